This design comes from an exercise in tuning for small area and a short achievable clock period on the open sky130 flow, not from production work. Where RTL was checked, it was by simulation tests only, not by an equivalence proof against the original. Order is by start time. A run may have started before the one above it ended, and the first run may already hold edits. Not every run is shown, and edits may drop behaviour that the tests do not exercise. Function not checked in runs 6 to 11 and 13 to 21: the RTL went through the layout flow alone.

===== flow/design.v =====
`default_nettype none
package bits_pkg;
  localparam int CACHE_BITS = 128;
  localparam int WORD_BITS = 64;
  localparam int WORD_BYTES = 8;
  localparam int BYTE_COUNT_BITS = $clog2(WORD_BYTES + 1);
  localparam int SPACE_LIMIT = CACHE_BITS - WORD_BITS;
  localparam int TAKE_CODES = 18;
  localparam int TAKE_BITS = 5;
  typedef logic [CACHE_BITS-1:0] cache_t;
  typedef logic [WORD_BITS-1:0] word_t;
  typedef logic [WORD_BYTES-1:0] byte_mask_t;
  typedef logic [$clog2(CACHE_BITS + 1)-1:0] fill_level_t;
  typedef logic [TAKE_BITS-1:0] take_code_t;
  localparam fill_level_t LIT_BASE_BITS = 8'd11;
  localparam fill_level_t LIT_STEP_BITS = 8'd5;
  localparam int LIT_CODES = 16;
  localparam take_code_t OP_TYPE1_CODE = 5'd16;
  localparam take_code_t OP_TYPE2_CODE = 5'd17;
  localparam fill_level_t OP_TYPE1_BITS = 8'd22;
  localparam fill_level_t OP_TYPE2_BITS = 8'd18;
  typedef struct packed {
    logic valid;
    word_t word;
    fill_level_t bits;
  } fill_t;
  typedef enum logic [0:0] {
    FILL_IDLE = 1'b0,
    FILL_ACK = 1'b1
  } fill_state_e;
endpackage
`default_nettype wire
`default_nettype none
import bits_pkg::*;
module bits_fill_ctrl
(
  input logic clk,
  input logic resetB,
  input logic mem_req,
  input bits_pkg::word_t instruction_word,
  input bits_pkg::byte_mask_t valid_bytes,
  output logic mem_ack,
  input logic space_available,
  input logic load_taken,
  output bits_pkg::fill_t load
);
  logic [BYTE_COUNT_BITS-1:0] byte_count;
  bits_pkg::fill_level_t word_bits;
  bits_pkg::fill_state_e state;
  bits_pkg::fill_state_e state_next;
  always_comb
  begin
    byte_count = '0;
    for (int i = 0; i < WORD_BYTES; i++)
    begin
      byte_count = byte_count + (BYTE_COUNT_BITS)'(valid_bytes[i]);
    end
  end
  assign word_bits = bits_pkg::fill_level_t'({byte_count, 3'b000});
  always_comb
  begin
    load.valid = (state == FILL_IDLE) && mem_req && space_available;
    load.word = instruction_word;
    load.bits = word_bits;
  end
  always_comb
  begin
    state_next = state;
    case (state)
      FILL_IDLE:
      begin
        if (load_taken)
        begin
          state_next = FILL_ACK;
        end
      end
      FILL_ACK:
      begin
        if (!mem_req)
        begin
          state_next = FILL_IDLE;
        end
      end
      default:
      begin
        state_next = FILL_IDLE;
      end
    endcase
  end
  always_ff @(posedge clk or negedge resetB)
  begin
    if (!resetB)
    begin
      state <= FILL_IDLE;
    end
    else
    begin
      state <= state_next;
    end
  end
  assign mem_ack = (state == FILL_ACK);
endmodule
`default_nettype wire
`default_nettype none
import bits_pkg::*;
module bits_bit_buffer
(
  input logic clk,
  input logic resetB,
  input bits_pkg::take_code_t take,
  input bits_pkg::fill_t load,
  output logic load_taken,
  output bits_pkg::cache_t instruction_cache,
  output logic space_available
);
  bits_pkg::fill_level_t fill_level;
  bits_pkg::fill_level_t fill_next;
  bits_pkg::fill_level_t take_len;
  logic take_code_ok;
  logic take_valid;
  bits_pkg::cache_t cache_next;
  bits_pkg::cache_t cache_shifted;
  bits_pkg::cache_t word_placed;
  bits_pkg::cache_t keep_mask;
  function automatic bits_pkg::fill_level_t take_length(input bits_pkg::take_code_t code);
    bits_pkg::fill_level_t len;
    begin
      len = '0;
      if (code < bits_pkg::take_code_t'(LIT_CODES))
      begin
        len = LIT_BASE_BITS + LIT_STEP_BITS * bits_pkg::fill_level_t'(code);
      end
      else if (code == OP_TYPE1_CODE)
      begin
        len = OP_TYPE1_BITS;
      end
      else if (code == OP_TYPE2_CODE)
      begin
        len = OP_TYPE2_BITS;
      end
      take_length = len;
    end
  endfunction
  always_comb
  begin
    take_len = take_length(take);
    take_code_ok = (take < bits_pkg::take_code_t'(TAKE_CODES));
    take_valid = take_code_ok && (take_len <= fill_level);
  end
  assign load_taken = load.valid && !take_valid;
  assign cache_shifted = instruction_cache << take_len;
  assign word_placed = {load.word, {(CACHE_BITS - WORD_BITS){1'b0}}} >> fill_level;
  assign keep_mask = ~({CACHE_BITS{1'b1}} >> fill_level);
  always_comb
  begin
    cache_next = instruction_cache;
    fill_next = fill_level;
    if (take_valid)
    begin
      cache_next = cache_shifted;
      fill_next = fill_level - take_len;
    end
    else if (load_taken)
    begin
      cache_next = (instruction_cache & keep_mask) | word_placed;
      fill_next = fill_level + load.bits;
    end
  end
  always_ff @(posedge clk or negedge resetB)
  begin
    if (!resetB)
    begin
      instruction_cache <= '0;
      fill_level <= '0;
    end
    else
    begin
      instruction_cache <= cache_next;
      fill_level <= fill_next;
    end
  end
  assign space_available = (fill_level <= bits_pkg::fill_level_t'(SPACE_LIMIT));
endmodule
`default_nettype wire
`default_nettype none
import bits_pkg::*;
module bits_instruction_cache
(
  input logic clk,
  input logic resetB,
  input logic mem_req,
  output logic mem_ack,
  input bits_pkg::word_t instruction_word,
  input bits_pkg::byte_mask_t valid_bytes,
  input bits_pkg::take_code_t instruction_process,
  output bits_pkg::cache_t instruction_cache,
  output logic space_available
);
  bits_pkg::fill_t load;
  logic load_taken;
  bits_fill_ctrl u_fill_ctrl (
    .clk (clk),
    .resetB (resetB),
    .mem_req (mem_req),
    .instruction_word (instruction_word),
    .valid_bytes (valid_bytes),
    .mem_ack (mem_ack),
    .space_available (space_available),
    .load_taken (load_taken),
    .load (load)
  );
  bits_bit_buffer u_bit_buffer (
    .clk (clk),
    .resetB (resetB),
    .take (instruction_process),
    .load (load),
    .load_taken (load_taken),
    .instruction_cache (instruction_cache),
    .space_available (space_available)
  );
endmodule
`default_nettype wire

===== flow/run.sh =====
#!/bin/bash
# synth_recipe.tcl (not shown) runs the flow's synth.tcl, then flattens the netlist and writes it again
# the make line also repeats each setting of config.mk as NAME=value (left out here)
make -C /OpenROAD-flow-scripts/flow DESIGN_CONFIG=/design/flow/config.mk WORK_HOME=/design/flow/orfs CLKGATE_MAP_FILE= SYNTH_SCRIPT=/design/flow/synth_recipe.tcl finish

===== flow/config.mk =====
export PLATFORM = sky130hd
export DESIGN_NAME = bits_instruction_cache
export DESIGN_NICKNAME = bits_instruction_cache
export VERILOG_FILES = /design/flow/design.v
export SDC_FILE = /design/flow/constraint.sdc
export NUM_CORES = 4
export LEC_CHECK = 0
export CAP_MARGIN = 20
export CORE_MARGIN = 2
export CORE_UTILIZATION = 30
export PLACE_DENSITY = 0.45
export SLEW_MARGIN = 20

===== flow/constraint.sdc =====
create_clock -name core_clock -period 6.5 [get_ports {clk}]
set_input_delay 1.3000 -clock core_clock [delete_from_list [all_inputs] [get_ports {clk}]]
set_output_delay 1.3000 -clock core_clock [all_outputs]
set_load 0.01 [all_outputs]

==> flow_summary.ini, run 1 <==
[outcome]
outcome = no timing/DRC/antenna violations

[global_route]
antenna_found_initial = 13
grt_overflow = 0
grt_pass1_vias = 27400
globalRouteTotalUtil_pct = 43.7
grt_pass1_wl_um = 239000
grt_max_degree = 119

[logic_synthesis]
ys_ff_latch = 137
synth_ff_type = dfrtp_1
synth_edf_count = 0
ys_warn_count = 2
avgSynthCellArea_um2 = 7.92
seq_area_frac_synth_pct = 14.9
mappedNetlistArea_mm2 = 0.0230
async_flop_share_pct = 100
syn-instance-count = 2910
synth.distinct_cells = 98

[worst_setup_path]
crit_arrival_ps = 6400
critPathMaxFanout = 112
critPathKind = input pin to register
start_kind = input pin
crit_chain = clkdlybuf4s50_1, inv_1, ha_1, fa_1, nand2b_1, nand2_4, buf_12, mux2i_1, a2bb2oi_1, nand2_1, a32oi_1, nand4_1, buf_4, a31oi_1
reg2reg_slack_ps = 1890
worst_setup_path_end_kind = register
path_buf_inv = 4
cp_top_family = compound AO/OA/AOI/OAI gates
worstReg2RegEnd = u_bit_buffer.instruction_cache[57]$_DFFE_PN0P_
max_stage_delay_ps = 920
critPathSlowestCell = a32oi_1
rr_startpoint = u_bit_buffer.fill_level[0]$_DFFE_PN0P_
r2r_cells = 8
worstPathRequired_ps = 6890

[place]
gp_congestion = 1.07
numPortBuffers = 209
dp_hpwl_um = 141000
place_ws_ps = 261

[clocking]
tritoncts = done
clockBufferDepth = 2
cts_max_level = 4
post_cts_resized = 0
clk_latency_ps = 480
clkTransAtPathRegs_ps = 70
root_buffer = clkbuf_16
postCtsSetupRepairBufs = 0
cts_buffers = 17
cts_sinks = 137
holdBufCountCts = 0

[timing]
tns_ps = 0
rsz0062_at_grt = false
worst_slack_ps = 490
fin_crit_sh_pct = 92.5
fin_worst_skew_ps = 18.9
hold_viol = 0
min_period_ps = 6010
tightest_slew_ps = 1150
fmax_mhz = 166
finalMaxSlewViolations = 0
relSlewSlack_pct = 22.7
setup_viol = 0

[detailed_routing]
totalWireLength_um = 177000
firstDrtPassIters = 7
dr_wl_met2_um = 73500
drc_errors = 0
vias = 28600
initialDrtViolationCount = 4562
drtAntennaViolNets = 0
avgRoutedWirePerCell_um = 42.7
wl_met3_um = 20100
highest_layer = met5
wl_met1_um = 69500
vias_per_cell = 6.91

[die]
initial_core_util_pct = 30.3
coreArea_mm2 = 0.0759
die-area_mm2 = 0.0790
fp.dieW_um = 281
io_pins = 210
die_h_um = 281
rows = 101

[worst_hold_path]
whs_path_depth = 2
min_to = u_bit_buffer.instruction_cache[127]$_DFFE_PN0P_
hold_start = u_bit_buffer.instruction_cache[127]$_DFFE_PN0P_
hold_class = register to register

[layout]
nets = 3203
drive_gt1_share_pct = 17.5
syn_to_final_growth_pct = 20.5

[flow_run]
maxCapViolCount = 0
## cell usage after synthesis, types with 11 or more instances
cell type	number	area, um2
and3_1	13	81.3
a31oi_1	37	231
dfrtp_1	137	3430
buf_2	85	425
mux2_2	130	1460
o2bb2ai_1	15	131
nand4_1	23	144
or2_2	11	68.8
a221oi_1	24	210
a32oi_1	14	123
o211ai_1	60	450
a21oi_1	150	751
o22a_1	22	193
nor2_1	199	747
o22ai_1	53	332
ha_1	24	300
a22oi_1	60	450
inv_1	40	150
nand2_1	350	1310
o21a_1	22	165
mux4_2	81	1820
a211o_1	18	158
buf_4	24	180
a221o_1	12	120
a211oi_1	36	270
mux2i_1	405	4050
nor3_1	59	295
nand2b_1	14	87.6
a21o_1	16	120
nand3_1	92	460
and2_1	14	87.6
a22o_1	19	166
a2bb2oi_1	13	114
o21ai_0	237	1190
a21boi_0	14	105
buf_1	30	113
clkbuf_1	128	480
o31ai_1	16	120
o221ai_1	50	438
## layout by cell type, fill, tap and decap left out, drive strengths merged, types with 16 or more instances in the layout
cell,synthesis,routed
o22ai,53,53
nor3,59,59
o21a,22,22
clkdlybuf4s50,0,206
a21boi,16,16
a21oi,150,150
nand2,351,351
nor2,202,202
o31ai,17,17
a21o,16,16
mux2i,406,406
a211oi,37,37
a22o,19,19
a221oi,24,24
a31oi,37,37
dfrtp,137,137
nand3,92,92
mux4,81,81
ha,24,24
clkbuf,129,19
a22oi,60,60
o22a,22,22
inv,47,49
nand4,23,23
o221ai,50,50
mux2,131,131
buf,144,229
a211o,18,18
o211ai,60,60
o21ai,240,240
## flip-flops by register name (all words and copies together) (netlist names), named ones only
signal                          count
u_bit_buffer.instruction_cache    127
u_fill_ctrl.state                   1
u_bit_buffer.fill_level             8
## metal layers
layer,track usage (%),vias up
met5,0,-
met4,27.8,16
met3,12.2,492
met2,64.2,2189
met1,56.1,14300
li1,-,11600
## how the worst max path moves through the flow
stage | cells past startpoint | startpoint | slack, ps | end
floorplan | 21 | instruction_process[2] | 440 | u_bit_buffer.instruction_cache[119]$_DFFE_PN0P_
global placement | 14 | instruction_process[1] | 260 | u_bit_buffer.instruction_cache[126]$_DFFE_PN0P_
detailed placement | 14 | instruction_process[1] | 260 | u_bit_buffer.instruction_cache[126]$_DFFE_PN0P_
CTS | 14 | instruction_process[1] | 740 | u_bit_buffer.instruction_cache[126]$_DFFE_PN0P_
global route | 19 | instruction_process[2] | 450 | u_bit_buffer.instruction_cache[78]$_DFFE_PN0P_
finish | 14 | instruction_process[1] | 490 | u_bit_buffer.instruction_cache[126]$_DFFE_PN0P_
## area by class of cell
| type | instances | area, um2 |
|---|---|---|
| clock inverters | 13 | 193 |
| diodes | 3 | 7.51 |
| well taps | 1030 | 1290 |
| inverters | 50 | 200 |
| clock buffers | 19 | 443 |
| fillers | 7944 | 48200 |
| flip-flops and latches | 137 | 3440 |
| repair buffers | 435 | 3940 |
| multi-input cells | 2450 | 18200 |
## cells by family after synthesis
| logic type | share of synthesized area (%) |
|---|---|
| AO/OA/AOI/OAI | 28.3 |
| XOR/XNOR | 0.375 |
| adder cells (fa/ha/maj) | 2.00 |
| buffers and inverters | 6.30 |
| flip-flops | 14.9 |
| multiplexers | 32.0 |
| other | 0.0163 |
| AND/OR/NAND/NOR | 16.1 |
## worst min-delay path: stages, from the launching register on
cell and delay (ps):
dfrtp_1 410, nor2_1 110, a211oi_1 60
## metrics by stage
step / hold WS (ps) / instances / cell area (um2) / utilization [%]
4_1_cts: 630 / 4134 / 27700 / 36.5
2_1_floorplan: 573 / 2910 / 23000 / -
6_report: 626 / 4137 / 27800 / 36.5
3_5_place_dp: 622 / 4102 / 27100 / 35.7
3_3_place_gp: 621 / 4102 / 27100 / 35.7
5_1_grt: 660 / 4134 / 27800 / 36.5
Power of run 1 is not shown: the default activity estimate is doubtful for this run.
==> run 2: changes to the inputs <==
--- a/flow/design.v
+++ b/flow/design.v
@@ -115,2 +115,3 @@
 );
+  localparam int STAGES = 7;
   bits_pkg::fill_level_t fill_level;
@@ -120,6 +121,6 @@
   logic take_valid;
+  logic [STAGES-1:0] shift_amt;
+  bits_pkg::cache_t shift_out;
   bits_pkg::cache_t cache_next;
-  bits_pkg::cache_t cache_shifted;
-  bits_pkg::cache_t word_placed;
-  bits_pkg::cache_t keep_mask;
+  logic [WORD_BITS-1:0] keep_hi;
   function automatic bits_pkg::fill_level_t take_length(input bits_pkg::take_code_t code);
@@ -150,8 +151,46 @@
   assign load_taken = load.valid && !take_valid;
-  assign cache_shifted = instruction_cache << take_len;
-  assign word_placed = {load.word, {(CACHE_BITS - WORD_BITS){1'b0}}} >> fill_level;
-  assign keep_mask = ~({CACHE_BITS{1'b1}} >> fill_level);
-  always_comb
-  begin
-    cache_next = instruction_cache;
+  always_comb
+  begin
+    shift_amt = '0;
+    if (take_valid)
+    begin
+      shift_amt = take_len[STAGES-1:0];
+    end
+    else if (load_taken)
+    begin
+      shift_amt = STAGES'(WORD_BITS) - fill_level[STAGES-1:0];
+    end
+  end
+  logic [CACHE_BITS-1:0] stage [STAGES+1];
+  for (genvar i = 0; i < WORD_BITS; i++)
+  begin : g_in
+    bits_muxi u_in (.s(load_taken), .a(load.word[i]), .b(instruction_cache[i]), .y(stage[0][i]));
+  end
+  assign stage[0][CACHE_BITS-1:WORD_BITS] = ~instruction_cache[CACHE_BITS-1:WORD_BITS];
+  for (genvar s = 0; s < STAGES; s++)
+  begin : g_stage
+    for (genvar i = 0; i < CACHE_BITS; i++)
+    begin : g_bit
+      if (i >= (1 << s))
+      begin : g_mux
+        bits_muxi u_mux (.s(shift_amt[s]), .a(stage[s][i - (1 << s)]), .b(stage[s][i]), .y(stage[s+1][i]));
+      end
+      else
+      begin : g_pass
+        assign stage[s+1][i] = ~stage[s][i];
+      end
+    end
+  end
+  assign shift_out = stage[STAGES];
+  for (genvar j = 0; j < WORD_BITS; j++)
+  begin : g_keep
+    assign keep_hi[j] = load_taken && (fill_level > bits_pkg::fill_level_t'(WORD_BITS - 1 - j));
+  end
+  assign cache_next[WORD_BITS-1:0] = shift_out[WORD_BITS-1:0];
+  for (genvar j = 0; j < WORD_BITS; j++)
+  begin : g_hi
+    assign cache_next[WORD_BITS + j] = keep_hi[j] ? instruction_cache[WORD_BITS + j] : shift_out[WORD_BITS + j];
+  end
+  always_comb
+  begin
     fill_next = fill_level;
@@ -159,3 +198,2 @@
     begin
-      cache_next = cache_shifted;
       fill_next = fill_level - take_len;
@@ -164,3 +202,2 @@
     begin
-      cache_next = (instruction_cache & keep_mask) | word_placed;
       fill_next = fill_level + load.bits;
@@ -168,2 +205,6 @@
   end
+  always_ff @(posedge clk)
+  begin
+    instruction_cache <= cache_next;
+  end
   always_ff @(posedge clk or negedge resetB)
@@ -172,3 +213,2 @@
     begin
-      instruction_cache <= '0;
       fill_level <= '0;
@@ -177,3 +217,2 @@
     begin
-      instruction_cache <= cache_next;
       fill_level <= fill_next;
@@ -182,2 +221,13 @@
   assign space_available = (fill_level <= bits_pkg::fill_level_t'(SPACE_LIMIT));
+endmodule
+`default_nettype wire
+`default_nettype none
+module bits_muxi
+(
+  input logic s,
+  input logic a,
+  input logic b,
+  output logic y
+);
+  assign y = ~(s ? a : b);
 endmodule
--- a/flow/config.mk
+++ b/flow/config.mk
@@ -12 +12,2 @@
 export SLEW_MARGIN = 20
+export SYNTH_HIERARCHICAL = 1
==> flow_summary.ini, run 2 <==
[logic_synthesis]
synth_xor_area_share_pct = 0.924
synth.distinct_cells = 59
yosys.area_share.simple_pct = 4.72
async_flop_share_pct = 6.57
ys_warn_count = 10
ys_ff_latch = 137
synth_comb_area_leader = multiplexers
synth-compound-area-share_pct = 4.63
netlist_top_cells_area = mux2i_1 (55%), edfxtp_1 (13%), dfxtp_1 (8.4%), inv_1 (3.9%), buf_4 (3.6%)
synth_most_common_cell = mux2i_1
syn-instance-count = 1557
seq_area_frac_synth_pct = 22.6
synthMuxAreaShare_pct = 55.5
synthAdderAreaFrac_pct = 3.53
synth_ff_type = edfxtp_1
mappedNetlistArea_mm2 = 0.0152
synth_top_area_cell = mux2i_1
avgSynthCellArea_um2 = 9.75
synthDominantCellAreaShare_pct = 55.3
yosys-top-cells-count = mux2i_1 (839), inv_1 (156), nand2_1 (74)
synth_edf_count = 64

[layout]
nets = 2254
fillers = 5010
layout_common_cells = mux2i_1 (778), buf_4 (411), clkdlybuf4s50_1 (206)
reg_top3 = u_bit_buffer.instruction_cache (128), u_bit_buffer.fill_level (8), u_fill_ctrl.state (1)
top_register = u_bit_buffer.instruction_cache
final-seq-area_mm2 = 0.00343
drive_gt1_share_pct = 26.2
syn_to_final_growth_pct = 46.4
largest_register_ffs = 128
layout_commonest_cell = mux2i_1
multiInputGateArea_mm2 = 0.0110

[die]
io_pins = 210
rows = 82
coreArea_mm2 = 0.0501
die-area_mm2 = 0.0524
fp.dieW_um = 229
initial_core_util_pct = 30.3
die_h_um = 229

[clocking]
clk_latency_ps = 500
clkTransAtPathRegs_ps = 70
root_buffer = clkbuf_16
cts_sinks = 137
cts_max_level = 4
cts_buffers = 17
holdBufCountCts = 0
tritoncts = done
clockBufferDepth = 2

[timing]
finalMaxSlewViolations = 0
setup_viol = 0
fin_crit_sh_pct = 98.3
tightest_slew_ps = 1130
timing.hold.ws_ps = 574
hold_viol = 0
fin_worst_skew_ps = 17.8
fmax_mhz = 157
rsz0062_at_grt = false
min_period_ps = 6390
relSlewSlack_pct = 24.1

[worst_setup_path]
worst_setup_path_end_kind = register
crit_start = instruction_process[4]
worstPathRequired_ps = 6720
critPathSlowestCell = clkdlybuf4s50_1
max_stage_delay_ps = 520
start_kind = input pin
rr_startpoint = u_bit_buffer.fill_level[1]$_DFFE_PN0P_
reg2reg_slack_ps = 1420
critPathMostFrequentCell = mux2i_1
critPathMaxFanout = 13
critPathKind = input pin to register
crit_arrival_ps = 6610
path_buf_inv = 6
cp_top_family = multiplexers

[global_route]
grt_pass1_wl_um = 99200
grt_max_degree = 65
antenna_found_initial = 0
grt_pass1_vias = 14800
globalRouteTotalUtil_pct = 25.9
grt_overflow = 0

[detailed_routing]
totalWireLength_um = 69600
initialDrtViolationCount = 1013
vias_per_cell = 5.10
avgRoutedWirePerCell_um = 24.7
vias = 14400
drc_errors = 0
drtAntennaViolNets = 0
firstDrtPassIters = 6

[worst_hold_path]
hold_start = u_fill_ctrl.state$_DFF_PN0_
hold_class = register to register

[place]
numPortBuffers = 209
dp_hpwl_um = 57100
gp_congestion = 0.915

[flow_run]
maxCapViolCount = 0

[outcome]
outcome = no timing/DRC/antenna violations
[run 2: layout make-up]
type	count	share of cell area, %
clock inverter	6	0.152
inverter	157	2.65
clock buffer	26	2.34
multi-input combinational	1171	49.5
tap	672	3.79
timing repair buffer	652	26.1
antenna	1	0.0113
sequential	137	15.4
[run 2: logic make-up after synthesis]
logic type,Yosys count
buffers and inverters,252
adders and majority gates,38
other,1
and+or+nand+nor,156
muxes,841
DFF,137
xor gates and xnor gates,16
AOI/OAI and AO/OA,116
[run 2: worst paths after layout]
path,end,depth (start not counted)
worst max register to register,u_bit_buffer.instruction_cache[102]$_DFFE_PN_,22
worst min-delay path,u_fill_ctrl.state$_DFF_PN0_,1
worst max-delay path,u_bit_buffer.instruction_cache[102]$_DFFE_PN_,26
worst min register to register,u_fill_ctrl.state$_DFF_PN0_,1
min in group asynchronous,u_fill_ctrl.state$_DFF_PN0_,1
max in group asynchronous,u_bit_buffer.fill_level[0]$_DFFE_PN0P_,1
[run 2: timing repair]
item                                    in CTS  in global routing
gates resized for setup                     28                 52
setup buffers                                3                  8
pin swaps                                    1                  2
gates cloned                                 0                  2
endpoints found under the setup margin      35                 77
[run 2: per-layer routing]
layer  part of all wire [%]  wire length [um]  vias up  track usage, %
li1                       -                 -     6756               -
met1                     46             32300     7176            34.5
met2                     47             32700      386            43.2
met3                    4.5              3110       62            4.32
met4                    2.2              1520        0            6.68
met5                      0                 0        -               0
[run 2: Yosys stat by module (local to each module, per instance), a selection]
module	cells	area [um2]	flip-flops and latches	copies in the design
bits_muxi	1	10.0	0	833
bits_bit_buffer	630	6090	136	1
bits_fill_ctrl	94	741	1	1
[run 2: metrics by stage]
step	TNS, ps	util (%)	instances	instance area [um2]	setup WS (ps)
3_3_place_gp	-41750	42.3	2776	21200	-845
4_1_cts	-3.69	43.7	2811	21900	-3.69
5_1_grt	0	44.4	2821	22200	8.56
3_5_place_dp	-47370	42.3	2776	21200	-879
2_1_floorplan	-196990	-	1560	15300	-2020
6_report	0	44.4	2822	22200	112
Power of run 2 is left out: the tool's default activity adds up to more than one toggle a clock period on the data nets, which glitch-free logic cannot reach.
==> run 3: changes to the inputs <==
--- a/flow/design.v
+++ b/flow/design.v
@@ -39,3 +39,2 @@
   input logic mem_req,
-  input bits_pkg::word_t instruction_word,
   input bits_pkg::byte_mask_t valid_bytes,
@@ -44,6 +43,5 @@
   input logic load_taken,
-  output bits_pkg::fill_t load
+  output logic load_valid,
+  output logic [BYTE_COUNT_BITS-1:0] load_bytes
 );
-  logic [BYTE_COUNT_BITS-1:0] byte_count;
-  bits_pkg::fill_level_t word_bits;
   bits_pkg::fill_state_e state;
@@ -52,15 +50,9 @@
   begin
-    byte_count = '0;
+    load_bytes = '0;
     for (int i = 0; i < WORD_BYTES; i++)
     begin
-      byte_count = byte_count + (BYTE_COUNT_BITS)'(valid_bytes[i]);
-    end
-  end
-  assign word_bits = bits_pkg::fill_level_t'({byte_count, 3'b000});
-  always_comb
-  begin
-    load.valid = (state == FILL_IDLE) && mem_req && space_available;
-    load.word = instruction_word;
-    load.bits = word_bits;
-  end
+      load_bytes = load_bytes + (BYTE_COUNT_BITS)'(valid_bytes[i]);
+    end
+  end
+  assign load_valid = (state == FILL_IDLE) && mem_req && space_available;
   always_comb
@@ -110,3 +102,5 @@
   input bits_pkg::take_code_t take,
-  input bits_pkg::fill_t load,
+  input logic load_valid,
+  input bits_pkg::word_t load_word,
+  input logic [BYTE_COUNT_BITS-1:0] load_bytes,
   output logic load_taken,
@@ -116,10 +110,11 @@
   localparam int STAGES = 7;
-  bits_pkg::fill_level_t fill_level;
-  bits_pkg::fill_level_t fill_next;
+  bits_pkg::fill_level_t room;
+  bits_pkg::fill_level_t room_next;
+  bits_pkg::fill_level_t room_delta;
   bits_pkg::fill_level_t take_len;
-  logic take_code_ok;
+  logic [TAKE_CODES-1:0] take_fits;
   logic take_valid;
+  logic [STAGES-1:0] load_amt;
   logic [STAGES-1:0] shift_amt;
   bits_pkg::cache_t shift_out;
-  bits_pkg::cache_t cache_next;
   logic [WORD_BITS-1:0] keep_hi;
@@ -128,15 +123,23 @@
     begin
-      len = '0;
-      if (code < bits_pkg::take_code_t'(LIT_CODES))
-      begin
-        len = LIT_BASE_BITS + LIT_STEP_BITS * bits_pkg::fill_level_t'(code);
-      end
-      else if (code == OP_TYPE1_CODE)
-      begin
-        len = OP_TYPE1_BITS;
-      end
-      else if (code == OP_TYPE2_CODE)
-      begin
-        len = OP_TYPE2_BITS;
-      end
+      case (code)
+      5'd0: len = 8'd11;
+      5'd1: len = 8'd16;
+      5'd2: len = 8'd21;
+      5'd3: len = 8'd26;
+      5'd4: len = 8'd31;
+      5'd5: len = 8'd36;
+      5'd6: len = 8'd41;
+      5'd7: len = 8'd46;
+      5'd8: len = 8'd51;
+      5'd9: len = 8'd56;
+      5'd10: len = 8'd61;
+      5'd11: len = 8'd66;
+      5'd12: len = 8'd71;
+      5'd13: len = 8'd76;
+      5'd14: len = 8'd81;
+      5'd15: len = 8'd86;
+      5'd16: len = 8'd22;
+      5'd17: len = 8'd18;
+      default: len = 8'd0;
+      endcase
       take_length = len;
@@ -144,2 +147,6 @@
   endfunction
+  for (genvar c = 0; c < TAKE_CODES; c++)
+  begin : g_fits
+    assign take_fits[c] = (room <= bits_pkg::fill_level_t'(CACHE_BITS) - take_length(bits_pkg::take_code_t'(c)));
+  end
   always_comb
@@ -147,9 +154,13 @@
     take_len = take_length(take);
-    take_code_ok = (take < bits_pkg::take_code_t'(TAKE_CODES));
-    take_valid = take_code_ok && (take_len <= fill_level);
-  end
-  assign load_taken = load.valid && !take_valid;
-  always_comb
-  begin
-    shift_amt = '0;
+    take_valid = 1'b0;
+    if (take < bits_pkg::take_code_t'(TAKE_CODES))
+    begin
+      take_valid = take_fits[take];
+    end
+  end
+  assign load_taken = load_valid && !take_valid;
+  assign space_available = room[7] | room[6];
+  assign load_amt = {room[7], room[5:0]};
+  always_comb
+  begin
     if (take_valid)
@@ -158,5 +169,9 @@
     end
-    else if (load_taken)
-    begin
-      shift_amt = STAGES'(WORD_BITS) - fill_level[STAGES-1:0];
+    else if (load_valid)
+    begin
+      shift_amt = load_amt;
+    end
+    else
+    begin
+      shift_amt = '0;
     end
@@ -166,3 +181,3 @@
   begin : g_in
-    bits_muxi u_in (.s(load_taken), .a(load.word[i]), .b(instruction_cache[i]), .y(stage[0][i]));
+    bits_muxi u_in (.s(load_taken), .a(load_word[i]), .b(instruction_cache[i]), .y(stage[0][i]));
   end
@@ -184,17 +199,26 @@
   assign shift_out = stage[STAGES];
-  for (genvar j = 0; j < WORD_BITS; j++)
-  begin : g_keep
-    assign keep_hi[j] = load_taken && (fill_level > bits_pkg::fill_level_t'(WORD_BITS - 1 - j));
-  end
-  assign cache_next[WORD_BITS-1:0] = shift_out[WORD_BITS-1:0];
-  for (genvar j = 0; j < WORD_BITS; j++)
-  begin : g_hi
-    assign cache_next[WORD_BITS + j] = keep_hi[j] ? instruction_cache[WORD_BITS + j] : shift_out[WORD_BITS + j];
-  end
-  always_comb
-  begin
-    fill_next = fill_level;
+  logic [WORD_BITS-1:0] amt_le;
+  logic [WORD_BITS-1:0] therm [STAGES];
+  assign therm[0] = {WORD_BITS{1'b1}};
+  for (genvar k = 0; k < STAGES - 1; k++)
+  begin : g_therm
+    for (genvar j = 0; j < (2 << k); j++)
+    begin : g_bit
+      if (j < (1 << k))
+      begin : g_lo
+        assign therm[k+1][j] = !load_amt[k] && therm[k][j];
+      end
+      else
+      begin : g_hi
+        assign therm[k+1][j] = !load_amt[k] || therm[k][j - (1 << k)];
+      end
+    end
+  end
+  assign amt_le = load_amt[STAGES-1] ? '0 : therm[STAGES-1];
+  assign keep_hi = amt_le & {WORD_BITS{load_taken}};
+  always_comb
+  begin
     if (take_valid)
     begin
-      fill_next = fill_level - take_len;
+      room_delta = take_len;
     end
@@ -202,8 +226,20 @@
     begin
-      fill_next = fill_level + load.bits;
-    end
-  end
+      room_delta = -bits_pkg::fill_level_t'({load_bytes, 3'b000});
+    end
+    else
+    begin
+      room_delta = '0;
+    end
+  end
+  assign room_next = room + room_delta;
   always_ff @(posedge clk)
   begin
-    instruction_cache <= cache_next;
+    for (int j = 0; j < WORD_BITS; j++)
+    begin
+      instruction_cache[j] <= shift_out[j];
+      if (!keep_hi[j])
+      begin
+        instruction_cache[WORD_BITS + j] <= shift_out[WORD_BITS + j];
+      end
+    end
   end
@@ -213,3 +249,3 @@
     begin
-      fill_level <= '0;
+      room <= bits_pkg::fill_level_t'(CACHE_BITS);
     end
@@ -217,6 +253,5 @@
     begin
-      fill_level <= fill_next;
-    end
-  end
-  assign space_available = (fill_level <= bits_pkg::fill_level_t'(SPACE_LIMIT));
+      room <= room_next;
+    end
+  end
 endmodule
@@ -248,3 +283,4 @@
 );
-  bits_pkg::fill_t load;
+  logic load_valid;
+  logic [BYTE_COUNT_BITS-1:0] load_bytes;
   logic load_taken;
@@ -254,3 +290,2 @@
     .mem_req (mem_req),
-    .instruction_word (instruction_word),
     .valid_bytes (valid_bytes),
@@ -259,3 +294,4 @@
     .load_taken (load_taken),
-    .load (load)
+    .load_valid (load_valid),
+    .load_bytes (load_bytes)
   );
@@ -265,3 +301,5 @@
     .take (instruction_process),
-    .load (load),
+    .load_valid (load_valid),
+    .load_word (instruction_word),
+    .load_bytes (load_bytes),
     .load_taken (load_taken),
==> flow_summary.ini, run 3 <==
[logic_synthesis]
synth_most_common_cell = mux2i_1
synth_top_area_cell = mux2i_1
ys_ff_latch = 137
yosys-top-cells-count = mux2i_1 (834), inv_1 (153), dfxtp_1 (64), edfxtp_1 (64), nand2_1 (64)
netlist_top_cells_area = mux2i_1 (59%), edfxtp_1 (13%), dfxtp_1 (9.0%), inv_1 (4.0%), nand2_1 (1.7%)
synth_edf_count = 64
seq_area_frac_synth_pct = 24.1
mappedNetlistArea_mm2 = 0.0143
synth.distinct_cells = 57
ys_warn_count = 12
synthDominantCellAreaShare_pct = 58.6
avgSynthCellArea_um2 = 9.98
async_flop_share_pct = 6.57
synth_ff_type = edfxtp_1
syn-instance-count = 1428

[layout]
largest_register_ffs = 128
top_register = u_bit_buffer.instruction_cache
drive_gt1_share_pct = 13.0
nets = 1911
layout_common_cells = mux2i_1 (834), clkdlybuf4s50_1 (209), buf_4 (168)
fillers = 4725
reg_top3 = u_bit_buffer.instruction_cache (128), u_bit_buffer.room (8), u_fill_ctrl.state (1)
layout_commonest_cell = mux2i_1
multiInputGateArea_mm2 = 0.0101
fin_area_mm2 = 0.0192
syn_to_final_growth_pct = 34.6
final-seq-area_mm2 = 0.00343

[timing]
rsz0062_at_grt = false
fin_crit_sh_pct = 95.9
tightest_slew_ps = 933
relSlewSlack_pct = 37.8
setup_viol = 0
min_period_ps = 6230
timing.hold.ws_ps = 586
fin_worst_skew_ps = 18.8
hold_viol = 0
fmax_mhz = 160
finalMaxSlewViolations = 0

[global_route]
grt_pass1_wl_um = 91500
grt_pass1_vias = 13300
grt_overflow = 0
antenna_found_initial = 2
grt_max_degree = 68
globalRouteTotalUtil_pct = 25.5

[clocking]
post_cts_resized = 0
holdBufCountCts = 0
tritoncts = done
cts_max_level = 4
clk_latency_ps = 470
cts_buffers = 17
clockBufferDepth = 2
cts_sinks = 137
postCtsSetupRepairBufs = 0
root_buffer = clkbuf_16
clkTransAtPathRegs_ps = 70

[worst_setup_path]
critPathKind = input pin to register
reg2reg_slack_ps = 660
worstPathRequired_ps = 6730
r2r_cells = 18
critPathMaxFanout = 21
worstReg2RegEnd = u_bit_buffer.instruction_cache[120]$_DFFE_PN_
rr_startpoint = u_bit_buffer.room[1]$_DFF_PN0_
worst_setup_path_end_kind = register
crit_arrival_ps = 6460
start_kind = input pin

[detailed_routing]
drc_errors = 0
vias = 12800
totalWireLength_um = 64300
drtAntennaViolNets = 0
vias_per_cell = 5.29
avgRoutedWirePerCell_um = 26.5
firstDrtPassIters = 5
initialDrtViolationCount = 911

[die]
io_pins = 210
initial_core_util_pct = 30.5
rows = 79
fp.dieW_um = 222
coreArea_mm2 = 0.0468
die_h_um = 222
die-area_mm2 = 0.0493

[place]
placed_cell_area_mm2 = 0.0186
gp_congestion = 0.936
dp_hpwl_um = 53700
numPortBuffers = 209

[flow_run]
maxCapViolCount = 0

[worst_hold_path]
hold_start = u_fill_ctrl.state$_DFF_PN0_
min_to = u_fill_ctrl.state$_DFF_PN0_
hold_class = register to register
whs_path_depth = 1

[outcome]
outcome = no timing/DRC/antenna violations
==> run 3: cell count changes after synthesis, moves of 10 or more <==
cell	previous run	this run
buf_2	4	14
nand2_1	74	64
ha_1	30	18
o21ai_0	55	45
a21oi_1	23	13
buf_4	72	5
==> run 3: how the worst max path moves through the flow <==
stage,from,endpoint,slack [ps],depth (start not counted)
after global placement,instruction_process[1],u_bit_buffer.instruction_cache[120]$_DFFE_PN_,-170,17
after floorplan,instruction_process[2],u_bit_buffer.instruction_cache[127]$_DFFE_PN_,120,15
final,instruction_process[0],u_bit_buffer.instruction_cache[120]$_DFFE_PN_,270,19
after CTS,instruction_process[0],u_bit_buffer.instruction_cache[120]$_DFFE_PN_,430,19
after detailed placement,instruction_process[0],u_bit_buffer.instruction_cache[110]$_DFFE_PN_,-40,19
after global routing,instruction_process[2],u_bit_buffer.instruction_cache[110]$_DFFE_PN_,90,19
==> run 3: layout make-up <==
class | instances | area share (%)
multi-input cells | 1104 | 52.7
repair buffers | 393 | 19.2
flip-flops and latches | 137 | 17.9
well taps | 607 | 3.96
inverters | 155 | 3.06
clock buffers | 24 | 2.90
clock inverters | 8 | 0.261
diodes | 2 | 0.0261
==> run 3: per-stage QoR <==
| step | setup slack, ps | util [%] | setup TNS (ps) | cells |
|---|---|---|---|---|
| 6_report | 268 | 41.0 | 0 | 2430 |
| 3_3_place_gp | -171 | 39.7 | -210 | 2395 |
| 3_5_place_dp | -38.7 | 39.7 | -70.5 | 2396 |
| 4_1_cts | 430 | 41.0 | 0 | 2428 |
| 2_1_floorplan | 116 | - | 0 | 1428 |
| 5_1_grt | 86.5 | 41.0 | 0 | 2428 |
==> run 3: cells by family after synthesis <==
| group | count (synthesis) | synth area share, % |
|---|---|---|
| multiplexers | 835 | 58.7 |
| buffers and inverters | 187 | 5.37 |
| AO/OA/AOI/OAI | 97 | 4.38 |
| adder cells (fa/ha/maj) | 23 | 2.28 |
| flip-flops | 137 | 24.1 |
| AND/OR/NAND/NOR | 138 | 4.55 |
| XOR/XNOR | 11 | 0.676 |
==> run 3: per-layer routing <==
| layer | up-vias | track usage, % | wire length [um] |
|---|---|---|---|
| li1 | 5997 | - | - |
| met1 | 6417 | 34.3 | 29600 |
| met2 | 381 | 42.7 | 30400 |
| met3 | 51 | 3.79 | 3040 |
| met4 | 0 | 6.82 | 1310 |
| met5 | - | 0 | 0 |
==> run 3: worst max-delay path, stage by stage <==
cell and delay, ps:
clkdlybuf4s50_1 720, buf_4 230, a41o_1 170, a21oi_1 70, o31ai_2 460, and3_4 340
nand2_4 100, inv_6 200, a21o_4 220, buf_12 200, buf_12 200, mux2i_1 460
mux2i_1 240, buf_4 190, mux2i_1 190, mux2i_1 130, mux2i_1 370, mux2i_1 220
mux2i_1 410
==> run 3: modules after synthesis (local to each module, per instance), excerpt <==
| module | copies in the design | flip-flops and latches |
|---|---|---|
| bits_fill_ctrl | 1 | 1 |
| bits_bit_buffer | 1 | 136 |
| bits_muxi | 833 | 0 |
Power of run 3 is left out for the same reason.
==> run 4: changes to the inputs <==
--- a/flow/config.mk
+++ b/flow/config.mk
@@ -7,2 +7,3 @@
 export LEC_CHECK = 0
+export ABC_CLOCK_PERIOD_IN_PS = 4000
 export CAP_MARGIN = 20
@@ -11,2 +12,3 @@
 export PLACE_DENSITY = 0.45
+export SETUP_SLACK_MARGIN = 1.5
 export SLEW_MARGIN = 20
==> flow_summary.ini, run 4 <==
[layout]
nets = 1936
fin_cells = 2453
drive_gt1_share_pct = 24.8
final-seq-area_mm2 = 0.00344
fin_area_mm2 = 0.0206
reg_top3 = u_bit_buffer.instruction_cache (128), u_bit_buffer.room (8), u_fill_ctrl.state (1)
layout_commonest_cell = mux2i_1
diodes = 0
layout_common_cells = mux2i_1 (672), clkdlybuf4s50_1 (202), buf_4 (180)
top_register = u_bit_buffer.instruction_cache
largest_register_ffs = 128
syn_to_final_growth_pct = 44.9
multiInputGateArea_mm2 = 0.0112
fillers = 4537

[global_route]
antenna_found_initial = 1
grt_pass1_wl_um = 95800
globalRouteTotalUtil_pct = 27.0
grt_max_degree = 40
grt_overflow = 0
grt_pass1_vias = 13600

[timing]
tightest_slew_ps = 994
fin_crit_sh_pct = 77.4
min_period_ps = 5030
setup_viol = 0
fmax_mhz = 199
rsz0062_at_grt = true
finalMaxSlewViolations = 0
fin_worst_skew_ps = 13.6
relSlewSlack_pct = 33.5
tns_ps = 0
hold_viol = 0

[clocking]
tritoncts = done
cts_sinks = 137
cts_max_level = 4
holdBufCountCts = 0
root_buffer = clkbuf_16
clk_latency_ps = 500
cts_buffers = 17
clockBufferDepth = 2
clkTransAtPathRegs_ps = 70

[worst_setup_path]
worstPathRequired_ps = 6730
r2r_cells = 16
critPathKind = input pin to register
critPathSlowestCell = a2111oi_2
critPathMaxFanout = 13
rr_startpoint = u_bit_buffer.room[0]$_DFF_PN0_
reg2reg_slack_ps = 1560
worst_setup_path_end_kind = register
max_stage_delay_ps = 490
critPathMostFrequentCell = mux2i_1
crit_chain = buf_4, and2_4, nor4b_2, a2111oi_2, o31ai_4, and3_4, nand2_8, clkinv_16, buf_16, buf_4, mux2i_1, mux2i_1, buf_4, mux2i_2, mux2i_1, mux2i_1, mux2i_1, mux2i_2, mux2i_2
start_kind = input pin
worstReg2RegEnd = u_bit_buffer.instruction_cache[99]$_DFFE_PN_
crit_arrival_ps = 5260

[outcome]
outcome = no timing/DRC/antenna violations

[logic_synthesis]
synth_comb_area_leader = multiplexers
yosys-top-cells-count = mux2i_1 (834), inv_1 (153), dfxtp_1 (64), edfxtp_1 (64), nand2_1 (64)
ys_warn_count = 12
ys_ff_latch = 137
netlist_top_cells_area = mux2i_1 (59%), edfxtp_1 (13%), dfxtp_1 (9.0%), inv_1 (4.0%), nand2_1 (1.7%)
synth_most_common_cell = mux2i_1
synthAdderAreaFrac_pct = 2.28
yosys.area_share.simple_pct = 4.55
synth_ff_type = edfxtp_1
synth_top_area_cell = mux2i_1
seq_area_frac_synth_pct = 24.1
mappedNetlistArea_mm2 = 0.0143
synth-compound-area-share_pct = 4.38
syn-instance-count = 1428
avgSynthCellArea_um2 = 9.98
synth_edf_count = 64
synth_xor_area_share_pct = 0.676
synthDominantCellAreaShare_pct = 58.6
synth.distinct_cells = 57
synthMuxAreaShare_pct = 58.7
async_flop_share_pct = 6.57

[detailed_routing]
drtAntennaViolNets = 0
initialDrtViolationCount = 1018
vias_per_cell = 5.44
avgRoutedWirePerCell_um = 27.8
totalWireLength_um = 68200
drc_errors = 0
firstDrtPassIters = 5
vias = 13300

[die]
rows = 79
coreArea_mm2 = 0.0468
die-area_mm2 = 0.0493
initial_core_util_pct = 30.5
fp.dieW_um = 222
io_pins = 210
die_h_um = 222

[worst_hold_path]
hold_start = u_fill_ctrl.state$_DFF_PN0_
hold_class = register to register
whs_path_depth = 1
min_to = u_fill_ctrl.state$_DFF_PN0_

[place]
dp_hpwl_um = 53900
placed_cells = 2347
gp_congestion = 0.928
numPortBuffers = 209
placed_cell_area_mm2 = 0.0182

[flow_run]
maxCapViolCount = 0
==> run 4: cell counts after synthesis <==
No cell type changed its count.
==> run 4: cell families after synthesis <==
group	Yosys count
compound gates	97
flops	137
xor+xnor	11
fa+ha+maj	23
mux	835
simple gates	138
buf+inv	187
==> run 4: worst max-delay path by stage <==
stage / start / to / cells after the start
2_1_floorplan: instruction_process[0] / u_bit_buffer.instruction_cache[112]$_DFFE_PN_ / 10
3_3_place_gp: instruction_process[1] / u_bit_buffer.instruction_cache[109]$_DFFE_PN_ / 19
3_5_place_dp: instruction_process[1] / u_bit_buffer.instruction_cache[109]$_DFFE_PN_ / 19
4_1_cts: instruction_process[0] / u_bit_buffer.instruction_cache[73]$_DFFE_PN_ / 21
5_1_grt: instruction_process[1] / u_bit_buffer.instruction_cache[122]$_DFFE_PN_ / 20
6_report: instruction_process[1] / u_bit_buffer.instruction_cache[99]$_DFFE_PN_ / 19
==> run 4: layout make-up <==
type,count,area share [%]
Clock buffer,19,2.10
Clock inverter,13,0.824
Inverter,155,2.95
Multi-Input combinational cell,1105,54.3
Sequential cell,137,16.6
Tap cell,607,3.68
Timing Repair Buffer,415,19.4
Timing Repair inverter,2,0.0970
==> run 4: timing repair <==
item                       in CTS  in global routing
cloned                          4                  2
setup endpoints to repair     113                 90
pin swaps                      14                 16
gates resized for setup       170                104
setup buffers                  42                 26
==> run 4: per-stage QoR <==
stage	setup WS, ps	hold WS (ps)	utilization [%]
after CTS	1500	591	42.6
after global placement	-44.1	597	38.9
after detailed placement	-77.4	566	38.9
after global routing	1460	595	44.2
final	1470	593	44.2
after floorplan	407	586	-
==> run 4: critical path: cells and delay by family <==
family,cells,cell delay [ps]
and+or+nand+nor,4,730
muxes,8,1750
buffers and inverters,5,780
AOI/OAI and AO/OA,2,670
==> run 4: per-layer routing <==
metal  global-route usage (%)  share of wire (%)  vias up
met1                     37.0                 46     6759
met5                        0                  0        -
met4                     9.15                2.8        0
met2                     43.2                 46      439
li1                         -                  -     6068
met3                     4.04                4.7       75
==> run 4: modules after synthesis (local to each module, per instance), excerpt <==
module / cells / flip-flops and latches
bits_fill_ctrl: 28 / 1
bits_muxi: 1 / 0
bits_bit_buffer: 567 / 136
Power of run 4 is left out for the same reason.
==> run 5: changes to the inputs <==
--- a/flow/config.mk
+++ b/flow/config.mk
@@ -12,3 +12,3 @@
 export PLACE_DENSITY = 0.45
-export SETUP_SLACK_MARGIN = 1.5
+export SETUP_SLACK_MARGIN = 2.5
 export SLEW_MARGIN = 20
==> flow_summary.ini, run 5 <==
[detailed_routing]
drtAntennaViolNets = 0
initialDrtViolationCount = 1200
totalWireLength_um = 68900
firstDrtPassIters = 5
drc_errors = 0
vias = 13700
vias_per_cell = 5.38
avgRoutedWirePerCell_um = 27.1

[worst_setup_path]
r2r_cells = 19
critPathKind = input pin to register
worst_setup_path_end_kind = register
critPathMaxFanout = 7
critPathSlowestCell = a2111o_1
start_kind = input pin
worstPathRequired_ps = 6730
critPathMostFrequentCell = mux2i_1
crit_arrival_ps = 5050
max_stage_delay_ps = 420
crit_chain = buf_12, nand3b_1, a2111oi_2, a2111o_1, o211ai_4, and3_4, nand2_8, inv_16, buf_16, buf_12, buf_16, buf_12, mux2i_4, mux2i_2, mux2i_2, mux2i_1, mux2i_1, mux2i_1, mux2i_2, mux2i_1

[global_route]
grt_pass1_vias = 14200
grt_overflow = 0
grt_pass1_wl_um = 98200
globalRouteTotalUtil_pct = 27.5
antenna_found_initial = 2
use_met3_pct = 4.27
grt_max_degree = 97
busiest_layer = met2
use_met1_pct = 37.2
grt_util_met2_pct = 44.7

[die]
io_pins = 210
fp.dieW_um = 222
coreArea_mm2 = 0.0468
initial_core_util_pct = 30.5
die_h_um = 222
rows = 79
die-area_mm2 = 0.0493

[flow_run]
maxCapViolCount = 0

[timing]
fmax_mhz = 207
hold_viol = 0
tns_ps = 0
finalMaxSlewViolations = 0
min_period_ps = 4820
worst_slack_ps = 1680
relSlewSlack_pct = 40.6
fin_worst_skew_ps = 15.4
tightest_slew_ps = 887
fin_crit_sh_pct = 74.2
rsz0062_at_grt = true
timing.hold.ws_ps = 592
setup_viol = 0

[layout]
fillers = 4390
layout_commonest_cell = mux2i_1
layout_common_cells = mux2i_1 (568), clkdlybuf4s50_1 (201), buf_4 (193)
diodes = 0
reg_top3 = u_bit_buffer.instruction_cache (128), u_bit_buffer.room (8), u_fill_ctrl.state (1)
nets = 2026
largest_register_ffs = 128
drive_gt1_share_pct = 36.2
fin_cells = 2543
top_register = u_bit_buffer.instruction_cache
syn_to_final_growth_pct = 60.5

[clocking]
holdBufCountCts = 0
cts_buffers = 17
clockBufferDepth = 2
cts_sinks = 137
cts_max_level = 4
tritoncts = done
root_buffer = clkbuf_16
clk_latency_ps = 500
clkTransAtPathRegs_ps = 70

[worst_hold_path]
whs_path_depth = 1
hold_class = register to register

[outcome]
outcome = no timing/DRC/antenna violations

[place]
dp_hpwl_um = 52800
placed_cells = 2362
numPortBuffers = 209
gp_congestion = 0.903
place_ws_ps = -161

[logic_synthesis]
avgSynthCellArea_um2 = 9.98
ys_ff_latch = 137
synthDominantCellAreaShare_pct = 58.6
syn-instance-count = 1428
seq_area_frac_synth_pct = 24.1
synth_ff_type = edfxtp_1
synth_most_common_cell = mux2i_1
synth.distinct_cells = 57
synth_edf_count = 64
yosys-top-cells-count = mux2i_1 (834), inv_1 (153), dfxtp_1 (64), edfxtp_1 (64), nand2_1 (64)
ys_warn_count = 12
async_flop_share_pct = 6.57
synth_top_area_cell = mux2i_1
netlist_top_cells_area = mux2i_1 (59%), edfxtp_1 (13%), dfxtp_1 (9.0%), inv_1 (4.0%), nand2_1 (1.7%)
mappedNetlistArea_mm2 = 0.0143
-- run 5: cell counts after synthesis --
Identical to the previous run, type by type.
-- run 5: logic make-up after synthesis --
family / Yosys count / share of synthesized area [%]
multiplexers: 835 / 58.7
buffers and inverters: 187 / 5.37
AND/OR/NAND/NOR: 138 / 4.55
flip-flops: 137 / 24.1
AO/OA/AOI/OAI: 97 / 4.38
adder cells (fa/ha/maj): 23 / 2.28
XOR/XNOR: 11 / 0.676
-- run 5: repair_timing --
action / in CTS / in global routing
cloned: 10 / 0
gates resized for setup: 433 / 168
endpoints found under the setup margin: 155 / 125
pin swaps: 24 / 24
setup buffers: 114 / 25
-- run 5: path summary, 6_finish.rpt --
path                                                                      end  slack [ps]                      startpoint
worst max-delay path            u_bit_buffer.instruction_cache[108]$_DFFE_PN_        1680          instruction_process[1]
worst min-delay path                              u_fill_ctrl.state$_DFF_PN0_         590     u_fill_ctrl.state$_DFF_PN0_
worst max register to register  u_bit_buffer.instruction_cache[108]$_DFFE_PN_        1740  u_bit_buffer.room[3]$_DFF_PN0_
worst min register to register                    u_fill_ctrl.state$_DFF_PN0_         590     u_fill_ctrl.state$_DFF_PN0_
max in group asynchronous                      u_bit_buffer.room[2]$_DFF_PN0_        5010                          resetB
min in group asynchronous                      u_bit_buffer.room[3]$_DFF_PN0_        1130                          resetB
-- run 5: metrics by stage --
stage	instance area, um2	util [%]
after global routing	22900	48.9
final	22900	48.9
after global placement	18300	39.2
after detailed placement	18300	39.2
after floorplan	14300	-
after CTS	21900	46.8
-- run 5: layer usage --
layer / up-vias / routed length [um]
met5: - / 0
met4: 0 / 2210
met3: 85 / 3210
met2: 406 / 31900
met1: 6918 / 31600
li1: 6277 / -
-- run 5: worst max-delay path, delay by kind of cell --
| kind | cells | cell delay [ps] |
|---|---|---|
| AO/OA/AOI/OAI | 3 | 660 |
| buffers and inverters | 6 | 730 |
| multiplexers | 8 | 1800 |
| AND/OR/NAND/NOR | 3 | 500 |
-- run 5: Yosys stat by module (local to each module, per instance), a selection --
module | cells | cell area (um2) | times used
bits_bit_buffer | 567 | 5680 | 1
bits_fill_ctrl | 28 | 238 | 1
bits_muxi | 1 | 10.0 | 833
-- run 5: area by class of cell --
type	count	area (um2)	area share, %
clock buffer	21	450	1.97
clock inverter	11	105	0.459
inverter	155	617	2.70
multi-input combinational	1107	12300	53.9
sequential	137	3440	15.1
tap	607	759	3.32
timing repair buffer	503	5120	22.4
timing repair inverter	2	40.0	0.175
Power of run 5 is left out for the same reason.
==> run 6: changes to the inputs <==
--- a/flow/design.v
+++ b/flow/design.v
@@ -181,3 +181,3 @@
   begin : g_in
-    bits_muxi u_in (.s(load_taken), .a(load_word[i]), .b(instruction_cache[i]), .y(stage[0][i]));
+    bits_oai22 u_in (.sa_n(load_taken), .a(instruction_cache[i]), .sb_n(!load_taken), .b(load_word[i]), .y(stage[0][i]));
   end
@@ -190,3 +190,3 @@
       begin : g_mux
-        bits_muxi u_mux (.s(shift_amt[s]), .a(stage[s][i - (1 << s)]), .b(stage[s][i]), .y(stage[s+1][i]));
+        bits_oai22 u_mux (.sa_n(shift_amt[s]), .a(stage[s][i]), .sb_n(!shift_amt[s]), .b(stage[s][i - (1 << s)]), .y(stage[s+1][i]));
       end
@@ -259,6 +259,7 @@
 `default_nettype none
-module bits_muxi
+module bits_oai22
 (
-  input logic s,
+  input logic sa_n,
   input logic a,
+  input logic sb_n,
   input logic b,
@@ -266,3 +267,3 @@
 );
-  assign y = ~(s ? a : b);
+  assign y = ~((a | sa_n) & (b | sb_n));
 endmodule
--- a/flow/config.mk
+++ b/flow/config.mk
@@ -12,3 +12,3 @@
 export PLACE_DENSITY = 0.45
-export SETUP_SLACK_MARGIN = 2.5
+export SETUP_SLACK_MARGIN = 2.0
 export SLEW_MARGIN = 20
==> flow_summary.ini, run 6 <==
[clocking]
clkTransAtPathRegs_ps = 60
clk_latency_ps = 470
clockBufferDepth = 2
cts_max_level = 4
root_buffer = clkbuf_16
cts_buffers = 17
cts_sinks = 137
holdBufCountCts = 0
tritoncts = done

[logic_synthesis]
syn-instance-count = 1410
synth_ff_type = edfxtp_1
async_flop_share_pct = 6.57
synth_edf_count = 64
ys_ff_latch = 137
netlist_top_cells_area = o22ai_1 (47%), edfxtp_1 (17%), dfxtp_1 (12%), inv_1 (5.1%), ha_1 (1.9%)
synthDominantCellAreaShare_pct = 47.1
yosys-top-cells-count = o22ai_1 (836), inv_1 (152), dfxtp_1 (64), edfxtp_1 (64), nand2_1 (36)
avgSynthCellArea_um2 = 7.87
ys_warn_count = 12
mappedNetlistArea_mm2 = 0.0111
synth_most_common_cell = o22ai_1
synth.distinct_cells = 62
seq_area_frac_synth_pct = 30.9
synth_top_area_cell = o22ai_1

[layout]
fin_area_mm2 = 0.0218
nets = 1989
post-route-util_pct = 59.6
top_register = u_bit_buffer.instruction_cache
diodes = 0
syn_to_final_growth_pct = 96.1
reg_top3 = u_bit_buffer.instruction_cache (128), u_bit_buffer.room (8), u_fill_ctrl.state (1)
drive_gt1_share_pct = 47.1
layout_commonest_cell = o22ai_2
layout_common_cells = o22ai_2 (419), o22ai_1 (319), clkdlybuf4s50_1 (201)
fin_cells = 2368
largest_register_ffs = 128

[die]
die-area_mm2 = 0.0386
fp.dieW_um = 196
die_h_um = 196
initial_core_util_pct = 30.4
rows = 70
coreArea_mm2 = 0.0365
io_pins = 210

[timing]
fin_worst_skew_ps = 15.0
rsz0062_at_grt = true
fin_crit_sh_pct = 75.9
min_period_ps = 4930
tightest_slew_ps = 1130
fmax_mhz = 203
tns_ps = 0
relSlewSlack_pct = 24.3
setup_viol = 0
finalMaxSlewViolations = 0
hold_viol = 0

[detailed_routing]
vias = 17000
vias_per_cell = 7.18
drtAntennaViolNets = 0
firstDrtPassIters = 6
totalWireLength_um = 79900
drc_errors = 0
avgRoutedWirePerCell_um = 33.7
initialDrtViolationCount = 2413

[flow_run]
maxCapViolCount = 0

[outcome]
outcome = no timing/DRC/antenna violations

[place]
numPortBuffers = 209
placed_cell_area_mm2 = 0.0152
gp_congestion = 0.953
placed_cells = 2201
dp_hpwl_um = 53200

[worst_setup_path]
crit_arrival_ps = 5330
worstPathRequired_ps = 6900
critPathMaxFanout = 3
critPathMostFrequentCell = fa_1
cp_top_family = adder cells
worst_setup_path_end_kind = register
start_kind = input pin
max_stage_delay_ps = 520
critPathSlowestCell = fa_1
critPathKind = input pin to register
crit_chain = buf_6, fa_1, inv_1, fa_1, fa_1, inv_1, ha_2, inv_2, fa_1, inv_2, inv_2, ha_4, nand2_2, a31oi_2, ha_1, nand2_1, o21ai_2, o41ai_2, xnor2_1, xor2_1
path_buf_inv = 6

[global_route]
antenna_found_initial = 2
grt_overflow = 0
globalRouteTotalUtil_pct = 40.1
grt_max_degree = 97
grt_pass1_vias = 16400
grt_pass1_wl_um = 113000

[worst_hold_path]
hold_class = register to register
[run 6: cell count changes after synthesis, moves of 8 or more]
cell      delta
o22ai_1    +834
mux2i_1    -833
nand2_1     -28
o21ai_0     -26
o211ai_1    +14
o21ai_1     +13
nand3_1      +8
[run 6: kinds of logic (layout without fill, tap and decap cells)]
group / Yosys count / in the layout / synth area share, %
AO/OA/AOI/OAI: 938 / 940 / 53.1
XOR/XNOR: 11 / 11 / 0.868
adder cells (fa/ha/maj): 22 / 22 / 2.82
buffers and inverters: 183 / 671 / 6.76
flip-flops: 137 / 137 / 30.9
multiplexers: 2 / 2 / 0.225
AND/OR/NAND/NOR: 117 / 117 / 5.36
[run 6: worst reg2reg max path: stages (launching register included)]
cell	delay, ps
dfrtp_1	510
buf_4	270
nor2_1	110
buf_4	320
o22ai_1	130
nor4_1	290
o311ai_2	170
o32a_4	270
buf_4	170
buf_4	200
a211oi_2	400
a21o_4	370
buf_6	380
buf_4	280
o22ai_1	140
o22ai_1	190
o22ai_1	100
o22ai_1	310
[run 6: modules after synthesis, one instance, submodules excluded, excerpt]
module,cells inside,area (um2),times used,flip-flops and latches
bits_oai22,1,6.26,833,0
bits_fill_ctrl,25,226,1,1
bits_bit_buffer,552,5670,1,136
[run 6: cell type report]
| type | count | area (um2) |
|---|---|---|
| well taps | 468 | 586 |
| repair inverters | 1 | 6.26 |
| multi-input cells | 1092 | 11200 |
| flip-flops and latches | 137 | 3440 |
| clock inverters | 14 | 113 |
| fillers | 3185 | 14800 |
| clock buffers | 18 | 429 |
| repair buffers | 485 | 5400 |
| inverters | 153 | 582 |
[run 6: worst paths after layout]
| kind | startpoint | endpoint | slack [ps] | depth (start not counted) |
|---|---|---|---|---|
| setup / recovery | valid_bytes[0] | u_bit_buffer.room[7]$_DFF_PN1_ | 1570 | 20 |
| hold / removal | u_fill_ctrl.state$_DFF_PN0_ | u_fill_ctrl.state$_DFF_PN0_ | 590 | 1 |
| setup reg to reg | u_bit_buffer.room[5]$_DFF_PN0_ | u_bit_buffer.instruction_cache[121]$_DFFE_PN_ | 1680 | 17 |
| hold reg to reg | u_fill_ctrl.state$_DFF_PN0_ | u_fill_ctrl.state$_DFF_PN0_ | 590 | 1 |
| max in group asynchronous | resetB | u_bit_buffer.room[1]$_DFF_PN0_ | 5010 | 1 |
| min in group asynchronous | resetB | u_bit_buffer.room[1]$_DFF_PN0_ | 1140 | 1 |
[run 6: timing repair]
item,4_1_cts,5_1_grt
endpoints found under the setup margin,130,107
setup buffers,99,9
gates cloned,26,1
resized for setup,704,64
pin swaps,163,18
[run 6: per-layer routing]
| layer | track usage [%] | up-vias | share of wire, % |
|---|---|---|---|
| met4 | 21.3 | 2 | 6.3 |
| li1 | - | 7070 | - |
| met5 | 0 | - | 0.023 |
| met3 | 9.03 | 278 | 10 |
| met1 | 52.0 | 8425 | 40 |
| met2 | 62.0 | 1232 | 44 |
[run 6: per-stage QoR]
stage	hold WS, ps	setup slack [ps]
2_1_floorplan	582	-299
3_3_place_gp	567	-11.0
3_5_place_dp	564	-54.5
4_1_cts	590	1550
5_1_grt	629	1350
6_report	586	1570
Power of run 6 is left out for the same reason.
==> run 7: changes to the inputs <==
--- a/flow/design.v
+++ b/flow/design.v
@@ -112,3 +112,2 @@
   bits_pkg::fill_level_t room_next;
-  bits_pkg::fill_level_t room_delta;
   bits_pkg::fill_level_t take_len;
@@ -147,5 +146,26 @@
   endfunction
+  function automatic logic at_most(input bits_pkg::fill_level_t x, input bits_pkg::fill_level_t k);
+    logic gt;
+    logic eq;
+    begin
+      gt = 1'b0;
+      eq = 1'b1;
+      for (int i = $bits(x) - 1; i >= 0; i--)
+      begin
+        if (k[i])
+        begin
+          eq = eq & x[i];
+        end
+        else
+        begin
+          gt = gt | (eq & x[i]);
+          eq = eq & !x[i];
+        end
+      end
+      at_most = !gt;
+    end
+  endfunction
   for (genvar c = 0; c < TAKE_CODES; c++)
   begin : g_fits
-    assign take_fits[c] = (room <= bits_pkg::fill_level_t'(CACHE_BITS) - take_length(bits_pkg::take_code_t'(c)));
+    assign take_fits[c] = at_most(room, bits_pkg::fill_level_t'(CACHE_BITS) - take_length(bits_pkg::take_code_t'(c)));
   end
@@ -199,21 +219,25 @@
   assign shift_out = stage[STAGES];
-  logic [WORD_BITS-1:0] amt_le;
-  logic [WORD_BITS-1:0] therm [STAGES];
-  assign therm[0] = {WORD_BITS{1'b1}};
-  for (genvar k = 0; k < STAGES - 1; k++)
-  begin : g_therm
-    for (genvar j = 0; j < (2 << k); j++)
-    begin : g_bit
-      if (j < (1 << k))
-      begin : g_lo
-        assign therm[k+1][j] = !load_amt[k] && therm[k][j];
-      end
-      else
-      begin : g_hi
-        assign therm[k+1][j] = !load_amt[k] || therm[k][j - (1 << k)];
-      end
+  logic [7:0] grp_lt;
+  logic [7:0] grp_eq;
+  logic [7:0] low_le;
+  always_comb
+  begin
+    for (int p = 0; p < 8; p++)
+    begin
+      grp_lt[p] = load_taken && (load_amt[6:3] < 4'(p));
+      grp_eq[p] = load_taken && (load_amt[6:3] == 4'(p));
     end
+    for (int q = 0; q < 8; q++)
+    begin
+      low_le[q] = (load_amt[2:0] <= 3'(q));
+    end
+  end
+  for (genvar j = 0; j < WORD_BITS; j++)
+  begin : g_keep
+    assign keep_hi[j] = grp_lt[j / 8] || (grp_eq[j / 8] && low_le[j % 8]);
   end
-  assign amt_le = load_amt[STAGES-1] ? '0 : therm[STAGES-1];
-  assign keep_hi = amt_le & {WORD_BITS{load_taken}};
+  bits_pkg::fill_level_t room_take;
+  bits_pkg::fill_level_t room_load;
+  assign room_take = room + take_len;
+  assign room_load = room - bits_pkg::fill_level_t'({load_bytes, 3'b000});
   always_comb
@@ -222,3 +246,3 @@
     begin
-      room_delta = take_len;
+      room_next = room_take;
     end
@@ -226,3 +250,3 @@
     begin
-      room_delta = -bits_pkg::fill_level_t'({load_bytes, 3'b000});
+      room_next = room_load;
     end
@@ -230,6 +254,5 @@
     begin
-      room_delta = '0;
+      room_next = room;
     end
   end
-  assign room_next = room + room_delta;
   always_ff @(posedge clk)
==> flow/flow/run.sh (new file) <==
#!/bin/bash
# The standard layout, with every input and output port buffered by a plain
# buffer (sky130_fd_sc_hd__buf_1) instead of the delay buffer that
# buffer_ports picks on its own. The resizer may still size these up.
set -euo pipefail
export BUFFER_PORTS_ARGS="-buffer_cell sky130_fd_sc_hd__buf_1"
bash standard.sh > standard.log 2>&1
==> flow/standard.sh (new file) <==
#!/bin/bash
# synth_recipe.tcl (not shown) runs the flow's synth.tcl, then flattens the netlist and writes it again
# the make line also repeats each setting of config.mk as NAME=value (left out here)
make -C /OpenROAD-flow-scripts/flow DESIGN_CONFIG=/design/flow/config.mk WORK_HOME=/design/flow/orfs CLKGATE_MAP_FILE= SYNTH_SCRIPT=/design/flow/synth_recipe.tcl "${@:-finish}"
--- a/flow/config.mk
+++ b/flow/config.mk
@@ -7,3 +7,2 @@
 export LEC_CHECK = 0
-export ABC_CLOCK_PERIOD_IN_PS = 4000
 export CAP_MARGIN = 20
removed: flow/run.sh
==> flow_summary.ini, run 7 <==
[layout]
final-seq-area_mm2 = 0.00343
multiInputGateArea_mm2 = 0.0128
fillers = 3119
largest_register_ffs = 128
reg_top3 = u_bit_buffer.instruction_cache (128), u_bit_buffer.room (8), u_fill_ctrl.state (1)
nets = 2040
drive_gt1_share_pct = 49.9
layout_common_cells = o22ai_2 (399), o22ai_1 (236), buf_1 (204)
syn_to_final_growth_pct = 94.9
layout_commonest_cell = o22ai_2
top_register = u_bit_buffer.instruction_cache

[logic_synthesis]
async_flop_share_pct = 6.57
mappedNetlistArea_mm2 = 0.0114
yosys-top-cells-count = o22ai_1 (834), inv_1 (152), dfxtp_1 (64), edfxtp_1 (64), nand2_1 (40)
yosys.area_share.simple_pct = 6.08
synthMuxAreaShare_pct = 2.32
synth.distinct_cells = 66
seq_area_frac_synth_pct = 30.0
ys_ff_latch = 137
netlist_top_cells_area = o22ai_1 (46%), edfxtp_1 (17%), dfxtp_1 (11%), inv_1 (5.0%), ha_1 (2.2%)
synthDominantCellAreaShare_pct = 45.6
synth_most_common_cell = o22ai_1
synthAdderAreaFrac_pct = 3.24
syn-instance-count = 1454
avgSynthCellArea_um2 = 7.87
synth_comb_area_leader = compound AO/OA/AOI/OAI gates
ys_warn_count = 10
synth-compound-area-share_pct = 51.3
synth_top_area_cell = o22ai_1
synth_edf_count = 64
synth_xor_area_share_pct = 0.536
synth_ff_type = edfxtp_1

[detailed_routing]
initialDrtViolationCount = 2453
firstDrtPassIters = 8
avgRoutedWirePerCell_um = 35.0
drtAntennaViolNets = 0
drc_errors = 0
totalWireLength_um = 86000
vias = 17900
vias_per_cell = 7.27

[timing]
fin_worst_skew_ps = 16.3
tightest_slew_ps = 1160
rsz0062_at_grt = true
finalMaxSlewViolations = 0
hold_viol = 0
min_period_ps = 4890
fin_crit_sh_pct = 75.2
worst_slack_ps = 1610
relSlewSlack_pct = 22.8
setup_viol = 0
fmax_mhz = 204
tns_ps = 0

[worst_hold_path]
min_to = u_fill_ctrl.state$_DFF_PN0_
hold_start = u_fill_ctrl.state$_DFF_PN0_
hold_class = register to register
whs_path_depth = 1

[die]
die_h_um = 199
io_pins = 210
fp.dieW_um = 199
initial_core_util_pct = 30.5
rows = 71
coreArea_mm2 = 0.0376
die-area_mm2 = 0.0397

[place]
place_ws_ps = 294
gp_congestion = 0.978
dp_hpwl_um = 53600
numPortBuffers = 209

[global_route]
antenna_found_initial = 6
grt_max_degree = 65
globalRouteTotalUtil_pct = 39.5
grt_overflow = 0
grt_pass1_vias = 16000
grt_pass1_wl_um = 112000

[clocking]
tritoncts = done
cts_sinks = 137
clk_latency_ps = 470
root_buffer = clkbuf_16
clkTransAtPathRegs_ps = 70
cts_max_level = 4
clockBufferDepth = 2
holdBufCountCts = 0
cts_buffers = 17

[worst_setup_path]
critPathMaxFanout = 8
critPathKind = input pin to register
worst_setup_path_end_kind = register
worstReg2RegEnd = u_bit_buffer.instruction_cache[77]$_DFFE_PN_
crit_arrival_ps = 5160
start_kind = input pin
reg2reg_slack_ps = 1710
r2r_cells = 19
rr_startpoint = u_bit_buffer.room[0]$_DFFE_PN0P_
worstPathRequired_ps = 6770

[flow_run]
maxCapViolCount = 0

[outcome]
outcome = no timing/DRC/antenna violations
[run 7: cell count changes after synthesis, sizes merged, moves of 8 or more]
cell and delta:
nand3 +16, mux2i +12, clkbuf +11, nor2 -10
or3 +10, mux2 +9, a21o -8
[run 7: worst max-delay path by stage]
stage                           start                                             to  slack (ps)  cells after the start
2_1_floorplan  instruction_process[3]  u_bit_buffer.instruction_cache[127]$_DFFE_PN_         160                     14
3_3_place_gp   instruction_process[0]  u_bit_buffer.instruction_cache[120]$_DFFE_PN_         290                     16
3_5_place_dp   instruction_process[0]  u_bit_buffer.instruction_cache[104]$_DFFE_PN_         290                     17
4_1_cts        instruction_process[3]  u_bit_buffer.instruction_cache[104]$_DFFE_PN_        1860                     18
5_1_grt        instruction_process[3]   u_bit_buffer.instruction_cache[87]$_DFFE_PN_        1620                     20
6_report       instruction_process[3]   u_bit_buffer.instruction_cache[87]$_DFFE_PN_        1610                     20
[run 7: final cells by class]
class | count | area share (%)
Multi-Input combinational cell | 1132 | 57.5
Timing Repair Buffer | 493 | 18.7
Sequential cell | 137 | 15.4
Tap cell | 511 | 2.87
Inverter | 153 | 2.62
Clock buffer | 25 | 2.57
Clock inverter | 7 | 0.309
Antenna cell | 3 | 0.0337
[run 7: kinds of logic (layout without fill, tap and decap cells)]
logic type	Yosys count	count (layout)
AOI/OAI and AO/OA	933	933
xor gates and xnor gates	7	7
adders and majority gates	26	26
buffers and inverters	190	678
DFF	137	137
muxes	23	27
other	0	3
and+or+nand+nor	138	139
[run 7: repair_timing]
action,CTS,global route
resized for setup,628,282
pin swaps,128,132
setup buffers,65,59
gates cloned,26,7
endpoints found under the setup margin,121,108
[run 7: metrics by stage]
step                      cells  instance area [um2]  hold WS [ps]  utilization (%)
after global routing       2458                22300           605             59.3
after CTS                  2390                19900           585             52.8
final                      2461                22300           585             59.4
after detailed placement   2267                14000           567             37.3
after global placement     2267                14000           557             37.3
after floorplan            1454                11600           604                -
[run 7: Yosys stat by module (local to each module, per instance), a selection]
module / cells inside / copies in the design / area (um2)
bits_oai22: 1 / 833 / 6.26
bits_bit_buffer: 596 / 1 / 6010
bits_fill_ctrl: 25 / 1 / 226
[run 7: critical path, stage by stage]
cell and delay, ps:
buf_6 90, or3_4 380, or3_1 320, o22a_1 230, o211ai_4 110, o21ai_4 70, buf_12 160, buf_4 150
nand2_8 180, buf_12 140, buf_16 140, o22ai_2 130, o22ai_4 300, o22ai_4 160, o22ai_4 230, o22ai_2 160
o22ai_2 400, buf_4 230, inv_1 50, o22ai_2 170
[run 7: per-layer routing]
metal	part of all wire [%]	vias up	routed length (um)	global-route usage, %
met5	0.0093	-	8	0
met4	7.7	2	6610	20.6
met3	12	423	9990	9.96
met2	43	1418	36700	60.2
met1	38	8819	32700	51.4
li1	-	7241	-	-
Power of run 7 is left out for the same reason.
==> run 8: changes to the inputs <==
--- a/flow/design.v
+++ b/flow/design.v
@@ -48,9 +48,28 @@
   bits_pkg::fill_state_e state_next;
+  logic [WORD_BYTES-1:0] sorted [7];
+  logic [WORD_BYTES-1:0] at_least;
+  function automatic logic [WORD_BYTES-1:0] exchange(input logic [WORD_BYTES-1:0] v, input int a, input int b);
+    logic [WORD_BYTES-1:0] r;
+    begin
+      r = v;
+      r[a] = v[a] | v[b];
+      r[b] = v[a] & v[b];
+      exchange = r;
+    end
+  endfunction
   always_comb
   begin
-    load_bytes = '0;
-    for (int i = 0; i < WORD_BYTES; i++)
-    begin
-      load_bytes = load_bytes + (BYTE_COUNT_BITS)'(valid_bytes[i]);
-    end
+    sorted[0] = valid_bytes;
+    sorted[1] = exchange(exchange(exchange(exchange(sorted[0], 0, 1), 2, 3), 4, 5), 6, 7);
+    sorted[2] = exchange(exchange(exchange(exchange(sorted[1], 0, 2), 1, 3), 4, 6), 5, 7);
+    sorted[3] = exchange(exchange(sorted[2], 1, 2), 5, 6);
+    sorted[4] = exchange(exchange(exchange(exchange(sorted[3], 0, 4), 1, 5), 2, 6), 3, 7);
+    sorted[5] = exchange(exchange(sorted[4], 2, 4), 3, 5);
+    sorted[6] = exchange(exchange(exchange(sorted[5], 1, 2), 3, 4), 5, 6);
+    at_least = sorted[6];
+    load_bytes[3] = at_least[7];
+    load_bytes[2] = at_least[3] & !at_least[7];
+    load_bytes[1] = (at_least[1] & !at_least[3]) | (at_least[5] & !at_least[7]);
+    load_bytes[0] = (at_least[0] & !at_least[1]) | (at_least[2] & !at_least[3])
+                  | (at_least[4] & !at_least[5]) | (at_least[6] & !at_least[7]);
   end
@@ -241,3 +260,3 @@
   assign room_take = room + take_len;
-  assign room_load = room - bits_pkg::fill_level_t'({load_bytes, 3'b000});
+  assign room_load = {room[7:3] - 5'(load_bytes), room[2:0]};
   always_comb
--- a/flow/config.mk
+++ b/flow/config.mk
@@ -11,3 +11,2 @@
 export PLACE_DENSITY = 0.45
-export SETUP_SLACK_MARGIN = 2.0
 export SLEW_MARGIN = 20
==> flow_summary.ini, run 8 <==
[timing]
relSlewSlack_pct = 31.0
rsz0062_at_grt = false
fin_crit_sh_pct = 88.8
tightest_slew_ps = 1030
worst_slack_ps = 725
fmax_mhz = 173
min_period_ps = 5780
setup_viol = 0
fin_worst_skew_ps = 16.5
hold_viol = 0
finalMaxSlewViolations = 0

[detailed_routing]
totalWireLength_um = 68400
vias = 15600
vias_per_cell = 6.77
drc_errors = 0
avgRoutedWirePerCell_um = 29.6
firstDrtPassIters = 6
drtAntennaViolNets = 0
initialDrtViolationCount = 1912

[die]
die-area_mm2 = 0.0399
rows = 71
die_h_um = 200
initial_core_util_pct = 30.5
io_pins = 210
fp.dieW_um = 200
coreArea_mm2 = 0.0377

[logic_synthesis]
synth_comb_area_leader = compound AO/OA/AOI/OAI gates
synth-compound-area-share_pct = 52.4
syn-instance-count = 1461
netlist_top_cells_area = o22ai_1 (45%), edfxtp_1 (17%), dfxtp_1 (11%), inv_1 (4.8%), o211ai_1 (2.3%)
async_flop_share_pct = 6.57
synth_ff_type = edfxtp_1
ys_ff_latch = 137
synth_xor_area_share_pct = 0.914
synth_top_area_cell = o22ai_1
synthMuxAreaShare_pct = 2.29
synth_most_common_cell = o22ai_1
synth_edf_count = 64
yosys-top-cells-count = o22ai_1 (834), inv_1 (148), dfxtp_1 (64), edfxtp_1 (64), nor2_1 (37)
seq_area_frac_synth_pct = 29.8
synth.distinct_cells = 60
yosys.area_share.simple_pct = 5.66
mappedNetlistArea_mm2 = 0.0115
synthAdderAreaFrac_pct = 2.37
avgSynthCellArea_um2 = 7.87
synthDominantCellAreaShare_pct = 45.4
ys_warn_count = 11

[worst_setup_path]
reg2reg_slack_ps = 800
critPathKind = input pin to register
critPathMostFrequentCell = o22ai_1
worst_setup_path_end_kind = register
crit_chain = buf_1, inv_2, o2111ai_1, a31oi_1, or4_4, a211oi_4, inv_2, buf_4, o22ai_1, o22ai_1, o22ai_1, o22ai_1, o22ai_1, o22ai_1, o22ai_1, o22ai_1
path_buf_inv = 4
rr_startpoint = u_bit_buffer.room[3]$_DFFE_PN0P_
r2r_cells = 15
worstReg2RegEnd = u_bit_buffer.instruction_cache[104]$_DFFE_PN_
cp_top_family = compound AO/OA/AOI/OAI gates
critPathSlowestCell = or4_4
worstPathRequired_ps = 6620
critPathMaxFanout = 27
max_stage_delay_ps = 610
crit_arrival_ps = 5900
start_kind = input pin

[global_route]
grt_pass1_vias = 14600
grt_overflow = 0
grt_pass1_wl_um = 96800
antenna_found_initial = 1
grt_max_degree = 99
globalRouteTotalUtil_pct = 33.4

[layout]
layout_commonest_cell = o22ai_1
layout_common_cells = o22ai_1 (834), buf_1 (209), inv_1 (146)
drive_gt1_share_pct = 11.0
reg_top3 = u_bit_buffer.instruction_cache (128), u_bit_buffer.room (8), u_fill_ctrl.state (1)
largest_register_ffs = 128
top_register = u_bit_buffer.instruction_cache
syn_to_final_growth_pct = 27.2
nets = 1885
diodes = 0

[worst_hold_path]
hold_start = u_fill_ctrl.state$_DFF_PN0_
whs_path_depth = 1
hold_class = register to register
min_to = u_fill_ctrl.state$_DFF_PN0_

[clocking]
clockBufferDepth = 2
post_cts_resized = 0
cts_sinks = 137
cts_buffers = 17
postCtsSetupRepairBufs = 0
holdBufCountCts = 0
clkTransAtPathRegs_ps = 70
clk_latency_ps = 460
tritoncts = done
cts_max_level = 4
root_buffer = clkbuf_16

[place]
dp_hpwl_um = 53400
numPortBuffers = 209
gp_congestion = 0.954
place_ws_ps = 320

[flow_run]
maxCapViolCount = 0

[outcome]
outcome = no timing/DRC/antenna violations
[run 8: cells by family (layout without fill, tap and decap cells)]
logic type / count (synthesis) / count (layout)
buffers and inverters: 186 / 523
and+or+nand+nor: 135 / 135
adders and majority gates: 21 / 21
AOI/OAI and AO/OA: 945 / 945
DFF: 137 / 137
xor gates and xnor gates: 12 / 12
muxes: 25 / 25
[run 8: worst max-delay path by stage]
stage,to,cells after the start,slack [ps],start
after floorplan,u_bit_buffer.instruction_cache[127]$_DFFE_PN_,15,-220,instruction_process[0]
after global placement,u_bit_buffer.instruction_cache[126]$_DFFE_PN_,16,300,instruction_process[1]
after detailed placement,u_bit_buffer.instruction_cache[126]$_DFFE_PN_,16,320,instruction_process[1]
after CTS,u_bit_buffer.instruction_cache[126]$_DFFE_PN_,16,810,instruction_process[1]
after global routing,u_bit_buffer.instruction_cache[126]$_DFFE_PN_,16,570,instruction_process[1]
final,u_bit_buffer.instruction_cache[104]$_DFFE_PN_,16,720,instruction_process[1]
[run 8: through the flow]
stage	cells	hold slack [ps]	TNS, ps	area [um2]	utilization (%)
floorplan	1461	587	-291	11600	-
global placement	2278	540	0	14100	37.4
detailed placement	2278	558	0	14100	37.4
CTS	2309	574	0	14600	38.8
global route	2309	589	0	14600	38.8
finish	2309	572	0	14600	38.8
[run 8: cell type report]
class / count / area [um2]
clock inverter: 9 / 63.8
fill: 4101 / 23000
inverter: 150 / 563
tap: 511 / 639
timing repair buffer: 342 / 2010
sequential: 137 / 3430
multi-input combinational: 1138 / 7440
clock buffer: 22 / 484
[run 8: per-module statistics from Yosys, one instance, submodules excluded, a selection]
module	cells inside	flip-flops and latches	area, um2	times used
bits_bit_buffer	573	136	5930	1
bits_oai22	1	0	6.26	833
bits_fill_ctrl	55	1	355	1
[run 8: worst register-to-register path, delay by kind of cell, from the launching register on]
family          cells  cell delay, ps
buf+inv             3             920
simple gates        2             980
compound gates     10            2820
flops               1             650
[run 8: per-layer routing]
layer / vias to the layer above / track usage [%] / wire length, um
met3: 134 / 4.97 / 5210
met4: 2 / 13.2 / 2840
met5: - / 0 / 13
li1: 6966 / - / -
met1: 7661 / 44.2 / 28800
met2: 866 / 54.9 / 31600
Power of run 8 is left out for the same reason.
==> run 9: changes to the inputs <==
--- a/flow/config.mk
+++ b/flow/config.mk
@@ -11,2 +11,3 @@
 export PLACE_DENSITY = 0.45
+export SETUP_SLACK_MARGIN = 1.0
 export SLEW_MARGIN = 20
==> flow_summary.ini, run 9 <==
[die]
die-area_mm2 = 0.0399
coreArea_mm2 = 0.0377
io_pins = 210
initial_core_util_pct = 30.5
die_h_um = 200
fp.dieW_um = 200
rows = 71

[clocking]
holdBufCountCts = 0
cts_buffers = 17
root_buffer = clkbuf_16
clkTransAtPathRegs_ps = 60
cts_sinks = 137
clk_latency_ps = 460
cts_max_level = 4
tritoncts = done
clockBufferDepth = 2

[global_route]
antenna_found_initial = 1
grt_max_degree = 75
grt_pass1_vias = 14300
grt_pass1_wl_um = 95200
globalRouteTotalUtil_pct = 32.7
grt_overflow = 0

[logic_synthesis]
synth_ff_type = edfxtp_1
yosys-top-cells-count = o22ai_1 (834), inv_1 (148), dfxtp_1 (64), edfxtp_1 (64), nor2_1 (37)
ys_ff_latch = 137
synthMuxAreaShare_pct = 2.29
ys_warn_count = 11
async_flop_share_pct = 6.57
synth_xor_area_share_pct = 0.914
seq_area_frac_synth_pct = 29.8
synthDominantCellAreaShare_pct = 45.4
synth_comb_area_leader = compound AO/OA/AOI/OAI gates
synthAdderAreaFrac_pct = 2.37
synth-compound-area-share_pct = 52.4
mappedNetlistArea_mm2 = 0.0115
netlist_top_cells_area = o22ai_1 (45%), edfxtp_1 (17%), dfxtp_1 (11%), inv_1 (4.8%), o211ai_1 (2.3%)
yosys.area_share.simple_pct = 5.66
synth_edf_count = 64
synth_most_common_cell = o22ai_1
synth.distinct_cells = 60
avgSynthCellArea_um2 = 7.87
synth_top_area_cell = o22ai_1
syn-instance-count = 1461

[timing]
fin_worst_skew_ps = 11.8
setup_viol = 0
tightest_slew_ps = 996
finalMaxSlewViolations = 0
fin_crit_sh_pct = 84.8
hold_viol = 0
fmax_mhz = 181
relSlewSlack_pct = 32.9
rsz0062_at_grt = true
min_period_ps = 5510
worst_slack_ps = 989

[layout]
multiInputGateArea_mm2 = 0.00773
fillers = 4158
drive_gt1_share_pct = 12.2
largest_register_ffs = 128
fin_cells = 2288
top_register = u_bit_buffer.instruction_cache
layout_common_cells = o22ai_1 (795), buf_1 (208), inv_1 (146)
layout_commonest_cell = o22ai_1
reg_top3 = u_bit_buffer.instruction_cache (128), u_bit_buffer.room (8), u_fill_ctrl.state (1)
nets = 1862
final-seq-area_mm2 = 0.00343
syn_to_final_growth_pct = 28.9

[detailed_routing]
vias = 15800
drtAntennaViolNets = 0
vias_per_cell = 6.90
avgRoutedWirePerCell_um = 29.9
initialDrtViolationCount = 1940
firstDrtPassIters = 8
totalWireLength_um = 68400
drc_errors = 0

[flow_run]
maxCapViolCount = 0

[worst_setup_path]
critPathMaxFanout = 40
worstPathRequired_ps = 6640
critPathKind = input pin to register
crit_arrival_ps = 5650
start_kind = input pin
worst_setup_path_end_kind = register

[place]
place_ws_ps = 346
numPortBuffers = 209
placed_cells = 2249
gp_congestion = 0.979
dp_hpwl_um = 51600

[worst_hold_path]
hold_class = register to register

[outcome]
outcome = no timing/DRC/antenna violations
-- run 9: cell counts after synthesis --
No cell type changed its count.
-- run 9: final timing paths --
path / endpoint / startpoint / slack, ps / depth (start not counted)
max: u_bit_buffer.instruction_cache[127]$_DFFE_PN_ / instruction_process[1] / 990 / 16
min: u_fill_ctrl.state$_DFF_PN0_ / u_fill_ctrl.state$_DFF_PN0_ / 560 / 1
max reg2reg: u_bit_buffer.instruction_cache[127]$_DFFE_PN_ / u_bit_buffer.room[3]$_DFFE_PN0P_ / 1150 / 15
min reg2reg: u_fill_ctrl.state$_DFF_PN0_ / u_fill_ctrl.state$_DFF_PN0_ / 560 / 1
max in group asynchronous: u_bit_buffer.room[0]$_DFFE_PN0P_ / resetB / 5270 / 1
min in group asynchronous: u_bit_buffer.room[2]$_DFFE_PN0P_ / resetB / 830 / 1
-- run 9: routing by layer --
metal | vias to the layer above | GRT usage, % | part of all wire [%]
met3 | 171 | 4.54 | 8.9
met1 | 7740 | 45.1 | 42
met4 | 0 | 14.5 | 5.2
met5 | - | 0 | 0
met2 | 970 | 51.0 | 44
li1 | 6915 | - | -
-- run 9: Yosys stat by module, one instance, submodules excluded, excerpt --
module / flops+latches / cell area, um2
bits_bit_buffer: 136 / 5930
bits_fill_ctrl: 1 / 355
bits_oai22: 0 / 6.26
-- run 9: through the flow --
step	hold WS, ps	utilization [%]	TNS, ps	area, um2
CTS	563	38.4	0	14500
global placement	535	36.7	0	13800
floorplan	587	-	-249	11600
finish	558	39.4	0	14800
detailed placement	547	36.7	0	13800
global route	578	39.4	0	14800
-- run 9: area by class of cell --
type	instances	area share, %
Inverter	150	3.80
Multi-Input combinational cell	1139	52.1
Tap cell	511	4.31
Antenna cell	1	0.0169
Timing Repair Buffer	318	12.6
Clock buffer	18	3.04
Clock inverter	14	0.971
Sequential cell	137	23.1
-- run 9: timing repair --
item / in CTS / in global routing
setup endpoints to repair: 10 / 52
gates resized for setup: 6 / 43
pin swaps: 0 / 2
cloned: 0 / 3
setup buffers: 0 / 3
-- run 9: critical path, cell delays in order --
cell,delay [ps]
buf_1,180
buf_4,220
or4b_2,730
a311oi_1,230
o41ai_1,130
inv_1,140
a211oi_4,50
buf_4,200
mux2_8,450
buf_4,230
o22ai_1,370
o22ai_1,200
o22ai_1,410
o22ai_1,260
o22ai_1,310
o22ai_1,200
-- run 9: kinds of logic after synthesis --
group	after synthesis
compound gates	945
buf+inv	186
flops	137
simple gates	135
mux	25
fa+ha+maj	21
xor+xnor	12
Power of run 9 is left out for the same reason.
==> run 10: changes to the inputs <==
==> flow/run.sh (new file) <==
#!/bin/bash
# synth_recipe.tcl (not shown) runs the flow's synth.tcl, then flattens the netlist and writes it again
# the make line also repeats each setting of config.mk as NAME=value (left out here)
make -C /OpenROAD-flow-scripts/flow DESIGN_CONFIG=/design/flow/config.mk WORK_HOME=/design/flow/orfs CLKGATE_MAP_FILE= SYNTH_SCRIPT=/design/flow/synth_recipe.tcl finish
--- a/flow/config.mk
+++ b/flow/config.mk
@@ -11,3 +11,2 @@
 export PLACE_DENSITY = 0.45
-export SETUP_SLACK_MARGIN = 1.0
 export SLEW_MARGIN = 20
removed: flow/flow/run.sh
removed: flow/standard.sh
==> flow_summary.ini, run 10 <==
[outcome]
outcome = no timing/DRC/antenna violations

[timing]
relSlewSlack_pct = 34.2
timing.hold.ws_ps = 593
fin_worst_skew_ps = 14.0
rsz0062_at_grt = false
fmax_mhz = 165
min_period_ps = 6060
finalMaxSlewViolations = 0
tightest_slew_ps = 987
fin_crit_sh_pct = 93.2
hold_viol = 0
setup_viol = 0

[flow_run]
maxCapViolCount = 0

[die]
io_pins = 210
fp.dieW_um = 200
coreArea_mm2 = 0.0377
initial_core_util_pct = 30.5
die_h_um = 200
rows = 71
die-area_mm2 = 0.0399

[worst_setup_path]
critPathKind = input pin to register
r2r_cells = 18
critPathMaxFanout = 64
worst_setup_path_end_kind = register
start_kind = input pin
worstPathRequired_ps = 6700
crit_arrival_ps = 6260

[detailed_routing]
drc_errors = 0
highest_layer = met5
totalWireLength_um = 70600
initialDrtViolationCount = 1808
avgRoutedWirePerCell_um = 29.8
wl_met3_um = 5270
drtAntennaViolNets = 0
firstDrtPassIters = 8
vias = 15900
wl_met1_um = 29700
vias_per_cell = 6.71
dr_wl_met2_um = 32500

[clocking]
clkTransAtPathRegs_ps = 70
clk_latency_ps = 460
cts_max_level = 4
cts_buffers = 17
holdBufCountCts = 0
tritoncts = done
postCtsSetupRepairBufs = 0
root_buffer = clkbuf_16
post_cts_resized = 0
cts_sinks = 137
clockBufferDepth = 2

[worst_hold_path]
hold_class = register to register
whs_path_depth = 1

[layout]
syn_to_final_growth_pct = 43.3
drive_gt1_share_pct = 13.6
top_register = u_bit_buffer.instruction_cache
diodes = 0
layout_commonest_cell = o22ai_1
largest_register_ffs = 128
reg_top3 = u_bit_buffer.instruction_cache (128), u_bit_buffer.room (8), u_fill_ctrl.state (1)
nets = 1942
layout_common_cells = o22ai_1 (834), clkdlybuf4s50_1 (209), buf_4 (167)

[logic_synthesis]
ys_ff_latch = 137
synth.distinct_cells = 60
avgSynthCellArea_um2 = 7.87
synthDominantCellAreaShare_pct = 45.4
synth_ff_type = edfxtp_1
ys_warn_count = 11
mappedNetlistArea_mm2 = 0.0115
netlist_top_cells_area = o22ai_1 (45%), edfxtp_1 (17%), dfxtp_1 (11%), inv_1 (4.8%), o211ai_1 (2.3%)
seq_area_frac_synth_pct = 29.8
async_flop_share_pct = 6.57
syn-instance-count = 1461
synth_top_area_cell = o22ai_1
synth_most_common_cell = o22ai_1
yosys-top-cells-count = o22ai_1 (834), inv_1 (148), dfxtp_1 (64), edfxtp_1 (64), nor2_1 (37)
synth_edf_count = 64

[global_route]
globalRouteTotalUtil_pct = 34.7
antenna_found_initial = 2
grt_max_degree = 95
grt_overflow = 0
grt_pass1_wl_um = 100000
grt_pass1_vias = 15100

[place]
gp_congestion = 0.975
numPortBuffers = 209
dp_hpwl_um = 55100
==> run 10: changes by cell type in the layout (fill, tap and decap cells not counted), moves of 7 or more <==
cell,before,now
clkdlybuf4s50_1,0,209
buf_1,208,0
buf_4,87,167
o22ai_1,795,834
o22ai_2,39,0
buf_12,15,22
==> run 10: cells by family (layout without fill, tap and decap cells) <==
kind of cell | Yosys count | in the layout | synth area share [%]
muxes | 25 | 25 | 2.28
adders and majority gates | 21 | 21 | 2.37
AOI/OAI and AO/OA | 945 | 945 | 52.4
DFF | 137 | 137 | 29.8
xor gates and xnor gates | 12 | 12 | 0.914
buffers and inverters | 186 | 581 | 6.58
and+or+nand+nor | 135 | 135 | 5.66
==> run 10: cell type report <==
cell class | count | area, um2
inverters | 150 | 563
well taps | 511 | 639
clock buffers | 21 | 482
multi-input cells | 1138 | 7430
repair buffers | 399 | 3790
clock inverters | 11 | 143
fillers | 3947 | 21200
flip-flops and latches | 137 | 3430
==> run 10: modules after synthesis, one instance, submodules excluded, excerpt <==
module,area [um2],times used,cells inside,flip-flops and latches
bits_bit_buffer,5930,1,573,136
bits_fill_ctrl,355,1,55,1
bits_oai22,6.26,833,1,0
==> run 10: worst paths after layout <==
kind                       slack [ps]                                       endpoint                        startpoint
min in group asynchronous        1200                    u_fill_ctrl.state$_DFF_PN0_                            resetB
hold / removal                    590                    u_fill_ctrl.state$_DFF_PN0_       u_fill_ctrl.state$_DFF_PN0_
setup / recovery                  440  u_bit_buffer.instruction_cache[100]$_DFFE_PN_            instruction_process[0]
hold reg to reg                   590                    u_fill_ctrl.state$_DFF_PN0_       u_fill_ctrl.state$_DFF_PN0_
setup reg to reg                  960  u_bit_buffer.instruction_cache[100]$_DFFE_PN_  u_bit_buffer.room[2]$_DFFE_PN0P_
max in group asynchronous        4950               u_bit_buffer.room[5]$_DFFE_PN0P_                            resetB
==> run 10: worst max-delay path, stage by stage <==
cell	delay, ps
clkdlybuf4s50_1	730
buf_4	200
a21o_1	100
a31oi_1	80
or4_4	580
a211oi_4	590
inv_2	100
buf_12	200
o22ai_1	370
o22ai_1	160
o22ai_1	300
buf_4	180
o22ai_1	120
o22ai_1	320
o22ai_1	150
o22ai_1	390
o22ai_1	130
buf_4	190
==> run 10: per-layer routing <==
metal	vias to the layer above	GRT usage, %
met4	2	14.7
met1	7756	44.9
met5	-	0
met2	894	56.8
met3	154	6.30
li1	7080	-
==> run 10: metrics by stage <==
stage | setup TNS (ps) | std cells | worst slack [ps] | area, um2 | utilization (%)
detailed placement | 0 | 2335 | 129 | 15900 | 42.1
CTS | 0 | 2367 | 595 | 16500 | 43.8
floorplan | -291 | 1461 | -215 | 11600 | -
global placement | 0 | 2334 | 120 | 15900 | 42.1
finish | 0 | 2367 | 439 | 16500 | 43.8
global route | 0 | 2367 | 366 | 16500 | 43.8
Power of run 10 is left out for the same reason.
==> run 11: changes to the inputs <==
==> flow/flow/run.sh (new file) <==
#!/bin/bash
# The standard layout, with every input and output port buffered by a plain
# buffer (sky130_fd_sc_hd__buf_1) instead of the delay buffer that
# buffer_ports picks on its own. The resizer may still size these up.
set -euo pipefail
export BUFFER_PORTS_ARGS="-buffer_cell sky130_fd_sc_hd__buf_1"
bash standard.sh > standard.log 2>&1
==> flow/standard.sh (new file) <==
#!/bin/bash
# synth_recipe.tcl (not shown) runs the flow's synth.tcl, then flattens the netlist and writes it again
# the make line also repeats each setting of config.mk as NAME=value (left out here)
make -C /OpenROAD-flow-scripts/flow DESIGN_CONFIG=/design/flow/config.mk WORK_HOME=/design/flow/orfs CLKGATE_MAP_FILE= SYNTH_SCRIPT=/design/flow/synth_recipe.tcl "${@:-finish}"
--- a/flow/config.mk
+++ b/flow/config.mk
@@ -10,3 +10,5 @@
 export CORE_UTILIZATION = 30
+export CTS_BUF_LIST = sky130_fd_sc_hd__clkbuf_4 sky130_fd_sc_hd__clkbuf_8
 export PLACE_DENSITY = 0.45
+export SETUP_SLACK_MARGIN = 1.0
 export SLEW_MARGIN = 20
removed: flow/run.sh
==> flow_summary.ini, run 11 <==
[global_route]
grt_pass1_wl_um = 95200
grt_overflow = 0
grt_pass1_vias = 14300
globalRouteTotalUtil_pct = 32.7
antenna_found_initial = 0
grt_max_degree = 75

[worst_setup_path]
crit_chain = buf_1, buf_4, or4b_2, a311oi_1, o41ai_1, inv_1, a211oi_4, buf_4, mux2_8, buf_4, o22ai_1, o22ai_1, o22ai_1, o22ai_1, o22ai_1, o22ai_1, o22ai_1
rr_startpoint = u_bit_buffer.room[3]$_DFFE_PN0P_
critPathMaxFanout = 27
critPathKind = input pin to register
r2r_cells = 15
crit_start = instruction_process[1]
worstReg2RegEnd = u_bit_buffer.instruction_cache[127]$_DFFE_PN_
crit_arrival_ps = 5730
critPathMostFrequentCell = o22ai_1
reg2reg_slack_ps = 1150
start_kind = input pin
worst_setup_path_end_kind = register
critPathSlowestCell = or4b_2
worstPathRequired_ps = 6770
max_stage_delay_ps = 730

[timing]
min_period_ps = 5460
worst_slack_ps = 1040
setup_viol = 0
tightest_slew_ps = 1000
fin_worst_skew_ps = 17.3
hold_viol = 0
fin_crit_sh_pct = 84.0
rsz0062_at_grt = true
fmax_mhz = 183
finalMaxSlewViolations = 0
relSlewSlack_pct = 32.5

[detailed_routing]
drc_errors = 0
wl_met3_um = 5450
vias_per_cell = 6.89
avgRoutedWirePerCell_um = 29.7
totalWireLength_um = 68000
firstDrtPassIters = 6
vias = 15700
initialDrtViolationCount = 2025
highest_layer = met4
dr_wl_met2_um = 30300
wl_met1_um = 28900
drtAntennaViolNets = 0

[clocking]
clockBufferDepth = 2
root_buffer = clkbuf_8
cts_sinks = 137
clkTransAtPathRegs_ps = 90
cts_buffers = 17
holdBufCountCts = 0
clk_latency_ps = 520
tritoncts = done
cts_max_level = 4

[worst_hold_path]
hold_start = u_fill_ctrl.state$_DFF_PN0_
hold_class = register to register
whs_path_depth = 1
min_to = u_fill_ctrl.state$_DFF_PN0_

[outcome]
outcome = no timing/DRC/antenna violations

[die]
io_pins = 210
die-area_mm2 = 0.0399
coreArea_mm2 = 0.0377
fp.dieW_um = 200
rows = 71
die_h_um = 200
initial_core_util_pct = 30.5

[logic_synthesis]
synth_comb_area_leader = compound AO/OA/AOI/OAI gates
synth_ff_type = edfxtp_1
synth_edf_count = 64
ys_ff_latch = 137
synth-compound-area-share_pct = 52.4
synthAdderAreaFrac_pct = 2.37
avgSynthCellArea_um2 = 7.87
mappedNetlistArea_mm2 = 0.0115
ys_warn_count = 11
synthDominantCellAreaShare_pct = 45.4
yosys.area_share.simple_pct = 5.66
seq_area_frac_synth_pct = 29.8
async_flop_share_pct = 6.57
yosys-top-cells-count = o22ai_1 (834), inv_1 (148), dfxtp_1 (64), edfxtp_1 (64), nor2_1 (37)
netlist_top_cells_area = o22ai_1 (45%), edfxtp_1 (17%), dfxtp_1 (11%), inv_1 (4.8%), o211ai_1 (2.3%)
synth_xor_area_share_pct = 0.914
synth.distinct_cells = 60
synth_top_area_cell = o22ai_1
syn-instance-count = 1461
synthMuxAreaShare_pct = 2.29
synth_most_common_cell = o22ai_1

[layout]
reg_top3 = u_bit_buffer.instruction_cache (128), u_bit_buffer.room (8), u_fill_ctrl.state (1)
largest_register_ffs = 128
nets = 1860
layout_commonest_cell = o22ai_1
diodes = 0
drive_gt1_share_pct = 11.1
layout_common_cells = o22ai_1 (813), buf_1 (208), inv_1 (146)
top_register = u_bit_buffer.instruction_cache
syn_to_final_growth_pct = 26.0

[place]
gp_congestion = 0.979
place_ws_ps = 346
numPortBuffers = 209
dp_hpwl_um = 51600

[flow_run]
maxCapViolCount = 0
==> run 11: cell counts after synthesis <==
Identical to the previous run, type by type.
==> run 11: what timing repair did <==
item	CTS	global route
cloned	0	2
setup buffers	0	2
pin swaps	0	1
gates resized for setup	3	27
endpoints found under the setup margin	3	48
==> run 11: worst max path at each step <==
stage | endpoint | slack [ps] | cells after the start
after global placement | u_bit_buffer.instruction_cache[112]$_DFFE_PN_ | 320 | 16
final | u_bit_buffer.instruction_cache[100]$_DFFE_PN_ | 1040 | 17
after detailed placement | u_bit_buffer.instruction_cache[112]$_DFFE_PN_ | 350 | 16
after CTS | u_bit_buffer.instruction_cache[112]$_DFFE_PN_ | 980 | 17
after floorplan | u_bit_buffer.instruction_cache[127]$_DFFE_PN_ | -200 | 15
after global routing | u_bit_buffer.instruction_cache[67]$_DFFE_PN_ | 940 | 17
==> run 11: cell families (layout without fill, tap and decap cells) <==
group / Yosys count / count (layout)
DFF: 137 / 137
buffers and inverters: 186 / 498
AOI/OAI and AO/OA: 945 / 945
adders and majority gates: 21 / 21
xor gates and xnor gates: 12 / 12
muxes: 25 / 26
and+or+nand+nor: 135 / 135
==> run 11: cell type report <==
cell class | count | area (um2)
timing repair buffer | 316 | 1830
clock inverter | 15 | 174
multi-input combinational | 1139 | 7620
tap | 511 | 639
sequential | 137 | 3430
fill | 4195 | 23200
inverter | 150 | 563
clock buffer | 17 | 234
==> run 11: layer usage <==
metal,track usage [%],vias up
li1,-,6910
met1,45.3,7732
met2,51.4,928
met3,4.23,172
met4,13.8,0
met5,0,-
==> run 11: stage by stage <==
| step | std cells | instance area [um2] | TNS [ps] | hold WS, ps | util, % |
|---|---|---|---|---|---|
| after floorplan | 1461 | 11600 | -249 | 587 | - |
| final | 2285 | 14500 | 0 | 562 | 38.5 |
| after CTS | 2281 | 14300 | 0 | 569 | 37.8 |
| after global placement | 2249 | 13800 | 0 | 535 | 36.7 |
| after detailed placement | 2249 | 13800 | 0 | 547 | 36.7 |
| after global routing | 2285 | 14500 | 0 | 584 | 38.5 |
==> run 11: worst max-delay path, delay by kind of cell <==
kind | cells | cell delay [ps]
AOI/OAI and AO/OA | 10 | 2320
buffers and inverters | 5 | 900
muxes | 1 | 430
and+or+nand+nor | 1 | 730
==> run 11: modules after synthesis, one instance, submodules excluded, excerpt <==
module | area, um2 | flip-flops and latches
bits_fill_ctrl | 355 | 1
bits_oai22 | 6.26 | 0
bits_bit_buffer | 5930 | 136
Power of run 11 is left out for the same reason.
==> run 12: changes to the inputs <==
--- a/flow/design.v
+++ b/flow/design.v
@@ -171,3 +171,3 @@
       eq = 1'b1;
-      for (int i = $bits(x) - 1; i >= 0; i--)
+      for (int i = 7; i >= 0; i--)
       begin
==> flow_summary.ini, run 12 <==
[layout]
drive_gt1_share_pct = 11.1
fin_area_mm2 = 0.0145
diodes = 0
fin_cells = 2285
fillers = 4195
multiInputGateArea_mm2 = 0.00762
reg_top3 = u_bit_buffer.instruction_cache (128), u_bit_buffer.room (8), u_fill_ctrl.state (1)
final-seq-area_mm2 = 0.00343
top_register = u_bit_buffer.instruction_cache
layout_common_cells = o22ai_1 (813), buf_1 (208), inv_1 (146)
nets = 1860
layout_commonest_cell = o22ai_1
syn_to_final_growth_pct = 26.0
largest_register_ffs = 128

[clocking]
tritoncts = done
cts_sinks = 137
clockBufferDepth = 2
holdBufCountCts = 0
clk_latency_ps = 520
cts_max_level = 4
cts_buffers = 17
clkTransAtPathRegs_ps = 90
root_buffer = clkbuf_8

[die]
die_h_um = 200
rows = 71
io_pins = 210
initial_core_util_pct = 30.5
fp.dieW_um = 200
die-area_mm2 = 0.0399
coreArea_mm2 = 0.0377

[detailed_routing]
vias = 15700
totalWireLength_um = 68000
avgRoutedWirePerCell_um = 29.7
drc_errors = 0
drtAntennaViolNets = 0
vias_per_cell = 6.89
initialDrtViolationCount = 2025
firstDrtPassIters = 6

[logic_synthesis]
synth_most_common_cell = o22ai_1
mappedNetlistArea_mm2 = 0.0115
synth_top_area_cell = o22ai_1
synth_edf_count = 64
ys_ff_latch = 137
avgSynthCellArea_um2 = 7.87
netlist_top_cells_area = o22ai_1 (45%), edfxtp_1 (17%), dfxtp_1 (11%), inv_1 (4.8%), o211ai_1 (2.3%)
async_flop_share_pct = 6.57
seq_area_frac_synth_pct = 29.8
syn-instance-count = 1461
synth.distinct_cells = 60
yosys-top-cells-count = o22ai_1 (834), inv_1 (148), dfxtp_1 (64), edfxtp_1 (64), nor2_1 (37)
synth_ff_type = edfxtp_1
ys_warn_count = 11
synthDominantCellAreaShare_pct = 45.4

[place]
placed_cells = 2249
placed_cell_area_mm2 = 0.0138
gp_congestion = 0.979
dp_hpwl_um = 51600
numPortBuffers = 209

[global_route]
grt_max_degree = 75
antenna_found_initial = 0
grt_pass1_wl_um = 95200
grt_overflow = 0
globalRouteTotalUtil_pct = 32.7
grt_pass1_vias = 14300

[worst_setup_path]
critPathMaxFanout = 27
r2r_cells = 15
worstPathRequired_ps = 6770
critPathKind = input pin to register
critPathMostFrequentCell = o22ai_1
crit_arrival_ps = 5730
start_kind = input pin
crit_chain = buf_1, buf_4, or4b_2, a311oi_1, o41ai_1, inv_1, a211oi_4, buf_4, mux2_8, buf_4, o22ai_1, o22ai_1, o22ai_1, o22ai_1, o22ai_1, o22ai_1, o22ai_1
max_stage_delay_ps = 730
critPathSlowestCell = or4b_2
worst_setup_path_end_kind = register

[timing]
timing.hold.ws_ps = 562
relSlewSlack_pct = 32.5
fmax_mhz = 183
fin_worst_skew_ps = 17.3
hold_viol = 0
fin_crit_sh_pct = 84.0
min_period_ps = 5460
rsz0062_at_grt = true
finalMaxSlewViolations = 0
tightest_slew_ps = 1000
setup_viol = 0

[worst_hold_path]
hold_class = register to register
whs_path_depth = 1

[flow_run]
maxCapViolCount = 0

[outcome]
outcome = no timing/DRC/antenna violations
## run 12: cell counts after synthesis
No cell type changed its count.
## run 12: per-module statistics from Yosys (local to each module, per instance), excerpt
module           cells  area [um2]  times used
bits_bit_buffer    573        5930           1
bits_fill_ctrl      55         355           1
bits_oai22           1        6.26         833
## run 12: per-stage QoR
stage	TNS, ps	worst slack [ps]	utilization [%]
floorplan	-249	-205	-
global placement	0	315	36.7
detailed placement	0	346	36.7
CTS	0	984	37.8
global route	0	941	38.5
finish	0	1040	38.5
## run 12: critical path, delay by kind of cell
kind / cells / cell delay (ps)
compound gates: 10 / 2320
buf+inv: 5 / 900
mux: 1 / 430
simple gates: 1 / 730
## run 12: metal layers
metal | vias up | track usage [%] | wire length (um)
met5 | - | 0 | 0
met4 | 0 | 13.8 | 3330
met3 | 172 | 4.23 | 5450
met2 | 928 | 51.4 | 30300
met1 | 7732 | 45.3 | 28900
li1 | 6910 | - | -
## run 12: worst paths after layout
kind	slack, ps	endpoint	startpoint
worst max-delay path	1040	u_bit_buffer.instruction_cache[100]$_DFFE_PN_	instruction_process[1]
worst min-delay path	560	u_fill_ctrl.state$_DFF_PN0_	u_fill_ctrl.state$_DFF_PN0_
worst max register to register	1150	u_bit_buffer.instruction_cache[127]$_DFFE_PN_	u_bit_buffer.room[3]$_DFFE_PN0P_
worst min register to register	560	u_fill_ctrl.state$_DFF_PN0_	u_fill_ctrl.state$_DFF_PN0_
max in group asynchronous	5340	u_bit_buffer.room[0]$_DFFE_PN0P_	resetB
min in group asynchronous	770	u_fill_ctrl.state$_DFF_PN0_	resetB
## run 12: logic make-up (layout without fill, tap and decap cells)
| logic type | Yosys count | after routing | synth area share (%) |
|---|---|---|---|
| AOI/OAI and AO/OA | 945 | 945 | 52.4 |
| xor gates and xnor gates | 12 | 12 | 0.914 |
| adders and majority gates | 21 | 21 | 2.37 |
| buffers and inverters | 186 | 498 | 6.58 |
| DFF | 137 | 137 | 29.8 |
| muxes | 25 | 26 | 2.28 |
| and+or+nand+nor | 135 | 135 | 5.66 |
## run 12: cell type report
class | instances | area share, %
sequential | 137 | 23.7
timing repair buffer | 316 | 12.6
clock inverter | 15 | 1.20
tap | 511 | 4.41
multi-input combinational | 1139 | 52.6
clock buffer | 17 | 1.62
inverter | 150 | 3.89
## run 12: timing repair
action,in CTS,in global routing
setup endpoints to repair,3,48
cloned,0,2
gates resized for setup,3,27
pin swaps,0,1
setup buffers,0,2
Power of run 12 is left out for the same reason.
==> run 13: changes to the inputs <==
--- a/flow/design.v
+++ b/flow/design.v
@@ -128,5 +128,4 @@
 );
-  localparam int STAGES = 7;
-  bits_pkg::fill_level_t room;
-  bits_pkg::fill_level_t room_next;
+  bits_pkg::fill_level_t fill_level;
+  bits_pkg::fill_level_t fill_next;
   bits_pkg::fill_level_t take_len;
@@ -134,6 +133,2 @@
   logic take_valid;
-  logic [STAGES-1:0] load_amt;
-  logic [STAGES-1:0] shift_amt;
-  bits_pkg::cache_t shift_out;
-  logic [WORD_BITS-1:0] keep_hi;
   function automatic bits_pkg::fill_level_t take_length(input bits_pkg::take_code_t code);
@@ -142,21 +137,21 @@
       case (code)
-      5'd0: len = 8'd11;
-      5'd1: len = 8'd16;
-      5'd2: len = 8'd21;
-      5'd3: len = 8'd26;
-      5'd4: len = 8'd31;
-      5'd5: len = 8'd36;
-      5'd6: len = 8'd41;
-      5'd7: len = 8'd46;
-      5'd8: len = 8'd51;
-      5'd9: len = 8'd56;
-      5'd10: len = 8'd61;
-      5'd11: len = 8'd66;
-      5'd12: len = 8'd71;
-      5'd13: len = 8'd76;
-      5'd14: len = 8'd81;
-      5'd15: len = 8'd86;
-      5'd16: len = 8'd22;
-      5'd17: len = 8'd18;
-      default: len = 8'd0;
+        5'd0: len = 8'd11;
+        5'd1: len = 8'd16;
+        5'd2: len = 8'd21;
+        5'd3: len = 8'd26;
+        5'd4: len = 8'd31;
+        5'd5: len = 8'd36;
+        5'd6: len = 8'd41;
+        5'd7: len = 8'd46;
+        5'd8: len = 8'd51;
+        5'd9: len = 8'd56;
+        5'd10: len = 8'd61;
+        5'd11: len = 8'd66;
+        5'd12: len = 8'd71;
+        5'd13: len = 8'd76;
+        5'd14: len = 8'd81;
+        5'd15: len = 8'd86;
+        5'd16: len = 8'd22;
+        5'd17: len = 8'd18;
+        default: len = 8'd0;
       endcase
@@ -165,9 +160,9 @@
   endfunction
-  function automatic logic at_most(input bits_pkg::fill_level_t x, input bits_pkg::fill_level_t k);
-    logic gt;
+  function automatic logic at_least(input bits_pkg::fill_level_t x, input bits_pkg::fill_level_t k);
+    logic lt;
     logic eq;
     begin
-      gt = 1'b0;
+      lt = 1'b0;
       eq = 1'b1;
-      for (int i = 7; i >= 0; i--)
+      for (int i = $bits(x) - 1; i >= 0; i--)
       begin
@@ -175,2 +170,3 @@
         begin
+          lt = lt | (eq & !x[i]);
           eq = eq & x[i];
@@ -179,3 +175,2 @@
         begin
-          gt = gt | (eq & x[i]);
           eq = eq & !x[i];
@@ -183,3 +178,3 @@
       end
-      at_most = !gt;
+      at_least = !lt;
     end
@@ -188,3 +183,3 @@
   begin : g_fits
-    assign take_fits[c] = at_most(room, bits_pkg::fill_level_t'(CACHE_BITS) - take_length(bits_pkg::take_code_t'(c)));
+    assign take_fits[c] = at_least(fill_level, take_length(bits_pkg::take_code_t'(c)));
   end
@@ -200,36 +195,70 @@
   assign load_taken = load_valid && !take_valid;
-  assign space_available = room[7] | room[6];
-  assign load_amt = {room[7], room[5:0]};
-  always_comb
-  begin
-    if (take_valid)
-    begin
-      shift_amt = take_len[STAGES-1:0];
-    end
-    else if (load_valid)
-    begin
-      shift_amt = load_amt;
+  assign space_available = (fill_level <= bits_pkg::fill_level_t'(SPACE_LIMIT));
+  localparam int TAKE_BASE = 11;
+  localparam int TAKE_SPAN = CACHE_BITS - TAKE_BASE;
+  logic [2:0] tsel_fine;
+  logic [3:0] tsel;
+  assign tsel_fine[0] = !take[4];
+  assign tsel_fine[1] = take[4] && !take[0];
+  assign tsel_fine[2] = take[4] && take[0];
+  assign tsel[0] = take[0];
+  assign tsel[1] = take[1] | (take[4] & !take[0]);
+  assign tsel[2] = take[2];
+  assign tsel[3] = take[3];
+  logic [TAKE_SPAN-1:0] tl [5];
+  for (genvar i = 0; i < TAKE_SPAN; i++)
+  begin : g_tfine
+    if (i >= 2)
+    begin : g_three
+      bits_aoi222 u_g (.s0(tsel_fine[0]), .a0(instruction_cache[i]), .s1(tsel_fine[1]), .a1(instruction_cache[i - 1]), .s2(tsel_fine[2]), .a2(instruction_cache[i - 2]), .y(tl[0][i]));
+    end
+    else if (i == 1)
+    begin : g_two
+      bits_aoi22 u_g (.s0(tsel_fine[0]), .a0(instruction_cache[i]), .s1(tsel_fine[1]), .a1(instruction_cache[i - 1]), .y(tl[0][i]));
     end
     else
-    begin
-      shift_amt = '0;
+    begin : g_one
+      assign tl[0][i] = !instruction_cache[i];
     end
   end
-  logic [CACHE_BITS-1:0] stage [STAGES+1];
-  for (genvar i = 0; i < WORD_BITS; i++)
-  begin : g_in
-    bits_oai22 u_in (.sa_n(load_taken), .a(instruction_cache[i]), .sb_n(!load_taken), .b(load_word[i]), .y(stage[0][i]));
+  for (genvar k = 0; k < 4; k++)
+  begin : g_tlevel
+    localparam int W = 5 << k;
+    for (genvar i = 0; i < TAKE_SPAN; i++)
+    begin : g_bit
+      if (i >= W)
+      begin : g_mux
+        bits_oai22 u_mux (.sa_n(tsel[k]), .a(tl[k][i]), .sb_n(!tsel[k]), .b(tl[k][i - W]), .y(tl[k+1][i]));
+      end
+      else
+      begin : g_pass
+        assign tl[k+1][i] = !tl[k][i];
+      end
+    end
   end
-  assign stage[0][CACHE_BITS-1:WORD_BITS] = ~instruction_cache[CACHE_BITS-1:WORD_BITS];
-  for (genvar s = 0; s < STAGES; s++)
-  begin : g_stage
+  bits_pkg::cache_t take_out_n;
+  assign take_out_n = {tl[4], {TAKE_BASE{1'b1}}};
+  logic [CACHE_BITS-1:0] wl [8];
+  assign wl[0] = {load_word, {WORD_BITS{1'b0}}};
+  for (genvar k = 0; k < 7; k++)
+  begin : g_wlevel
+    localparam int W = 1 << k;
+    localparam int LOW_IN = WORD_BITS - (W - 1);
     for (genvar i = 0; i < CACHE_BITS; i++)
     begin : g_bit
-      if (i >= (1 << s))
+      if (i >= LOW_IN && i + W < CACHE_BITS)
       begin : g_mux
-        bits_oai22 u_mux (.sa_n(shift_amt[s]), .a(stage[s][i]), .sb_n(!shift_amt[s]), .b(stage[s][i - (1 << s)]), .y(stage[s+1][i]));
+        bits_oai22 u_mux (.sa_n(fill_level[k]), .a(wl[k][i]), .sb_n(!fill_level[k]), .b(wl[k][i + W]), .y(wl[k+1][i]));
+      end
+      else if (i >= LOW_IN)
+      begin : g_top
+        assign wl[k+1][i] = !wl[k][i];
+      end
+      else if (i + W >= LOW_IN)
+      begin : g_low
+        assign wl[k+1][i] = !wl[k][i + W];
       end
       else
-      begin : g_pass
-        assign stage[s+1][i] = ~stage[s][i];
+      begin : g_none
+        assign wl[k+1][i] = 1'b0;
       end
@@ -237,6 +266,13 @@
   end
-  assign shift_out = stage[STAGES];
-  logic [7:0] grp_lt;
+  bits_pkg::cache_t load_out_n;
+  assign load_out_n = wl[7];
+  bits_pkg::cache_t cache_next;
+  for (genvar i = 0; i < CACHE_BITS; i++)
+  begin : g_merge
+    bits_oai22 u_mux (.sa_n(!take_valid), .a(take_out_n[i]), .sb_n(take_valid), .b(load_out_n[i]), .y(cache_next[i]));
+  end
+  logic [WORD_BITS-1:0] load_hi;
+  logic [7:0] grp_gt;
   logic [7:0] grp_eq;
-  logic [7:0] low_le;
+  logic [7:0] low_gt;
   always_comb
@@ -245,4 +281,4 @@
     begin
-      grp_lt[p] = load_taken && (load_amt[6:3] < 4'(p));
-      grp_eq[p] = load_taken && (load_amt[6:3] == 4'(p));
+      grp_gt[p] = (fill_level[6:3] > 4'(7 - p));
+      grp_eq[p] = (fill_level[6:3] == 4'(7 - p));
     end
@@ -250,3 +286,3 @@
     begin
-      low_le[q] = (load_amt[2:0] <= 3'(q));
+      low_gt[q] = (fill_level[2:0] > 3'(7 - q));
     end
@@ -255,8 +291,24 @@
   begin : g_keep
-    assign keep_hi[j] = grp_lt[j / 8] || (grp_eq[j / 8] && low_le[j % 8]);
+    assign load_hi[j] = take_valid || (load_valid && !(grp_gt[j / 8] || (grp_eq[j / 8] && low_gt[j % 8])));
+  end
+  logic load_lo;
+  assign load_lo = take_valid || load_valid;
+  always_ff @(posedge clk)
+  begin
+    for (int j = 0; j < WORD_BITS; j++)
+    begin
+      if (load_lo)
+      begin
+        instruction_cache[j] <= cache_next[j];
+      end
+      if (load_hi[j])
+      begin
+        instruction_cache[WORD_BITS + j] <= cache_next[WORD_BITS + j];
+      end
+    end
   end
-  bits_pkg::fill_level_t room_take;
-  bits_pkg::fill_level_t room_load;
-  assign room_take = room + take_len;
-  assign room_load = {room[7:3] - 5'(load_bytes), room[2:0]};
+  bits_pkg::fill_level_t fill_take;
+  bits_pkg::fill_level_t fill_load;
+  assign fill_take = fill_level - take_len;
+  assign fill_load = {fill_level[7:3] + 5'(load_bytes), fill_level[2:0]};
   always_comb
@@ -265,3 +317,3 @@
     begin
-      room_next = room_take;
+      fill_next = fill_take;
     end
@@ -269,3 +321,3 @@
     begin
-      room_next = room_load;
+      fill_next = fill_load;
     end
@@ -273,14 +325,3 @@
     begin
-      room_next = room;
-    end
-  end
-  always_ff @(posedge clk)
-  begin
-    for (int j = 0; j < WORD_BITS; j++)
-    begin
-      instruction_cache[j] <= shift_out[j];
-      if (!keep_hi[j])
-      begin
-        instruction_cache[WORD_BITS + j] <= shift_out[WORD_BITS + j];
-      end
+      fill_next = fill_level;
     end
@@ -291,3 +332,3 @@
     begin
-      room <= bits_pkg::fill_level_t'(CACHE_BITS);
+      fill_level <= '0;
     end
@@ -295,3 +336,3 @@
     begin
-      room <= room_next;
+      fill_level <= fill_next;
     end
@@ -311,2 +352,28 @@
 endmodule
+`default_nettype wire
+`default_nettype none
+module bits_aoi22
+(
+  input logic s0,
+  input logic a0,
+  input logic s1,
+  input logic a1,
+  output logic y
+);
+  assign y = ~((s0 & a0) | (s1 & a1));
+endmodule
+`default_nettype wire
+`default_nettype none
+module bits_aoi222
+(
+  input logic s0,
+  input logic a0,
+  input logic s1,
+  input logic a1,
+  input logic s2,
+  input logic a2,
+  output logic y
+);
+  assign y = ~((s0 & a0) | (s1 & a1) | (s2 & a2));
+endmodule
 `default_nettype wire
--- a/flow/config.mk
+++ b/flow/config.mk
@@ -12,3 +12,2 @@
 export PLACE_DENSITY = 0.45
-export SETUP_SLACK_MARGIN = 1.0
 export SLEW_MARGIN = 20
==> flow_summary.ini, run 13 <==
[outcome]
outcome = no timing/DRC/antenna violations

[logic_synthesis]
synth.distinct_cells = 64
seq_area_frac_synth_pct = 28.8
synth_top_area_cell = o22ai_1
mappedNetlistArea_mm2 = 0.0141
yosys-top-cells-count = o22ai_1 (963), inv_1 (154), edfxtp_1 (128)
ys_ff_latch = 137
synth_ff_type = edfxtp_1
avgSynthCellArea_um2 = 8.07
ys_warn_count = 13
netlist_top_cells_area = o22ai_1 (43%), edfxtp_1 (27%), a222oi_1 (8.1%), inv_1 (4.1%), o21ai_0 (2.2%)
synth_edf_count = 128
synthDominantCellAreaShare_pct = 42.6
synth_most_common_cell = o22ai_1
syn-instance-count = 1751
async_flop_share_pct = 6.57

[timing]
min_period_ps = 5050
tns_ps = 0
relSlewSlack_pct = 22.7
rsz0062_at_grt = false
tightest_slew_ps = 1160
fin_crit_sh_pct = 77.8
fin_worst_skew_ps = 21.3
fmax_mhz = 198
hold_viol = 0
worst_slack_ps = 1450
finalMaxSlewViolations = 0
setup_viol = 0

[layout]
fin_cells = 2630
fillers = 5067
nets = 2108
reg_top3 = u_bit_buffer.instruction_cache (128), u_bit_buffer.fill_level (8), u_fill_ctrl.state (1)
syn_to_final_growth_pct = 16.3
layout_common_cells = o22ai_1 (963), buf_1 (206), inv_1 (144)
drive_gt1_share_pct = 5.94
largest_register_ffs = 128
top_register = u_bit_buffer.instruction_cache
layout_commonest_cell = o22ai_1

[global_route]
use_met3_pct = 6.81
grt_pass1_vias = 17300
grt_max_degree = 193
busiest_layer = met2
grt_util_met2_pct = 52.3
antenna_found_initial = 6
globalRouteTotalUtil_pct = 34.7
grt_overflow = 0
grt_pass1_wl_um = 125000
use_met1_pct = 47.8

[detailed_routing]
vias = 19700
totalWireLength_um = 89900
vias_per_cell = 7.50
drc_errors = 0
avgRoutedWirePerCell_um = 34.2
initialDrtViolationCount = 4034
firstDrtPassIters = 11
drtAntennaViolNets = 0

[die]
rows = 79
die_h_um = 221
die-area_mm2 = 0.0489
coreArea_mm2 = 0.0466
fp.dieW_um = 221
io_pins = 210
initial_core_util_pct = 30.4

[clocking]
cts_sinks = 137
cts_max_level = 4
postCtsSetupRepairBufs = 0
holdBufCountCts = 0
tritoncts = done
clockBufferDepth = 2
post_cts_resized = 0
clk_latency_ps = 570
cts_buffers = 17
root_buffer = clkbuf_8
clkTransAtPathRegs_ps = 90

[place]
numPortBuffers = 209
dp_hpwl_um = 66600
gp_congestion = 0.966
place_ws_ps = 1110
placed_cells = 2596

[worst_setup_path]
worstReg2RegEnd = u_bit_buffer.instruction_cache[68]$_DFFE_PP_
reg2reg_slack_ps = 1900
worstPathRequired_ps = 6750
worst_setup_path_end_kind = register
start_kind = input pin
crit_path_end = u_bit_buffer.instruction_cache[89]$_DFFE_PP_
crit_arrival_ps = 5300
critPathMaxFanout = 37
rr_startpoint = u_bit_buffer.fill_level[0]$_DFFE_PN0P_
critPathKind = input pin to register
r2r_cells = 9
crit_start = instruction_process[4]

[flow_run]
maxCapViolCount = 0

[worst_hold_path]
whs_path_depth = 1
hold_class = register to register
-- run 13: worst max-delay path, stage by stage --
cell      delay (ps)
buf_1            260
clkinv_2         380
buf_4            360
buf_4            280
a222oi_1         940
o22ai_1          390
o22ai_1          600
o22ai_1          280
o22ai_1          280
o22ai_1          190
-- run 13: final cells by class --
type                       count  area [um2]  area share (%)
multi-input combinational   1438        9360            56.9
sequential                   137        4080            24.8
timing repair buffer         257        1230            7.47
tap                          607         759            4.62
inverter                     157         598            3.64
clock buffer                  17         234            1.42
clock inverter                15         176            1.07
antenna                        2        5.00          0.0304
-- run 13: modules after synthesis (local to each module, per instance), a selection --
module / flip-flops and latches / copies in the design
bits_oai22: 0 / 962
bits_aoi22: 0 / 1
bits_fill_ctrl: 1 / 1
bits_bit_buffer: 136 / 1
bits_aoi222: 0 / 115
-- run 13: per-layer routing --
metal / wire (um) / up-vias
met3: 9260 / 226
li1: - / 8415
met1: 37000 / 9668
met4: 4670 / 6
met5: 49 / -
met2: 38900 / 1410
-- run 13: how the worst min path moves through the flow --
stage                                            from                     endpoint
after floorplan           u_fill_ctrl.state$_DFF_PN0_  u_fill_ctrl.state$_DFF_PN0_
after global placement    u_fill_ctrl.state$_DFF_PN0_  u_fill_ctrl.state$_DFF_PN0_
after detailed placement  u_fill_ctrl.state$_DFF_PN0_  u_fill_ctrl.state$_DFF_PN0_
after CTS                 u_fill_ctrl.state$_DFF_PN0_  u_fill_ctrl.state$_DFF_PN0_
after global routing      u_fill_ctrl.state$_DFF_PN0_  u_fill_ctrl.state$_DFF_PN0_
final                     u_fill_ctrl.state$_DFF_PN0_  u_fill_ctrl.state$_DFF_PN0_
-- run 13: metrics by stage --
step           utilization (%)  hold slack [ps]  instance area (um2)
2_1_floorplan                -              587                14200
3_3_place_gp              34.4              529                16000
3_5_place_dp              34.4              549                16000
4_1_cts                   35.3              570                16400
5_1_grt                   35.3              596                16400
6_report                  35.3              566                16400
-- run 13: logic make-up (layout without fill, tap and decap cells) --
family	after synthesis	after routing	synth area share [%]
compound gates	1213	1213	56.5
xor+xnor	10	10	0.619
fa+ha+maj	23	23	2.10
buf+inv	186	446	5.56
flops	137	137	28.8
mux	7	7	0.513
other cells	1	13	0.0265
simple gates	174	174	5.96
Power of run 13 is not shown: the default activity estimate is doubtful for this run.
==> run 14: changes to the inputs <==
==> flow/design.v (replaced) <==
`default_nettype none
package bits_pkg;
  localparam int CACHE_BITS = 128;
  localparam int WORD_BITS = 64;
  localparam int WORD_BYTES = 8;
  localparam int BYTE_COUNT_BITS = $clog2(WORD_BYTES + 1);
  localparam int SPACE_LIMIT = CACHE_BITS - WORD_BITS;
  localparam int TAKE_CODES = 18;
  localparam int TAKE_BITS = 5;
  typedef logic [CACHE_BITS-1:0] cache_t;
  typedef logic [WORD_BITS-1:0] word_t;
  typedef logic [WORD_BYTES-1:0] byte_mask_t;
  typedef logic [$clog2(CACHE_BITS + 1)-1:0] fill_level_t;
  typedef logic [TAKE_BITS-1:0] take_code_t;
  localparam fill_level_t LIT_BASE_BITS = 8'd11;
  localparam fill_level_t LIT_STEP_BITS = 8'd5;
  localparam int LIT_CODES = 16;
  localparam take_code_t OP_TYPE1_CODE = 5'd16;
  localparam take_code_t OP_TYPE2_CODE = 5'd17;
  localparam fill_level_t OP_TYPE1_BITS = 8'd22;
  localparam fill_level_t OP_TYPE2_BITS = 8'd18;
  typedef struct packed {
    logic valid;
    word_t word;
    fill_level_t bits;
  } fill_t;
  typedef enum logic [0:0] {
    FILL_IDLE = 1'b0,
    FILL_ACK = 1'b1
  } fill_state_e;
endpackage
`default_nettype wire
`default_nettype none
import bits_pkg::*;
module bits_fill_ctrl
(
  input logic clk,
  input logic resetB,
  input logic mem_req,
  input bits_pkg::byte_mask_t valid_bytes,
  output logic mem_ack,
  input logic space_available,
  input logic load_taken,
  output logic load_valid,
  output logic [BYTE_COUNT_BITS-1:0] load_bytes
);
  bits_pkg::fill_state_e state;
  bits_pkg::fill_state_e state_next;
  logic [WORD_BYTES-1:0] sorted [7];
  logic [WORD_BYTES-1:0] at_least;
  function automatic logic [WORD_BYTES-1:0] exchange(input logic [WORD_BYTES-1:0] v, input int a, input int b);
    logic [WORD_BYTES-1:0] r;
    begin
      r = v;
      r[a] = v[a] | v[b];
      r[b] = v[a] & v[b];
      exchange = r;
    end
  endfunction
  always_comb
  begin
    sorted[0] = valid_bytes;
    sorted[1] = exchange(exchange(exchange(exchange(sorted[0], 0, 1), 2, 3), 4, 5), 6, 7);
    sorted[2] = exchange(exchange(exchange(exchange(sorted[1], 0, 2), 1, 3), 4, 6), 5, 7);
    sorted[3] = exchange(exchange(sorted[2], 1, 2), 5, 6);
    sorted[4] = exchange(exchange(exchange(exchange(sorted[3], 0, 4), 1, 5), 2, 6), 3, 7);
    sorted[5] = exchange(exchange(sorted[4], 2, 4), 3, 5);
    sorted[6] = exchange(exchange(exchange(sorted[5], 1, 2), 3, 4), 5, 6);
    at_least = sorted[6];
    load_bytes[3] = at_least[7];
    load_bytes[2] = at_least[3] & !at_least[7];
    load_bytes[1] = (at_least[1] & !at_least[3]) | (at_least[5] & !at_least[7]);
    load_bytes[0] = (at_least[0] & !at_least[1]) | (at_least[2] & !at_least[3])
                  | (at_least[4] & !at_least[5]) | (at_least[6] & !at_least[7]);
  end
  assign load_valid = (state == FILL_IDLE) && mem_req && space_available;
  always_comb
  begin
    state_next = state;
    case (state)
      FILL_IDLE:
      begin
        if (load_taken)
        begin
          state_next = FILL_ACK;
        end
      end
      FILL_ACK:
      begin
        if (!mem_req)
        begin
          state_next = FILL_IDLE;
        end
      end
      default:
      begin
        state_next = FILL_IDLE;
      end
    endcase
  end
  always_ff @(posedge clk or negedge resetB)
  begin
    if (!resetB)
    begin
      state <= FILL_IDLE;
    end
    else
    begin
      state <= state_next;
    end
  end
  assign mem_ack = (state == FILL_ACK);
endmodule
`default_nettype wire
`default_nettype none
import bits_pkg::*;
module bits_bit_buffer
(
  input logic clk,
  input logic resetB,
  input bits_pkg::take_code_t take,
  input logic load_valid,
  input bits_pkg::word_t load_word,
  input logic [BYTE_COUNT_BITS-1:0] load_bytes,
  output logic load_taken,
  output bits_pkg::cache_t instruction_cache,
  output logic space_available
);
  localparam int STAGES = 7;
  bits_pkg::fill_level_t room;
  bits_pkg::fill_level_t room_next;
  bits_pkg::fill_level_t take_len;
  logic [TAKE_CODES-1:0] take_fits;
  logic take_valid;
  logic [STAGES-1:0] load_amt;
  logic [STAGES-1:0] shift_amt;
  bits_pkg::cache_t shift_out;
  logic [WORD_BITS-1:0] keep_hi;
  function automatic bits_pkg::fill_level_t take_length(input bits_pkg::take_code_t code);
    bits_pkg::fill_level_t len;
    begin
      case (code)
      5'd0: len = 8'd11;
      5'd1: len = 8'd16;
      5'd2: len = 8'd21;
      5'd3: len = 8'd26;
      5'd4: len = 8'd31;
      5'd5: len = 8'd36;
      5'd6: len = 8'd41;
      5'd7: len = 8'd46;
      5'd8: len = 8'd51;
      5'd9: len = 8'd56;
      5'd10: len = 8'd61;
      5'd11: len = 8'd66;
      5'd12: len = 8'd71;
      5'd13: len = 8'd76;
      5'd14: len = 8'd81;
      5'd15: len = 8'd86;
      5'd16: len = 8'd22;
      5'd17: len = 8'd18;
      default: len = 8'd0;
      endcase
      take_length = len;
    end
  endfunction
  function automatic logic at_most(input bits_pkg::fill_level_t x, input bits_pkg::fill_level_t k);
    logic gt;
    logic eq;
    begin
      gt = 1'b0;
      eq = 1'b1;
      for (int i = 7; i >= 0; i--)
      begin
        if (k[i])
        begin
          eq = eq & x[i];
        end
        else
        begin
          gt = gt | (eq & x[i]);
          eq = eq & !x[i];
        end
      end
      at_most = !gt;
    end
  endfunction
  for (genvar c = 0; c < TAKE_CODES; c++)
  begin : g_fits
    assign take_fits[c] = at_most(room, bits_pkg::fill_level_t'(CACHE_BITS) - take_length(bits_pkg::take_code_t'(c)));
  end
  assign take_len = take_length(take);
  assign space_available = room[7] | room[6];
  assign load_amt = {room[7], room[5:0]};
  logic [3:0] code_lo;
  logic [3:0] code_mid;
  logic [3:0] fits_grp;
  logic fits_lo;
  logic take_valid_n;
  bits_onehot2 u_code_lo (.a (take[1:0]), .y (code_lo));
  bits_onehot2 u_code_mid (.a (take[3:2]), .y (code_mid));
  for (genvar m = 0; m < 4; m++)
  begin : g_grp
    bits_and_or4 u_grp (.s (code_lo), .d (take_fits[4 * m +: 4]), .y (fits_grp[m]));
  end
  bits_and_or4 u_fits_lo (.s (code_mid), .d (fits_grp), .y (fits_lo));
  bits_take_valid u_take_valid (
    .code_hi (take[4]),
    .fits_lo (fits_lo),
    .mid_zero (code_mid[0]),
    .lo_zero (code_lo[0]),
    .lo_one (code_lo[1]),
    .fits_16 (take_fits[16]),
    .fits_17 (take_fits[17]),
    .y (take_valid),
    .y_n (take_valid_n)
  );
  logic [STAGES-1:0] shift_amt_n;
  logic load_taken_n;
  for (genvar k = 0; k < STAGES; k++)
  begin : g_sel
    bits_pick u_pick (.t (take_valid), .t_n (take_valid_n), .a (take_len[k]), .b (load_valid & load_amt[k]), .y (shift_amt[k]), .y_n (shift_amt_n[k]));
  end
  bits_pick u_load (.t (take_valid), .t_n (take_valid_n), .a (1'b0), .b (load_valid), .y (load_taken), .y_n (load_taken_n));
  logic [CACHE_BITS-1:0] stage [STAGES+1];
  for (genvar i = 0; i < WORD_BITS; i++)
  begin : g_in
    bits_oai22 u_in (.sa_n(load_taken), .a(instruction_cache[i]), .sb_n(load_taken_n), .b(load_word[i]), .y(stage[0][i]));
  end
  assign stage[0][CACHE_BITS-1:WORD_BITS] = ~instruction_cache[CACHE_BITS-1:WORD_BITS];
  for (genvar s = 0; s < STAGES; s++)
  begin : g_stage
    for (genvar i = 0; i < CACHE_BITS; i++)
    begin : g_bit
      if (i >= (1 << s))
      begin : g_mux
        bits_oai22 u_mux (.sa_n(shift_amt[s]), .a(stage[s][i]), .sb_n(shift_amt_n[s]), .b(stage[s][i - (1 << s)]), .y(stage[s+1][i]));
      end
      else
      begin : g_pass
        assign stage[s+1][i] = ~stage[s][i];
      end
    end
  end
  assign shift_out = stage[STAGES];
  logic [7:0] grp_lt;
  logic [7:0] grp_eq;
  logic [7:0] low_le;
  always_comb
  begin
    for (int p = 0; p < 8; p++)
    begin
      grp_lt[p] = load_taken && (load_amt[6:3] < 4'(p));
      grp_eq[p] = load_taken && (load_amt[6:3] == 4'(p));
    end
    for (int q = 0; q < 8; q++)
    begin
      low_le[q] = (load_amt[2:0] <= 3'(q));
    end
  end
  for (genvar j = 0; j < WORD_BITS; j++)
  begin : g_keep
    assign keep_hi[j] = grp_lt[j / 8] || (grp_eq[j / 8] && low_le[j % 8]);
  end
  bits_pkg::fill_level_t room_take;
  bits_pkg::fill_level_t room_load;
  assign room_take = room + take_len;
  assign room_load = {room[7:3] - 5'(load_bytes), room[2:0]};
  always_comb
  begin
    if (take_valid)
    begin
      room_next = room_take;
    end
    else if (load_taken)
    begin
      room_next = room_load;
    end
    else
    begin
      room_next = room;
    end
  end
  always_ff @(posedge clk)
  begin
    for (int j = 0; j < WORD_BITS; j++)
    begin
      instruction_cache[j] <= shift_out[j];
      if (!keep_hi[j])
      begin
        instruction_cache[WORD_BITS + j] <= shift_out[WORD_BITS + j];
      end
    end
  end
  always_ff @(posedge clk or negedge resetB)
  begin
    if (!resetB)
    begin
      room <= bits_pkg::fill_level_t'(CACHE_BITS);
    end
    else
    begin
      room <= room_next;
    end
  end
endmodule
`default_nettype wire
`default_nettype none
module bits_oai22
(
  input logic sa_n,
  input logic a,
  input logic sb_n,
  input logic b,
  output logic y
);
  assign y = ~((a | sa_n) & (b | sb_n));
endmodule
`default_nettype wire
`default_nettype none
module bits_onehot2
(
  input logic [1:0] a,
  output logic [3:0] y
);
  assign y[0] = !a[1] & !a[0];
  assign y[1] = !a[1] & a[0];
  assign y[2] = a[1] & !a[0];
  assign y[3] = a[1] & a[0];
endmodule
`default_nettype wire
`default_nettype none
module bits_and_or4
(
  input logic [3:0] s,
  input logic [3:0] d,
  output logic y
);
  assign y = (s[0] & d[0]) | (s[1] & d[1]) | (s[2] & d[2]) | (s[3] & d[3]);
endmodule
`default_nettype wire
`default_nettype none
module bits_take_valid
(
  input logic code_hi,
  input logic fits_lo,
  input logic mid_zero,
  input logic lo_zero,
  input logic lo_one,
  input logic fits_16,
  input logic fits_17,
  output logic y,
  output logic y_n
);
  assign y = code_hi ? (mid_zero & ((lo_zero & fits_16) | (lo_one & fits_17))) : fits_lo;
  assign y_n = !y;
endmodule
`default_nettype wire
`default_nettype none
module bits_pick
(
  input logic t,
  input logic t_n,
  input logic a,
  input logic b,
  output logic y,
  output logic y_n
);
  assign y = (t & a) | (t_n & b);
  assign y_n = !y;
endmodule
`default_nettype wire
`default_nettype none
import bits_pkg::*;
module bits_instruction_cache
(
  input logic clk,
  input logic resetB,
  input logic mem_req,
  output logic mem_ack,
  input bits_pkg::word_t instruction_word,
  input bits_pkg::byte_mask_t valid_bytes,
  input bits_pkg::take_code_t instruction_process,
  output bits_pkg::cache_t instruction_cache,
  output logic space_available
);
  logic load_valid;
  logic [BYTE_COUNT_BITS-1:0] load_bytes;
  logic load_taken;
  bits_fill_ctrl u_fill_ctrl (
    .clk (clk),
    .resetB (resetB),
    .mem_req (mem_req),
    .valid_bytes (valid_bytes),
    .mem_ack (mem_ack),
    .space_available (space_available),
    .load_taken (load_taken),
    .load_valid (load_valid),
    .load_bytes (load_bytes)
  );
  bits_bit_buffer u_bit_buffer (
    .clk (clk),
    .resetB (resetB),
    .take (instruction_process),
    .load_valid (load_valid),
    .load_word (instruction_word),
    .load_bytes (load_bytes),
    .load_taken (load_taken),
    .instruction_cache (instruction_cache),
    .space_available (space_available)
  );
endmodule
`default_nettype wire
--- a/flow/config.mk
+++ b/flow/config.mk
@@ -12,2 +12,3 @@
 export PLACE_DENSITY = 0.45
+export SETUP_SLACK_MARGIN = 1.0
 export SLEW_MARGIN = 20
==> flow_summary.ini, run 14 <==
[timing]
fin_crit_sh_pct = 85.2
fin_worst_skew_ps = 22.8
timing.hold.ws_ps = 573
relSlewSlack_pct = 41.3
tns_ps = 0
setup_viol = 0
hold_viol = 0
rsz0062_at_grt = true
min_period_ps = 5540
worst_slack_ps = 961
finalMaxSlewViolations = 0
tightest_slew_ps = 881
fmax_mhz = 181

[clocking]
holdBufCountCts = 0
clockBufferDepth = 2
root_buffer = clkbuf_8
clk_latency_ps = 510
cts_sinks = 137
cts_buffers = 17
cts_max_level = 4
clkTransAtPathRegs_ps = 100
tritoncts = done

[logic_synthesis]
seq_area_frac_synth_pct = 30.1
ys_warn_count = 11
syn-instance-count = 1469
synth_most_common_cell = o22ai_1
async_flop_share_pct = 6.57
synth_edf_count = 64
mappedNetlistArea_mm2 = 0.0114
yosys-top-cells-count = o22ai_1 (836), inv_1 (145), dfxtp_1 (64), edfxtp_1 (64), o21ai_0 (52)
avgSynthCellArea_um2 = 7.75
netlist_top_cells_area = o22ai_1 (46%), edfxtp_1 (17%), dfxtp_1 (11%), inv_1 (4.8%), o21ai_0 (2.3%)
synth_ff_type = edfxtp_1
synth_top_area_cell = o22ai_1
ys_ff_latch = 137
synth.distinct_cells = 63
synthDominantCellAreaShare_pct = 45.9

[place]
numPortBuffers = 209
gp_congestion = 0.926
place_ws_ps = 641
dp_hpwl_um = 50100

[global_route]
grt_overflow = 0
grt_max_degree = 127
globalRouteTotalUtil_pct = 33.2
grt_pass1_wl_um = 95500
antenna_found_initial = 5
grt_pass1_vias = 14500

[layout]
syn_to_final_growth_pct = 25.4
top_register = u_bit_buffer.instruction_cache
multiInputGateArea_mm2 = 0.00745
largest_register_ffs = 128
layout_common_cells = o22ai_1 (828), buf_1 (209), inv_1 (143)
final-seq-area_mm2 = 0.00343
nets = 1884
layout_commonest_cell = o22ai_1
fillers = 4149
reg_top3 = u_bit_buffer.instruction_cache (128), u_bit_buffer.room (8), u_fill_ctrl.state (1)
drive_gt1_share_pct = 11.2

[flow_run]
maxCapViolCount = 0

[worst_hold_path]
whs_path_depth = 1
hold_start = u_fill_ctrl.state$_DFF_PN0_
hold_class = register to register

[die]
initial_core_util_pct = 30.4
fp.dieW_um = 199
io_pins = 210
coreArea_mm2 = 0.0375
die_h_um = 199
die-area_mm2 = 0.0395
rows = 71

[worst_setup_path]
r2r_cells = 21
worst_setup_path_end_kind = register
critPathKind = register to register
critPathMaxFanout = 73
rr_startpoint = u_bit_buffer.room[2]$_DFFE_PN0P_
crit_arrival_ps = 5720
start_kind = register
crit_start = u_bit_buffer.room[2]$_DFFE_PN0P_
worstPathRequired_ps = 6680

[detailed_routing]
totalWireLength_um = 67600
initialDrtViolationCount = 2218
avgRoutedWirePerCell_um = 29.3
drc_errors = 0
drtAntennaViolNets = 0
firstDrtPassIters = 5
vias = 15800
vias_per_cell = 6.83

[outcome]
outcome = no timing/DRC/antenna violations
## run 14: changes by cell type after synthesis, moves of 7 or more
cell	before	now
a21oi_1	18	30
a222oi_1	115	0
a22o_1	0	8
a22oi_1	0	20
dfxtp_1	0	64
edfxtp_1	128	64
inv_1	154	145
nand2_1	57	50
nor2_1	56	39
nor3_1	11	4
o21ai_0	63	52
o21ai_1	24	0
o22ai_1	963	836
## run 14: stage by stage
stage               std cells  instance area [um2]  utilization (%)
global placement         2268                13800             36.8
global route             2309                14300             38.1
floorplan                1470                11400                -
detailed placement       2268                13800             36.8
CTS                      2308                14200             38.0
finish                   2311                14300             38.1
## run 14: final cells by class
class | count | share of cell area [%]
antenna | 3 | 0.0526
clock buffer | 18 | 1.73
clock inverter | 14 | 0.850
inverter | 147 | 3.89
multi-input combinational | 1160 | 52.2
sequential | 137 | 24.0
tap | 511 | 4.48
timing repair buffer | 321 | 12.8
## run 14: critical path, cell delays in order (launching register included)
cell     delay [ps]
dfrtp_2         540
or2_2           390
nor2_2          260
nand2_1         120
a31oi_1         230
a22oi_1          90
nand2_1          70
a22oi_1          80
nand2_1          80
inv_2            50
o22a_4          310
a22o_2          280
buf_12          180
o22ai_1         410
o22ai_1         160
o22ai_1         230
o22ai_1         200
buf_4           210
o22ai_1         340
o22ai_1         210
o22ai_1         460
o22ai_1         210
## run 14: path summary, 6_finish.rpt
kind | slack [ps] | endpoint
max in group asynchronous | 5380 | u_bit_buffer.room[2]$_DFFE_PN0P_
min in group asynchronous | 730 | u_bit_buffer.room[6]$_DFFE_PN0P_
min reg2reg | 570 | u_fill_ctrl.state$_DFF_PN0_
max | 960 | u_bit_buffer.instruction_cache[109]$_DFFE_PN_
min | 570 | u_fill_ctrl.state$_DFF_PN0_
max reg2reg | 960 | u_bit_buffer.instruction_cache[109]$_DFFE_PN_
## run 14: Yosys stat by module, one instance, submodules excluded, excerpt
module | flops+latches | cell area [um2] | cells | times used
bits_take_valid | 0 | 36.3 | 5 | 1
bits_onehot2 | 0 | 26.3 | 4 | 2
bits_fill_ctrl | 1 | 355 | 55 | 1
bits_bit_buffer | 136 | 5510 | 537 | 1
bits_oai22 | 0 | 6.26 | 1 | 833
bits_and_or4 | 0 | 18.8 | 3 | 5
bits_pick | 0 | 16.3 | 2 | 8
## run 14: what timing repair did
| action | 4_1_cts | 5_1_grt |
|---|---|---|
| cloned | 1 | 0 |
| pin swaps | 2 | 0 |
| endpoints found under the setup margin | 6 | 56 |
| gates resized for setup | 5 | 7 |
| setup buffers | 7 | 0 |
## run 14: logic make-up (layout without fill, tap and decap cells)
kind of cell             after synthesis  count (layout)  share of synthesized area, %
AO/OA/AOI/OAI                        980             981                          53.8
XOR/XNOR                              10              10                         0.769
adder cells (fa/ha/maj)               22              22                          2.50
buffers and inverters                174             500                          6.00
flip-flops                           137             137                          30.1
multiplexers                           8               8                         0.868
other                                  1               5                        0.0329
AND/OR/NAND/NOR                      137             137                          5.91
## run 14: metal layers
layer | track usage [%] | part of all wire [%] | vias to the layer above
li1 | - | - | 6944
met1 | 44.1 | 42 | 7734
met2 | 54.1 | 45 | 926
met3 | 5.85 | 8.4 | 171
met4 | 11.4 | 4.1 | 6
met5 | 0 | 0.050 | -
Power of run 14 is not shown: the default activity estimate is doubtful for this run.
==> run 15: changes to the inputs <==
--- a/flow/config.mk
+++ b/flow/config.mk
@@ -7,3 +7,3 @@
 export LEC_CHECK = 0
-export CAP_MARGIN = 20
+export CAP_MARGIN = 0
 export CORE_MARGIN = 2
@@ -13,3 +13,3 @@
 export SETUP_SLACK_MARGIN = 1.0
-export SLEW_MARGIN = 20
+export SLEW_MARGIN = 0
 export SYNTH_HIERARCHICAL = 1
==> flow_summary.ini, run 15 <==
[outcome]
outcome = no timing/DRC/antenna violations

[die]
rows = 71
coreArea_mm2 = 0.0375
initial_core_util_pct = 30.4
io_pins = 210
fp.dieW_um = 199
die-area_mm2 = 0.0395
die_h_um = 199

[logic_synthesis]
ys_ff_latch = 137
yosys-top-cells-count = o22ai_1 (836), inv_1 (145), dfxtp_1 (64), edfxtp_1 (64), o21ai_0 (52)
ys_warn_count = 11
synthDominantCellAreaShare_pct = 45.9
avgSynthCellArea_um2 = 7.75
synth_most_common_cell = o22ai_1
synth_xor_area_share_pct = 0.769
seq_area_frac_synth_pct = 30.1
syn-instance-count = 1469
synth.distinct_cells = 63
synth_comb_area_leader = compound AO/OA/AOI/OAI gates
synth_top_area_cell = o22ai_1
netlist_top_cells_area = o22ai_1 (46%), edfxtp_1 (17%), dfxtp_1 (11%), inv_1 (4.8%), o21ai_0 (2.3%)
synth_ff_type = edfxtp_1
synth_edf_count = 64
synth-compound-area-share_pct = 53.8
yosys.area_share.simple_pct = 5.91
synthAdderAreaFrac_pct = 2.50
mappedNetlistArea_mm2 = 0.0114
async_flop_share_pct = 6.57
synthMuxAreaShare_pct = 0.868

[worst_setup_path]
path_buf_inv = 3
critPathMaxFanout = 73
critPathKind = register to register
max_stage_delay_ps = 540
critPathSlowestCell = dfrtp_2
critPathMostFrequentCell = o22ai_1
crit_chain = or2_2, nor2_2, nand2_1, a31oi_1, a22oi_1, nand2_1, a22oi_1, nand2_1, inv_2, o22a_4, a22o_2, buf_12, o22ai_1, o22ai_1, o22ai_1, o22ai_1, buf_4, o22ai_1, o22ai_1, o22ai_1, o22ai_1
start_kind = register
cp_top_family = compound AO/OA/AOI/OAI gates
worstPathRequired_ps = 6680
crit_arrival_ps = 5720
worst_setup_path_end_kind = register

[clocking]
cts_buffers = 17
clockBufferDepth = 2
holdBufCountCts = 0
cts_max_level = 4
cts_sinks = 137
clkTransAtPathRegs_ps = 100
tritoncts = done
clk_latency_ps = 510
root_buffer = clkbuf_8

[layout]
drive_gt1_share_pct = 11.2
largest_register_ffs = 128
syn_to_final_growth_pct = 25.4
reg_top3 = u_bit_buffer.instruction_cache (128), u_bit_buffer.room (8), u_fill_ctrl.state (1)
fin_cells = 2311
nets = 1884
layout_common_cells = o22ai_1 (828), buf_1 (209), inv_1 (143)
top_register = u_bit_buffer.instruction_cache
fillers = 4149
layout_commonest_cell = o22ai_1

[global_route]
grt_max_degree = 127
grt_overflow = 0
antenna_found_initial = 5
grt_pass1_vias = 14500
grt_pass1_wl_um = 95500
globalRouteTotalUtil_pct = 33.2

[place]
dp_hpwl_um = 50100
numPortBuffers = 209
gp_congestion = 0.926
placed_cells = 2268

[timing]
fin_worst_skew_ps = 22.8
finalMaxSlewViolations = 0
tightest_slew_ps = 881
fin_crit_sh_pct = 85.2
relSlewSlack_pct = 41.3
min_period_ps = 5540
hold_viol = 0
fmax_mhz = 181
setup_viol = 0
rsz0062_at_grt = true

[detailed_routing]
vias_per_cell = 6.83
initialDrtViolationCount = 2218
drc_errors = 0
firstDrtPassIters = 5
vias = 15800
totalWireLength_um = 67600
drtAntennaViolNets = 0
avgRoutedWirePerCell_um = 29.3

[flow_run]
maxCapViolCount = 0

[worst_hold_path]
hold_class = register to register
## run 15: cell counts in the layout (fill, tap and decap cells not counted)
Identical to the previous run, type by type.
## run 15: stage by stage
stage | hold WS (ps) | worst slack [ps] | TNS, ps | util [%] | area, um2
final | 573 | 961 | 0 | 38.1 | 14300
after CTS | 577 | 1020 | 0 | 38.0 | 14200
after floorplan | 587 | -661 | -24390 | - | 11400
after global placement | 551 | 568 | 0 | 36.8 | 13800
after detailed placement | 550 | 641 | 0 | 36.8 | 13800
after global routing | 618 | 878 | 0 | 38.1 | 14300
## run 15: final timing paths
kind / startpoint / cells after the start / slack (ps) / to
worst max-delay path: u_bit_buffer.room[2]$_DFFE_PN0P_ / 21 / 960 / u_bit_buffer.instruction_cache[109]$_DFFE_PN_
worst min-delay path: u_fill_ctrl.state$_DFF_PN0_ / 1 / 570 / u_fill_ctrl.state$_DFF_PN0_
worst max register to register: u_bit_buffer.room[2]$_DFFE_PN0P_ / 21 / 960 / u_bit_buffer.instruction_cache[109]$_DFFE_PN_
worst min register to register: u_fill_ctrl.state$_DFF_PN0_ / 1 / 570 / u_fill_ctrl.state$_DFF_PN0_
max in group asynchronous: resetB / 1 / 5380 / u_bit_buffer.room[2]$_DFFE_PN0P_
min in group asynchronous: resetB / 1 / 730 / u_bit_buffer.room[6]$_DFFE_PN0P_
## run 15: cell type report
cell class,count,area [um2],share of cell area [%]
Inverter,147,556,3.89
Tap cell,511,639,4.48
Sequential cell,137,3430,24.0
Multi-Input combinational cell,1160,7450,52.2
Antenna cell,3,7.51,0.0526
Clock inverter,14,121,0.850
Clock buffer,18,248,1.73
Timing Repair Buffer,321,1830,12.8
## run 15: metal layers
| metal | track usage [%] | up-vias | wire, um |
|---|---|---|---|
| li1 | - | 6944 | - |
| met1 | 44.1 | 7734 | 28600 |
| met2 | 54.1 | 926 | 30600 |
| met3 | 5.85 | 171 | 5700 |
| met4 | 11.4 | 6 | 2770 |
| met5 | 0 | - | 34 |
## run 15: Yosys stat by module, one instance, submodules excluded, excerpt
module,flip-flops and latches,area (um2),copies in the design,cells inside
bits_fill_ctrl,1,355,1,55
bits_bit_buffer,136,5510,1,537
bits_take_valid,0,36.3,1,5
bits_onehot2,0,26.3,2,4
bits_and_or4,0,18.8,5,3
bits_oai22,0,6.26,833,1
bits_pick,0,16.3,8,2
## run 15: kinds of logic after synthesis
kind of cell	after synthesis
xor+xnor	10
flops	137
mux	8
simple gates	137
compound gates	980
fa+ha+maj	22
buf+inv	174
other cells	1
## run 15: repair_timing
| action | in CTS | in global routing |
|---|---|---|
| pin swaps | 2 | 0 |
| setup buffers | 7 | 0 |
| gates resized for setup | 5 | 7 |
| cloned | 1 | 0 |
| setup endpoints to repair | 6 | 56 |
Power of run 15 is not shown: the default activity estimate is doubtful for this run.
==> run 16: changes to the inputs <==
--- a/flow/config.mk
+++ b/flow/config.mk
@@ -7,3 +7,3 @@
 export LEC_CHECK = 0
-export CAP_MARGIN = 0
+export CAP_MARGIN = 20
 export CORE_MARGIN = 2
@@ -12,4 +12,4 @@
 export PLACE_DENSITY = 0.45
-export SETUP_SLACK_MARGIN = 1.0
-export SLEW_MARGIN = 0
+export SETUP_SLACK_MARGIN = 1.6
+export SLEW_MARGIN = 20
 export SYNTH_HIERARCHICAL = 1
==> flow_summary.ini, run 16 <==
[detailed_routing]
firstDrtPassIters = 8
totalWireLength_um = 73600
drtAntennaViolNets = 0
initialDrtViolationCount = 2434
vias = 16700
avgRoutedWirePerCell_um = 31.4
drc_errors = 0
vias_per_cell = 7.11

[layout]
layout_common_cells = o22ai_1 (634), buf_1 (207), o22ai_2 (182)
fin_cells = 2343
largest_register_ffs = 128
reg_top3 = u_bit_buffer.instruction_cache (128), u_bit_buffer.room (8), u_fill_ctrl.state (1)
syn_to_final_growth_pct = 41.2
multiInputGateArea_mm2 = 0.00890
layout_commonest_cell = o22ai_1
final-seq-area_mm2 = 0.00344
fillers = 3970
top_register = u_bit_buffer.instruction_cache
post-route-util_pct = 42.9
nets = 1916
drive_gt1_share_pct = 23.8

[die]
initial_core_util_pct = 30.4
coreArea_mm2 = 0.0375
rows = 71
die_h_um = 199
fp.dieW_um = 199
io_pins = 210
die-area_mm2 = 0.0395

[place]
dp_hpwl_um = 50100
gp_congestion = 0.926
numPortBuffers = 209
placed_cells = 2268

[worst_setup_path]
worst_setup_path_end_kind = register
critPathMaxFanout = 64
crit_arrival_ps = 5240
critPathKind = register to register
worstPathRequired_ps = 6790
start_kind = register

[flow_run]
maxCapViolCount = 0

[logic_synthesis]
syn-instance-count = 1469
synth_top_area_cell = o22ai_1
yosys-top-cells-count = o22ai_1 (836), inv_1 (145), dfxtp_1 (64), edfxtp_1 (64), o21ai_0 (52)
ys_ff_latch = 137
netlist_top_cells_area = o22ai_1 (46%), edfxtp_1 (17%), dfxtp_1 (11%), inv_1 (4.8%), o21ai_0 (2.3%)
synth_most_common_cell = o22ai_1
seq_area_frac_synth_pct = 30.1
synthDominantCellAreaShare_pct = 45.9
mappedNetlistArea_mm2 = 0.0114
synth.distinct_cells = 63
avgSynthCellArea_um2 = 7.75
ys_warn_count = 11
synth_ff_type = edfxtp_1
async_flop_share_pct = 6.57
synth_edf_count = 64

[global_route]
grt_pass1_vias = 14800
use_met3_pct = 6.31
antenna_found_initial = 4
busiest_layer = met2
grt_util_met2_pct = 55.9
grt_max_degree = 127
grt_pass1_wl_um = 98900
grt_overflow = 0
use_met1_pct = 45.5
globalRouteTotalUtil_pct = 34.5

[timing]
relSlewSlack_pct = 26.3
timing.hold.ws_ps = 574
rsz0062_at_grt = true
fin_crit_sh_pct = 76.1
tightest_slew_ps = 1100
fmax_mhz = 202
hold_viol = 0
finalMaxSlewViolations = 0
fin_worst_skew_ps = 25.7
min_period_ps = 4950
setup_viol = 0

[clocking]
clk_latency_ps = 510
clockBufferDepth = 2
cts_sinks = 137
cts_max_level = 4
holdBufCountCts = 0
root_buffer = clkbuf_8
cts_buffers = 17
clkTransAtPathRegs_ps = 100
tritoncts = done

[outcome]
outcome = no timing/DRC/antenna violations

[worst_hold_path]
hold_class = register to register
[run 16: cell counts after synthesis]
No cell type changed its count.
[run 16: final timing paths]
check / to / from / slack, ps / cells past startpoint
worst min-delay path: u_fill_ctrl.state$_DFF_PN0_ / u_fill_ctrl.state$_DFF_PN0_ / 570 / 1
worst min register to register: u_fill_ctrl.state$_DFF_PN0_ / u_fill_ctrl.state$_DFF_PN0_ / 570 / 1
min in group asynchronous: u_bit_buffer.room[6]$_DFFE_PN0P_ / resetB / 730 / 1
worst max register to register: u_bit_buffer.instruction_cache[105]$_DFFE_PN_ / u_bit_buffer.room[7]$_DFFE_PN1P_ / 1550 / 14
max in group asynchronous: u_bit_buffer.room[2]$_DFFE_PN0P_ / resetB / 5360 / 1
worst max-delay path: u_bit_buffer.instruction_cache[105]$_DFFE_PN_ / u_bit_buffer.room[7]$_DFFE_PN1P_ / 1550 / 14
[run 16: through the flow]
stage / TNS, ps / instance area (um2) / worst slack [ps]
after global routing: 0 / 16100 / 1470
after global placement: 0 / 13800 / 568
final: 0 / 16100 / 1550
after detailed placement: 0 / 13800 / 641
after floorplan: -24390 / 11400 / -661
after CTS: 0 / 14700 / 1510
[run 16: what timing repair did]
action,in CTS,in global routing
resized for setup,67,184
pin swaps,8,17
setup buffers,10,20
endpoints found under the setup margin,97,90
cloned,5,5
[run 16: cell type report]
cell class                 instances  share of cell area (%)
multi-input combinational       1164                    55.3
sequential                       137                    21.4
timing repair buffer             349                    13.5
tap                              511                    3.97
inverter                         147                    3.48
clock buffer                      18                    1.54
clock inverter                    14                   0.754
antenna                            3                  0.0467
[run 16: logic make-up after synthesis]
| group | count (synthesis) | share of synthesized area (%) |
|---|---|---|
| buffers and inverters | 174 | 6.00 |
| multiplexers | 8 | 0.868 |
| AND/OR/NAND/NOR | 137 | 5.91 |
| adder cells (fa/ha/maj) | 22 | 2.50 |
| AO/OA/AOI/OAI | 980 | 53.8 |
| flip-flops | 137 | 30.1 |
| XOR/XNOR | 10 | 0.769 |
| other | 1 | 0.0329 |
[run 16: modules after synthesis, one instance, submodules excluded, excerpt]
module	cell area (um2)	copies in the design
bits_fill_ctrl	355	1
bits_onehot2	26.3	2
bits_and_or4	18.8	5
bits_oai22	6.26	833
bits_pick	16.3	8
bits_take_valid	36.3	1
bits_bit_buffer	5510	1
[run 16: per-layer routing]
layer	vias up	wire length [um]	part of all wire, %
li1	7034	-	-
met1	8197	29900	41
met2	1194	32600	44
met3	228	7120	9.7
met4	2	3900	5.3
met5	-	10	0.014
[run 16: critical path, stage by stage (launching register included)]
cell	delay [ps]
dfstp_4	770
or2_2	310
nand2_1	80
nor2_1	480
and2_1	490
a22oi_2	130
buf_12	230
buf_16	230
o22ai_1	370
o22ai_1	170
o22ai_1	390
o22ai_1	200
o22ai_1	360
o22ai_1	140
o22ai_2	330
Power of run 16 is left out: the tool's default activity adds up to more than one toggle a clock period on the data nets, which glitch-free logic cannot reach.
==> run 17: changes to the inputs <==
--- a/flow/design.v
+++ b/flow/design.v
@@ -226,3 +226,3 @@
   begin : g_in
-    bits_oai22 u_in (.sa_n(load_taken), .a(instruction_cache[i]), .sb_n(load_taken_n), .b(load_word[i]), .y(stage[0][i]));
+    bits_oai22 u_in (.sa_n(load_valid), .a(instruction_cache[i]), .sb_n(!load_valid), .b(load_word[i]), .y(stage[0][i]));
   end
--- a/flow/config.mk
+++ b/flow/config.mk
@@ -12,3 +12,3 @@
 export PLACE_DENSITY = 0.45
-export SETUP_SLACK_MARGIN = 1.6
+export SETUP_SLACK_MARGIN = 1.0
 export SLEW_MARGIN = 20
==> flow_summary.ini, run 17 <==
[clocking]
clockBufferDepth = 2
cts_sinks = 137
tritoncts = done
holdBufCountCts = 0
root_buffer = clkbuf_8
cts_max_level = 4
cts_buffers = 17
clk_latency_ps = 520
clkTransAtPathRegs_ps = 90

[detailed_routing]
vias_per_cell = 6.73
drc_errors = 0
initialDrtViolationCount = 1924
avgRoutedWirePerCell_um = 30.6
firstDrtPassIters = 8
totalWireLength_um = 69900
drtAntennaViolNets = 0
vias = 15400

[worst_setup_path]
critPathMaxFanout = 69
start_kind = input pin
worst_setup_path_end_kind = register
crit_chain = buf_1, and2b_2, a22oi_1, nand2_1, a22oi_1, nand2_1, inv_2, o22ai_4, a22o_4, buf_12, buf_12, o22ai_1, o22ai_1, o22ai_1, o22ai_1, o22ai_1, o22ai_1, o22ai_2
worstPathRequired_ps = 6770
crit_arrival_ps = 5700
max_stage_delay_ps = 540
critPathKind = input pin to register
critPathMostFrequentCell = o22ai_1
critPathSlowestCell = o22ai_1

[layout]
reg_top3 = u_bit_buffer.instruction_cache (128), u_bit_buffer.room (8), u_fill_ctrl.state (1)
layout_commonest_cell = o22ai_1
nets = 1862
largest_register_ffs = 128
fin_area_mm2 = 0.0142
top_register = u_bit_buffer.instruction_cache
syn_to_final_growth_pct = 24.9
drive_gt1_share_pct = 9.98
fillers = 4168
fin_cells = 2285
diodes = 0
layout_common_cells = o22ai_1 (829), buf_1 (209), inv_1 (147)

[outcome]
outcome = no timing/DRC/antenna violations

[timing]
finalMaxSlewViolations = 0
fmax_mhz = 184
timing.hold.ws_ps = 621
hold_viol = 0
tns_ps = 0
setup_viol = 0
min_period_ps = 5430
tightest_slew_ps = 853
rsz0062_at_grt = false
relSlewSlack_pct = 43.2
fin_crit_sh_pct = 83.5
fin_worst_skew_ps = 22.0

[logic_synthesis]
mappedNetlistArea_mm2 = 0.0114
syn-instance-count = 1468
avgSynthCellArea_um2 = 7.74
ys_warn_count = 11

[global_route]
antenna_found_initial = 1
grt_overflow = 0
globalRouteTotalUtil_pct = 34.7
grt_pass1_vias = 14300
grt_pass1_wl_um = 98900
grt_max_degree = 121

[place]
placed_cells = 2254
gp_congestion = 0.965
placed_cell_area_mm2 = 0.0137
numPortBuffers = 209
dp_hpwl_um = 53700

[die]
die_h_um = 199
rows = 71
io_pins = 210
fp.dieW_um = 199
die-area_mm2 = 0.0395
initial_core_util_pct = 30.3
coreArea_mm2 = 0.0375

[worst_hold_path]
hold_class = register to register

[flow_run]
maxCapViolCount = 0
==> run 17: what timing repair did <==
action,in CTS,in global routing
gates cloned,0,0
setup buffers,0,0
endpoints found under the hold margin,0,0
gates resized for setup,3,12
endpoints found under the setup margin,7,39
==> run 17: per-stage QoR <==
step	util (%)	setup WS, ps
floorplan	-	-654
global placement	36.5	351
detailed placement	36.6	542
CTS	37.7	1010
global route	37.9	1050
finish	37.9	1070
==> run 17: per-layer routing <==
metal | vias to the layer above | wire [um] | part of all wire [%] | GRT usage, %
li1 | 6919 | - | - | -
met1 | 7496 | 30600 | 44 | 47.4
met2 | 812 | 30700 | 44 | 53.2
met3 | 144 | 5340 | 7.6 | 6.92
met4 | 2 | 3310 | 4.7 | 14.6
met5 | - | 12 | 0.017 | 0
==> run 17: area by class of cell <==
class                      count  area [um2]  area share (%)
sequential                   137        3430            24.2
clock inverter                10         114           0.802
inverter                     150         569            4.01
timing repair buffer         303        1740            12.2
multi-input combinational   1153        7410            52.2
tap                          511         639            4.50
clock buffer                  21         289            2.04
==> run 17: worst paths after layout <==
kind	slack (ps)	depth (start not counted)	start	to
min in group asynchronous	740	1	resetB	u_bit_buffer.room[6]$_DFFE_PN0P_
hold / removal	620	1	u_fill_ctrl.state$_DFF_PN0_	u_fill_ctrl.state$_DFF_PN0_
setup / recovery	1070	18	instruction_process[1]	u_bit_buffer.instruction_cache[86]$_DFFE_PN_
setup reg to reg	1160	19	u_bit_buffer.room[1]$_DFFE_PN0P_	u_bit_buffer.instruction_cache[86]$_DFFE_PN_
max in group asynchronous	5360	1	resetB	u_bit_buffer.room[3]$_DFFE_PN0P_
hold reg to reg	620	1	u_fill_ctrl.state$_DFF_PN0_	u_fill_ctrl.state$_DFF_PN0_
==> run 17: worst max-delay path, delay by kind of cell <==
kind	cells	cell delay (ps)
buffers and inverters	4	790
AOI/OAI and AO/OA	11	3090
and+or+nand+nor	3	480
Power of run 17 is left out for the same reason.
==> run 18: changes to the inputs <==
--- a/flow/config.mk
+++ b/flow/config.mk
@@ -9,5 +9,5 @@
 export CORE_MARGIN = 2
-export CORE_UTILIZATION = 30
+export CORE_UTILIZATION = 40
 export CTS_BUF_LIST = sky130_fd_sc_hd__clkbuf_4 sky130_fd_sc_hd__clkbuf_8
-export PLACE_DENSITY = 0.45
+export PLACE_DENSITY = 0.55
 export SETUP_SLACK_MARGIN = 1.0
==> flow_summary.ini, run 18 <==
[outcome]
outcome = no timing/DRC/antenna violations

[layout]
layout_commonest_cell = o22ai_1
top_register = u_bit_buffer.instruction_cache
nets = 1840
drive_gt1_share_pct = 9.36
reg_top3 = u_bit_buffer.instruction_cache (128), u_bit_buffer.room (8), u_fill_ctrl.state (1)
syn_to_final_growth_pct = 21.6
largest_register_ffs = 128
post-route-util_pct = 49.6
layout_common_cells = o22ai_1 (824), buf_1 (207), inv_1 (145)
fillers = 2891
diodes = 0

[place]
gp_congestion = 1.01
dp_hpwl_um = 48400
numPortBuffers = 209
place_ws_ps = 625

[clocking]
holdBufCountCts = 0
postCtsSetupRepairBufs = 0
cts_sinks = 137
clkTransAtPathRegs_ps = 90
post_cts_resized = 0
clk_latency_ps = 490
cts_max_level = 4
root_buffer = clkbuf_8
tritoncts = done
cts_buffers = 17
clockBufferDepth = 2

[worst_setup_path]
reg2reg_slack_ps = 1040
crit_arrival_ps = 5640
start_kind = register
worstPathRequired_ps = 6690
critPathKind = register to register
critPathMaxFanout = 50
worst_setup_path_end_kind = register

[timing]
fmax_mhz = 183
tightest_slew_ps = 989
min_period_ps = 5460
finalMaxSlewViolations = 0
tns_ps = 0
worst_slack_ps = 1040
timing.hold.ws_ps = 617
setup_viol = 0
fin_crit_sh_pct = 83.9
fin_worst_skew_ps = 20.2
rsz0062_at_grt = false
relSlewSlack_pct = 33.8
hold_viol = 0

[global_route]
antenna_found_initial = 3
grt_max_degree = 121
globalRouteTotalUtil_pct = 41.2
grt_overflow = 0
grt_pass1_wl_um = 92500
grt_pass1_vias = 14100

[flow_run]
maxCapViolCount = 0

[logic_synthesis]
avgSynthCellArea_um2 = 7.74
syn-instance-count = 1468
ys_warn_count = 11
mappedNetlistArea_mm2 = 0.0114

[detailed_routing]
avgRoutedWirePerCell_um = 31.0
highest_layer = met5
drtAntennaViolNets = 0
vias = 15900
wl_met1_um = 26300
dr_wl_met2_um = 28100
drc_errors = 0
initialDrtViolationCount = 2692
wl_met3_um = 7660
vias_per_cell = 7.46
totalWireLength_um = 66000
firstDrtPassIters = 7

[die]
rows = 61
coreArea_mm2 = 0.0279
fp.dieW_um = 173
die-area_mm2 = 0.0298
io_pins = 210
die_h_um = 173
initial_core_util_pct = 40.8

[worst_hold_path]
hold_class = register to register
run 18: cell count changes in the layout (fill, tap and decap cells not counted), moves of 5 or more:
cell / change
buf_12: -5
o22ai_2: +5
buf_4: -18
o22ai_1: -5
run 18: per-stage QoR:
step                      area (um2)  instances
after detailed placement       13300       2097
final                          13800       2131
after global routing           13800       2131
after global placement         13300       2097
after floorplan                11400       1468
after CTS                      13700       2129
run 18: final timing paths:
kind                                                  start                                             to  cells after the start
min                             u_fill_ctrl.state$_DFF_PN0_                    u_fill_ctrl.state$_DFF_PN0_                      1
min reg2reg                     u_fill_ctrl.state$_DFF_PN0_                    u_fill_ctrl.state$_DFF_PN0_                      1
max                        u_bit_buffer.room[0]$_DFFE_PN0P_  u_bit_buffer.instruction_cache[112]$_DFFE_PN_                     21
max in group asynchronous                            resetB               u_bit_buffer.room[1]$_DFFE_PN0P_                      1
min in group asynchronous                            resetB               u_bit_buffer.room[5]$_DFFE_PN0P_                      1
max reg2reg                u_bit_buffer.room[0]$_DFFE_PN0P_  u_bit_buffer.instruction_cache[112]$_DFFE_PN_                     21
run 18: area by class of cell:
class,instances,area (um2),share of cell area (%)
multi-input combinational,1155,7450,53.9
sequential,137,3430,24.8
timing repair buffer,279,1490,10.8
inverter,150,577,4.17
tap,378,473,3.42
clock buffer,20,263,1.90
clock inverter,12,136,0.986
run 18: worst max-delay path, stage by stage (launching register included):
cell     delay, ps
dfrtp_1        560
a21oi_4        440
a21oi_1        120
o21a_1         170
nor2_1         120
a22oi_1         80
nand2_1         80
a22oi_1         60
nand2_1         80
inv_2           50
o22a_2         360
buf_4          240
a22oi_2        200
buf_12         170
buf_12         210
o22ai_1        140
o22ai_1        480
o22ai_1        290
o22ai_1        360
o22ai_1        170
o22ai_1        530
o22ai_1        200
run 18: per-layer routing:
metal / GRT usage, % / vias up
li1: - / 6884
met1: 55.7 / 7582
met2: 61.8 / 1219
met3: 9.48 / 202
met4: 20.8 / 4
met5: 0 / -
Power of run 18 is left out for the same reason.
==> run 19: changes to the inputs <==
--- a/flow/design.v
+++ b/flow/design.v
@@ -48,28 +48,15 @@
   bits_pkg::fill_state_e state_next;
-  logic [WORD_BYTES-1:0] sorted [7];
-  logic [WORD_BYTES-1:0] at_least;
-  function automatic logic [WORD_BYTES-1:0] exchange(input logic [WORD_BYTES-1:0] v, input int a, input int b);
-    logic [WORD_BYTES-1:0] r;
-    begin
-      r = v;
-      r[a] = v[a] | v[b];
-      r[b] = v[a] & v[b];
-      exchange = r;
-    end
-  endfunction
+  logic [1:0] pair_count [4];
+  logic [2:0] quad_count [2];
   always_comb
   begin
-    sorted[0] = valid_bytes;
-    sorted[1] = exchange(exchange(exchange(exchange(sorted[0], 0, 1), 2, 3), 4, 5), 6, 7);
-    sorted[2] = exchange(exchange(exchange(exchange(sorted[1], 0, 2), 1, 3), 4, 6), 5, 7);
-    sorted[3] = exchange(exchange(sorted[2], 1, 2), 5, 6);
-    sorted[4] = exchange(exchange(exchange(exchange(sorted[3], 0, 4), 1, 5), 2, 6), 3, 7);
-    sorted[5] = exchange(exchange(sorted[4], 2, 4), 3, 5);
-    sorted[6] = exchange(exchange(exchange(sorted[5], 1, 2), 3, 4), 5, 6);
-    at_least = sorted[6];
-    load_bytes[3] = at_least[7];
-    load_bytes[2] = at_least[3] & !at_least[7];
-    load_bytes[1] = (at_least[1] & !at_least[3]) | (at_least[5] & !at_least[7]);
-    load_bytes[0] = (at_least[0] & !at_least[1]) | (at_least[2] & !at_least[3])
-                  | (at_least[4] & !at_least[5]) | (at_least[6] & !at_least[7]);
+    for (int i = 0; i < 4; i++)
+    begin
+      pair_count[i] = 2'(valid_bytes[2 * i]) + 2'(valid_bytes[2 * i + 1]);
+    end
+    for (int i = 0; i < 2; i++)
+    begin
+      quad_count[i] = 3'(pair_count[2 * i]) + 3'(pair_count[2 * i + 1]);
+    end
+    load_bytes = (BYTE_COUNT_BITS)'(quad_count[0]) + (BYTE_COUNT_BITS)'(quad_count[1]);
   end
--- a/flow/config.mk
+++ b/flow/config.mk
@@ -9,5 +9,5 @@
 export CORE_MARGIN = 2
-export CORE_UTILIZATION = 40
+export CORE_UTILIZATION = 30
 export CTS_BUF_LIST = sky130_fd_sc_hd__clkbuf_4 sky130_fd_sc_hd__clkbuf_8
-export PLACE_DENSITY = 0.55
+export PLACE_DENSITY = 0.45
 export SETUP_SLACK_MARGIN = 1.0
==> flow_summary.ini, run 19 <==
[detailed_routing]
initialDrtViolationCount = 1741
avgRoutedWirePerCell_um = 30.1
vias_per_cell = 6.87
drc_errors = 0
vias = 15300
totalWireLength_um = 67000
drtAntennaViolNets = 0
firstDrtPassIters = 7

[timing]
tns_ps = 0
relSlewSlack_pct = 24.0
min_period_ps = 5320
finalMaxSlewViolations = 0
fmax_mhz = 188
fin_crit_sh_pct = 81.9
rsz0062_at_grt = false
hold_viol = 0
tightest_slew_ps = 1140
fin_worst_skew_ps = 14.7
setup_viol = 0

[global_route]
globalRouteTotalUtil_pct = 33.2
grt_pass1_wl_um = 94900
antenna_found_initial = 5
grt_overflow = 0
grt_pass1_vias = 14100
grt_max_degree = 121

[layout]
reg_top3 = u_bit_buffer.instruction_cache (128), u_bit_buffer.room (8), u_fill_ctrl.state (1)
largest_register_ffs = 128
diodes = 0
fillers = 3959
layout_common_cells = o22ai_1 (832), buf_1 (209), inv_1 (155)
drive_gt1_share_pct = 10.0
syn_to_final_growth_pct = 24.7
fin_cells = 2224
fin_area_mm2 = 0.0140
layout_commonest_cell = o22ai_1
nets = 1850
top_register = u_bit_buffer.instruction_cache
post-route-util_pct = 38.1

[clocking]
cts_sinks = 137
clkTransAtPathRegs_ps = 90
holdBufCountCts = 0
clk_latency_ps = 520
cts_buffers = 17
tritoncts = done
root_buffer = clkbuf_8
clockBufferDepth = 2
cts_max_level = 4

[place]
dp_hpwl_um = 50400
gp_congestion = 1.00
placed_cells = 2190
placed_cell_area_mm2 = 0.0135
numPortBuffers = 209

[die]
rows = 70
fp.dieW_um = 197
die-area_mm2 = 0.0389
initial_core_util_pct = 30.5
die_h_um = 197
coreArea_mm2 = 0.0367
io_pins = 210

[worst_setup_path]
worst_setup_path_end_kind = register
critPathKind = register to register
worstReg2RegEnd = u_bit_buffer.instruction_cache[127]$_DFFE_PN_
rr_startpoint = u_bit_buffer.room[1]$_DFFE_PN0P_
r2r_cells = 20
reg2reg_slack_ps = 1180
crit_arrival_ps = 5530
critPathMaxFanout = 89
worstPathRequired_ps = 6710
start_kind = register

[worst_hold_path]
min_to = u_fill_ctrl.state$_DFF_PN0_
hold_class = register to register
whs_path_depth = 1
hold_start = u_fill_ctrl.state$_DFF_PN0_

[flow_run]
maxCapViolCount = 0

[outcome]
outcome = no timing/DRC/antenna violations

[logic_synthesis]
syn-instance-count = 1438
avgSynthCellArea_um2 = 7.79
ys_warn_count = 12
mappedNetlistArea_mm2 = 0.0112
[run 19: cell type report]
class	count	area, um2	area share, %
Multi-Input combinational cell	1119	7200	51.5
Clock inverter	14	196	1.41
Timing Repair Buffer	309	1710	12.3
Clock buffer	18	241	1.73
Tap cell	468	586	4.19
Inverter	159	601	4.30
Sequential cell	137	3430	24.6
[run 19: routing by layer]
| metal | global-route usage, % | up-vias | share of wire (%) | wire length [um] |
|---|---|---|---|---|
| met3 | 7.15 | 150 | 8.6 | 5730 |
| li1 | - | 6768 | - | - |
| met2 | 51.6 | 867 | 44 | 29300 |
| met4 | 13.4 | 4 | 4.6 | 3070 |
| met5 | 0 | - | 0.046 | 31 |
| met1 | 44.8 | 7491 | 43 | 28900 |
[run 19: critical path, stage by stage (launching register included)]
cell	delay, ps
dfrtp_1	620
nand2_1	220
nand2_1	100
o21ai_0	300
nand2_1	100
a21oi_1	260
a22oi_1	100
nand2_1	90
a22oi_1	60
nand2_1	80
inv_2	50
o22a_4	330
a22oi_2	240
buf_12	350
o22ai_1	170
o22ai_1	470
o22ai_1	210
o22ai_1	440
o22ai_1	350
o22ai_1	290
o22ai_1	120
[run 19: worst max path at each step]
stage,from,end,slack (ps)
after floorplan,instruction_process[1],u_bit_buffer.instruction_cache[127]$_DFFE_PN_,-650
after global placement,instruction_process[1],u_bit_buffer.instruction_cache[112]$_DFFE_PN_,770
after detailed placement,instruction_process[1],u_bit_buffer.instruction_cache[99]$_DFFE_PN_,770
after CTS,u_bit_buffer.room[4]$_DFFE_PN0P_,u_bit_buffer.instruction_cache[99]$_DFFE_PN_,1150
after global routing,u_bit_buffer.room[3]$_DFFE_PN0P_,u_bit_buffer.instruction_cache[87]$_DFFE_PN_,1030
final,u_bit_buffer.room[1]$_DFFE_PN0P_,u_bit_buffer.instruction_cache[127]$_DFFE_PN_,1180
[run 19: stage by stage]
stage,hold slack [ps],worst slack [ps]
finish,646,1180
global route,673,1030
CTS,654,1150
detailed placement,626,767
global placement,613,773
floorplan,600,-653
[run 19: repair_timing]
| action | CTS | global route |
|---|---|---|
| setup endpoints to repair | 0 | 41 |
| setup buffers | 0 | 2 |
| resized for setup | 0 | 4 |
Power of run 19 is left out for the same reason.
==> run 20: changes to the inputs <==
--- a/flow/design.v
+++ b/flow/design.v
@@ -48,15 +48,28 @@
   bits_pkg::fill_state_e state_next;
-  logic [1:0] pair_count [4];
-  logic [2:0] quad_count [2];
+  logic [WORD_BYTES-1:0] sorted [7];
+  logic [WORD_BYTES-1:0] at_least;
+  function automatic logic [WORD_BYTES-1:0] exchange(input logic [WORD_BYTES-1:0] v, input int a, input int b);
+    logic [WORD_BYTES-1:0] r;
+    begin
+      r = v;
+      r[a] = v[a] | v[b];
+      r[b] = v[a] & v[b];
+      exchange = r;
+    end
+  endfunction
   always_comb
   begin
-    for (int i = 0; i < 4; i++)
-    begin
-      pair_count[i] = 2'(valid_bytes[2 * i]) + 2'(valid_bytes[2 * i + 1]);
-    end
-    for (int i = 0; i < 2; i++)
-    begin
-      quad_count[i] = 3'(pair_count[2 * i]) + 3'(pair_count[2 * i + 1]);
-    end
-    load_bytes = (BYTE_COUNT_BITS)'(quad_count[0]) + (BYTE_COUNT_BITS)'(quad_count[1]);
+    sorted[0] = valid_bytes;
+    sorted[1] = exchange(exchange(exchange(exchange(sorted[0], 0, 1), 2, 3), 4, 5), 6, 7);
+    sorted[2] = exchange(exchange(exchange(exchange(sorted[1], 0, 2), 1, 3), 4, 6), 5, 7);
+    sorted[3] = exchange(exchange(sorted[2], 1, 2), 5, 6);
+    sorted[4] = exchange(exchange(exchange(exchange(sorted[3], 0, 4), 1, 5), 2, 6), 3, 7);
+    sorted[5] = exchange(exchange(sorted[4], 2, 4), 3, 5);
+    sorted[6] = exchange(exchange(exchange(sorted[5], 1, 2), 3, 4), 5, 6);
+    at_least = sorted[6];
+    load_bytes[3] = at_least[7];
+    load_bytes[2] = at_least[3] & !at_least[7];
+    load_bytes[1] = (at_least[1] & !at_least[3]) | (at_least[5] & !at_least[7]);
+    load_bytes[0] = (at_least[0] & !at_least[1]) | (at_least[2] & !at_least[3])
+                  | (at_least[4] & !at_least[5]) | (at_least[6] & !at_least[7]);
   end
@@ -204,8 +217,8 @@
   logic [STAGES-1:0] shift_amt_n;
-  logic load_taken_n;
   for (genvar k = 0; k < STAGES; k++)
   begin : g_sel
-    bits_pick u_pick (.t (take_valid), .t_n (take_valid_n), .a (take_len[k]), .b (load_valid & load_amt[k]), .y (shift_amt[k]), .y_n (shift_amt_n[k]));
+    bits_pick_n u_pick (.t (take_valid), .a (!take_len[k]), .b (!(load_valid & load_amt[k])), .y (shift_amt[k]));
+    bits_pick_n u_pick_n (.t (take_valid), .a (take_len[k]), .b (load_valid & load_amt[k]), .y (shift_amt_n[k]));
   end
-  bits_pick u_load (.t (take_valid), .t_n (take_valid_n), .a (1'b0), .b (load_valid), .y (load_taken), .y_n (load_taken_n));
+  assign load_taken = load_valid && !take_valid;
   logic [CACHE_BITS-1:0] stage [STAGES+1];
@@ -345,13 +358,10 @@
 `default_nettype none
-module bits_pick
+module bits_pick_n
 (
   input logic t,
-  input logic t_n,
   input logic a,
   input logic b,
-  output logic y,
-  output logic y_n
+  output logic y
 );
-  assign y = (t & a) | (t_n & b);
-  assign y_n = !y;
+  assign y = ~(t ? a : b);
 endmodule
--- a/flow/config.mk
+++ b/flow/config.mk
@@ -9,5 +9,5 @@
 export CORE_MARGIN = 2
-export CORE_UTILIZATION = 30
+export CORE_UTILIZATION = 40
 export CTS_BUF_LIST = sky130_fd_sc_hd__clkbuf_4 sky130_fd_sc_hd__clkbuf_8
-export PLACE_DENSITY = 0.45
+export PLACE_DENSITY = 0.55
 export SETUP_SLACK_MARGIN = 1.0
==> flow_summary.ini, run 20 <==
[timing]
fin_crit_sh_pct = 82.6
fmax_mhz = 186
worst_slack_ps = 1130
setup_viol = 0
rsz0062_at_grt = false
tns_ps = 0
min_period_ps = 5370
relSlewSlack_pct = 23.3
tightest_slew_ps = 1130
hold_viol = 0
finalMaxSlewViolations = 0
timing.hold.ws_ps = 623
fin_worst_skew_ps = 22.2

[logic_synthesis]
avgSynthCellArea_um2 = 7.70
syn-instance-count = 1489
ys_warn_count = 11
mappedNetlistArea_mm2 = 0.0115

[worst_setup_path]
start_kind = input pin
critPathMaxFanout = 9
worstPathRequired_ps = 6780
crit_arrival_ps = 5650
cp_top_family = compound AO/OA/AOI/OAI gates
critPathSlowestCell = o21ai_0
path_buf_inv = 6
max_stage_delay_ps = 740
crit_chain = buf_1, inv_1, ha_1, o21ai_0, inv_1, mux2i_4, buf_12, o22ai_2, o22ai_1, buf_4, inv_1, o22ai_1, o22ai_1, o22ai_1
critPathKind = input pin to register
worst_setup_path_end_kind = register
critPathMostFrequentCell = o22ai_1

[detailed_routing]
drtAntennaViolNets = 0
totalWireLength_um = 63100
avgRoutedWirePerCell_um = 29.1
firstDrtPassIters = 8
drc_errors = 0
vias_per_cell = 7.42
vias = 16100
initialDrtViolationCount = 2991

[die]
coreArea_mm2 = 0.0280
rows = 61
initial_core_util_pct = 40.9
die-area_mm2 = 0.0300
die_h_um = 173
io_pins = 210
fp.dieW_um = 173

[place]
gp_congestion = 1.02
numPortBuffers = 209
placed_cell_area_mm2 = 0.0136
dp_hpwl_um = 46600
place_ws_ps = 502

[layout]
layout_commonest_cell = o22ai_1
reg_top3 = u_bit_buffer.instruction_cache (128), u_bit_buffer.room (8), u_fill_ctrl.state (1)
layout_common_cells = o22ai_1 (833), buf_1 (209), inv_1 (161)
syn_to_final_growth_pct = 22.7
top_register = u_bit_buffer.instruction_cache
drive_gt1_share_pct = 9.18
fin_area_mm2 = 0.0141
fillers = 2991
largest_register_ffs = 128
nets = 1873
diodes = 0

[clocking]
root_buffer = clkbuf_8
cts_sinks = 137
cts_max_level = 4
clockBufferDepth = 2
clk_latency_ps = 470
cts_buffers = 17
tritoncts = done
clkTransAtPathRegs_ps = 90

[global_route]
grt_max_degree = 121
globalRouteTotalUtil_pct = 39.9
grt_pass1_wl_um = 91500
antenna_found_initial = 1
grt_overflow = 0
grt_pass1_vias = 14500

[outcome]
outcome = no timing/DRC/antenna violations

[worst_hold_path]
hold_class = register to register

[flow_run]
maxCapViolCount = 0
## run 20: cell types whose count changed in the layout (fill, tap and decap cells not counted), moves of 4 or more
cell	change
mux2i_1	+4
inv_6	+5
and2_1	-4
nand2_1	+18
a22oi_2	-7
mux2i_4	+15
ha_1	-4
a22o_4	-5
or3_1	+6
a21oi_1	+5
inv_1	+6
fa_1	-4
buf_4	-19
inv_4	+4
## run 20: metal layers
metal  vias up  wire [um]  GRT usage [%]
met5         -          0              0
met4         0       4210           21.1
met3       278       7630           8.86
met2      1272      27000           61.3
met1      7604      24200           52.4
li1       6913          -              -
## run 20: final cells by class
cell class	instances	area [um2]	area share [%]
inverter	166	623	4.43
timing repair buffer	293	1630	11.6
multi-input combinational	1159	7520	53.5
sequential	137	3430	24.4
tap	378	473	3.36
clock buffer	19	262	1.86
clock inverter	13	124	0.881
## run 20: final timing paths
path                                                  start                                             to  slack [ps]  depth (start not counted)
max in group asynchronous                            resetB               u_bit_buffer.room[3]$_DFFE_PN0P_        5290                          1
hold reg to reg                 u_fill_ctrl.state$_DFF_PN0_                    u_fill_ctrl.state$_DFF_PN0_         620                          1
setup / recovery                     instruction_process[0]  u_bit_buffer.instruction_cache[117]$_DFFE_PN_        1130                         14
setup reg to reg           u_bit_buffer.room[1]$_DFFE_PN0P_  u_bit_buffer.instruction_cache[108]$_DFFE_PN_        1160                         21
hold / removal                  u_fill_ctrl.state$_DFF_PN0_                    u_fill_ctrl.state$_DFF_PN0_         620                          1
min in group asynchronous                            resetB               u_bit_buffer.room[5]$_DFFE_PN0P_         800                          1
## run 20: stage by stage
stage          std cells  util (%)
6_report            2165      50.2
4_1_cts             2165      50.1
2_1_floorplan       1489         -
3_5_place_dp        2127      48.6
5_1_grt             2165      50.2
3_3_place_gp        2127      48.6
## run 20: timing repair
| action | in CTS | in global routing |
|---|---|---|
| hold buffers | 0 | 0 |
| pin swaps | 1 | 0 |
| gates resized for setup | 0 | 5 |
| setup buffers | 6 | 0 |
| setup endpoints to repair | 23 | 50 |
Power of run 20 is left out for the same reason.
==> run 21: changes to the inputs <==
==> flow/design.v: back to that of run 19 <==
==> flow_summary.ini, run 21 <==
[place]
gp_congestion = 0.999
dp_hpwl_um = 48500
numPortBuffers = 209
placed_cell_area_mm2 = 0.0133

[worst_setup_path]
critPathKind = input pin to register
reg2reg_slack_ps = 1150
max_stage_delay_ps = 480
path_buf_inv = 4
critPathSlowestCell = o22ai_1
rr_startpoint = u_bit_buffer.room[2]$_DFFE_PN0P_
critPathMaxFanout = 43
cp_top_family = compound AO/OA/AOI/OAI gates
start_kind = input pin
crit_chain = buf_1, nor2b_1, a22oi_1, nand2_1, a22oi_1, nand2_1, inv_2, o22a_4, a22oi_2, buf_4, o22ai_1, o22ai_1, o22ai_1, o22ai_1, o22ai_1, o22ai_1, o22ai_1, buf_4
worst_setup_path_end_kind = register
worstPathRequired_ps = 6740
worstReg2RegEnd = u_bit_buffer.instruction_cache[99]$_DFFE_PN_
r2r_cells = 21
critPathMostFrequentCell = o22ai_1
crit_start = instruction_process[1]
crit_arrival_ps = 5630

[clocking]
root_buffer = clkbuf_8
clkTransAtPathRegs_ps = 90
cts_max_level = 4
cts_sinks = 137
clockBufferDepth = 2
clk_latency_ps = 490
postCtsSetupRepairBufs = 0
cts_buffers = 17
tritoncts = done

[detailed_routing]
vias = 15500
totalWireLength_um = 63300
initialDrtViolationCount = 2714
avgRoutedWirePerCell_um = 29.8
drtAntennaViolNets = 0
firstDrtPassIters = 8
drc_errors = 0
vias_per_cell = 7.32

[layout]
top_register = u_bit_buffer.instruction_cache
largest_register_ffs = 128
fillers = 2861
fin_area_mm2 = 0.0138
layout_common_cells = o22ai_1 (832), buf_1 (209), inv_1 (154)
diodes = 0
syn_to_final_growth_pct = 23.0
reg_top3 = u_bit_buffer.instruction_cache (128), u_bit_buffer.room (8), u_fill_ctrl.state (1)
nets = 1837
layout_commonest_cell = o22ai_1
drive_gt1_share_pct = 9.47

[timing]
fin_crit_sh_pct = 82.9
fin_worst_skew_ps = 20.0
setup_viol = 0
hold_viol = 0
tightest_slew_ps = 1230
rsz0062_at_grt = false
relSlewSlack_pct = 18.0
min_period_ps = 5390
fmax_mhz = 185
tns_ps = 0
finalMaxSlewViolations = 0

[die]
die_h_um = 171
coreArea_mm2 = 0.0277
fp.dieW_um = 171
io_pins = 210
die-area_mm2 = 0.0294
initial_core_util_pct = 40.4
rows = 61

[logic_synthesis]
avgSynthCellArea_um2 = 7.79
ys_warn_count = 12
syn-instance-count = 1438
mappedNetlistArea_mm2 = 0.0112

[worst_hold_path]
hold_start = u_fill_ctrl.state$_DFF_PN0_
hold_class = register to register
whs_path_depth = 1
min_to = u_fill_ctrl.state$_DFF_PN0_

[global_route]
grt_pass1_wl_um = 90700
grt_overflow = 0
grt_max_degree = 113
globalRouteTotalUtil_pct = 42.3
antenna_found_initial = 1
grt_pass1_vias = 13700

[flow_run]
maxCapViolCount = 0

[outcome]
outcome = no timing/DRC/antenna violations
==> run 21: timing repair <==
item | in CTS | in global routing
gates resized for setup | 0 | 6
hold buffers | 0 | 0
endpoints found under the setup margin | 0 | 36
==> run 21: metrics by stage <==
| stage | utilization [%] | hold WS, ps | worst slack (ps) | std cells |
|---|---|---|---|---|
| after CTS | 49.7 | 674 | 1190 | 2121 |
| after global routing | 49.8 | 687 | 1020 | 2121 |
| after global placement | 48.1 | 617 | 861 | 2089 |
| after floorplan | - | 600 | -653 | 1438 |
| final | 49.8 | 660 | 1110 | 2121 |
| after detailed placement | 48.1 | 652 | 832 | 2089 |
==> run 21: worst max-delay path by stage <==
stage / endpoint / slack (ps) / depth (start not counted)
2_1_floorplan: u_bit_buffer.instruction_cache[127]$_DFFE_PN_ / -650 / 15
3_3_place_gp: u_bit_buffer.instruction_cache[100]$_DFFE_PN_ / 860 / 13
3_5_place_dp: u_bit_buffer.instruction_cache[120]$_DFFE_PN_ / 830 / 17
4_1_cts: u_bit_buffer.instruction_cache[120]$_DFFE_PN_ / 1190 / 20
5_1_grt: u_bit_buffer.instruction_cache[99]$_DFFE_PN_ / 1020 / 18
6_report: u_bit_buffer.instruction_cache[99]$_DFFE_PN_ / 1110 / 18
==> run 21: area by class of cell <==
type / instances / area, um2 / share of cell area (%)
clock buffer: 19 / 249 / 1.81
sequential: 137 / 3430 / 24.9
clock inverter: 13 / 191 / 1.39
inverter: 159 / 604 / 4.38
timing repair buffer: 296 / 1630 / 11.8
multi-input combinational: 1119 / 7210 / 52.3
tap: 378 / 473 / 3.43
==> run 21: worst register-to-register path: stages (launching register included) <==
cell	delay [ps]
dfrtp_2	580
clkinvlp_4	390
nand2_1	180
o21ai_0	120
nand2_1	90
a21oi_1	70
a22oi_1	190
nand2_1	90
a22oi_1	140
nand2_1	90
inv_2	90
o22ai_4	140
a22oi_2	390
buf_4	450
o22ai_1	210
o22ai_1	290
o22ai_1	170
o22ai_1	480
o22ai_1	190
o22ai_1	390
o22ai_1	130
buf_4	230
==> run 21: metal layers <==
layer	share of wire, %	wire [um]	vias to the layer above	global-route usage, %
li1	-	-	6755	-
met2	42	26600	1168	62.6
met4	6.2	3920	2	22.7
met1	40	25300	7398	57.4
met5	0.14	90	-	2.43
met3	12	7340	207	8.77
Power of run 21 is left out for the same reason.
==> run 22: changes to the inputs <==
--- a/flow/design.v
+++ b/flow/design.v
@@ -204,8 +204,8 @@
   logic [STAGES-1:0] shift_amt_n;
-  logic load_taken_n;
   for (genvar k = 0; k < STAGES; k++)
   begin : g_sel
-    bits_pick u_pick (.t (take_valid), .t_n (take_valid_n), .a (take_len[k]), .b (load_valid & load_amt[k]), .y (shift_amt[k]), .y_n (shift_amt_n[k]));
+    bits_pick_n u_pick (.t (take_valid), .a (!take_len[k]), .b (!(load_valid & load_amt[k])), .y (shift_amt[k]));
+    bits_pick_n u_pick_n (.t (take_valid), .a (take_len[k]), .b (load_valid & load_amt[k]), .y (shift_amt_n[k]));
   end
-  bits_pick u_load (.t (take_valid), .t_n (take_valid_n), .a (1'b0), .b (load_valid), .y (load_taken), .y_n (load_taken_n));
+  assign load_taken = load_valid && !take_valid;
   logic [CACHE_BITS-1:0] stage [STAGES+1];
@@ -345,13 +345,10 @@
 `default_nettype none
-module bits_pick
+module bits_pick_n
 (
   input logic t,
-  input logic t_n,
   input logic a,
   input logic b,
-  output logic y,
-  output logic y_n
+  output logic y
 );
-  assign y = (t & a) | (t_n & b);
-  assign y_n = !y;
+  assign y = ~(t ? a : b);
 endmodule
==> flow_summary.ini, run 22 <==
[outcome]
outcome = no timing/DRC/antenna violations

[clocking]
cts_max_level = 4
clkTransAtPathRegs_ps = 100
clk_latency_ps = 470
cts_sinks = 137
clockBufferDepth = 2
cts_buffers = 17
root_buffer = clkbuf_8
tritoncts = done

[detailed_routing]
drc_errors = 0
vias_per_cell = 7.26
initialDrtViolationCount = 2469
totalWireLength_um = 60800
vias = 15400
firstDrtPassIters = 8
avgRoutedWirePerCell_um = 28.7
drtAntennaViolNets = 0

[global_route]
grt_pass1_vias = 13800
grt_pass1_wl_um = 86500
grt_max_degree = 125
use_met1_pct = 53.1
grt_overflow = 0
grt_util_met2_pct = 60.5
antenna_found_initial = 1
use_met3_pct = 6.98
globalRouteTotalUtil_pct = 39.7
busiest_layer = met2

[worst_setup_path]
critPathSlowestCell = o22ai_1
worstReg2RegEnd = u_bit_buffer.instruction_cache[125]$_DFFE_PN_
critPathMaxFanout = 73
critPathKind = input pin to register
reg2reg_slack_ps = 1170
start_kind = input pin
critPathMostFrequentCell = o22ai_1
rr_startpoint = u_bit_buffer.room[2]$_DFFE_PN0P_
crit_arrival_ps = 5670
worst_setup_path_end_kind = register
worstPathRequired_ps = 6820
max_stage_delay_ps = 670
r2r_cells = 18
crit_chain = buf_1, nor2b_2, a22oi_1, nand2_1, a22oi_1, nand2_1, inv_2, o22ai_4, buf_4, mux2i_4, buf_12, o22ai_1, o22ai_1, o22ai_1, o22ai_1, o22ai_1, o22ai_1

[timing]
tightest_slew_ps = 1050
relSlewSlack_pct = 28.2
tns_ps = 0
min_period_ps = 5350
fin_crit_sh_pct = 82.4
rsz0062_at_grt = false
finalMaxSlewViolations = 0
setup_viol = 0
fmax_mhz = 187
fin_worst_skew_ps = 18.3
hold_viol = 0

[logic_synthesis]
mappedNetlistArea_mm2 = 0.0113
syn-instance-count = 1454
ys_warn_count = 12
avgSynthCellArea_um2 = 7.75

[place]
placed_cell_area_mm2 = 0.0133
gp_congestion = 0.972
dp_hpwl_um = 45600
numPortBuffers = 209

[layout]
fillers = 2996
drive_gt1_share_pct = 8.33
nets = 1834
fin_area_mm2 = 0.0137
largest_register_ffs = 128
reg_top3 = u_bit_buffer.instruction_cache (128), u_bit_buffer.room (8), u_fill_ctrl.state (1)
layout_commonest_cell = o22ai_1
layout_common_cells = o22ai_1 (829), buf_1 (209), inv_1 (169)
syn_to_final_growth_pct = 21.9
top_register = u_bit_buffer.instruction_cache

[die]
coreArea_mm2 = 0.0278
initial_core_util_pct = 40.6
die_h_um = 172
fp.dieW_um = 172
io_pins = 210
die-area_mm2 = 0.0295
rows = 61

[worst_hold_path]
whs_path_depth = 1
min_to = u_fill_ctrl.state$_DFF_PN0_
hold_start = u_fill_ctrl.state$_DFF_PN0_
hold_class = register to register

[flow_run]
maxCapViolCount = 0
## run 22: cell types whose count changed in the layout (fill, tap and decap cells not counted), sizes merged, moves of 3 or more
cell    change
clkinv      +3
o21ai       -4
a22oi       -6
nand2      +11
and2        -6
nor2       -12
a22o        -8
o21a        +3
mux2i      +15
inv        +19
bufinv      -3
buf        -19
## run 22: critical path, delay by kind of cell
family | cells | cell delay (ps)
AOI/OAI and AO/OA | 9 | 2580
buffers and inverters | 4 | 990
muxes | 1 | 300
and+or+nand+nor | 3 | 460
## run 22: cell type report
type / instances / area (um2) / share of cell area (%)
Multi-Input combinational cell: 1119 / 7340 / 53.4
Sequential cell: 137 / 3430 / 25.0
Antenna cell: 1 / 2.50 / 0.0182
Clock inverter: 14 / 134 / 0.974
Timing Repair Buffer: 277 / 1460 / 10.6
Inverter: 175 / 661 / 4.81
Tap cell: 378 / 473 / 3.44
Clock buffer: 18 / 248 / 1.80
## run 22: layer usage
layer  vias to the layer above  share of wire, %
met3                       204                10
li1                       6748                 -
met5                         -                 0
met1                      7317                40
met2                      1120                43
met4                         0               6.4
## run 22: how the worst max path moves through the flow
stage,from,to,slack [ps],cells past startpoint
2_1_floorplan,instruction_process[1],u_bit_buffer.instruction_cache[127]$_DFFE_PN_,-100,15
3_3_place_gp,instruction_process[1],u_bit_buffer.instruction_cache[95]$_DFFE_PN_,610,18
3_5_place_dp,instruction_process[1],u_bit_buffer.instruction_cache[95]$_DFFE_PN_,600,18
4_1_cts,u_bit_buffer.room[2]$_DFFE_PN0P_,u_bit_buffer.instruction_cache[112]$_DFFE_PN_,1010,20
5_1_grt,instruction_process[1],u_bit_buffer.instruction_cache[127]$_DFFE_PN_,1030,17
6_report,instruction_process[1],u_bit_buffer.instruction_cache[125]$_DFFE_PN_,1150,17
## run 22: stage by stage
step	hold WS (ps)	setup WS, ps	util, %	cells
after detailed placement	619	601	47.9	2083
after CTS	650	1010	49.3	2115
final	650	1150	49.5	2119
after floorplan	599	-96.1	-	1454
after global routing	681	1030	49.5	2118
after global placement	612	611	47.9	2083
## run 22: what timing repair did
action | CTS | global route
setup endpoints to repair | 2 | 57
gates resized for setup | 1 | 6
hold buffers | 0 | 0
setup buffers | 0 | 3
Power of run 22 is left out for the same reason.
==> run 23: changes to the inputs <==
--- a/flow/config.mk
+++ b/flow/config.mk
@@ -9,5 +9,5 @@
 export CORE_MARGIN = 2
-export CORE_UTILIZATION = 40
+export CORE_UTILIZATION = 50
 export CTS_BUF_LIST = sky130_fd_sc_hd__clkbuf_4 sky130_fd_sc_hd__clkbuf_8
-export PLACE_DENSITY = 0.55
+export PLACE_DENSITY = 0.65
 export SETUP_SLACK_MARGIN = 1.0
==> flow_summary.ini, run 23 <==
[outcome]
outcome = no timing/DRC/antenna violations

[place]
place_ws_ps = 491
placed_cell_area_mm2 = 0.0133
dp_hpwl_um = 43500
numPortBuffers = 209
gp_congestion = 1.07

[timing]
setup_viol = 0
fin_worst_skew_ps = 17.8
worst_slack_ps = 1110
finalMaxSlewViolations = 0
min_period_ps = 5390
fin_crit_sh_pct = 82.9
fmax_mhz = 186
hold_viol = 0
relSlewSlack_pct = 24.6
tightest_slew_ps = 1130
rsz0062_at_grt = false
tns_ps = 0

[logic_synthesis]
syn-instance-count = 1454
avgSynthCellArea_um2 = 7.75
ys_warn_count = 12
mappedNetlistArea_mm2 = 0.0113

[die]
coreArea_mm2 = 0.0220
fp.dieW_um = 154
io_pins = 210
initial_core_util_pct = 51.3
die-area_mm2 = 0.0238
die_h_um = 154
rows = 54

[worst_setup_path]
worstPathRequired_ps = 6720
path_buf_inv = 3
crit_chain = nand2_2, o211ai_1, a21oi_1, a22oi_1, nand2_1, a22oi_1, nand2_1, inv_2, o22ai_4, buf_12, mux2i_4, buf_12, o22ai_1, o22ai_1, o22ai_1, o22ai_1, o22ai_1, o22ai_1, o22ai_1
cp_top_family = compound AO/OA/AOI/OAI gates
crit_arrival_ps = 5600
critPathMaxFanout = 46
start_kind = register
max_stage_delay_ps = 690
critPathKind = register to register
worst_setup_path_end_kind = register
critPathMostFrequentCell = o22ai_1
critPathSlowestCell = dfrtp_1

[detailed_routing]
drtAntennaViolNets = 0
avgRoutedWirePerCell_um = 29.1
drc_errors = 0
vias = 15900
vias_per_cell = 7.85
initialDrtViolationCount = 3207
firstDrtPassIters = 12
totalWireLength_um = 59000

[layout]
post-route-util_pct = 62.8
fin_area_mm2 = 0.0138
syn_to_final_growth_pct = 22.3
fillers = 2038
layout_common_cells = o22ai_1 (832), buf_1 (209), inv_1 (169)
multiInputGateArea_mm2 = 0.00732
reg_top3 = u_bit_buffer.instruction_cache (128), u_bit_buffer.room (8), u_fill_ctrl.state (1)
drive_gt1_share_pct = 8.64
nets = 1842
top_register = u_bit_buffer.instruction_cache
layout_commonest_cell = o22ai_1
final-seq-area_mm2 = 0.00343
largest_register_ffs = 128

[clocking]
cts_sinks = 137
holdBufCountCts = 0
cts_buffers = 17
clk_latency_ps = 500
root_buffer = clkbuf_8
clockBufferDepth = 2
cts_max_level = 4
clkTransAtPathRegs_ps = 90
tritoncts = done

[global_route]
grt_overflow = 0
antenna_found_initial = 2
grt_max_degree = 113
grt_pass1_wl_um = 86000
globalRouteTotalUtil_pct = 47.7
grt_pass1_vias = 14200

[flow_run]
maxCapViolCount = 0

[worst_hold_path]
hold_class = register to register
[run 23: worst register-to-register path, delay by kind of cell (launching register included)]
family,cells,cell delay [ps]
DFF,1,690
muxes,1,250
AOI/OAI and AO/OA,12,3150
and+or+nand+nor,3,530
buffers and inverters,3,480
[run 23: layout make-up]
class | instances | area share, %
Inverter | 175 | 4.79
Clock inverter | 15 | 1.25
Sequential cell | 137 | 24.9
Timing Repair Buffer | 285 | 11.7
Multi-Input combinational cell | 1119 | 53.1
Tap cell | 280 | 2.54
Clock buffer | 17 | 1.70
Antenna cell | 1 | 0.0181
[run 23: final timing paths]
kind	start	endpoint	slack, ps	cells past startpoint
max in group asynchronous	resetB	u_bit_buffer.room[3]$_DFFE_PN0P_	5340	1
max	u_bit_buffer.room[2]$_DFFE_PN0P_	u_bit_buffer.instruction_cache[126]$_DFFE_PN_	1110	19
max reg2reg	u_bit_buffer.room[2]$_DFFE_PN0P_	u_bit_buffer.instruction_cache[126]$_DFFE_PN_	1110	19
min in group asynchronous	resetB	u_bit_buffer.room[0]$_DFFE_PN0P_	770	1
min	u_fill_ctrl.state$_DFF_PN0_	u_fill_ctrl.state$_DFF_PN0_	650	1
min reg2reg	u_fill_ctrl.state$_DFF_PN0_	u_fill_ctrl.state$_DFF_PN0_	650	1
[run 23: through the flow]
| step | std cells | hold slack (ps) |
|---|---|---|
| finish | 2029 | 653 |
| detailed placement | 1991 | 633 |
| CTS | 2026 | 657 |
| global placement | 1991 | 616 |
| global route | 2028 | 666 |
| floorplan | 1454 | 599 |
[run 23: timing repair]
item	in CTS	in global routing
setup buffers	3	2
gates resized for setup	1	4
pin swaps	1	0
setup endpoints to repair	9	6
hold endpoints to repair	0	0
[run 23: metal layers]
layer  global-route usage, %  wire length, um  part of all wire, %
met3                    15.9             8760                   15
met1                    60.1            21100                   36
met5                       0               13                0.022
met2                    71.1            24200                   41
met4                    28.2             4940                  8.4
Power of run 23 is left out for the same reason.
==> run 24: changes to the inputs <==
--- a/flow/config.mk
+++ b/flow/config.mk
@@ -9,5 +9,6 @@
 export CORE_MARGIN = 2
-export CORE_UTILIZATION = 50
+export CORE_UTILIZATION = 40
 export CTS_BUF_LIST = sky130_fd_sc_hd__clkbuf_4 sky130_fd_sc_hd__clkbuf_8
-export PLACE_DENSITY = 0.65
+export GPL_TIMING_DRIVEN = 0
+export PLACE_DENSITY = 0.55
 export SETUP_SLACK_MARGIN = 1.0
==> flow_summary.ini, run 24 <==
[clocking]
root_buffer = clkbuf_8
cts_max_level = 4
tritoncts = done
clkTransAtPathRegs_ps = 90
clockBufferDepth = 2
clk_latency_ps = 480
cts_buffers = 17
holdBufCountCts = 0
cts_sinks = 137

[place]
gp_congestion = 0.973
placed_cells = 2107
numPortBuffers = 209
place_ws_ps = 67.4
dp_hpwl_um = 46700

[timing]
rsz0062_at_grt = true
hold_viol = 0
fin_worst_skew_ps = 24.9
setup_viol = 0
relSlewSlack_pct = 32.7
fmax_mhz = 181
min_period_ps = 5520
timing.hold.ws_ps = 637
worst_slack_ps = 984
fin_crit_sh_pct = 84.9
finalMaxSlewViolations = 0
tightest_slew_ps = 1010

[die]
initial_core_util_pct = 40.6
rows = 61
coreArea_mm2 = 0.0278
die_h_um = 172
die-area_mm2 = 0.0295
io_pins = 210
fp.dieW_um = 172

[logic_synthesis]
mappedNetlistArea_mm2 = 0.0113
avgSynthCellArea_um2 = 7.75
syn-instance-count = 1454
ys_warn_count = 12

[global_route]
globalRouteTotalUtil_pct = 38.9
grt_overflow = 0
antenna_found_initial = 1
grt_max_degree = 46
grt_pass1_vias = 13800
grt_pass1_wl_um = 85200

[layout]
drive_gt1_share_pct = 12.2
largest_register_ffs = 128
reg_top3 = u_bit_buffer.instruction_cache (128), u_bit_buffer.room (8), u_fill_ctrl.state (1)
syn_to_final_growth_pct = 34.9
fin_cells = 2153
top_register = u_bit_buffer.instruction_cache
layout_common_cells = o22ai_1 (791), buf_1 (208), inv_1 (170)
nets = 1868
layout_commonest_cell = o22ai_1

[worst_setup_path]
worst_setup_path_end_kind = register
worstPathRequired_ps = 6650
start_kind = register
critPathMaxFanout = 29
critPathKind = register to register
crit_arrival_ps = 5670

[detailed_routing]
drtAntennaViolNets = 0
vias_per_cell = 7.22
totalWireLength_um = 59500
initialDrtViolationCount = 2164
vias = 15500
avgRoutedWirePerCell_um = 27.6
firstDrtPassIters = 6
drc_errors = 0

[worst_hold_path]
hold_class = register to register

[flow_run]
maxCapViolCount = 0

[outcome]
outcome = no timing/DRC/antenna violations
run 24: area by class of cell:
type | instances | area [um2]
inverter | 175 | 662
buffer | 23 | 106
multi-input combinational | 1120 | 7620
sequential | 137 | 3430
tap | 378 | 473
antenna | 1 | 2.50
clock inverter | 13 | 154
fill | 2714 | 12600
timing repair buffer | 287 | 2500
clock buffer | 19 | 262
run 24: worst paths after layout:
| kind | start | endpoint | slack, ps | cells past startpoint |
|---|---|---|---|---|
| worst min-delay path | u_bit_buffer.room[0]$_DFFE_PN0P_ | u_bit_buffer.room[0]$_DFFE_PN0P_ | 640 | 2 |
| worst min register to register | u_bit_buffer.room[0]$_DFFE_PN0P_ | u_bit_buffer.room[0]$_DFFE_PN0P_ | 640 | 2 |
| worst max register to register | u_bit_buffer.room[2]$_DFFE_PN0P_ | u_bit_buffer.instruction_cache[108]$_DFFE_PN_ | 980 | 25 |
| worst max-delay path | u_bit_buffer.room[2]$_DFFE_PN0P_ | u_bit_buffer.instruction_cache[108]$_DFFE_PN_ | 980 | 25 |
| max in group asynchronous | resetB | u_bit_buffer.room[3]$_DFFE_PN0P_ | 5310 | 1 |
| min in group asynchronous | resetB | u_bit_buffer.room[4]$_DFFE_PN0P_ | 780 | 1 |
run 24: repair_timing:
action	4_1_cts	5_1_grt
gates cloned	1	0
setup endpoints to repair	108	63
gates resized for setup	29	43
setup buffers	6	6
pin swaps	2	5
run 24: routing by layer:
layer	routed length, um	global-route usage (%)
met1	24000	52.8
met2	25300	59.0
met3	6560	7.48
met4	3650	19.8
met5	0	0
run 24: worst max-delay path: stages, from the launching register on:
cell and delay [ps]:
dfrtp_1 450, inv_1 90, clkbuf_2 380, nand2_1 140
nand2_1 150, nand3_1 100, a21oi_1 160, a22oi_1 90
nand2_1 90, a22oi_1 80, nand2_1 70, inv_2 40
o22ai_4 310, mux2i_4 350, buf_16 200, buf_16 180
buf_16 180, buf_8 210, buf_8 180, o22ai_1 110
o22ai_1 390, o22ai_1 160, o22ai_1 250, o22ai_1 140
o22ai_2 360, o22ai_1 270
run 24: stage by stage:
| stage | TNS (ps) | util (%) | cell area (um2) |
|---|---|---|---|
| after detailed placement | 0 | 51.7 | 14400 |
| after CTS | 0 | 53.8 | 14900 |
| after global placement | -302180 | 45.7 | 12700 |
| after global routing | 0 | 54.7 | 15200 |
| final | 0 | 54.7 | 15200 |
| after floorplan | -96.1 | - | 11400 |
Power of run 24 is left out for the same reason.
==> run 25: changes to the inputs <==
--- a/flow/config.mk
+++ b/flow/config.mk
@@ -11,5 +11,4 @@
 export CTS_BUF_LIST = sky130_fd_sc_hd__clkbuf_4 sky130_fd_sc_hd__clkbuf_8
-export GPL_TIMING_DRIVEN = 0
 export PLACE_DENSITY = 0.55
-export SETUP_SLACK_MARGIN = 1.0
+export SETUP_SLACK_MARGIN = 1.3
 export SLEW_MARGIN = 20
==> flow_summary.ini, run 25 <==
[outcome]
outcome = no timing/DRC/antenna violations

[die]
io_pins = 210
rows = 61
die-area_mm2 = 0.0295
fp.dieW_um = 172
die_h_um = 172
initial_core_util_pct = 40.6
coreArea_mm2 = 0.0278

[layout]
fin_cells = 2123
reg_top3 = u_bit_buffer.instruction_cache (128), u_bit_buffer.room (8), u_fill_ctrl.state (1)
fin_area_mm2 = 0.0139
diodes = 0
layout_common_cells = o22ai_1 (822), buf_1 (207), inv_1 (169)
drive_gt1_share_pct = 9.28
layout_commonest_cell = o22ai_1
post-route-util_pct = 49.9
syn_to_final_growth_pct = 22.9
largest_register_ffs = 128
top_register = u_bit_buffer.instruction_cache
nets = 1839

[detailed_routing]
vias_per_cell = 7.32
vias = 15500
avgRoutedWirePerCell_um = 29.1
firstDrtPassIters = 10
totalWireLength_um = 61800
drtAntennaViolNets = 0
drc_errors = 0
initialDrtViolationCount = 2549

[timing]
relSlewSlack_pct = 30.1
fmax_mhz = 193
tightest_slew_ps = 1030
fin_crit_sh_pct = 79.7
tns_ps = 0
rsz0062_at_grt = true
finalMaxSlewViolations = 0
min_period_ps = 5180
hold_viol = 0
fin_worst_skew_ps = 20.1
setup_viol = 0

[global_route]
grt_max_degree = 125
grt_overflow = 0
grt_pass1_vias = 13800
antenna_found_initial = 2
grt_pass1_wl_um = 86500
globalRouteTotalUtil_pct = 39.7

[worst_setup_path]
crit_chain = nor3_1, buf_4, nand2_1, a41oi_1, a22oi_1, nand2_1, a22oi_1, nand2_1, inv_2, o22ai_4, buf_4, mux2i_4, buf_12, buf_4, o22ai_1, o22ai_1, o22ai_1, o22ai_1, o22ai_1, o22ai_1
cp_top_family = compound AO/OA/AOI/OAI gates
r2r_cells = 20
reg2reg_slack_ps = 1320
critPathMostFrequentCell = o22ai_1
crit_start = u_bit_buffer.room[0]$_DFFE_PN0P_
worstReg2RegEnd = u_bit_buffer.instruction_cache[98]$_DFFE_PN_
critPathMaxFanout = 60
critPathSlowestCell = dfrtp_1
worst_setup_path_end_kind = register
rr_startpoint = u_bit_buffer.room[0]$_DFFE_PN0P_
start_kind = register
path_buf_inv = 5
crit_arrival_ps = 5380
max_stage_delay_ps = 550
cp.depth = 20
worstPathRequired_ps = 6700
critPathKind = register to register

[worst_hold_path]
min_to = u_fill_ctrl.state$_DFF_PN0_
hold_start = u_fill_ctrl.state$_DFF_PN0_
hold_class = register to register
whs_path_depth = 1

[clocking]
cts_buffers = 17
clockBufferDepth = 2
clk_latency_ps = 470
holdBufCountCts = 0
clkTransAtPathRegs_ps = 100
cts_sinks = 137
tritoncts = done
cts_max_level = 4
root_buffer = clkbuf_8

[logic_synthesis]
ys_warn_count = 12
mappedNetlistArea_mm2 = 0.0113
avgSynthCellArea_um2 = 7.75
syn-instance-count = 1454

[place]
placed_cell_area_mm2 = 0.0133
dp_hpwl_um = 45600
placed_cells = 2083
gp_congestion = 0.972
numPortBuffers = 209

[flow_run]
maxCapViolCount = 0
-- run 25: timing repair --
item | CTS | global route
endpoints found under the hold margin | 0 | 0
setup endpoints to repair | 45 | 55
gates resized for setup | 3 | 19
setup buffers | 3 | 3
gates cloned | 0 | 2
-- run 25: worst register-to-register path, delay by kind of cell (launching register included) --
kind,cells,cell delay (ps)
DFF,1,550
AOI/OAI and AO/OA,10,2270
and+or+nand+nor,4,560
buffers and inverters,5,1220
muxes,1,300
-- run 25: how the worst max path moves through the flow --
stage                     slack, ps                                            end
after floorplan                -100  u_bit_buffer.instruction_cache[127]$_DFFE_PN_
after global placement          610   u_bit_buffer.instruction_cache[95]$_DFFE_PN_
after detailed placement        600   u_bit_buffer.instruction_cache[95]$_DFFE_PN_
after CTS                      1320  u_bit_buffer.instruction_cache[112]$_DFFE_PN_
after global routing           1280   u_bit_buffer.instruction_cache[82]$_DFFE_PN_
final                          1320   u_bit_buffer.instruction_cache[98]$_DFFE_PN_
-- run 25: layer usage --
metal / routed length (um) / track usage [%] / share of wire, %
met4: 4040 / 22.6 / 6.5
met5: 0 / 0 / 0
met1: 24400 / 52.9 / 40
met3: 6930 / 7.03 / 11
met2: 26300 / 60.7 / 43
-- run 25: per-stage QoR --
stage               setup WS (ps)  hold slack [ps]
floorplan                   -96.1              599
global placement              611              612
detailed placement            601              619
CTS                          1320              650
global route                 1280              681
finish                       1320              650
-- run 25: area by class of cell --
cell class	instances	area [um2]
fill	2974	13900
clock buffer	18	248
inverter	175	661
sequential	137	3430
clock inverter	14	134
multi-input combinational	1119	7390
timing repair buffer	282	1530
tap	378	473
Power of run 25 is left out for the same reason.
==> run 26: changes to the inputs <==
--- a/flow/config.mk
+++ b/flow/config.mk
@@ -9,5 +9,5 @@
 export CORE_MARGIN = 2
-export CORE_UTILIZATION = 40
+export CORE_UTILIZATION = 45
 export CTS_BUF_LIST = sky130_fd_sc_hd__clkbuf_4 sky130_fd_sc_hd__clkbuf_8
-export PLACE_DENSITY = 0.55
+export PLACE_DENSITY = 0.6
 export SETUP_SLACK_MARGIN = 1.3
==> flow_summary.ini, run 26 <==
[worst_setup_path]
worstPathRequired_ps = 6720
worst_setup_path_end_kind = register
critPathMaxFanout = 77
crit_arrival_ps = 5420
critPathKind = input pin to register
start_kind = input pin

[clocking]
cts_buffers = 17
cts_sinks = 137
root_buffer = clkbuf_8
tritoncts = done
clk_latency_ps = 470
clkTransAtPathRegs_ps = 90
clockBufferDepth = 2
cts_max_level = 4

[place]
placed_cells = 2039
dp_hpwl_um = 45400
placed_cell_area_mm2 = 0.0134
gp_congestion = 1.02
numPortBuffers = 209
place_ws_ps = 870

[logic_synthesis]
mappedNetlistArea_mm2 = 0.0113
avgSynthCellArea_um2 = 7.75
syn-instance-count = 1454
ys_warn_count = 12

[die]
coreArea_mm2 = 0.0245
initial_core_util_pct = 46.1
rows = 57
die_h_um = 162
io_pins = 210
fp.dieW_um = 162
die-area_mm2 = 0.0263

[timing]
worst_slack_ps = 1290
tightest_slew_ps = 923
tns_ps = 0
setup_viol = 0
fin_crit_sh_pct = 80.1
finalMaxSlewViolations = 0
relSlewSlack_pct = 38.5
fmax_mhz = 192
min_period_ps = 5210
fin_worst_skew_ps = 18.9
hold_viol = 0
rsz0062_at_grt = true

[detailed_routing]
totalWireLength_um = 60300
vias_per_cell = 7.46
initialDrtViolationCount = 2801
drtAntennaViolNets = 0
firstDrtPassIters = 6
vias = 15600
drc_errors = 0
avgRoutedWirePerCell_um = 28.9

[global_route]
grt_pass1_wl_um = 86100
antenna_found_initial = 3
grt_pass1_vias = 13700
grt_overflow = 0
grt_max_degree = 97
globalRouteTotalUtil_pct = 43.6

[layout]
layout_commonest_cell = o22ai_1
fin_area_mm2 = 0.0140
reg_top3 = u_bit_buffer.instruction_cache (128), u_bit_buffer.room (8), u_fill_ctrl.state (1)
drive_gt1_share_pct = 9.60
nets = 1855
largest_register_ffs = 128
fin_cells = 2085
top_register = u_bit_buffer.instruction_cache
layout_common_cells = o22ai_1 (829), buf_1 (209), inv_1 (169)
syn_to_final_growth_pct = 23.9
diodes = 0

[worst_hold_path]
hold_class = register to register

[flow_run]
maxCapViolCount = 0

[outcome]
outcome = no timing/DRC/antenna violations
## run 26: changes by cell type in the layout (fill, tap and decap cells not counted), sizes merged
cell | before | now
clkinv | 7 | 6
inv | 180 | 176
clkbuf | 22 | 19
clkinvlp | 1 | 5
mux2i | 16 | 17
buf | 278 | 297
## run 26: path summary, 6_finish.rpt
| kind | startpoint | endpoint | slack [ps] | cells after the start |
|---|---|---|---|---|
| setup / recovery | instruction_process[1] | u_bit_buffer.instruction_cache[104]$_DFFE_PN_ | 1290 | 17 |
| hold / removal | u_fill_ctrl.state$_DFF_PN0_ | u_fill_ctrl.state$_DFF_PN0_ | 640 | 1 |
| setup reg to reg | u_bit_buffer.room[3]$_DFFE_PN0P_ | u_bit_buffer.instruction_cache[104]$_DFFE_PN_ | 1390 | 21 |
| hold reg to reg | u_fill_ctrl.state$_DFF_PN0_ | u_fill_ctrl.state$_DFF_PN0_ | 640 | 1 |
| max in group asynchronous | resetB | u_bit_buffer.room[3]$_DFFE_PN0P_ | 5300 | 1 |
| min in group asynchronous | resetB | u_fill_ctrl.state$_DFF_PN0_ | 780 | 1 |
## run 26: final cells by class
| class | instances | area, um2 |
|---|---|---|
| well taps | 324 | 405 |
| clock buffers | 19 | 249 |
| fillers | 2364 | 10500 |
| flip-flops and latches | 137 | 3430 |
| repair buffers | 297 | 1740 |
| inverters | 175 | 661 |
| clock inverters | 13 | 120 |
| multi-input cells | 1120 | 7360 |
## run 26: what timing repair did
action / CTS / global route
hold buffers: 0 / 0
resized for setup: 2 / 11
setup buffers: 5 / 8
gates cloned: 0 / 1
endpoints found under the setup margin: 18 / 60
pin swaps: 0 / 0
## run 26: worst max-delay path: stages
cell and delay (ps):
buf_1 320, nor2b_2 290, a22oi_1 110, nand2_1 70, a22oi_1 80, nand2_1 90, inv_2 40, o22ai_4 260
buf_4 360, mux2i_4 370, buf_12 330, o22ai_1 230, o22ai_1 500, o22ai_1 200, o22ai_1 280, o22ai_1 100
o22ai_1 420
## run 26: routing by layer
metal | part of all wire (%) | vias up | track usage [%] | routed length [um]
met5 | 0 | - | 0 | 0
met3 | 13 | 239 | 11.2 | 8000
met4 | 6.4 | 0 | 23.5 | 3880
met1 | 38 | 7202 | 57.2 | 22900
li1 | - | 6809 | - | -
met2 | 42 | 1304 | 66.0 | 25600
## run 26: through the flow
stage	hold slack, ps	util, %
global placement	610	54.9
CTS	651	56.5
floorplan	599	-
global route	677	57.1
detailed placement	621	54.9
finish	644	57.1
Power of run 26 is left out for the same reason.

==> what the ideal ports hide <==
In the flow no input, the clock included, has a driving cell. The finished layouts below were timed again as built, in two steps. Step 1: set_driving_cell puts a clkbuf_16 on clk and a buf_2 on each other input, an assumption about the parent block. Step 2 also shifts input and output timing later by t, the mid clock arrival at the registers, as if the neighbouring blocks saw the same clock. Three values: ideal ports, drivers, drivers and shift; two values: the first two.
run	t, ns	setup WS [ns]	latest minus earliest clock arrival (ns)	worst register clock-pin slew, ns	cell pins on the clock port's net
run 1	0.518	0.490 / 0.510 / -0.008	0.019 / 0.019	0.08 / 0.08	1
run 2	0.543	0.112 / 0.147 / -0.396	0.018 / 0.018	0.07 / 0.07	1
run 3	0.526	0.268 / 0.308 / -0.218	0.019 / 0.019	0.07 / 0.07	1
run 4	0.554	1.468 / 1.504 / 0.951	0.014 / 0.013	0.07 / 0.07	1
run 5	0.548	1.678 / 1.679 / 1.130	0.015 / 0.015	0.07 / 0.07	1
run 6	0.518	1.569 / 1.590 / 1.072	0.015 / 0.015	0.07 / 0.07	1
run 7	0.519	1.610 / 1.625 / 1.106	0.017 / 0.016	0.07 / 0.07	1
run 8	0.506	0.725 / 0.749 / 0.243	0.017 / 0.016	0.07 / 0.07	1
run 9	0.510	0.989 / 1.013 / 0.503	0.012 / 0.011	0.07 / 0.07	1
run 10	0.506	0.439 / 0.471 / -0.035	0.014 / 0.014	0.07 / 0.07	1
run 11	0.561	1.038 / 1.062 / 0.500	0.017 / 0.017	0.09 / 0.09	1
run 12	0.561	1.038 / 1.062 / 0.500	0.017 / 0.017	0.09 / 0.09	1
run 13	0.615	1.445 / 1.454 / 0.839	0.021 / 0.022	0.10 / 0.10	1
run 14	0.549	0.961 / 0.961 / 0.515	0.023 / 0.022	0.10 / 0.10	1
run 15	0.549	0.961 / 0.961 / 0.515	0.023 / 0.022	0.10 / 0.10	1
run 16	0.553	1.555 / 1.555 / 1.067	0.026 / 0.026	0.11 / 0.11	1
run 17	0.561	1.070 / 1.093 / 0.532	0.022 / 0.022	0.10 / 0.10	1
run 18	0.530	1.044 / 1.044 / 0.587	0.020 / 0.021	0.11 / 0.11	1
run 19	0.561	1.178 / 1.178 / 0.786	0.015 / 0.015	0.10 / 0.10	1
run 20	0.514	1.129 / 1.152 / 0.638	0.023 / 0.022	0.11 / 0.11	1
run 21	0.530	1.109 / 1.134 / 0.604	0.020 / 0.020	0.10 / 0.10	1
run 22	0.510	1.146 / 1.170 / 0.660	0.018 / 0.018	0.10 / 0.10	1
run 23	0.532	1.112 / 1.112 / 0.658	0.018 / 0.018	0.11 / 0.11	1
run 24	0.520	0.984 / 0.984 / 0.618	0.025 / 0.025	0.11 / 0.11	1
run 25	0.512	1.318 / 1.318 / 0.914	0.020 / 0.020	0.11 / 0.11	1
run 26	0.508	1.295 / 1.313 / 0.805	0.019 / 0.019	0.10 / 0.10	1
With both steps, setup timing fails in run 1, run 2, run 3 and run 10, where it was met with ideal ports. The setup slack of run 13, which loses most, moves by +0.009 ns with the drivers and by -0.606 ns with both steps.
